Context: an optimization exercise on an open-source flow, tuned for small area and a short achievable clock period. The choices shown serve that exercise and are no tape-out recipe.
RTL that was checked went through simulation tests only; none was proved equivalent to the original.
The runs stand in the order in which they began. Some may have run side by side, so a run need not build on the results above it, and the first need not be the original design.
Not every run is shown, and edits may drop behaviour that the tests do not exercise.
No functional check of the RTL was part of runs 2, 6 to 8 and 16.

==> design.v <==
module md_scheduler #(
    parameter int MULT_LAT = 5,
    parameter int DIV_LAT  = 10,
    parameter int CNT_W    = 4
) (
    input  logic                 clk_i,
    input  logic                 reset_n_i,
    input  logic                 start,
    input  logic [2:0]           mdop,
    input  logic [31:0]          rs_val,
    input  logic [31:0]          rt_val,
    input  logic                 md_use_d,
    output logic                 busy,
    output logic                 done,
    output logic                 stall,
    output logic [31:0]          hi,
    output logic [31:0]          lo
);
    typedef enum logic {IDLE, RUN} state_t;
    localparam logic [CNT_W-1:0] MULT_CNT = CNT_W'(MULT_LAT - 1);
    localparam logic [CNT_W-1:0] DIV_CNT  = CNT_W'(DIV_LAT - 1);
    state_t            state_q, state_d;
    logic [CNT_W-1:0]  cnt_q, cnt_d;
    logic [31:0]       hi_q, lo_q;
    logic [63:0]       sh_q, sh_d;
    logic              commit, cancel_w, issue_ok;
    logic              op_mult, op_div, op_mthi, op_mtlo;
    assign cancel_w = 1'b0;
    assign op_mult  = (mdop[2:1] == 2'b00);
    assign op_div   = (mdop[2:1] == 2'b01);
    assign op_mthi  = (mdop == 3'b100);
    assign op_mtlo  = (mdop == 3'b101);
    assign issue_ok = start & ~cancel_w & (state_q == IDLE);
    always_comb begin
        state_d = state_q;
        cnt_d   = cnt_q;
        commit  = 1'b0;
        busy    = 1'b0;
        done    = 1'b0;
        case (state_q)
            IDLE: begin
                if (issue_ok && op_mult) begin
                    state_d = RUN;
                    cnt_d   = MULT_CNT;
                end else if (issue_ok && op_div) begin
                    state_d = RUN;
                    cnt_d   = DIV_CNT;
                end
            end
            RUN: begin
                busy = 1'b1;
                if (cancel_w) begin
                    state_d = IDLE;
                    cnt_d   = '0;
                end else if (cnt_q == '0) begin
                    done    = 1'b1;
                    commit  = 1'b1;
                    state_d = IDLE;
                end else begin
                    cnt_d = cnt_q - 1'b1;
                end
            end
            default: begin
                state_d = IDLE;
                cnt_d   = '0;
            end
        endcase
    end
    always_ff @(posedge clk_i or negedge reset_n_i) begin
        if (!reset_n_i) begin
            state_q <= IDLE;
            cnt_q   <= '0;
        end else begin
            state_q <= state_d;
            cnt_q   <= cnt_d;
        end
    end
    logic        rs_neg, rt_neg, rt_zero;
    logic [31:0] abs_rs, abs_rt, divisor, q_mag, r_mag, quo, rem;
    logic [63:0] ma, mb;
    always_comb begin
        rs_neg  = rs_val[31] & ~mdop[0];
        rt_neg  = rt_val[31] & ~mdop[0];
        rt_zero = (rt_val == 32'd0);
        abs_rs  = rs_neg ? (32'd0 - rs_val) : rs_val;
        abs_rt  = rt_neg ? (32'd0 - rt_val) : rt_val;
        divisor = rt_zero ? 32'd1 : abs_rt;
        q_mag   = abs_rs / divisor;
        r_mag   = abs_rs % divisor;
        quo     = (rs_neg ^ rt_neg) ? (32'd0 - q_mag) : q_mag;
        rem     = rs_neg ? (32'd0 - r_mag) : r_mag;
        if (rt_zero) begin
            quo = 32'hFFFF_FFFF;
            rem = rs_val;
        end
        ma   = mdop[0] ? {32'd0, rs_val} : {{32{rs_val[31]}}, rs_val};
        mb   = mdop[0] ? {32'd0, rt_val} : {{32{rt_val[31]}}, rt_val};
        sh_d = op_div ? {rem, quo} : (ma * mb);
    end
    always_ff @(posedge clk_i or negedge reset_n_i) begin
        if (!reset_n_i) begin
            sh_q <= '0;
            hi_q <= '0;
            lo_q <= '0;
        end else begin
            if (issue_ok && (op_mult || op_div))
                sh_q <= sh_d;
            if (commit) begin
                hi_q <= sh_q[63:32];
                lo_q <= sh_q[31:0];
            end else if (issue_ok && op_mthi) begin
                hi_q <= rs_val;
            end else if (issue_ok && op_mtlo) begin
                lo_q <= rs_val;
            end
        end
    end
    assign hi    = hi_q;
    assign lo    = lo_q;
    assign stall = md_use_d & (busy | (start & ~mdop[2]));
endmodule
==> run.sh <==
#!/bin/bash
# synth_recipe.tcl (not shown) runs the flow's synth.tcl, then flattens the netlist and writes it again
# the make line also repeats each setting of config.mk as NAME=value (left out here)
make -C /OpenROAD-flow-scripts/flow DESIGN_CONFIG=/design/flow/config.mk WORK_HOME=/design/flow/orfs CLKGATE_MAP_FILE= SYNTH_SCRIPT=/design/flow/synth_recipe.tcl finish
==> config.mk <==
export PLATFORM = sky130hd
export DESIGN_NAME = md_scheduler
export DESIGN_NICKNAME = md_scheduler
export VERILOG_FILES = /design/flow/design.v
export SDC_FILE = /design/flow/constraint.sdc
export NUM_CORES = 4
export LEC_CHECK = 0
export CAP_MARGIN = 20
export CORE_MARGIN = 2
export CORE_UTILIZATION = 40
export SLEW_MARGIN = 20
==> constraint.sdc <==
create_clock -name core_clock -period 110.0 [get_ports {clk_i}]
set_input_delay 22.0000 -clock core_clock [delete_from_list [all_inputs] [get_ports {clk_i}]]
set_output_delay 22.0000 -clock core_clock [all_outputs]
set_load 0.01 [all_outputs]
==> Implementation_results.wiki, run 1 <==
{| class="wikitable"
! Metric !! Value
|-
| Compound-gate portion of the synthesized area || 16.6%
|-
| Top post-synthesis cells by area || fa_1 (33%), ha_1 (12%), inv_1 (6.5%), nand2_1 (6.1%), xnor2_1 (3.9%)
|-
| Top_reg_cell synth || dfrtp_1
|-
| Number of storage elements in the synthesis netlist || 133
|-
| Area share of the largest cell type after synthesis || 33.2%
|-
| Number of hold-repair buffers added at the cts stage || 0
|-
| Adder-cell area share of the yosys netlist || 45.1%
|-
| Largest fanout on the critical path || 35
|-
| Syn_area_per_cell || 8.10 um^2
|-
| Tmin final || 105.87 ns
|-
| Die width || 470 um
|-
| Clock Tree Buf Depth || 2
|-
| Drt drc || 0
|-
| DRT Pass-1 Iters || 8
|-
| Simple-gate share of the synthesized area || 18.1%
|-
| Cell type contributing the most total cell area after synthesis || fa_1
|-
| Buffers on Ports || 137
|-
| Mux share of post-synthesis cell area || 1.59%
|-
| Post-synthesis cell area || 0.0870 mm^2
|-
| Number of failing setup endpoints in the final timing report || 0
|-
| Last weighted congestion value of the routability-driven placer || 1.06
|-
| Most used standard cell by instance count after synthesis || inv_1
|-
| Critical Path Sink Type || flop
|-
| Clock skew || 0.0195 ns
|-
| Master cell of the clock root buffer || clkbuf_16
|-
| Routed metal-1 wire length || 168000 um
|-
| Total of max-cap violations || 0
|-
| Maximum number of pins on one net before global-route repair || 92
|-
| FMAX || 9.45 MHz
|-
| Number of unique standard cell types used by synthesis || 108
|-
| Crit path largest cell delay || 0.84 ns
|-
| Top layer used by detailed routing || met5
|-
| Number of nets in the layout || 13817
|-
| Cell repeated most along the worst path || buf_4
|-
| Share of the yosys chip area belonging to registers || 3.83%
|-
| Crit share post-route || 96.2%
|-
| Kind of start point of the critical path || primary input
|-
| Routed wire length on met3 || 32900 um
|-
| Synthesis warning total || 1
|-
| Number of nets produced by synthesis || 13075
|-
| Clock sinks || 133
|-
| Area of all placed cells without fillers || 0.0993 mm^2
|-
| Area overhead of the layout relative to synthesis || 14.1%
|-
| Placed cell areas || 0.0982 mm^2
|-
| Clock H-tree levels || 4
|-
| Run status || complete, no violations
|-
| Global-route wire length before repair || 599000 um
|-
| Number of buffers created by CTS || 17
|-
| Total via count after detailed routing || 84685
|-
| Required time of the worst setup path || 110.32 ns
|-
| WL per Instance || 28.6 um
|-
| Worst-path clk slew || 0.07 ns
|-
| Tightest slew margin relative to the limit || 22.1%
|-
| Category of the critical setup timing path || primary input to flop
|-
| Final Hold Vio Count || 0
|-
| DRT Wirelength || 410000 um
|-
| Core utilization of the finished layout || 45.8%
|-
| Starting DRT DRC Count || 7613
|-
| Minimum setup slack in the final design || 4.13 ns
|-
| Grt total ovfl || 0
|-
| Ratio of cells with drive above 1 in the final layout || 12.7%
|-
| Largest family of logic cells by synthesized area || adder cells
|-
| Number of fill cells in the layout || 21743
|-
| Startpoint of the lowest-slack hold path || sh_q[45]
|-
| Boundary pin count || 138
|-
| Xor/xnor share of the synthesized area || 6.06%
|-
| Slew @ Worst Pin || 1.16 ns
|-
| Initial Util || 40.2%
|-
| Clock tree from TritonCTS || built
|-
| Worst reg2reg startpoint || state_q
|-
| Total global routing track utilization || 36.7%
|-
| Synth cell count leaders || inv_1 (1514), fa_1 (1442), nand2_1 (1415), ha_1 (830), nor2_1 (671)
|-
| DRT antenna net count || 0
|-
| Die boundary height || 470 um
|-
| Met2 wire len || 183000 um
|-
| HPWL after detailed placement || 336000 um
|-
| Worst slack on hold paths || 0.482 ns
|-
| First element of the critical path || rt_val[1]
|-
| Final Slew Violations || 0
|-
| HP Class || flop to flop
|-
| Average vias per placed instance || 5.90
|-
| Worst slack at placement || -1.09 ns
|-
| Clock latency (worst-skew pair) || 0.49 ns
|-
| Core box area || 0.217 mm^2
|-
| Number of enable-type register cells in the synthesized netlist || 0
|-
| Worst endpoint data arrival time || 106.18 ns
|-
| Number of antenna violations at the first check in global routing || 22
|-
| Area of the die || 0.221 mm^2
|-
| Via count of the first global-routing pass || 87255
|-
| Cell with the largest stage delay on the worst path || a2bb2oi_1
|-
| Number of standard-cell rows in the floorplan || 171
|-
| Async set-reset flop share out of synthesis || 100%
|-
| Mapped Cells || 10732
|}
-- state kept, by name, indices dropped and copies added (netlist names) --
name	cells
cnt_q	4
hi_q	32
lo_q	32
sh_q	64
state_q	1
-- cells in the final DEF (no fill, tap or decap), types with 23 or more instances in the layout --
| master | n |
|---|---|
| o22ai_1 | 50 |
| buf_2 | 59 |
| ha_1 | 830 |
| fa_1 | 1441 |
| and4_1 | 25 |
| a211o_1 | 30 |
| or3_1 | 76 |
| o21bai_1 | 63 |
| nand2_1 | 1408 |
| xnor2_1 | 383 |
| dfrtp_1 | 133 |
| a31o_2 | 23 |
| o21a_1 | 116 |
| a21o_1 | 186 |
| clkdlybuf4s50_1 | 77 |
| a21oi_1 | 598 |
| o31ai_1 | 64 |
| nor3_1 | 181 |
| inv_1 | 1510 |
| nand2b_1 | 52 |
| a31oi_1 | 110 |
| a211oi_1 | 77 |
| o211ai_1 | 84 |
| nor2b_1 | 66 |
| and3_1 | 54 |
| mux2i_1 | 83 |
| o211a_1 | 23 |
| buf_4 | 1060 |
| nor4_1 | 44 |
| mux2_2 | 47 |
| o21ai_0 | 450 |
| nor2_1 | 665 |
| nand4_1 | 69 |
| nand3_1 | 170 |
| and2_1 | 378 |
| xor2_1 | 200 |
| or2_2 | 53 |
| or4_1 | 35 |
-- through the flow --
| stage | std cells | setup TNS [ns] |
|---|---|---|
| 6_report | 14357 | 0 |
| 5_1_grt | 14344 | -0.149 |
| 4_1_cts | 14328 | 0 |
| 3_5_place_dp | 14296 | -25.60 |
| 3_3_place_gp | 14296 | -3.95 |
| 2_1_floorplan | 10732 | 0 |
-- per-layer routing --
layer | vias to the layer above | global-route usage, %
met4 | 2 | 19.6
li1 | 37032 | -
met5 | - | 0
met2 | 3948 | 58.1
met3 | 902 | 5.70
met1 | 42801 | 48.4
-- critical path: cells and delay by family --
family / cells / cell delay, ns
AOI/OAI and AO/OA: 155 / 37.52
xor gates and xnor gates: 3 / 0.51
adders and majority gates: 32 / 10.45
buffers and inverters: 57 / 11.01
muxes: 2 / 0.52
and+or+nand+nor: 99 / 23.93
-- cell families (layout without fill, tap and decap cells) --
logic type | count (synthesis) | in the layout
compound gates | 2216 | 2216
flops | 133 | 133
mux | 132 | 132
xor+xnor | 601 | 601
fa+ha+maj | 2272 | 2272
other cells | 0 | 16
buf+inv | 2004 | 2759
simple gates | 3374 | 3374
-- final cells by class --
class	count	area (um^2)	share of cell area [%]
Antenna cell	16	40.0	0.0403
Clock buffer	18	429	0.432
Clock inverter	14	128	0.129
Inverter	1516	5690	5.74
Multi-Input combinational cell	8595	76800	77.4
Sequential cell	133	3330	3.35
Tap cell	2854	3570	3.60
Timing Repair Buffer	1211	9290	9.36
-- worst paths after layout --
kind                             to  cells after the start  slack, ns
max                        sh_q[29]                    348       4.13
min                        hi_q[13]                      2       0.48
max reg2reg                 lo_q[3]                      6     106.76
min reg2reg                hi_q[13]                      2       0.48
max in group asynchronous  hi_q[26]                      3      86.74
min in group asynchronous  lo_q[11]                      1      21.45
-- timing repair --
action / 4_1_cts / 5_1_grt
pin swaps: 0 / 7
setup buffers: 0 / 13
cloned: 0 / 0
gates resized for setup: 4 / 82
setup endpoints to repair: 37 / 64
Power of run 1 is left out: the tool's default activity adds up to more than one toggle a clock period on the data nets, which glitch-free logic cannot reach.
==> run 2: changes to the inputs <==
==> design.v (replaced) <==
module md_scheduler #(
    parameter int MULT_LAT = 5,
    parameter int DIV_LAT  = 10,
    parameter int CNT_W    = 4
) (
    input  logic                 clk_i,
    input  logic                 reset_n_i,
    input  logic                 start,
    input  logic [2:0]           mdop,
    input  logic [31:0]          rs_val,
    input  logic [31:0]          rt_val,
    input  logic                 md_use_d,
    output logic                 busy,
    output logic                 done,
    output logic                 stall,
    output logic [31:0]          hi,
    output logic [31:0]          lo
);
    localparam int W = 34;
    logic             busy_q;
    logic [CNT_W-1:0] cnt_q;
    logic             div_q, sgn_q, sx_q;
    logic             issue_ok, op_mult, op_div, op_mthi, op_mtlo, last;
    assign op_mult  = (mdop[2:1] == 2'b00);
    assign op_div   = (mdop[2:1] == 2'b01);
    assign op_mthi  = (mdop == 3'b100);
    assign op_mtlo  = (mdop == 3'b101);
    assign issue_ok = start & ~busy_q;
    assign last     = (cnt_q == '0);
    always_ff @(posedge clk_i or negedge reset_n_i) begin
        if (!reset_n_i) begin
            busy_q <= 1'b0;
            cnt_q  <= '0;
        end else if (busy_q) begin
            if (last) busy_q <= 1'b0;
            cnt_q <= cnt_q - 1'b1;
        end else if (issue_ok && (op_mult || op_div)) begin
            busy_q <= 1'b1;
            cnt_q  <= op_div ? CNT_W'(DIV_LAT - 1) : CNT_W'(MULT_LAT - 1);
        end
    end
    assign busy  = busy_q;
    assign done  = busy_q & last;
    assign stall = md_use_d & (busy_q | (start & ~mdop[2]));
    logic [31:0]  y_q;           
    logic [31:0]  l_q;           
    logic [3:0]   lx_q;          
    logic [W-1:0] h_q;           
    logic         bp_q;          
    logic [31:0]  hi_q, lo_q;
    logic         dstep;         
    logic         ysg;           
    logic [W-1:0] yx;
    logic         dz;            
    assign dstep = div_q & ~last;
    assign ysg   = sgn_q & y_q[31];
    assign yx    = {ysg, ysg, y_q};
    assign dz    = (y_q == 32'd0);
    logic [3:0]   r_one, r_two, r_neg, r_xb;
    logic [W-1:0] r_a [4];
    logic [W-1:0] r_b [4];
    logic [W-1:0] r_s [4];
    logic [8:0]   bw;            
    assign bw = {l_q[7:0], bp_q};
    always_comb begin
        for (int r = 0; r < 4; r++) begin
            logic [2:0] t;
            t = bw[2*r +: 3];
            r_xb[r] = lx_q[3-r];
            if (dstep) begin
                r_one[r] = 1'b1;
                r_two[r] = 1'b0;
                r_neg[r] = dz | ~(((r == 0) ? h_q[W-1] : r_s[(r+3)%4][W-1]) ^ ysg);
            end else if (last) begin
                r_one[r] = div_q | (~sgn_q & bp_q);
                r_two[r] = 1'b0;
                r_neg[r] = div_q & ~(h_q[W-1] ^ ysg);
            end else begin
                r_one[r] = t[1] ^ t[0];
                r_two[r] = (t == 3'b100) | (t == 3'b011);
                r_neg[r] = t[2] & ~(t[1] & t[0]);
            end
        end
    end
    for (genvar r = 0; r < 4; r++) begin : g_row
        logic [W-1:0] prev;
        logic [W:0]   c;
        if (r == 0) begin : g_p0
            assign prev = h_q;
            assign r_a[r] = dstep ? {prev[W-2:0], r_xb[r]} : prev;
        end else begin : g_pn
            assign prev = r_s[r-1];
            assign r_a[r] = dstep ? {prev[W-2:0], r_xb[r]} : {prev[W-1], prev[W-1], prev[W-1:2]};
        end
        for (genvar j = 0; j < W; j++) begin : g_bit
            logic m1, m0;
            assign m1 = yx[j];
            assign m0 = (j == 0) ? 1'b0 : yx[(j == 0) ? 0 : j-1];
            assign r_b[r][j] = ((r_one[r] & m1) | (r_two[r] & m0)) ^ r_neg[r];
        end
        assign c[0] = r_neg[r];
        for (genvar j = 0; j < W; j++) begin : g_fa
            assign r_s[r][j] = r_a[r][j] ^ r_b[r][j] ^ c[j];
            assign c[j+1]    = (r_a[r][j] & r_b[r][j]) | (c[j] & (r_a[r][j] ^ r_b[r][j]));
        end
    end
    logic zc, zr, take, inc;
    logic [30:0] qinc;
    logic [31:0] cq;
    assign zc   = (r_s[0] == '0);
    assign zr   = (h_q == '0);
    assign take = ~dz & (zc | (~sx_q & h_q[W-1]) | (sx_q & ~h_q[W-1] & ~zr));
    assign inc  = take & r_neg[0];
    always_comb begin
        logic c;
        c = inc;
        for (int j = 0; j < 31; j++) begin
            qinc[j] = l_q[j] ^ c;
            c       = l_q[j] & c;
        end
    end
    logic start_md;
    logic s_in;
    assign start_md = issue_ok & (op_mult | op_div);
    assign s_in     = op_div & ~mdop[0] & rs_val[31];
    always_ff @(posedge clk_i) begin
        if (start_md) begin
            y_q   <= rt_val;
            l_q   <= rs_val;
            lx_q  <= {4{s_in}};
            h_q   <= {W{s_in}};
            bp_q  <= 1'b0;
            div_q <= op_div;
            sgn_q <= ~mdop[0];
            sx_q  <= s_in;
        end else if (dstep) begin
            h_q  <= r_s[3];
            lx_q <= l_q[31:28];
            l_q  <= {l_q[27:0], r_neg[0], r_neg[1], r_neg[2], r_neg[3]};
        end else begin
            h_q  <= {r_s[3][W-1], r_s[3][W-1], r_s[3][W-1:2]};
            l_q  <= {r_s[3][1:0], r_s[2][1:0], r_s[1][1:0], r_s[0][1:0], l_q[31:8]};
            bp_q <= l_q[7];
        end
    end
    always_ff @(posedge clk_i or negedge reset_n_i) begin
        if (!reset_n_i) begin
            hi_q <= '0;
            lo_q <= '0;
        end else if (busy_q && last) begin
            hi_q <= (div_q & ~take) ? h_q[31:0] : r_s[0][31:0];
            lo_q <= div_q ? {qinc, ~take} : l_q;
        end else if (issue_ok && op_mthi) begin
            hi_q <= rs_val;
        end else if (issue_ok && op_mtlo) begin
            lo_q <= rs_val;
        end
    end
    assign hi = hi_q;
    assign lo = lo_q;
endmodule
==> run 2 against run 1 <==
Cell area fell by 82%; final cell count decreased by 84%; non-clock buffer count down 1047; clock skew increased by 0.0070 ns; area after synthesis shrank 82%; synthesized cell count decreased by 83%; via count shrank 84%; register-to-register slack got worse by 60 ns.
==> Implementation_results.wiki, run 2 <==
{| class="wikitable"
! Metric !! Value
|-
| Total via count after detailed routing || 13381 (was 84685)
|-
| Area overhead of the layout relative to synthesis || 14.5% (was 14.1%)
|-
| Clock Tree Buf Depth || 2 (unchanged)
|-
| Tmin final || 62.85 ns (was 105.87 ns)
|-
| Total negative setup slack || 0 ns (unchanged)
|-
| Die width || 202 um (was 470 um)
|-
| Most used standard cell by instance count after synthesis || nand2_1 (was inv_1)
|-
| FMAX || 15.9 MHz (was 9.45 MHz)
|-
| Total global routing track utilization || 25.2% (was 36.7%)
|-
| Average vias per placed instance || 5.77 (was 5.90)
|-
| Maximum number of pins on one net before global-route repair || 87 (was 92)
|-
| Die boundary height || 202 um (was 470 um)
|-
| Cell with the largest stage delay on the worst path || and2_4 (was a2bb2oi_1)
|-
| Number of standard-cell rows in the floorplan || 72 (was 171)
|-
| Tightest slew margin relative to the limit || 31.4% (was 22.1%)
|-
| Reg-to-Reg End || h_q[31] (was lo_q[3])
|-
| DRT Pass-1 Iters || 6 (was 8)
|-
| Number of nets produced by synthesis || 2009 (was 13075)
|-
| Area of the die || 0.0407 mm^2 (was 0.221 mm^2)
|-
| Crit path largest cell delay || 0.70 ns (was 0.84 ns)
|-
| Number of antenna violations at the first check in global routing || 0 (was 22)
|-
| Post-CTS Setup Inserts || 0 (unchanged)
|-
| Run status || complete, no violations (unchanged)
|-
| Number of nets in the layout || 2025 (was 13817)
|-
| Clock skew || 0.0265 ns (was 0.0195 ns)
|-
| Grt total ovfl || 0 (unchanged)
|-
| Cell type contributing the most total cell area after synthesis || fa_1 (unchanged)
|-
| Master cell of the clock root buffer || clkbuf_16 (unchanged)
|-
| Cell family contributing the most delay on the critical path || adder cells (was compound AO/OA/AOI/OAI gates)
|-
| Hold depth || 2 (unchanged)
|-
| Biggest register || h_q (was sh_q)
|-
| Minimum setup slack among reg-to-reg paths || 47.15 ns (was 106.76 ns)
|-
| Worst slack at placement || 46.92 ns (was -1.09 ns)
|-
| DRT Wirelength || 50600 um (was 410000 um)
|-
| Min-Delay Endpoint || l_q[23] (was hi_q[13])
|-
| Clock latency (worst-skew pair) || 0.48 ns (was 0.49 ns)
|-
| Number of enable-type register cells in the synthesized netlist || 39 (was 0)
|-
| Core utilization of the finished layout || 46.3% (was 45.8%)
|-
| HPWL after detailed placement || 38600 um (was 336000 um)
|-
| Ratio of cells with drive above 1 in the final layout || 5.00% (was 12.7%)
|-
| Highest-count cells in the layout ignoring fill and taps || nand2_1 (338), clkdlybuf4s50_1 (136), fa_1 (128) (was inv_1 (1510), fa_1 (1441), nand2_1 (1408))
|-
| Clock tree from TritonCTS || built (unchanged)
|-
| Minimum setup slack in the final design || 47.15 ns (was 4.13 ns)
|-
| HP Class || flop to flop (unchanged)
|-
| Top post-synthesis cells by area || fa_1 (16%), dfrtp_1 (11%), dfxtp_1 (8.6%), nand2_1 (8.2%), edfxtp_1 (7.5%) (was fa_1 (33%), ha_1 (12%), inv_1 (6.5%), nand2_1 (6.1%), xnor2_1 (3.9%))
|-
| Worst endpoint data arrival time || 63.25 ns (was 106.18 ns)
|-
| Critical Path Sink Type || flop (unchanged)
|-
| Final Slew Violations || 0 (unchanged)
|-
| Final Hold Vio Count || 0 (unchanged)
|-
| Area share of the largest cell type after synthesis || 16.4% (was 33.2%)
|-
| Clock H-tree levels || 4 (unchanged)
|-
| Number of fill cells in the layout || 3716 (was 21743)
|-
| Async set-reset flop share out of synthesis || 39.4% (was 100%)
|-
| Core box area || 0.0386 mm^2 (was 0.217 mm^2)
|-
| Post-synthesis cell area || 0.0156 mm^2 (was 0.0870 mm^2)
|-
| Boundary pin count || 138 (unchanged)
|-
| Initial Util || 40.5% (was 40.2%)
|-
| Required time of the worst setup path || 110.40 ns (was 110.32 ns)
|-
| First element of the critical path || div_q (was rt_val[1])
|-
| Worst-path clk slew || 0.09 ns (was 0.07 ns)
|-
| Slew @ Worst Pin || 1.03 ns (was 1.16 ns)
|-
| Last weighted congestion value of the routability-driven placer || 0.904 (was 1.06)
|-
| Depth of the worst register-to-register path || 164 (was 6)
|-
| CP bufs+invs || 12 (was 57)
|-
| Count of antenna diodes in the layout || 0 (was 16)
|-
| Clock sinks || 175 (was 133)
|-
| Starting DRT DRC Count || 1394 (was 7613)
|-
| Crit share post-route || 57.1% (was 96.2%)
|-
| Global-route wire length before repair || 78700 um (was 599000 um)
|-
| Commonest non-fill, non-tap cell in the layout || nand2_1 (was inv_1)
|-
| Total of max-cap violations || 0 (unchanged)
|-
| Category of the critical setup timing path || flop to flop (was primary input to flop)
|-
| Largest register FFs || 34 (was 64)
|-
| DRT antenna net count || 0 (unchanged)
|-
| Number of unique standard cell types used by synthesis || 59 (was 108)
|-
| RSZ-0062 raised after global routing || false
|-
| Synth cell count leaders || nand2_1 (340), fa_1 (128), a22oi_1 (124), nor2_1 (123), a21oi_1 (119) (was inv_1 (1514), fa_1 (1442), nand2_1 (1415), ha_1 (830), nor2_1 (671))
|-
| Drt drc || 0 (unchanged)
|-
| Synthesis warning total || 4 (was 1)
|-
| Startpoint of the lowest-slack hold path || l_q[31] (was sh_q[45])
|-
| Share of the yosys chip area belonging to registers || 27.1% (was 3.83%)
|-
| Kind of start point of the critical path || flop (was primary input)
|-
| Top_reg_cell synth || dfrtp_1 (unchanged)
|-
| Largest fanout on the critical path || 86 (was 35)
|-
| WL per Instance || 21.8 um (was 28.6 um)
|-
| Worst reg2reg startpoint || div_q (was state_q)
|-
| Number of cells upsized or downsized after cts || 0 (was 4)
|-
| Via count of the first global-routing pass || 12924 (was 87255)
|-
| Buffers on Ports || 137 (unchanged)
|-
| Number of buffers created by CTS || 17 (unchanged)
|-
| Mapped Cells || 1771 (was 10732)
|-
| Number of hold-repair buffers added at the cts stage || 0 (unchanged)
|-
| Number of failing setup endpoints in the final timing report || 0 (unchanged)
|-
| Cell repeated most along the worst path || fa_1 (was buf_4)
|-
| Number of storage elements in the synthesis netlist || 175 (was 133)
|-
| Syn_area_per_cell || 8.83 um^2 (was 8.10 um^2)
|}
==> run 2: cells by family after synthesis <==
logic type / synth area share [%]
compound gates: 17.4
mux: 6.90
flops: 27.1
simple gates: 15.1
buf+inv: 4.98
fa+ha+maj: 19.5
xor+xnor: 8.98
==> run 2: tightest hold or removal path: stages, from the launching register on <==
cell and delay, ns:
dfxtp_1 0.33, nand2_1 0.06, a31oi_1 0.07
==> run 2: layer usage <==
metal	GRT usage [%]	part of all wire (%)	up-vias
li1	-	-	6173
met1	37.0	46	6616
met2	38.1	44	527
met3	3.89	6.6	65
met4	8.17	2.8	0
met5	0	0	-
==> run 2: how the worst max path moves through the flow <==
stage	cells past startpoint	slack [ns]	to
floorplan	170	50.02	h_q[31]
global placement	166	47.64	h_q[32]
detailed placement	166	46.92	h_q[31]
CTS	166	46.95	h_q[31]
global route	164	44.72	h_q[32]
finish	164	47.15	h_q[31]
==> run 2: layout make-up <==
cell class	instances	area, um^2	share of cell area (%)
sequential	175	4240	23.7
clock buffer	17	425	2.38
clock inverter	15	206	1.15
inverter	23	86.3	0.482
tap	518	648	3.62
multi-input combinational	1406	10700	59.9
timing repair buffer	164	1570	8.76
==> run 2: metrics by stage <==
| step | std cells | instance area [um^2] | hold WS (ns) |
|---|---|---|---|
| after floorplan | 1771 | 15600 | 0.441 |
| after global placement | 2286 | 17300 | 0.467 |
| after detailed placement | 2286 | 17300 | 0.493 |
| after CTS | 2318 | 17900 | 0.489 |
| after global routing | 2318 | 17900 | 0.531 |
| final | 2318 | 17900 | 0.494 |
Power of run 2 is left out for the same reason.
==> run 3: changes to the inputs <==
--- a/design.v
+++ b/design.v
@@ -17,6 +17,7 @@
     output logic [31:0]          lo
 );
     localparam int W = 34;
+    localparam logic [16:0] LA = 17'h1FF00;
     logic             busy_q;
     logic [CNT_W-1:0] cnt_q;
     logic             div_q, sgn_q, sx_q;
@@ -84,7 +85,6 @@
     end
     for (genvar r = 0; r < 4; r++) begin : g_row
         logic [W-1:0] prev;
-        logic [W:0]   c;
         if (r == 0) begin : g_p0
             assign prev = h_q;
             assign r_a[r] = dstep ? {prev[W-2:0], r_xb[r]} : prev;
@@ -98,11 +98,7 @@
             assign m0 = (j == 0) ? 1'b0 : yx[(j == 0) ? 0 : j-1];
             assign r_b[r][j] = ((r_one[r] & m1) | (r_two[r] & m0)) ^ r_neg[r];
         end
-        assign c[0] = r_neg[r];
-        for (genvar j = 0; j < W; j++) begin : g_fa
-            assign r_s[r][j] = r_a[r][j] ^ r_b[r][j] ^ c[j];
-            assign c[j+1]    = (r_a[r][j] & r_b[r][j]) | (c[j] & (r_a[r][j] ^ r_b[r][j]));
-        end
+        md_add #(.W(W), .LA(LA)) u_add (.a(r_a[r]), .b(r_b[r]), .ci(r_neg[r]), .s(r_s[r]));
     end
     logic zc, zr, take, inc;
     logic [30:0] qinc;
@@ -159,3 +155,33 @@
     assign hi = hi_q;
     assign lo = lo_q;
 endmodule
+module md_add #(
+    parameter int W = 34,
+    parameter logic [W/2-1:0] LA = '0
+) (
+    input  logic [W-1:0] a,
+    input  logic [W-1:0] b,
+    input  logic         ci,
+    output logic [W-1:0] s
+);
+    logic [W/2:0] c;
+    assign c[0] = ci;
+    for (genvar k = 0; k < W/2; k++) begin : g
+        logic a0, b0, a1, b1, h0, h1, g0, g1;
+        assign a0 = a[2*k];   assign b0 = b[2*k];
+        assign a1 = a[2*k+1]; assign b1 = b[2*k+1];
+        assign h0 = a0 ^ b0;  assign g0 = a0 & b0;
+        assign h1 = a1 ^ b1;  assign g1 = a1 & b1;
+        if (LA[k]) begin : g_la
+            assign s[2*k]   = h0 ^ c[k];
+            assign s[2*k+1] = (h1 ^ g0) ^ (h0 & c[k]);
+            assign c[k+1]   = g1 | (h1 & a0 & b0) | ((h1 & h0) & c[k]);
+        end else begin : g_fa
+            logic cm;
+            assign s[2*k]   = h0 ^ c[k];
+            assign cm       = g0 | (h0 & c[k]);
+            assign s[2*k+1] = h1 ^ cm;
+            assign c[k+1]   = g1 | (h1 & cm);
+        end
+    end
+endmodule
==> run 3 against run 2 <==
Die area is 7.6% higher; synthesized cell count increased by 11%; worst hold slack lost 0.018 ns; highest routed layer unchanged; non-clock buffer count shrank 1; maximum frequency up 38%; global-route usage decreased by 0.063 points; still clean on timing, DRC and antenna; critical path type is now primary input to output port; clock skew decreased by 0.012 ns; final cell count rose by 9.9%; critical endpoint is now stall.
==> Implementation_results.wiki, run 3 <==
{| class="wikitable"
! Metric !! Value
|-
| Number of nets in the layout || 2269 (was 2025)
|-
| Syn_area_per_cell || 8.55 um^2 (was 8.83 um^2)
|-
| DRT Pass-1 Iters || 5 (was 6)
|-
| Worst-path clk slew || 0.07 ns (was 0.09 ns)
|-
| Biggest register || h_q (unchanged)
|-
| Buffers on Ports || 137 (unchanged)
|-
| Cell with the largest stage delay on the worst path || clkdlybuf4s50_1 (was and2_4)
|-
| Master cell of the clock root buffer || clkbuf_16 (unchanged)
|-
| Crit path largest cell delay || 0.54 ns (was 0.70 ns)
|-
| Cell Count Post-Placement || 2515 (was 2286)
|-
| Global-route wire length before repair || 85800 um (was 78700 um)
|-
| Final Slew Violations || 0 (unchanged)
|-
| Total via count after detailed routing || 14924 (was 13381)
|-
| Via count of the first global-routing pass || 14580 (was 12924)
|-
| Boundary pin count || 138 (unchanged)
|-
| Number of enable-type register cells in the synthesized netlist || 39 (unchanged)
|-
| Number of antenna violations at the first check in global routing || 0 (unchanged)
|-
| Number of nets produced by synthesis || 2245 (was 2009)
|-
| Final Hold Vio Count || 0 (unchanged)
|-
| Drt drc || 0 (unchanged)
|-
| DRT antenna net count || 0 (unchanged)
|-
| Post-synthesis cell area || 0.0169 mm^2 (was 0.0156 mm^2)
|-
| HPWL after detailed placement || 40700 um (was 38600 um)
|-
| Worst slack on hold paths || 0.476 ns (was 0.494 ns)
|-
| Tightest slew margin relative to the limit || 36.1% (was 31.4%)
|-
| WL per Instance || 21.5 um (was 21.8 um)
|-
| Top_reg_cell synth || dfrtp_1 (unchanged)
|-
| Commonest non-fill, non-tap cell in the layout || nand2_1 (unchanged)
|-
| Clock tree from TritonCTS || built (unchanged)
|-
| Area share of the largest cell type after synthesis || 10.6% (was 16.4%)
|-
| Largest fanout on the critical path || 3 (was 86)
|-
| Post-CTS Setup Inserts || 0 (unchanged)
|-
| Async set-reset flop share out of synthesis || 39.4% (unchanged)
|-
| Synthesis warning total || 6 (was 4)
|-
| Synth cell count leaders || nand2_1 (355), ha_1 (143), a22oi_1 (129), nor2_1 (116), xor2_1 (115) (was nand2_1 (340), fa_1 (128), a22oi_1 (124), nor2_1 (123), a21oi_1 (119))
|-
| Number of cells upsized or downsized after cts || 0 (unchanged)
|-
| Required time of the worst setup path || 88.00 ns (was 110.40 ns)
|-
| Grt total ovfl || 0 (unchanged)
|-
| Total of max-cap violations || 0 (unchanged)
|-
| Maximum number of pins on one net before global-route repair || 124 (was 87)
|-
| FMAX || 21.9 MHz (was 15.9 MHz)
|-
| Area overhead of the layout relative to synthesis || 14.0% (was 14.5%)
|-
| Starting DRT DRC Count || 1344 (was 1394)
|-
| Cell type contributing the most total cell area after synthesis || ha_1 (was fa_1)
|-
| Crit share post-route || 41.5% (was 57.1%)
|-
| Critical Path Sink Type || output port (was flop)
|-
| Initial Util || 40.4% (was 40.5%)
|-
| Chain of cells forming the critical path || clkdlybuf4s50_1 > nor2b_1 > nor2_1 > nor2b_1 > clkdlybuf4s50_1
|-
| Number of hold-repair buffers added at the cts stage || 0 (unchanged)
|-
| Number of cells in the finished layout apart from fillers || 2547 (was 2318)
|-
| Number of buffers created by CTS || 17 (unchanged)
|-
| DRT Wirelength || 54900 um (was 50600 um)
|-
| Mapped Cells || 1971 (was 1771)
|-
| Largest register FFs || 34 (unchanged)
|-
| Last weighted congestion value of the routability-driven placer || 0.893 (was 0.904)
|-
| Top post-synthesis cells by area || ha_1 (11%), dfrtp_1 (10%), dfxtp_1 (8.0%), nand2_1 (7.9%), fa_1 (7.1%) (was fa_1 (16%), dfrtp_1 (11%), dfxtp_1 (8.6%), nand2_1 (8.2%), edfxtp_1 (7.5%))
|-
| Number of fill cells in the layout || 4066 (was 3716)
|-
| Number of unique standard cell types used by synthesis || 73 (was 59)
|-
| Total global routing track utilization || 25.2% (about the same)
|-
| Area of the die || 0.0438 mm^2 (was 0.0407 mm^2)
|-
| Worst slack at placement || 64.36 ns (was 46.92 ns)
|-
| Kind of start point of the critical path || primary input (was flop)
|-
| Clock Tree Buf Depth || 2 (unchanged)
|-
| Clock H-tree levels || 4 (unchanged)
|-
| Count of antenna diodes in the layout || 0 (unchanged)
|-
| Number of storage elements in the synthesis netlist || 175 (unchanged)
|-
| Core box area || 0.0418 mm^2 (was 0.0386 mm^2)
|-
| Clock skew || 0.0149 ns (was 0.0265 ns)
|-
| Clock latency (worst-skew pair) || 0.47 ns (was 0.48 ns)
|-
| Die boundary height || 209 um (was 202 um)
|-
| Number of failing setup endpoints in the final timing report || 0 (unchanged)
|-
| Ratio of cells with drive above 1 in the final layout || 4.43% (was 5.00%)
|-
| Average vias per placed instance || 5.86 (was 5.77)
|-
| HP Class || flop to flop (unchanged)
|-
| RSZ-0062 raised after global routing || false (unchanged)
|-
| Die width || 209 um (was 202 um)
|-
| Highest-count cells in the layout ignoring fill and taps || nand2_1 (354), ha_1 (143), clkdlybuf4s50_1 (136) (was nand2_1 (338), clkdlybuf4s50_1 (136), fa_1 (128))
|-
| Category of the critical setup timing path || primary input to output port (was flop to flop)
|-
| Minimum setup slack in the final design || 64.37 ns (was 47.15 ns)
|-
| Most used standard cell by instance count after synthesis || nand2_1 (unchanged)
|-
| Slew @ Worst Pin || 0.959 ns (was 1.03 ns)
|-
| Tmin final || 45.63 ns (was 62.85 ns)
|-
| Clock sinks || 175 (unchanged)
|-
| Run status || complete, no violations (unchanged)
|-
| Number of standard-cell rows in the floorplan || 75 (was 72)
|-
| Worst endpoint data arrival time || 23.63 ns (was 63.25 ns)
|-
| Total negative setup slack || 0 ns (unchanged)
|-
| Share of the yosys chip area belonging to registers || 25.1% (was 27.1%)
|}
-- run 3: changes by cell type after synthesis, sizes merged, moves of 57 or more --
| cell | delta |
|---|---|
| a21oi | -77 |
| fa | -68 |
| a21o | +62 |
| xor2 | +66 |
| ha | +104 |
| o21ai | +57 |
-- run 3: area by class of cell --
class | count | area, um^2 | area share (%)
Multi-Input combinational cell | 1596 | 11900 | 62.2
Inverter | 42 | 158 | 0.820
Clock buffer | 23 | 510 | 2.66
Clock inverter | 9 | 113 | 0.586
Sequential cell | 175 | 4240 | 22.1
Timing Repair Buffer | 163 | 1570 | 8.19
Tap cell | 539 | 674 | 3.51
-- run 3: path summary, 6_finish.rpt --
check / depth (start not counted) / slack, ns / end / startpoint
max: 5 / 64.37 / stall / start
min: 1 / 0.48 / lo_q[26] / lo_q[26]
max reg2reg: 137 / 64.43 / h_q[32] / div_q
min reg2reg: 1 / 0.48 / lo_q[26] / lo_q[26]
max in group asynchronous: 2 / 87.66 / hi_q[6] / reset_n_i
min in group asynchronous: 2 / 21.72 / cnt_q[0] / reset_n_i
-- run 3: critical path, delay by kind of cell --
family                 cells  cell delay (ns)
buffers and inverters      2             1.03
and+or+nand+nor            3             0.60
-- run 3: cell families (layout without fill, tap and decap cells) --
group | after synthesis | count (layout) | share of synthesized area (%)
multiplexers | 95 | 95 | 5.67
adder cells (fa/ha/maj) | 203 | 203 | 17.7
XOR/XNOR | 226 | 226 | 12.2
AO/OA/AOI/OAI | 511 | 511 | 20.9
flip-flops | 175 | 175 | 25.1
AND/OR/NAND/NOR | 561 | 561 | 13.8
buffers and inverters | 200 | 237 | 4.52
-- run 3: through the flow --
step	instance area [um^2]	utilization [%]
after floorplan	16900	-
after global placement	18600	44.5
after detailed placement	18600	44.5
after CTS	19200	46.0
after global routing	19200	46.0
final	19200	46.0
-- run 3: layer usage --
layer  vias to the layer above  track usage, %  wire length, um
li1                       7062               -                -
met1                      7239            34.4            24700
met2                       528            40.2            24900
met3                        95            4.89             3760
met4                         0            8.05             1510
met5                         -               0                0
Power of run 3 is left out for the same reason.
==> run 4: changes to the inputs <==
==> flow/run.sh (new file) <==
#!/bin/bash
set -o pipefail
cp standard.sh standard_sh_copy.log
export BUFFER_PORTS_ARGS="-buffer_cell sky130_fd_sc_hd__buf_1"
bash standard.sh finish > standard.log 2>&1
==> standard.sh (new file) <==
#!/bin/bash
# synth_recipe.tcl (not shown) runs the flow's synth.tcl, then flattens the netlist and writes it again
# the make line also repeats each setting of config.mk as NAME=value (left out here)
make -C /OpenROAD-flow-scripts/flow DESIGN_CONFIG=/design/flow/config.mk WORK_HOME=/design/flow/orfs CLKGATE_MAP_FILE= SYNTH_SCRIPT=/design/flow/synth_recipe.tcl "${@:-finish}"
removed: run.sh
==> run 4 against run 3 <==
Still clean on timing, DRC and antenna; critical path depth increased by 129; first-iteration DRC count grew 2.4%; setup slack better by 0.58 ns; wire length down 0.89%.
==> Implementation_results.wiki, run 4 <==
{| class="wikitable"
! Metric !! Value
|-
| Clock H-tree levels || 4 (unchanged)
|-
| Worst slack at placement || 64.71 ns (was 64.36 ns)
|-
| Number of cells upsized or downsized after cts || 0 (unchanged)
|-
| Number of hold-repair buffers added at the cts stage || 0 (unchanged)
|-
| Grt total ovfl || 0 (unchanged)
|-
| Master cell of the clock root buffer || clkbuf_16 (unchanged)
|-
| Worst reg2reg startpoint || y_q[14] (was div_q)
|-
| Reg-to-Reg End || h_q[32] (unchanged)
|-
| Startpoint of the lowest-slack hold path || lo_q[18] (was lo_q[26])
|-
| Clock latency (worst-skew pair) || 0.47 ns (about the same)
|-
| Total of max-cap violations || 0 (unchanged)
|-
| Top_reg_cell synth || dfrtp_1 (unchanged)
|-
| Biggest register || h_q (unchanged)
|-
| Crit path largest cell delay || 0.67 ns (was 0.54 ns)
|-
| DRT antenna net count || 0 (unchanged)
|-
| Area taken by flip-flops and latches || 0.00424 mm^2 (unchanged)
|-
| Starting DRT DRC Count || 1376 (was 1344)
|-
| Number of standard-cell rows in the floorplan || 75 (unchanged)
|-
| Core box area || 0.0418 mm^2 (unchanged)
|-
| Synth cell count leaders || nand2_1 (355), ha_1 (143), a22oi_1 (129), nor2_1 (116), xor2_1 (115) (unchanged)
|-
| Area overhead of the layout relative to synthesis || 8.97% (was 14.0%)
|-
| DRT Pass-1 Iters || 6 (was 5)
|-
| Cell with the largest stage delay on the worst path || o21ai_4 (was clkdlybuf4s50_1)
|-
| Number of storage elements in the synthesis netlist || 175 (unchanged)
|-
| Required time of the worst setup path || 110.42 ns (was 88.00 ns)
|-
| Syn_area_per_cell || 8.55 um^2 (unchanged)
|-
| Last weighted congestion value of the routability-driven placer || 0.914 (was 0.893)
|-
| Hold depth || 1 (unchanged)
|-
| Total via count after detailed routing || 15006 (was 14924)
|-
| Placed cell areas || 0.0177 mm^2 (was 0.0186 mm^2)
|-
| Worst-path clk slew || 0.07 ns (about the same)
|-
| WL per Instance || 21.3 um (was 21.5 um)
|-
| Number of buffers created by CTS || 17 (unchanged)
|-
| Number of enable-type register cells in the synthesized netlist || 39 (unchanged)
|-
| Slew @ Worst Pin || 0.968 ns (was 0.959 ns)
|-
| Number of unique standard cell types used by synthesis || 73 (unchanged)
|-
| Average vias per placed instance || 5.89 (was 5.86)
|-
| Clock Tree Buf Depth || 2 (unchanged)
|-
| Highest-count cells in the layout ignoring fill and taps || nand2_1 (354), ha_1 (143), buf_1 (136) (was nand2_1 (354), ha_1 (143), clkdlybuf4s50_1 (136))
|-
| Category of the critical setup timing path || flop to flop (was primary input to output port)
|-
| Synthesis warning total || 6 (unchanged)
|-
| Top post-synthesis cells by area || ha_1 (11%), dfrtp_1 (10%), dfxtp_1 (8.0%), nand2_1 (7.9%), fa_1 (7.1%) (unchanged)
|-
| Worst endpoint data arrival time || 45.47 ns (was 23.63 ns)
|-
| Boundary pin count || 138 (unchanged)
|-
| Number of failing setup endpoints in the final timing report || 0 (unchanged)
|-
| Depth of the worst register-to-register path || 134 (was 137)
|-
| Global-route wire length before repair || 85100 um (was 85800 um)
|-
| Footprint of the multi-input gates || 0.0119 mm^2 (unchanged)
|-
| Most used standard cell by instance count after synthesis || nand2_1 (unchanged)
|-
| HPWL after detailed placement || 40900 um (was 40700 um)
|-
| Tmin final || 45.05 ns (was 45.63 ns)
|-
| Initial Util || 40.4% (unchanged)
|-
| Final Slew Violations || 0 (unchanged)
|-
| Cell Count Post-Placement || 2515 (unchanged)
|-
| Ratio of cells with drive above 1 in the final layout || 4.48% (was 4.43%)
|-
| Minimum setup slack among reg-to-reg paths || 64.95 ns (was 64.43 ns)
|-
| Minimum setup slack in the final design || 64.95 ns (was 64.37 ns)
|-
| HP Class || flop to flop (unchanged)
|-
| Clock skew || 0.0156 ns (was 0.0149 ns)
|-
| Post-CTS Setup Inserts || 0 (unchanged)
|-
| Kind of start point of the critical path || flop (was primary input)
|-
| Min-Delay Endpoint || lo_q[18] (was lo_q[26])
|-
| Run status || complete, no violations (unchanged)
|-
| Final Hold Vio Count || 0 (unchanged)
|-
| Total negative setup slack || 0 ns (unchanged)
|-
| Largest register FFs || 34 (unchanged)
|-
| Mapped Cells || 1971 (unchanged)
|-
| Clock sinks || 175 (unchanged)
|-
| Commonest non-fill, non-tap cell in the layout || nand2_1 (unchanged)
|-
| Area of the die || 0.0438 mm^2 (unchanged)
|-
| Async set-reset flop share out of synthesis || 39.4% (unchanged)
|-
| Maximum number of pins on one net before global-route repair || 88 (was 124)
|-
| FMAX || 22.2 MHz (was 21.9 MHz)
|-
| Cell type contributing the most total cell area after synthesis || ha_1 (unchanged)
|-
| Tightest slew margin relative to the limit || 35.3% (was 36.1%)
|-
| Buffers on Ports || 137 (unchanged)
|-
| Number of antenna violations at the first check in global routing || 1 (was 0)
|-
| Area of all placed cells without fillers || 0.0184 mm^2 (was 0.0192 mm^2)
|-
| Post-synthesis cell area || 0.0169 mm^2 (unchanged)
|-
| DRT Wirelength || 54400 um (was 54900 um)
|-
| Critical Path Sink Type || flop (was output port)
|-
| Number of nets produced by synthesis || 2245 (unchanged)
|-
| Die boundary height || 209 um (unchanged)
|-
| Clock tree from TritonCTS || built (unchanged)
|-
| Drt drc || 0 (unchanged)
|-
| RSZ-0062 raised after global routing || false (unchanged)
|-
| Area share of the largest cell type after synthesis || 10.6% (unchanged)
|-
| Share of the yosys chip area belonging to registers || 25.1% (unchanged)
|-
| Number of cells in the finished layout apart from fillers || 2549 (was 2547)
|-
| Crit share post-route || 41.0% (was 41.5%)
|-
| Largest fanout on the critical path || 36 (was 3)
|-
| Die width || 209 um (unchanged)
|-
| Total global routing track utilization || 25.0% (was 25.2%)
|-
| Number of fill cells in the layout || 4150 (was 4066)
|-
| Cell repeated most along the worst path || fa_1
|-
| Via count of the first global-routing pass || 14294 (was 14580)
|-
| Number of nets in the layout || 2270 (was 2269)
|}
[run 4: cell count changes in the layout (fill, tap and decap cells not counted), sizes merged]
| cell | change |
|---|---|
| buf | +137 |
| clkdlybuf4s50 | -136 |
| clkbuf | -3 |
| clkinv | +2 |
| bufinv | +1 |
| clkinvlp | +1 |
| diode | +1 |
| inv | -1 |
[run 4: worst max-delay path by stage]
stage	start	to	slack, ns	cells past startpoint
after global routing	cnt_q[0]	h_q[32]	62.62	135
final	y_q[14]	h_q[32]	64.95	134
after detailed placement	div_q	h_q[32]	64.71	134
after floorplan	start	stall	65.54	3
after global placement	start	stall	65.13	5
after CTS	div_q	h_q[32]	64.61	134
[run 4: cells by family after synthesis]
family                   Yosys count  synth area share [%]
buffers and inverters            200                  4.52
multiplexers                      95                  5.67
adder cells (fa/ha/maj)          203                  17.7
AO/OA/AOI/OAI                    511                  20.9
flip-flops                       175                  25.1
AND/OR/NAND/NOR                  561                  13.8
XOR/XNOR                         226                  12.2
[run 4: final cells by class]
cell class	instances	area share (%)
multi-input cells	1596	65.0
flip-flops and latches	175	23.1
repair buffers	164	3.98
well taps	539	3.67
clock buffers	20	2.55
inverters	42	0.858
clock inverters	12	0.817
diodes	1	0.0136
[run 4: layer usage]
layer / vias to the layer above / wire [um] / global-route usage (%)
li1: 7065 / - / -
met1: 7230 / 24700 / 35.3
met2: 608 / 24000 / 38.2
met3: 103 / 3950 / 4.07
met4: 0 / 1790 / 9.80
met5: - / 0 / 0
[run 4: critical path: cells and delay by family, from the launching register on]
family | cells | cell delay (ns)
muxes | 1 | 0.17
AOI/OAI and AO/OA | 36 | 8.62
and+or+nand+nor | 11 | 2.45
DFF | 1 | 0.53
buffers and inverters | 5 | 0.87
adders and majority gates | 64 | 28.15
xor gates and xnor gates | 17 | 4.15
[run 4: per-stage QoR]
stage / hold slack [ns] / util (%)
global route: 0.490 / 44.0
global placement: 0.458 / 42.5
finish: 0.476 / 44.0
detailed placement: 0.465 / 42.5
CTS: 0.481 / 43.9
floorplan: 0.458 / -
Power of run 4 is left out for the same reason.
==> run 5: changes to the inputs <==
--- a/design.v
+++ b/design.v
@@ -17,7 +17,7 @@
     output logic [31:0]          lo
 );
     localparam int W = 34;
-    localparam logic [16:0] LA = 17'h1FF00;
+    localparam logic [16:0] LA = 17'h07F80;
     logic             busy_q;
     logic [CNT_W-1:0] cnt_q;
     logic             div_q, sgn_q, sx_q;
@@ -115,12 +115,10 @@
             c       = l_q[j] & c;
         end
     end
-    logic start_md;
     logic s_in;
-    assign start_md = issue_ok & (op_mult | op_div);
-    assign s_in     = op_div & ~mdop[0] & rs_val[31];
+    assign s_in = op_div & ~mdop[0] & rs_val[31];
     always_ff @(posedge clk_i) begin
-        if (start_md) begin
+        if (!busy_q) begin
             y_q   <= rt_val;
             l_q   <= rs_val;
             lx_q  <= {4{s_in}};
==> flow/run.sh (replaced) <==
#!/bin/bash
set -o pipefail

export BUFFER_PORTS_ARGS="-buffer_cell sky130_fd_sc_hd__buf_1"
bash standard.sh finish > standard.log 2>&1
--- a/config.mk
+++ b/config.mk
@@ -5,6 +5,7 @@
 export SDC_FILE = /design/flow/constraint.sdc
 export NUM_CORES = 4
 export LEC_CHECK = 0
+export ABC_AREA = 1
 export CAP_MARGIN = 20
 export CORE_MARGIN = 2
 export CORE_UTILIZATION = 40
==> run 5 against run 4 <==
First-iteration DRC count shrank 9.5%; flip-flop and latch count unchanged; final cell count is 4.3% higher; area after synthesis decreased by 4.2%; utilization up 0.29 points; register-to-register slack better by 1.6 ns; critical path type is now primary input to output port; cell area shrank 4.0%.
==> Implementation_results.wiki, run 5 <==
{| class="wikitable"
! Metric !! Value
|-
| Depth of the worst register-to-register path || 171 (was 134)
|-
| Worst-path clk slew || 0.08 ns (was 0.07 ns)
|-
| Number of cells upsized or downsized after cts || 0 (unchanged)
|-
| Ratio of cells with drive above 1 in the final layout || 5.39% (was 4.48%)
|-
| Largest fanout on the critical path || 5 (was 36)
|-
| Number of unique standard cell types used by synthesis || 44 (was 73)
|-
| Final Hold Vio Count || 0 (unchanged)
|-
| Count of antenna diodes in the layout || 0 (was 1)
|-
| Number of enable-type register cells in the synthesized netlist || 39 (unchanged)
|-
| Total negative setup slack || 0 ns (unchanged)
|-
| Clock latency (worst-skew pair) || 0.47 ns (about the same)
|-
| Hold depth || 2 (was 1)
|-
| Buffers on Ports || 137 (unchanged)
|-
| Clock sinks || 175 (unchanged)
|-
| Number of hold-repair buffers added at the cts stage || 0 (unchanged)
|-
| Number of nets produced by synthesis || 2334 (was 2245)
|-
| Biggest register || h_q (unchanged)
|-
| Core box area || 0.0398 mm^2 (was 0.0418 mm^2)
|-
| Category of the critical setup timing path || primary input to output port (was flop to flop)
|-
| HPWL after detailed placement || 41300 um (was 40900 um)
|-
| Average vias per placed instance || 5.74 (was 5.89)
|-
| Clock skew || 0.0204 ns (was 0.0156 ns)
|-
| Tightest slew margin relative to the limit || 23.3% (was 35.3%)
|-
| Master cell of the clock root buffer || clkbuf_16 (unchanged)
|-
| Mapped Cells || 2064 (was 1971)
|-
| Async set-reset flop share out of synthesis || 39.4% (unchanged)
|-
| HP Class || flop to flop (unchanged)
|-
| Commonest non-fill, non-tap cell in the layout || nand2_1 (unchanged)
|-
| Grt total ovfl || 0 (unchanged)
|-
| Most used standard cell by instance count after synthesis || nand2_1 (unchanged)
|-
| Worst endpoint data arrival time || 22.87 ns (was 45.47 ns)
|-
| Critical Path Sink Type || output port (was flop)
|-
| Chain of cells forming the critical path || buf_1 > inv_1 > o21ai_0 > inv_1 > nor2_1 > buf_1
|-
| Final Slew Violations || 0 (unchanged)
|-
| Share of the yosys chip area belonging to registers || 26.2% (was 25.1%)
|-
| Run status || complete, no violations (unchanged)
|-
| Number of standard-cell rows in the floorplan || 73 (was 75)
|-
| Total via count after detailed routing || 15249 (was 15006)
|-
| Top_reg_cell synth || dfrtp_1 (unchanged)
|-
| Total global routing track utilization || 26.5% (was 25.0%)
|-
| Syn_area_per_cell || 7.83 um^2 (was 8.55 um^2)
|-
| Number of nets in the layout || 2390 (was 2270)
|-
| Worst reg2reg startpoint || cnt_q[0] (was y_q[14])
|-
| Number of failing setup endpoints in the final timing report || 0 (unchanged)
|-
| Maximum number of pins on one net before global-route repair || 70 (was 88)
|-
| Crit share post-route || 40.8% (was 41.0%)
|-
| WL per Instance || 20.8 um (was 21.3 um)
|-
| Post-CTS Setup Inserts || 0 (unchanged)
|-
| Min-Delay Endpoint || hi_q[29] (was lo_q[18])
|-
| Number of antenna violations at the first check in global routing || 0 (was 1)
|-
| Area share of the largest cell type after synthesis || 10.7% (was 10.6%)
|-
| RSZ-0062 raised after global routing || false (unchanged)
|-
| Global-route wire length before repair || 85200 um (was 85100 um)
|-
| Highest-count cells in the layout ignoring fill and taps || nand2_1 (405), o21ai_0 (181), inv_1 (180) (was nand2_1 (354), ha_1 (143), buf_1 (136))
|-
| Largest register FFs || 34 (unchanged)
|-
| Area overhead of the layout relative to synthesis || 9.15% (was 8.97%)
|-
| Crit path largest cell delay || 0.28 ns (was 0.67 ns)
|-
| Initial Util || 40.6% (was 40.4%)
|-
| FMAX || 22.3 MHz (was 22.2 MHz)
|-
| Starting DRT DRC Count || 1245 (was 1376)
|-
| Last weighted congestion value of the routability-driven placer || 0.937 (was 0.914)
|-
| Slew @ Worst Pin || 1.15 ns (was 0.968 ns)
|-
| Area of the die || 0.0420 mm^2 (was 0.0438 mm^2)
|-
| Reg-to-Reg End || h_q[31] (was h_q[32])
|-
| DRT antenna net count || 0 (unchanged)
|-
| Clock Tree Buf Depth || 2 (unchanged)
|-
| Boundary pin count || 138 (unchanged)
|-
| Minimum setup slack among reg-to-reg paths || 66.59 ns (was 64.95 ns)
|-
| Top post-synthesis cells by area || dfrtp_1 (11%), ha_1 (10%), nand2_1 (9.4%), dfxtp_1 (8.3%), fa_1 (7.9%) (was ha_1 (11%), dfrtp_1 (10%), dfxtp_1 (8.0%), nand2_1 (7.9%), fa_1 (7.1%))
|-
| Die width || 205 um (was 209 um)
|-
| Startpoint of the lowest-slack hold path || hi_q[29] (was lo_q[18])
|-
| Clock H-tree levels || 4 (unchanged)
|-
| Post-synthesis cell area || 0.0162 mm^2 (was 0.0169 mm^2)
|-
| Total of max-cap violations || 0 (unchanged)
|-
| Cell type contributing the most total cell area after synthesis || dfrtp_1 (was ha_1)
|-
| Kind of start point of the critical path || primary input (was flop)
|-
| Required time of the worst setup path || 88.00 ns (was 110.42 ns)
|-
| Synthesis warning total || 6 (unchanged)
|-
| DRT Pass-1 Iters || 7 (was 6)
|-
| Clock tree from TritonCTS || built (unchanged)
|-
| Number of buffers created by CTS || 17 (unchanged)
|-
| Via count of the first global-routing pass || 14717 (was 14294)
|-
| Cell with the largest stage delay on the worst path || o21ai_0 (was o21ai_4)
|-
| Number of storage elements in the synthesis netlist || 175 (unchanged)
|-
| Synth cell count leaders || nand2_1 (405), o21ai_0 (182), inv_1 (181), ha_1 (135), o22ai_1 (129) (was nand2_1 (355), ha_1 (143), a22oi_1 (129), nor2_1 (116), xor2_1 (115))
|-
| Die boundary height || 205 um (was 209 um)
|-
| Drt drc || 0 (unchanged)
|-
| DRT Wirelength || 55400 um (was 54400 um)
|-
| Tmin final || 44.87 ns (was 45.05 ns)
|}
[run 5: cell types whose count changed after synthesis, sizes merged, moves of 68 or more]
cell   change
a21o      -68
nand2     +70
inv      +149
o22ai    +125
mux2i     -90
a22oi    -129
o21ai     +93
[run 5: cell families after synthesis]
kind of cell / Yosys count / share of synthesized area [%]
AOI/OAI and AO/OA: 518 / 19.5
buffers and inverters: 317 / 7.48
adders and majority gates: 199 / 18.4
DFF: 175 / 26.2
xor gates and xnor gates: 200 / 10.9
muxes: 5 / 0.318
and+or+nand+nor: 650 / 17.2
[run 5: through the flow]
step                instances  utilization, %  area [um^2]  hold WS (ns)  setup WS (ns)
global placement         2626            42.8        17100         0.513          65.17
floorplan                2064               -        16200         0.494          65.44
finish                   2658            44.3        17600         0.531          65.13
global route             2658            44.3        17600         0.560          64.02
detailed placement       2626            42.8        17100         0.521          65.14
CTS                      2658            44.3        17600         0.540          65.14
[run 5: how the worst max path moves through the flow]
| stage | from | to | cells past startpoint |
|---|---|---|---|
| floorplan | start | stall | 4 |
| global placement | start | stall | 6 |
| detailed placement | start | stall | 6 |
| CTS | start | stall | 6 |
| global route | cnt_q[0] | h_q[31] | 171 |
| finish | start | stall | 6 |
[run 5: cell type report]
class / count / area, um^2
inverter: 195 / 733
tap: 525 / 657
fill: 4104 / 22200
clock inverter: 14 / 146
multi-input combinational: 1572 / 10800
clock buffer: 18 / 429
timing repair buffer: 159 / 681
sequential: 175 / 4240
[run 5: routing by layer]
metal | up-vias | share of wire [%] | track usage, %
li1 | 7194 | - | -
met1 | 7363 | 43 | 35.5
met2 | 607 | 45 | 42.4
met3 | 85 | 7.4 | 4.23
met4 | 0 | 3.9 | 11.4
met5 | - | 0 | 0
[run 5: critical path: cells and delay by family]
family	cells	cell delay [ns]
buffers and inverters	4	0.48
AO/OA/AOI/OAI	1	0.28
AND/OR/NAND/NOR	1	0.11
Power of run 5 is left out for the same reason.
==> run 6: changes to the inputs <==
--- a/design.v
+++ b/design.v
@@ -73,8 +73,8 @@
                 r_two[r] = 1'b0;
                 r_neg[r] = dz | ~(((r == 0) ? h_q[W-1] : r_s[(r+3)%4][W-1]) ^ ysg);
             end else if (last) begin
-                r_one[r] = div_q | (~sgn_q & bp_q);
-                r_two[r] = 1'b0;
+                r_one[r] = ~div_q & ~sgn_q & bp_q;
+                r_two[r] = div_q;
                 r_neg[r] = div_q & ~(h_q[W-1] ^ ysg);
             end else begin
                 r_one[r] = t[1] ^ t[0];
@@ -87,7 +87,7 @@
         logic [W-1:0] prev;
         if (r == 0) begin : g_p0
             assign prev = h_q;
-            assign r_a[r] = dstep ? {prev[W-2:0], r_xb[r]} : prev;
+            assign r_a[r] = prev;
         end else begin : g_pn
             assign prev = r_s[r-1];
             assign r_a[r] = dstep ? {prev[W-2:0], r_xb[r]} : {prev[W-1], prev[W-1], prev[W-1:2]};
@@ -103,8 +103,8 @@
     logic zc, zr, take, inc;
     logic [30:0] qinc;
     logic [31:0] cq;
-    assign zc   = (r_s[0] == '0);
-    assign zr   = (h_q == '0);
+    assign zc   = (r_s[0][W-1:1] == '0);
+    assign zr   = (h_q[W-1:1] == '0);
     assign take = ~dz & (zc | (~sx_q & h_q[W-1]) | (sx_q & ~h_q[W-1] & ~zr));
     assign inc  = take & r_neg[0];
     always_comb begin
@@ -128,7 +128,7 @@
             sgn_q <= ~mdop[0];
             sx_q  <= s_in;
         end else if (dstep) begin
-            h_q  <= r_s[3];
+            h_q  <= {r_s[3][W-2:0], l_q[31]};
             lx_q <= l_q[31:28];
             l_q  <= {l_q[27:0], r_neg[0], r_neg[1], r_neg[2], r_neg[3]};
         end else begin
@@ -142,7 +142,7 @@
             hi_q <= '0;
             lo_q <= '0;
         end else if (busy_q && last) begin
-            hi_q <= (div_q & ~take) ? h_q[31:0] : r_s[0][31:0];
+            hi_q <= ~div_q ? r_s[0][31:0] : take ? r_s[0][32:1] : h_q[32:1];
             lo_q <= div_q ? {qinc, ~take} : l_q;
         end else if (issue_ok && op_mthi) begin
             hi_q <= rs_val;
--- a/config.mk
+++ b/config.mk
@@ -9,4 +9,5 @@
 export CAP_MARGIN = 20
 export CORE_MARGIN = 2
 export CORE_UTILIZATION = 40
+export CTS_BUF_LIST = sky130_fd_sc_hd__clkbuf_8 sky130_fd_sc_hd__clkbuf_16
 export SLEW_MARGIN = 20
==> run 6 against run 5 <==
Maximum frequency decreased by 0.22%; flip-flop and latch count decreased by 1; count of clock-buffer cells in the layout unchanged; area after synthesis about the same; register-to-register slack improved by 0.39 ns; wire length increased by 1.6%; worst hold slack got worse by 0.045 ns; utilization increased by 0.091 points; synthesized cell count decreased by 0.73%; non-clock buffer count increased by 1.
==> Implementation_results.wiki, run 6 <==
{| class="wikitable"
! Metric !! Value
|-
| Top post-synthesis cells by area || dfrtp_1 (11%), ha_1 (10%), nand2_1 (9.1%), dfxtp_1 (8.3%), fa_1 (7.9%) (was dfrtp_1 (11%), ha_1 (10%), nand2_1 (9.4%), dfxtp_1 (8.3%), fa_1 (7.9%))
|-
| Number of enable-type register cells in the synthesized netlist || 38 (was 39)
|-
| Area share of the largest cell type after synthesis || 10.7% (about the same)
|-
| Buffers on Ports || 137 (unchanged)
|-
| Number of antenna violations at the first check in global routing || 4 (was 0)
|-
| DRT Pass-1 Iters || 6 (was 7)
|-
| Worst endpoint data arrival time || 22.97 ns (was 22.87 ns)
|-
| Average vias per placed instance || 5.75 (was 5.74)
|-
| Grt total ovfl || 0 (unchanged)
|-
| Most crowded layer after global routing || met2 (unchanged)
|-
| Post-synthesis cell area || 0.0162 mm^2 (about the same)
|-
| Crit share post-route || 40.9% (was 40.8%)
|-
| Hold depth || 2 (unchanged)
|-
| Worst reg2reg startpoint || cnt_q[0] (unchanged)
|-
| Reg-to-Reg End || h_q[31] (unchanged)
|-
| Number of storage elements in the synthesis netlist || 174 (was 175)
|-
| Met3 Use GR || 5.17% (was 4.23%)
|-
| WL per Instance || 21.2 um (was 20.8 um)
|-
| Starting DRT DRC Count || 1612 (was 1245)
|-
| Total negative setup slack || 0 ns (unchanged)
|-
| Min-Delay Endpoint || lo_q[1] (was hi_q[29])
|-
| Worst-path clk slew || 0.07 ns (was 0.08 ns)
|-
| Minimum setup slack among reg-to-reg paths || 66.98 ns (was 66.59 ns)
|-
| Highest-count cells in the layout ignoring fill and taps || nand2_1 (389), inv_1 (184), o21ai_0 (180) (was nand2_1 (405), o21ai_0 (181), inv_1 (180))
|-
| Syn_area_per_cell || 7.88 um^2 (was 7.83 um^2)
|-
| Area of the die || 0.0420 mm^2 (about the same)
|-
| Cell Count Post-Placement || 2613 (was 2626)
|-
| Slew @ Worst Pin || 1.09 ns (was 1.15 ns)
|-
| Kind of start point of the critical path || primary input (unchanged)
|-
| Number of fill cells in the layout || 4060 (was 4104)
|-
| Area overhead of the layout relative to synthesis || 9.42% (was 9.15%)
|-
| Run status || complete, no violations (unchanged)
|-
| Largest fanout on the critical path || 5 (unchanged)
|-
| Number of standard-cell rows in the floorplan || 73 (unchanged)
|-
| Mapped Cells || 2049 (was 2064)
|-
| Ratio of cells with drive above 1 in the final layout || 5.85% (was 5.39%)
|-
| Total of max-cap violations || 0 (unchanged)
|-
| Final Hold Vio Count || 0 (unchanged)
|-
| Synthesis warning total || 6 (unchanged)
|-
| Met1 Resource Use GR || 36.4% (was 35.5%)
|-
| Clock skew || 0.0180 ns (was 0.0204 ns)
|-
| Clock latency (worst-skew pair) || 0.48 ns (was 0.47 ns)
|-
| Number of nets produced by synthesis || 2319 (was 2334)
|-
| Clock tree from TritonCTS || built (unchanged)
|-
| Biggest register || h_q (unchanged)
|-
| Share of the yosys chip area belonging to registers || 26.1% (was 26.2%)
|-
| Core box area || 0.0398 mm^2 (unchanged)
|-
| HP Class || flop to flop (unchanged)
|-
| GR Util met2 || 42.4% (about the same)
|-
| Top_reg_cell synth || dfrtp_1 (unchanged)
|-
| RSZ-0062 raised after global routing || false (unchanged)
|-
| Synth cell count leaders || nand2_1 (391), inv_1 (184), o21ai_0 (180), o22ai_1 (139), ha_1 (135) (was nand2_1 (405), o21ai_0 (182), inv_1 (181), ha_1 (135), o22ai_1 (129))
|-
| Number of cells upsized or downsized after cts || 0 (unchanged)
|-
| Async set-reset flop share out of synthesis || 39.7% (was 39.4%)
|-
| Number of nets in the layout || 2377 (was 2390)
|-
| Number of unique standard cell types used by synthesis || 49 (was 44)
|-
| Maximum number of pins on one net before global-route repair || 111 (was 70)
|-
| Core utilization of the finished layout || 44.4% (was 44.3%)
|-
| Commonest non-fill, non-tap cell in the layout || nand2_1 (unchanged)
|-
| Startpoint of the lowest-slack hold path || lo_q[1] (was hi_q[29])
|-
| Critical Path Sink Type || output port (unchanged)
|-
| FMAX || 22.2 MHz (was 22.3 MHz)
|-
| Depth of the worst register-to-register path || 169 (was 171)
|-
| Last weighted congestion value of the routability-driven placer || 0.944 (was 0.937)
|-
| Category of the critical setup timing path || primary input to output port (unchanged)
|-
| HPWL after detailed placement || 42100 um (was 41300 um)
|-
| Die boundary height || 205 um (about the same)
|-
| Clock Tree Buf Depth || 2 (unchanged)
|-
| Boundary pin count || 138 (unchanged)
|-
| Tmin final || 44.97 ns (was 44.87 ns)
|-
| DRT Wirelength || 56200 um (was 55400 um)
|-
| Number of cells in the finished layout apart from fillers || 2647 (was 2658)
|-
| Tightest slew margin relative to the limit || 27.5% (was 23.3%)
|-
| Largest register FFs || 34 (unchanged)
|-
| Initial Util || 40.6% (about the same)
|-
| Die width || 205 um (about the same)
|-
| Clock sinks || 174 (was 175)
|-
| Drt drc || 0 (unchanged)
|-
| Global-route wire length before repair || 86500 um (was 85200 um)
|-
| Required time of the worst setup path || 88.00 ns (about the same)
|-
| Total global routing track utilization || 27.2% (was 26.5%)
|-
| Post-CTS Setup Inserts || 0 (unchanged)
|-
| Number of buffers created by CTS || 17 (unchanged)
|-
| Total via count after detailed routing || 15222 (was 15249)
|-
| Most used standard cell by instance count after synthesis || nand2_1 (unchanged)
|-
| Final Slew Violations || 0 (unchanged)
|-
| Master cell of the clock root buffer || clkbuf_16 (unchanged)
|-
| Number of failing setup endpoints in the final timing report || 0 (unchanged)
|-
| Via count of the first global-routing pass || 14690 (was 14717)
|-
| Number of hold-repair buffers added at the cts stage || 0 (unchanged)
|-
| Cell type contributing the most total cell area after synthesis || dfrtp_1 (unchanged)
|-
| Clock H-tree levels || 4 (unchanged)
|-
| DRT antenna net count || 0 (unchanged)
|}
[run 6: how the worst max path moves through the flow]
stage / startpoint / endpoint / slack (ns) / depth (start not counted)
floorplan: start / stall / 65.36 / 4
global placement: start / stall / 65.04 / 6
detailed placement: start / stall / 65.03 / 6
CTS: start / stall / 65.03 / 6
global route: cnt_q[0] / h_q[32] / 64.70 / 170
finish: start / stall / 65.03 / 6
[run 6: per-layer routing]
metal  vias up  part of all wire [%]
met5         -                 0.055
met4         4                   4.3
met3       112                   7.9
met2       672                    44
met1      7258                    44
li1       7176                     -
[run 6: logic make-up after synthesis]
| logic type | count (synthesis) | share of synthesized area [%] |
|---|---|---|
| and+or+nand+nor | 641 | 17.4 |
| AOI/OAI and AO/OA | 510 | 19.1 |
| buffers and inverters | 319 | 7.70 |
| xor gates and xnor gates | 199 | 10.9 |
| adders and majority gates | 199 | 18.4 |
| DFF | 174 | 26.1 |
| muxes | 7 | 0.442 |
[run 6: final cells by class]
class / instances / area (um^2) / area share (%)
Timing Repair Buffer: 160 / 688 / 3.89
Sequential cell: 174 / 4210 / 23.8
Clock buffer: 18 / 450 / 2.55
Inverter: 198 / 746 / 4.22
Antenna cell: 2 / 5.00 / 0.0283
Clock inverter: 14 / 201 / 1.14
Tap cell: 525 / 657 / 3.72
Multi-Input combinational cell: 1556 / 10700 / 60.6
[run 6: stage by stage]
| step | hold slack [ns] | instance area (um^2) | setup WS (ns) |
|---|---|---|---|
| 2_1_floorplan | 0.458 | 16200 | 65.36 |
| 3_3_place_gp | 0.466 | 17000 | 65.04 |
| 3_5_place_dp | 0.468 | 17000 | 65.03 |
| 5_1_grt | 0.515 | 17700 | 64.70 |
| 6_report | 0.486 | 17700 | 65.03 |
| 4_1_cts | 0.485 | 17700 | 65.03 |
[run 6: critical path, stage by stage]
cell     delay, ns
buf_1         0.09
inv_1         0.05
o21ai_0       0.40
inv_1         0.16
nor2_1        0.11
buf_1         0.15
Power of run 6 is left out for the same reason.
==> run 7: changes to the inputs <==
--- a/design.v
+++ b/design.v
@@ -17,7 +17,7 @@
     output logic [31:0]          lo
 );
     localparam int W = 34;
-    localparam logic [16:0] LA = 17'h07F80;
+    localparam logic [16:0] LA = 17'h03F80;
     logic             busy_q;
     logic [CNT_W-1:0] cnt_q;
     logic             div_q, sgn_q, sx_q;
--- a/config.mk
+++ b/config.mk
@@ -9,5 +9,4 @@
 export CAP_MARGIN = 20
 export CORE_MARGIN = 2
 export CORE_UTILIZATION = 40
-export CTS_BUF_LIST = sky130_fd_sc_hd__clkbuf_8 sky130_fd_sc_hd__clkbuf_16
 export SLEW_MARGIN = 20
==> run 7 against run 6 <==
Die area decreased by 1.2%; count of clock-buffer cells in the layout rose by 1; synthesized cell count is 2.0% lower; clock skew decreased by 0.0032 ns; via count shrank 2.8%; utilization decreased by 0.42 points; global-route usage decreased by 1.2 points; first-iteration DRC count fell by 15%; flip-flop and latch count unchanged; worst hold slack improved by 0.035 ns; largest cell class unchanged.
==> Implementation_results.wiki, run 7 <==
{| class="wikitable"
! Metric !! Value
|-
| Total global routing track utilization || 26.0% (was 27.2%)
|-
| Total of max-cap violations || 0 (unchanged)
|-
| DRT Wirelength || 53100 um (was 56200 um)
|-
| Most used standard cell by instance count after synthesis || nand2_1 (unchanged)
|-
| Clock tree from TritonCTS || built (unchanged)
|-
| Cell with the largest stage delay on the worst path || buf_4 (was o21ai_0)
|-
| Kind of start point of the critical path || flop (was primary input)
|-
| Core box area || 0.0395 mm^2 (was 0.0398 mm^2)
|-
| Final Hold Vio Count || 0 (unchanged)
|-
| Global-route wire length before repair || 82500 um (was 86500 um)
|-
| DRT Pass-1 Iters || 5 (was 6)
|-
| Worst-path clk slew || 0.08 ns (was 0.07 ns)
|-
| Slew @ Worst Pin || 1.05 ns (was 1.09 ns)
|-
| Die width || 204 um (was 205 um)
|-
| Crit share post-route || 41.4% (was 40.9%)
|-
| Average vias per placed instance || 5.68 (was 5.75)
|-
| Clock skew || 0.0148 ns (was 0.0180 ns)
|-
| Last weighted congestion value of the routability-driven placer || 0.967 (was 0.944)
|-
| Cell type contributing the most total cell area after synthesis || dfrtp_1 (unchanged)
|-
| Drt drc || 0 (unchanged)
|-
| Synth cell count leaders || nand2_1 (340), o21ai_0 (179), inv_1 (177), o22ai_1 (138), nor2_1 (130) (was nand2_1 (391), inv_1 (184), o21ai_0 (180), o22ai_1 (139), ha_1 (135))
|-
| Ratio of cells with drive above 1 in the final layout || 5.87% (was 5.85%)
|-
| Count of antenna diodes in the layout || 0 (was 2)
|-
| Async set-reset flop share out of synthesis || 39.7% (unchanged)
|-
| FMAX || 22.0 MHz (was 22.2 MHz)
|-
| Adder-cell area share of the yosys netlist || 18.7% (was 18.4%)
|-
| Buffers on Ports || 137 (unchanged)
|-
| Commonest non-fill, non-tap cell in the layout || nand2_1 (unchanged)
|-
| Grt total ovfl || 0 (unchanged)
|-
| Area of the die || 0.0415 mm^2 (was 0.0420 mm^2)
|-
| Via count of the first global-routing pass || 14530 (was 14690)
|-
| Number of buffers created by CTS || 17 (unchanged)
|-
| Final Slew Violations || 0 (unchanged)
|-
| CP bufs+invs || 10 (was 4)
|-
| Number of failing setup endpoints in the final timing report || 0 (unchanged)
|-
| HPWL after detailed placement || 40500 um (was 42100 um)
|-
| Post-CTS Setup Inserts || 0 (unchanged)
|-
| Number of nets in the layout || 2332 (was 2377)
|-
| Total negative setup slack || 0 ns (unchanged)
|-
| Simple-gate share of the synthesized area || 16.6% (was 17.4%)
|-
| Synthesis warning total || 6 (unchanged)
|-
| RSZ-0062 raised after global routing || false (unchanged)
|-
| Number of unique standard cell types used by synthesis || 48 (was 49)
|-
| Share of the yosys chip area belonging to registers || 26.4% (was 26.1%)
|-
| Mux share of post-synthesis cell area || 0.510% (was 0.442%)
|-
| Number of hold-repair buffers added at the cts stage || 0 (unchanged)
|-
| Run status || complete, no violations (unchanged)
|-
| Tmin final || 45.49 ns (was 44.97 ns)
|-
| Category of the critical setup timing path || flop to flop (was primary input to output port)
|-
| Starting DRT DRC Count || 1378 (was 1612)
|-
| WL per Instance || 20.4 um (was 21.2 um)
|-
| Worst endpoint data arrival time || 45.81 ns (was 22.97 ns)
|-
| Number of cells upsized or downsized after cts || 0 (unchanged)
|-
| Number of fill cells in the layout || 4049 (was 4060)
|-
| Area overhead of the layout relative to synthesis || 8.92% (was 9.42%)
|-
| Required time of the worst setup path || 110.33 ns (was 88.00 ns)
|-
| Largest family of logic cells by synthesized area || compound AO/OA/AOI/OAI gates (unchanged)
|-
| Cell repeated most along the worst path || fa_1
|-
| Tightest slew margin relative to the limit || 29.4% (was 27.5%)
|-
| Area share of the largest cell type after synthesis || 10.8% (was 10.7%)
|-
| Clock latency (worst-skew pair) || 0.47 ns (was 0.48 ns)
|-
| Cell family contributing the most delay on the critical path || adder cells (was buffers and inverters)
|-
| Number of storage elements in the synthesis netlist || 174 (unchanged)
|-
| Clock sinks || 174 (unchanged)
|-
| Highest-count cells in the layout ignoring fill and taps || nand2_1 (338), o21ai_0 (179), inv_1 (174) (was nand2_1 (389), inv_1 (184), o21ai_0 (180))
|-
| Syn_area_per_cell || 7.94 um^2 (was 7.88 um^2)
|-
| Mapped Cells || 2009 (was 2049)
|-
| Compound-gate portion of the synthesized area || 19.5% (was 19.1%)
|-
| Clock Tree Buf Depth || 2 (unchanged)
|-
| Number of nets produced by synthesis || 2275 (was 2319)
|-
| DRT antenna net count || 0 (unchanged)
|-
| Top post-synthesis cells by area || dfrtp_1 (11%), ha_1 (9.6%), fa_1 (9.0%), dfxtp_1 (8.4%), nand2_1 (8.0%) (was dfrtp_1 (11%), ha_1 (10%), nand2_1 (9.1%), dfxtp_1 (8.3%), fa_1 (7.9%))
|-
| Biggest register || h_q (unchanged)
|-
| Number of antenna violations at the first check in global routing || 0 (was 4)
|-
| Boundary pin count || 138 (unchanged)
|-
| Crit path largest cell delay || 0.62 ns (was 0.40 ns)
|-
| Master cell of the clock root buffer || clkbuf_16 (unchanged)
|-
| Xor/xnor share of the synthesized area || 10.5% (was 10.9%)
|-
| Clock H-tree levels || 4 (unchanged)
|-
| Post-synthesis cell area || 0.0160 mm^2 (was 0.0162 mm^2)
|-
| Maximum number of pins on one net before global-route repair || 81 (was 111)
|-
| HP Class || flop to flop (unchanged)
|-
| Total via count after detailed routing || 14800 (was 15222)
|-
| Die boundary height || 204 um (was 205 um)
|-
| Largest fanout on the critical path || 74 (was 5)
|-
| Core utilization of the finished layout || 44.0% (was 44.4%)
|-
| Number of standard-cell rows in the floorplan || 73 (unchanged)
|-
| Number of enable-type register cells in the synthesized netlist || 38 (unchanged)
|-
| Critical Path Sink Type || flop (was output port)
|-
| Initial Util || 40.4% (was 40.6%)
|-
| Top_reg_cell synth || dfrtp_1 (unchanged)
|-
| Largest register FFs || 34 (unchanged)
|}
## run 7: cell count changes after synthesis, moves of 8 or more
cell and delta:
a31oi_1 +13, fa_1 +8, o211ai_1 -11, nand2_1 -51, nor2_1 +18, ha_1 -12
a21oi_1 +16
## run 7: worst paths after layout
path	from	to	slack, ns	cells after the start
worst max-delay path	div_q	h_q[31]	64.51	167
worst min register to register	cnt_q[2]	cnt_q[2]	0.52	2
worst max register to register	div_q	h_q[31]	64.51	167
max in group asynchronous	reset_n_i	hi_q[28]	87.66	2
worst min-delay path	cnt_q[2]	cnt_q[2]	0.52	2
min in group asynchronous	reset_n_i	hi_q[9]	21.73	2
## run 7: area by class of cell
type,count,area [um^2],share of cell area (%)
clock buffers,19,443,2.55
clock inverters,13,108,0.619
inverters,193,728,4.19
multi-input cells,1521,10500,60.6
flip-flops and latches,174,4210,24.2
well taps,525,657,3.78
repair buffers,159,701,4.03
## run 7: cells by family after synthesis
| kind of cell | count (synthesis) |
|---|---|
| simple gates | 606 |
| compound gates | 522 |
| flops | 174 |
| xor+xnor | 190 |
| buf+inv | 314 |
| fa+ha+maj | 195 |
| mux | 8 |
## run 7: per-stage QoR
stage | hold WS (ns) | setup slack, ns | cell area (um^2) | instances
floorplan | 0.458 | 65.36 | 16000 | 2009
global placement | 0.496 | 65.08 | 16800 | 2571
detailed placement | 0.504 | 64.39 | 16800 | 2571
CTS | 0.520 | 64.36 | 17400 | 2603
global route | 0.564 | 61.98 | 17400 | 2604
finish | 0.522 | 64.51 | 17400 | 2604
## run 7: worst min-delay path, cell delays in order (launching register included)
cell     delay [ns]
dfrtp_1        0.37
nand2_1        0.07
o31ai_1        0.06
## run 7: metal layers
layer  up-vias  track usage, %  wire length, um
met5         -               0                0
met4         0            11.4             2100
met3       103            5.37             4170
met2       574            40.5            23600
met1      7097            34.8            23200
li1       7026               -                -
Power of run 7 is left out for the same reason.
==> run 8: changes to the inputs <==
--- a/design.v
+++ b/design.v
@@ -17,7 +17,7 @@
     output logic [31:0]          lo
 );
     localparam int W = 34;
-    localparam logic [16:0] LA = 17'h03F80;
+    localparam logic [16:0] LA = 17'h07F80;
     logic             busy_q;
     logic [CNT_W-1:0] cnt_q;
     logic             div_q, sgn_q, sx_q;
--- a/config.mk
+++ b/config.mk
@@ -6,7 +6,7 @@
 export NUM_CORES = 4
 export LEC_CHECK = 0
 export ABC_AREA = 1
-export CAP_MARGIN = 20
+export CAP_MARGIN = 0
 export CORE_MARGIN = 2
 export CORE_UTILIZATION = 40
-export SLEW_MARGIN = 20
+export SLEW_MARGIN = 0
==> run 8 against run 7 <==
Still clean on timing, DRC and antenna; maximum frequency up 1.1%; wire length up 6.0%; first-iteration DRC count up 17%; critical path depth down 161; worst hold slack worse by 0.035 ns; final cell count up 1.7%; cell area up 1.7%; non-clock buffer count up 1.
==> Implementation_results.wiki, run 8 <==
{| class="wikitable"
! Metric !! Value
|-
| Total global routing track utilization || 27.2% (was 26.0%)
|-
| Number of standard-cell rows in the floorplan || 73 (unchanged)
|-
| Worst reg2reg startpoint || cnt_q[0] (was div_q)
|-
| Synth cell count leaders || nand2_1 (391), inv_1 (184), o21ai_0 (180), o22ai_1 (139), ha_1 (135) (was nand2_1 (340), o21ai_0 (179), inv_1 (177), o22ai_1 (138), nor2_1 (130))
|-
| Total via count after detailed routing || 15235 (was 14800)
|-
| Mapped Cells || 2049 (was 2009)
|-
| Clock skew || 0.0180 ns (was 0.0148 ns)
|-
| Number of hold-repair buffers added at the cts stage || 0 (unchanged)
|-
| Die boundary height || 205 um (was 204 um)
|-
| RSZ-0062 raised after global routing || false (unchanged)
|-
| Clock Tree Buf Depth || 2 (unchanged)
|-
| Startpoint of the lowest-slack hold path || lo_q[1] (was cnt_q[2])
|-
| Core box area || 0.0398 mm^2 (was 0.0395 mm^2)
|-
| Met2 wire len || 24900 um (was 23600 um)
|-
| Grt total ovfl || 0 (unchanged)
|-
| Top_reg_cell synth || dfrtp_1 (unchanged)
|-
| Last weighted congestion value of the routability-driven placer || 0.944 (was 0.967)
|-
| DRT Wirelength || 56300 um (was 53100 um)
|-
| Routed metal-1 wire length || 24500 um (was 23200 um)
|-
| Worst-path clk slew || 0.07 ns (was 0.08 ns)
|-
| Via count of the first global-routing pass || 14690 (was 14530)
|-
| Starting DRT DRC Count || 1612 (was 1378)
|-
| Number of cells in the finished layout apart from fillers || 2647 (was 2604)
|-
| Area of the die || 0.0420 mm^2 (was 0.0415 mm^2)
|-
| Chain of cells forming the critical path || buf_1 > inv_1 > o21ai_0 > inv_1 > nor2_1 > buf_1
|-
| Maximum number of pins on one net before global-route repair || 111 (was 81)
|-
| Cell type contributing the most total cell area after synthesis || dfrtp_1 (unchanged)
|-
| DRT antenna net count || 0 (unchanged)
|-
| Cell with the largest stage delay on the worst path || o21ai_0 (was buf_4)
|-
| Initial Util || 40.6% (was 40.4%)
|-
| Number of nets produced by synthesis || 2319 (was 2275)
|-
| Highest-count cells in the layout ignoring fill and taps || nand2_1 (389), inv_1 (182), o21ai_0 (180) (was nand2_1 (338), o21ai_0 (179), inv_1 (174))
|-
| Category of the critical setup timing path || primary input to output port (was flop to flop)
|-
| Total of max-cap violations || 0 (unchanged)
|-
| Tmin final || 44.97 ns (was 45.49 ns)
|-
| Tightest slew margin relative to the limit || 27.4% (was 29.4%)
|-
| Number of enable-type register cells in the synthesized netlist || 38 (unchanged)
|-
| Worst endpoint data arrival time || 22.97 ns (was 45.81 ns)
|-
| Crit path largest cell delay || 0.40 ns (was 0.62 ns)
|-
| Final Hold Vio Count || 0 (unchanged)
|-
| Clock H-tree levels || 4 (unchanged)
|-
| Die width || 205 um (was 204 um)
|-
| Ratio of cells with drive above 1 in the final layout || 5.85% (was 5.87%)
|-
| Drt drc || 0 (unchanged)
|-
| Largest register FFs || 34 (unchanged)
|-
| Biggest register || h_q (unchanged)
|-
| Largest fanout on the critical path || 5 (was 74)
|-
| Top layer used by detailed routing || met5 (was met4)
|-
| HP Class || flop to flop (unchanged)
|-
| Global-route wire length before repair || 86500 um (was 82500 um)
|-
| Number of cells upsized or downsized after cts || 0 (unchanged)
|-
| Cell family contributing the most delay on the critical path || buffers and inverters (was adder cells)
|-
| Boundary pin count || 138 (unchanged)
|-
| Buffers on Ports || 137 (unchanged)
|-
| Number of failing setup endpoints in the final timing report || 0 (unchanged)
|-
| Clock tree from TritonCTS || built (unchanged)
|-
| Number of storage elements in the synthesis netlist || 174 (unchanged)
|-
| First element of the critical path || start (was div_q)
|-
| CP bufs+invs || 4 (was 10)
|-
| Average vias per placed instance || 5.76 (was 5.68)
|-
| Total negative setup slack || 0 ns (unchanged)
|-
| Required time of the worst setup path || 88.00 ns (was 110.33 ns)
|-
| Most used standard cell by instance count after synthesis || nand2_1 (unchanged)
|-
| Post-synthesis cell area || 0.0162 mm^2 (was 0.0160 mm^2)
|-
| Clock sinks || 174 (unchanged)
|-
| FMAX || 22.2 MHz (was 22.0 MHz)
|-
| Cell Count Post-Placement || 2613 (was 2571)
|-
| WL per Instance || 21.3 um (was 20.4 um)
|-
| Kind of start point of the critical path || primary input (was flop)
|-
| Clock latency (worst-skew pair) || 0.49 ns (was 0.47 ns)
|-
| Run status || complete, no violations (unchanged)
|-
| Crit share post-route || 40.9% (was 41.4%)
|-
| Number of antenna violations at the first check in global routing || 4 (was 0)
|-
| Synthesis warning total || 6 (unchanged)
|-
| Commonest non-fill, non-tap cell in the layout || nand2_1 (unchanged)
|-
| Final Slew Violations || 0 (unchanged)
|-
| Number of nets in the layout || 2377 (was 2332)
|-
| Slew @ Worst Pin || 1.09 ns (was 1.05 ns)
|-
| Syn_area_per_cell || 7.88 um^2 (was 7.94 um^2)
|-
| Routed wire length on met3 || 4450 um (was 4170 um)
|-
| DRT Pass-1 Iters || 8 (was 5)
|-
| Area overhead of the layout relative to synthesis || 9.42% (was 8.92%)
|-
| HPWL after detailed placement || 42100 um (was 40500 um)
|-
| Top post-synthesis cells by area || dfrtp_1 (11%), ha_1 (10%), nand2_1 (9.1%), dfxtp_1 (8.3%), fa_1 (7.9%) (was dfrtp_1 (11%), ha_1 (9.6%), fa_1 (9.0%), dfxtp_1 (8.4%), nand2_1 (8.0%))
|-
| Async set-reset flop share out of synthesis || 39.7% (unchanged)
|-
| Post-CTS Setup Inserts || 0 (unchanged)
|-
| Number of buffers created by CTS || 17 (unchanged)
|-
| Share of the yosys chip area belonging to registers || 26.1% (was 26.4%)
|-
| Master cell of the clock root buffer || clkbuf_16 (unchanged)
|-
| Area share of the largest cell type after synthesis || 10.7% (was 10.8%)
|-
| Number of unique standard cell types used by synthesis || 49 (was 48)
|-
| Critical Path Sink Type || output port (was flop)
|}
## run 8: metal layers
layer / GRT usage (%) / up-vias
met1: 36.4 / 7258
met3: 5.17 / 114
met4: 12.4 / 4
li1: - / 7174
met5: 0 / -
met2: 42.4 / 685
## run 8: area by class of cell
class,instances,area (um^2)
tap,525,657
clock inverter,12,194
fill,4060,22200
timing repair buffer,160,688
inverter,198,746
sequential,174,4210
clock buffer,20,458
multi-input combinational,1556,10700
antenna,2,5.00
## run 8: worst paths after layout
kind	to	slack (ns)	cells past startpoint
worst max-delay path	stall	65.03	6
worst min-delay path	lo_q[1]	0.49	2
worst max register to register	h_q[31]	66.98	169
worst min register to register	lo_q[1]	0.49	2
max in group asynchronous	lo_q[22]	87.67	2
min in group asynchronous	lo_q[6]	21.70	2
## run 8: tightest hold or removal path, cell delays in order, from the launching register on
cell and delay (ns):
dfrtp_1 0.34, nand2_1 0.06, nand2_1 0.06
## run 8: stage by stage
step                cell area (um^2)  setup WS [ns]  utilization (%)  hold WS [ns]
global route                   17700          64.70             44.4         0.515
detailed placement             17000          65.03             42.7         0.468
floorplan                      16200          65.36                -         0.458
global placement               17000          65.04             42.7         0.466
finish                         17700          65.03             44.4         0.486
CTS                            17700          65.03             44.4         0.485
## run 8: kinds of logic after synthesis
kind of cell | Yosys count | share of synthesized area, %
AO/OA/AOI/OAI | 510 | 19.1
XOR/XNOR | 199 | 10.9
adder cells (fa/ha/maj) | 199 | 18.4
buffers and inverters | 319 | 7.70
flip-flops | 174 | 26.1
multiplexers | 7 | 0.442
AND/OR/NAND/NOR | 641 | 17.4
Power of run 8 is left out for the same reason.
==> run 9: changes to the inputs <==
--- a/design.v
+++ b/design.v
@@ -35,9 +35,9 @@
         end else if (busy_q) begin
             if (last) busy_q <= 1'b0;
             cnt_q <= cnt_q - 1'b1;
-        end else if (issue_ok && (op_mult || op_div)) begin
-            busy_q <= 1'b1;
-            cnt_q  <= op_div ? CNT_W'(DIV_LAT - 1) : CNT_W'(MULT_LAT - 1);
+        end else begin
+            busy_q <= start & ~mdop[2];
+            cnt_q  <= mdop[1] ? CNT_W'(DIV_LAT - 1) : CNT_W'(MULT_LAT - 1);
         end
     end
     assign busy  = busy_q;
--- a/config.mk
+++ b/config.mk
@@ -6,7 +6,7 @@
 export NUM_CORES = 4
 export LEC_CHECK = 0
 export ABC_AREA = 1
-export CAP_MARGIN = 0
+export CAP_MARGIN = 20
 export CORE_MARGIN = 2
 export CORE_UTILIZATION = 40
-export SLEW_MARGIN = 0
+export SLEW_MARGIN = 20
==> run 9 against run 8 <==
Clock skew decreased by 0.00076 ns; global-route usage decreased by 1.7 points; setup slack improved by 0.42 ns; die area decreased by 0.84%; utilization decreased by 0.17 points; register-to-register slack improved by 0.64 ns; critical path depth decreased by 1; highest routed layer is now met4.
==> Implementation_results.wiki, run 9 <==
{| class="wikitable"
! Metric !! Value
|-
| Run status || complete, no violations (unchanged)
|-
| Maximum number of pins on one net before global-route repair || 70 (was 111)
|-
| DRT antenna net count || 0 (unchanged)
|-
| Number of enable-type register cells in the synthesized netlist || 38 (unchanged)
|-
| Critical Path Sink Type || output port (unchanged)
|-
| Number of fill cells in the layout || 4078 (was 4060)
|-
| Number of antenna violations at the first check in global routing || 0 (was 4)
|-
| Clock Tree Buf Depth || 2 (unchanged)
|-
| Final Slew Violations || 0 (unchanged)
|-
| HP Class || flop to flop (unchanged)
|-
| Total negative setup slack || 0 ns (unchanged)
|-
| Via count of the first global-routing pass || 14598 (was 14690)
|-
| Clock latency (worst-skew pair) || 0.45 ns (was 0.49 ns)
|-
| Mapped Cells || 2041 (was 2049)
|-
| HPWL after detailed placement || 40200 um (was 42100 um)
|-
| Largest fanout on the critical path || 3 (was 5)
|-
| Crit share post-route || 40.5% (was 40.9%)
|-
| Most used standard cell by instance count after synthesis || nand2_1 (unchanged)
|-
| Number of storage elements in the synthesis netlist || 174 (unchanged)
|-
| Highest-count cells in the layout ignoring fill and taps || nand2_1 (387), inv_1 (179), o21ai_0 (178) (was nand2_1 (389), inv_1 (182), o21ai_0 (180))
|-
| Buffers on Ports || 137 (unchanged)
|-
| Drt drc || 0 (unchanged)
|-
| Final Hold Vio Count || 0 (unchanged)
|-
| Placed cell areas || 0.0169 mm^2 (was 0.0170 mm^2)
|-
| Ratio of cells with drive above 1 in the final layout || 5.53% (was 5.85%)
|-
| Worst endpoint data arrival time || 22.55 ns (was 22.97 ns)
|-
| Biggest register || h_q (unchanged)
|-
| Core box area || 0.0396 mm^2 (was 0.0398 mm^2)
|-
| Category of the critical setup timing path || primary input to output port (unchanged)
|-
| Clock skew || 0.0172 ns (was 0.0180 ns)
|-
| Number of nets produced by synthesis || 2311 (was 2319)
|-
| Clock sinks || 174 (unchanged)
|-
| Number of cells upsized or downsized after cts || 0 (unchanged)
|-
| Total via count after detailed routing || 14959 (was 15235)
|-
| Area overhead of the layout relative to synthesis || 9.42% (about the same)
|-
| Post-synthesis cell area || 0.0160 mm^2 (was 0.0162 mm^2)
|-
| Commonest non-fill, non-tap cell in the layout || nand2_1 (unchanged)
|-
| Total global routing track utilization || 25.5% (was 27.2%)
|-
| Synthesis warning total || 6 (unchanged)
|-
| Largest register FFs || 34 (unchanged)
|-
| Grt total ovfl || 0 (unchanged)
|-
| Top post-synthesis cells by area || dfrtp_1 (11%), ha_1 (11%), nand2_1 (9.1%), dfxtp_1 (8.4%), fa_1 (8.0%) (was dfrtp_1 (11%), ha_1 (10%), nand2_1 (9.1%), dfxtp_1 (8.3%), fa_1 (7.9%))
|-
| DRT Pass-1 Iters || 6 (was 8)
|-
| Tightest slew margin relative to the limit || 29.9% (was 27.4%)
|-
| Area of all placed cells without fillers || 0.0175 mm^2 (was 0.0177 mm^2)
|-
| Syn_area_per_cell || 7.85 um^2 (was 7.88 um^2)
|-
| Required time of the worst setup path || 88.00 ns (about the same)
|-
| Kind of start point of the critical path || primary input (unchanged)
|-
| Master cell of the clock root buffer || clkbuf_16 (unchanged)
|-
| RSZ-0062 raised after global routing || false (unchanged)
|-
| Cell type contributing the most total cell area after synthesis || dfrtp_1 (unchanged)
|-
| Number of standard-cell rows in the floorplan || 73 (unchanged)
|-
| Total of max-cap violations || 0 (unchanged)
|-
| Number of failing setup endpoints in the final timing report || 0 (unchanged)
|-
| Tmin final || 44.55 ns (was 44.97 ns)
|-
| Top_reg_cell synth || dfrtp_1 (unchanged)
|-
| Die width || 204 um (was 205 um)
|-
| Boundary pin count || 138 (unchanged)
|-
| Footprint of the multi-input gates || 0.0106 mm^2 (was 0.0107 mm^2)
|-
| WL per Instance || 19.8 um (was 21.3 um)
|-
| Share of the yosys chip area belonging to registers || 26.3% (was 26.1%)
|-
| Clock tree from TritonCTS || built (unchanged)
|-
| Initial Util || 40.4% (was 40.6%)
|-
| Clock H-tree levels || 4 (unchanged)
|-
| Post-CTS Setup Inserts || 0 (unchanged)
|-
| FMAX || 22.4 MHz (was 22.2 MHz)
|-
| Worst-path clk slew || 0.08 ns (was 0.07 ns)
|-
| Number of nets in the layout || 2371 (was 2377)
|-
| Slew @ Worst Pin || 1.05 ns (was 1.09 ns)
|-
| Number of hold-repair buffers added at the cts stage || 0 (unchanged)
|-
| Area of the die || 0.0416 mm^2 (was 0.0420 mm^2)
|-
| Number of buffers created by CTS || 17 (unchanged)
|-
| Synth cell count leaders || nand2_1 (387), inv_1 (181), o21ai_0 (178), o22ai_1 (138), ha_1 (135) (was nand2_1 (391), inv_1 (184), o21ai_0 (180), o22ai_1 (139), ha_1 (135))
|-
| Die boundary height || 204 um (was 205 um)
|-
| Number of unique standard cell types used by synthesis || 44 (was 49)
|-
| Global-route wire length before repair || 82600 um (was 86500 um)
|-
| Async set-reset flop share out of synthesis || 39.7% (unchanged)
|-
| Starting DRT DRC Count || 1382 (was 1612)
|-
| Last weighted congestion value of the routability-driven placer || 0.916 (was 0.944)
|-
| Area share of the largest cell type after synthesis || 10.8% (was 10.7%)
|-
| Area taken by flip-flops and latches || 0.00421 mm^2 (unchanged)
|-
| DRT Wirelength || 52200 um (was 56300 um)
|-
| Average vias per placed instance || 5.67 (was 5.76)
|}
==> run 9: cell count changes in the layout (fill, tap and decap cells not counted), sizes merged, moves of 2 or more <==
cell    change
clkinv      +7
clkbuf      -2
o221ai      -2
a31oi       -2
nor4        -3
nand4       +2
a21oi       +9
nor2        -2
nand2       -2
inv         -2
o21bai      +2
bufinv      -3
nand3       -4
==> run 9: logic make-up (layout without fill, tap and decap cells) <==
| family | after synthesis | after routing | share of synthesized area [%] |
|---|---|---|---|
| adders and majority gates | 199 | 199 | 18.5 |
| and+or+nand+nor | 629 | 629 | 16.8 |
| DFF | 174 | 174 | 26.3 |
| muxes | 6 | 6 | 0.383 |
| other | 0 | 1 | 0 |
| AOI/OAI and AO/OA | 515 | 515 | 19.4 |
| xor gates and xnor gates | 200 | 200 | 11.0 |
| buffers and inverters | 318 | 391 | 7.56 |
==> run 9: path summary, 6_finish.rpt <==
kind                       cells after the start  endpoint  slack [ns]      start
min reg2reg                                    1  cnt_q[0]        0.48   cnt_q[0]
min in group asynchronous                      2  cnt_q[2]       21.72  reset_n_i
max reg2reg                                  172   h_q[33]       67.62   cnt_q[0]
max                                            5     stall       65.45    mdop[2]
min                                            1  cnt_q[0]        0.48   cnt_q[0]
max in group asynchronous                      2  hi_q[25]       87.66  reset_n_i
==> run 9: routing by layer <==
metal | vias to the layer above | GRT usage, % | part of all wire [%]
met3 | 80 | 4.42 | 7.9
met2 | 596 | 40.0 | 44
met1 | 7153 | 35.5 | 45
met5 | - | 0 | 0
li1 | 7130 | - | -
met4 | 0 | 8.31 | 2.9
==> run 9: stage by stage <==
stage / hold slack [ns] / instances / worst slack (ns) / util, %
global route: 0.509 / 2639 / 65.06 / 44.2
CTS: 0.477 / 2639 / 65.46 / 44.2
floorplan: 0.423 / 2041 / 65.71 / -
detailed placement: 0.466 / 2607 / 65.46 / 42.7
finish: 0.478 / 2640 / 65.45 / 44.2
global placement: 0.438 / 2607 / 65.43 / 42.7
==> run 9: critical path, cell delays in order <==
cell and delay, ns:
buf_1 0.12, inv_1 0.07, a21oi_1 0.17, nor2_1 0.06, buf_1 0.13
==> run 9: area by class of cell <==
class                   instances  area share, %
multi-input cells            1549           60.6
well taps                     525           3.75
diodes                          1         0.0143
flip-flops and latches        174           24.0
clock inverters                14          0.985
repair buffers                161           3.97
clock buffers                  18           2.45
inverters                     198           4.26
Power of run 9 is left out for the same reason.
==> run 10: changes to the inputs <==
==> flow/run.sh (replaced) <==
#!/bin/bash
set -o pipefail
export BUFFER_PORTS_ARGS="-buffer_cell sky130_fd_sc_hd__buf_1"
export CTS_ARGS="-sink_clustering_enable -repair_clock_nets -dont_use_dummy_load"
bash standard.sh finish > standard.log 2>&1
==> run 10 against run 9 <==
Critical path depth unchanged; sequential share of layout area increased by 0.24 points; global-route usage about the same; maximum frequency about the same.
==> Implementation_results.wiki, run 10 <==
{| class="wikitable"
! Metric !! Value
|-
| Core utilization of the finished layout || 43.8% (was 44.2%)
|-
| FMAX || 22.4 MHz (about the same)
|-
| DRT Pass-1 Iters || 5 (was 6)
|-
| Initial Util || 40.4% (unchanged)
|-
| Final Slew Violations || 0 (unchanged)
|-
| Drt drc || 0 (unchanged)
|-
| Global-route wire length before repair || 82400 um (was 82600 um)
|-
| Total negative setup slack || 0 ns (unchanged)
|-
| Async set-reset flop share out of synthesis || 39.7% (unchanged)
|-
| Cell type contributing the most total cell area after synthesis || dfrtp_1 (unchanged)
|-
| Starting DRT DRC Count || 1475 (was 1382)
|-
| Area overhead of the layout relative to synthesis || 8.32% (was 9.42%)
|-
| Number of hold-repair buffers added at the cts stage || 0 (unchanged)
|-
| Maximum number of pins on one net before global-route repair || 70 (unchanged)
|-
| Total global routing track utilization || 25.4% (was 25.5%)
|-
| HP Class || flop to flop (unchanged)
|-
| Category of the critical setup timing path || primary input to output port (unchanged)
|-
| Reg-to-Reg End || h_q[33] (unchanged)
|-
| Last weighted congestion value of the routability-driven placer || 0.916 (unchanged)
|-
| Clock sinks || 174 (unchanged)
|-
| Grt total ovfl || 0 (unchanged)
|-
| Final Hold Vio Count || 0 (unchanged)
|-
| Run status || complete, no violations (unchanged)
|-
| Top post-synthesis cells by area || dfrtp_1 (11%), ha_1 (11%), nand2_1 (9.1%), dfxtp_1 (8.4%), fa_1 (8.0%) (unchanged)
|-
| Post-synthesis cell area || 0.0160 mm^2 (unchanged)
|-
| Synthesis warning total || 6 (unchanged)
|-
| Boundary pin count || 138 (unchanged)
|-
| Number of enable-type register cells in the synthesized netlist || 38 (unchanged)
|-
| Ratio of cells with drive above 1 in the final layout || 4.91% (was 5.53%)
|-
| Depth of the worst register-to-register path || 172 (unchanged)
|-
| Number of failing setup endpoints in the final timing report || 0 (unchanged)
|-
| Number of cells upsized or downsized after cts || 0 (unchanged)
|-
| Die width || 204 um (unchanged)
|-
| Die boundary height || 204 um (unchanged)
|-
| Area of all placed cells without fillers || 0.0173 mm^2 (was 0.0175 mm^2)
|-
| Area of the die || 0.0416 mm^2 (unchanged)
|-
| Number of nets produced by synthesis || 2311 (unchanged)
|-
| Mapped Cells || 2041 (unchanged)
|-
| Placed cell areas || 0.0169 mm^2 (unchanged)
|-
| Share of the yosys chip area belonging to registers || 26.3% (unchanged)
|-
| Area share of the largest cell type after synthesis || 10.8% (unchanged)
|-
| Worst endpoint data arrival time || 22.55 ns (about the same)
|-
| Tightest slew margin relative to the limit || 28.4% (was 29.9%)
|-
| First element of the critical path || mdop[2] (unchanged)
|-
| Most used standard cell by instance count after synthesis || nand2_1 (unchanged)
|-
| Worst setup path end || stall (unchanged)
|-
| Commonest non-fill, non-tap cell in the layout || nand2_1 (unchanged)
|-
| Total of max-cap violations || 0 (unchanged)
|-
| Clock Tree Buf Depth || 2 (unchanged)
|-
| Largest register FFs || 34 (unchanged)
|-
| Clock H-tree levels || 4 (unchanged)
|-
| Buffers on Ports || 137 (unchanged)
|-
| Number of nets in the layout || 2371 (unchanged)
|-
| Number of standard-cell rows in the floorplan || 73 (unchanged)
|-
| Tmin final || 44.55 ns (about the same)
|-
| Largest fanout on the critical path || 3 (unchanged)
|-
| Total via count after detailed routing || 14923 (was 14959)
|-
| Synth cell count leaders || nand2_1 (387), inv_1 (181), o21ai_0 (178), o22ai_1 (138), ha_1 (135) (unchanged)
|-
| Average vias per placed instance || 5.68 (was 5.67)
|-
| RSZ-0062 raised after global routing || false (unchanged)
|-
| Clock tree from TritonCTS || built (unchanged)
|-
| Top_reg_cell synth || dfrtp_1 (unchanged)
|-
| Core box area || 0.0396 mm^2 (unchanged)
|-
| Number of storage elements in the synthesis netlist || 174 (unchanged)
|-
| Number of fill cells in the layout || 4094 (was 4078)
|-
| Worst-path clk slew || 0.08 ns (about the same)
|-
| Biggest register || h_q (unchanged)
|-
| Worst reg2reg startpoint || cnt_q[0] (unchanged)
|-
| Via count of the first global-routing pass || 14558 (was 14598)
|-
| DRT antenna net count || 0 (unchanged)
|-
| Number of antenna violations at the first check in global routing || 1 (was 0)
|-
| Master cell of the clock root buffer || clkbuf_16 (unchanged)
|-
| HPWL after detailed placement || 40200 um (unchanged)
|-
| Number of unique standard cell types used by synthesis || 44 (unchanged)
|-
| WL per Instance || 19.9 um (was 19.8 um)
|-
| Kind of start point of the critical path || primary input (unchanged)
|-
| Post-CTS Setup Inserts || 0 (unchanged)
|-
| Required time of the worst setup path || 88.00 ns (about the same)
|-
| Highest-count cells in the layout ignoring fill and taps || nand2_1 (387), inv_1 (179), o21ai_0 (178) (unchanged)
|-
| Clock latency (worst-skew pair) || 0.45 ns (about the same)
|-
| DRT Wirelength || 52100 um (was 52200 um)
|-
| Clock skew || 0.0328 ns (was 0.0172 ns)
|-
| Slew @ Worst Pin || 1.07 ns (was 1.05 ns)
|-
| Minimum setup slack among reg-to-reg paths || 67.64 ns (was 67.62 ns)
|-
| Number of buffers created by CTS || 17 (unchanged)
|-
| Critical Path Sink Type || output port (unchanged)
|-
| Crit share post-route || 40.5% (about the same)
|-
| Syn_area_per_cell || 7.85 um^2 (unchanged)
|}
[run 10: cell counts after synthesis]
Identical to the previous run, type by type.
[run 10: how the worst min path moves through the flow]
stage,end,cells past startpoint,startpoint
6_report,cnt_q[0],1,cnt_q[0]
5_1_grt,cnt_q[0],1,cnt_q[0]
3_3_place_gp,cnt_q[0],1,cnt_q[0]
3_5_place_dp,cnt_q[0],1,cnt_q[0]
4_1_cts,cnt_q[0],1,cnt_q[0]
2_1_floorplan,cnt_q[0],1,cnt_q[0]
[run 10: metal layers]
| metal | up-vias | GRT usage [%] | part of all wire [%] |
|---|---|---|---|
| met5 | - | 0 | 0 |
| met4 | 0 | 8.33 | 2.6 |
| met3 | 63 | 4.43 | 7.3 |
| met2 | 595 | 39.9 | 44 |
| met1 | 7165 | 35.4 | 46 |
| li1 | 7100 | - | - |
[run 10: cell families after synthesis]
logic type | share of synthesized area, %
adder cells (fa/ha/maj) | 18.5
flip-flops | 26.3
buffers and inverters | 7.56
AO/OA/AOI/OAI | 19.4
multiplexers | 0.383
XOR/XNOR | 11.0
AND/OR/NAND/NOR | 16.8
[run 10: through the flow]
stage | worst slack [ns] | std cells | hold slack (ns)
4_1_cts | 65.46 | 2624 | 0.477
2_1_floorplan | 65.71 | 2041 | 0.423
3_5_place_dp | 65.46 | 2607 | 0.466
5_1_grt | 65.06 | 2624 | 0.509
3_3_place_gp | 65.43 | 2607 | 0.438
6_report | 65.45 | 2625 | 0.479
[run 10: layout make-up]
cell class              count  area (um^2)  area share, %
multi-input cells        1549        10600           61.2
repair buffers            161          696           4.01
well taps                 525          657           3.79
diodes                      1         2.50         0.0144
flip-flops and latches    174         4210           24.3
clock buffers              17          425           2.45
inverters                 198          746           4.30
[run 10: worst max-delay path, cell delays in order]
cell     delay, ns
buf_1         0.12
inv_1         0.07
a21oi_1       0.17
nor2_1        0.06
buf_1         0.13
Power of run 10 is left out for the same reason.
==> run 11: changes to the inputs <==
==> flow/run.sh (replaced) <==
#!/bin/bash
set -o pipefail
export BUFFER_PORTS_ARGS="-buffer_cell sky130_fd_sc_hd__buf_1"
export CTS_ARGS="-sink_clustering_enable -repair_clock_nets -dont_use_dummy_load -buf_list sky130_fd_sc_hd__clkbuf_8 -sink_buffer_max_cap_derate 0.5"
bash standard.sh finish > standard.log 2>&1
==> run 11 against run 10 <==
Cell area down 1.1%; wire length up 0.18%; setup slack worse by 0.0029 ns; count of clock-buffer cells in the layout unchanged; global-route usage about the same; worst hold slack better by 0.0029 ns; sequential share of layout area up 0.27 points; critical path type unchanged; largest cell class unchanged.
==> Implementation_results.wiki, run 11 <==
{| class="wikitable"
! Metric !! Value
|-
| Maximum number of pins on one net before global-route repair || 70 (unchanged)
|-
| Largest fanout on the critical path || 3 (unchanged)
|-
| Number of fill cells in the layout || 4120 (was 4094)
|-
| Grt total ovfl || 0 (unchanged)
|-
| Count of antenna diodes in the layout || 0 (was 1)
|-
| Initial Util || 40.4% (unchanged)
|-
| DRT Wirelength || 52200 um (was 52100 um)
|-
| Worst-path clk slew || 0.12 ns (was 0.08 ns)
|-
| Clock H-tree levels || 4 (unchanged)
|-
| DRT antenna net count || 0 (unchanged)
|-
| Number of nets produced by synthesis || 2311 (unchanged)
|-
| Area of the die || 0.0416 mm^2 (unchanged)
|-
| Buffers on Ports || 137 (unchanged)
|-
| WL per Instance || 19.9 um (about the same)
|-
| Starting DRT DRC Count || 1405 (was 1475)
|-
| Clock Tree Buf Depth || 2 (unchanged)
|-
| Minimum setup slack among reg-to-reg paths || 67.60 ns (was 67.64 ns)
|-
| Final Slew Violations || 0 (unchanged)
|-
| Synth cell count leaders || nand2_1 (387), inv_1 (181), o21ai_0 (178), o22ai_1 (138), ha_1 (135) (unchanged)
|-
| Biggest register || h_q (unchanged)
|-
| Synthesis warning total || 6 (unchanged)
|-
| Number of failing setup endpoints in the final timing report || 0 (unchanged)
|-
| Die boundary height || 204 um (unchanged)
|-
| Worst slack on hold paths || 0.482 ns (was 0.479 ns)
|-
| Reg-to-Reg End || h_q[33] (unchanged)
|-
| Highest-count cells in the layout ignoring fill and taps || nand2_1 (387), inv_1 (179), o21ai_0 (178) (unchanged)
|-
| Last weighted congestion value of the routability-driven placer || 0.916 (unchanged)
|-
| Number of unique standard cell types used by synthesis || 44 (unchanged)
|-
| Most used standard cell by instance count after synthesis || nand2_1 (unchanged)
|-
| Ratio of cells with drive above 1 in the final layout || 4.91% (unchanged)
|-
| Kind of start point of the critical path || primary input (unchanged)
|-
| Number of standard-cell rows in the floorplan || 73 (unchanged)
|-
| Total via count after detailed routing || 14929 (was 14923)
|-
| Clock latency (worst-skew pair) || 0.51 ns (was 0.45 ns)
|-
| Tmin final || 44.55 ns (about the same)
|-
| Crit share post-route || 40.5% (about the same)
|-
| First element of the critical path || mdop[2] (unchanged)
|-
| HPWL after detailed placement || 40200 um (unchanged)
|-
| Number of storage elements in the synthesis netlist || 174 (unchanged)
|-
| Cell type contributing the most total cell area after synthesis || dfrtp_1 (unchanged)
|-
| Total global routing track utilization || 25.4% (about the same)
|-
| Number of antenna violations at the first check in global routing || 0 (was 1)
|-
| Final Hold Vio Count || 0 (unchanged)
|-
| DRT Pass-1 Iters || 5 (unchanged)
|-
| Global-route wire length before repair || 82300 um (was 82400 um)
|-
| Largest register FFs || 34 (unchanged)
|-
| Run status || complete, no violations (unchanged)
|-
| Master cell of the clock root buffer || clkbuf_8 (was clkbuf_16)
|-
| Drt drc || 0 (unchanged)
|-
| Total negative setup slack || 0 ns (unchanged)
|-
| Number of cells upsized or downsized after cts || 0 (unchanged)
|-
| Area overhead of the layout relative to synthesis || 7.11% (was 8.32%)
|-
| Commonest non-fill, non-tap cell in the layout || nand2_1 (unchanged)
|-
| Async set-reset flop share out of synthesis || 39.7% (unchanged)
|-
| Number of buffers created by CTS || 17 (unchanged)
|-
| Via count of the first global-routing pass || 14590 (was 14558)
|-
| Worst setup path end || stall (unchanged)
|-
| Critical Path Sink Type || output port (unchanged)
|-
| Average vias per placed instance || 5.69 (was 5.68)
|-
| Required time of the worst setup path || 88.00 ns (about the same)
|-
| Tightest slew margin relative to the limit || 28.1% (was 28.4%)
|-
| Post-synthesis cell area || 0.0160 mm^2 (unchanged)
|-
| Syn_area_per_cell || 7.85 um^2 (unchanged)
|-
| Area share of the largest cell type after synthesis || 10.8% (unchanged)
|-
| Mapped Cells || 2041 (unchanged)
|-
| Top_reg_cell synth || dfrtp_1 (unchanged)
|-
| Boundary pin count || 138 (unchanged)
|-
| Slew @ Worst Pin || 1.08 ns (was 1.07 ns)
|-
| Clock tree from TritonCTS || built (unchanged)
|-
| Number of enable-type register cells in the synthesized netlist || 38 (unchanged)
|-
| Die width || 204 um (unchanged)
|-
| Total of max-cap violations || 0 (unchanged)
|-
| Number of hold-repair buffers added at the cts stage || 0 (unchanged)
|-
| Top post-synthesis cells by area || dfrtp_1 (11%), ha_1 (11%), nand2_1 (9.1%), dfxtp_1 (8.4%), fa_1 (8.0%) (unchanged)
|-
| HP Class || flop to flop (unchanged)
|-
| Post-CTS Setup Inserts || 0 (unchanged)
|-
| Share of the yosys chip area belonging to registers || 26.3% (unchanged)
|-
| RSZ-0062 raised after global routing || false (unchanged)
|-
| Worst endpoint data arrival time || 22.55 ns (about the same)
|-
| Worst reg2reg startpoint || cnt_q[0] (unchanged)
|-
| Number of nets in the layout || 2371 (unchanged)
|-
| Category of the critical setup timing path || primary input to output port (unchanged)
|-
| Core box area || 0.0396 mm^2 (unchanged)
|-
| FMAX || 22.4 MHz (about the same)
|-
| Depth of the worst register-to-register path || 172 (unchanged)
|-
| Clock skew || 0.0502 ns (was 0.0328 ns)
|-
| Clock sinks || 174 (unchanged)
|}
run 11: worst min-delay path by stage:
stage	start	end	slack, ns	cells past startpoint
after floorplan	cnt_q[0]	cnt_q[0]	0.42	1
after global placement	cnt_q[0]	cnt_q[0]	0.44	1
after detailed placement	cnt_q[0]	cnt_q[0]	0.47	1
after CTS	cnt_q[0]	cnt_q[0]	0.48	1
after global routing	cnt_q[0]	cnt_q[0]	0.51	1
final	cnt_q[0]	cnt_q[0]	0.48	1
run 11: worst max-delay path, cell delays in order:
cell,delay [ns]
buf_1,0.12
inv_1,0.07
a21oi_1,0.17
nor2_1,0.06
buf_1,0.13
run 11: area by class of cell:
type | instances | area (um^2) | share of cell area (%)
timing repair buffer | 161 | 696 | 4.06
tap | 525 | 657 | 3.83
sequential | 174 | 4210 | 24.5
multi-input combinational | 1549 | 10600 | 61.9
inverter | 198 | 746 | 4.35
clock buffer | 17 | 234 | 1.36
run 11: metal layers:
layer | GRT usage, % | vias to the layer above | share of wire, %
met4 | 9.60 | 0 | 3.3
met1 | 35.2 | 7143 | 45
li1 | - | 7109 | -
met5 | 0 | - | 0
met3 | 4.61 | 76 | 7.7
met2 | 39.4 | 601 | 44
run 11: per-stage QoR:
stage,instances,area [um^2],setup slack (ns),util [%]
finish,2624,17200,65.45,43.3
global route,2624,17200,65.04,43.3
detailed placement,2607,16900,65.46,42.7
floorplan,2041,16000,65.71,-
global placement,2607,16900,65.43,42.7
CTS,2624,17200,65.46,43.3
run 11: logic make-up (layout without fill, tap and decap cells):
family                   count (synthesis)  in the layout  synth area share [%]
flip-flops                             174            174                  26.3
adder cells (fa/ha/maj)                199            199                  18.5
buffers and inverters                  318            376                  7.56
XOR/XNOR                               200            200                  11.0
AND/OR/NAND/NOR                        629            629                  16.8
AO/OA/AOI/OAI                          515            515                  19.4
multiplexers                             6              6                 0.383
Power of run 11 is left out for the same reason.
==> run 12: changes to the inputs <==
--- a/config.mk
+++ b/config.mk
@@ -9,4 +9,5 @@
 export CAP_MARGIN = 20
 export CORE_MARGIN = 2
 export CORE_UTILIZATION = 40
+export GPL_TIMING_DRIVEN = 0
 export SLEW_MARGIN = 20
==> run 12 against run 11 <==
Global-route usage rose by 5.0 points; critical path type is now flop to flop; wire length rose by 21%; worst hold slack got worse by 0.027 ns; still clean on timing, DRC and antenna; cell area rose by 1.9%.
==> Implementation_results.wiki, run 12 <==
{| class="wikitable"
! Metric !! Value
|-
| Placed cell areas || 0.0172 mm^2 (was 0.0169 mm^2)
|-
| WL per Instance || 23.2 um (was 19.9 um)
|-
| Worst endpoint data arrival time || 45.02 ns (was 22.55 ns)
|-
| Top post-synthesis cells by area || dfrtp_1 (11%), ha_1 (11%), nand2_1 (9.1%), dfxtp_1 (8.4%), fa_1 (8.0%) (unchanged)
|-
| FMAX || 22.4 MHz (about the same)
|-
| Initial Util || 40.4% (unchanged)
|-
| Largest register FFs || 34 (unchanged)
|-
| Maximum number of pins on one net before global-route repair || 33 (was 70)
|-
| Number of nets in the layout || 2470 (was 2371)
|-
| Tightest slew margin relative to the limit || 37.5% (was 28.1%)
|-
| Cell with the largest stage delay on the worst path || buf_1 (was a21oi_1)
|-
| Cell type contributing the most total cell area after synthesis || dfrtp_1 (unchanged)
|-
| Area of the die || 0.0416 mm^2 (unchanged)
|-
| Total global routing track utilization || 30.4% (was 25.4%)
|-
| Die boundary height || 204 um (unchanged)
|-
| Critical Path Sink Type || flop (was output port)
|-
| Drt drc || 0 (unchanged)
|-
| Share of the yosys chip area belonging to registers || 26.3% (unchanged)
|-
| Cell repeated most along the worst path || fa_1 (was buf_1)
|-
| Number of nets produced by synthesis || 2311 (unchanged)
|-
| Count of antenna diodes in the layout || 0 (unchanged)
|-
| Number of fill cells in the layout || 4107 (was 4120)
|-
| Top_reg_cell synth || dfrtp_1 (unchanged)
|-
| Ratio of cells with drive above 1 in the final layout || 3.91% (was 4.91%)
|-
| Worst slack on hold paths || 0.454 ns (was 0.482 ns)
|-
| Clock latency (worst-skew pair) || 0.54 ns (was 0.51 ns)
|-
| Via count of the first global-routing pass || 15461 (was 14590)
|-
| HP Class || flop to flop (unchanged)
|-
| Commonest non-fill, non-tap cell in the layout || nand2_1 (unchanged)
|-
| CP bufs+invs || 13 (was 3)
|-
| Category of the critical setup timing path || flop to flop (was primary input to output port)
|-
| Master cell of the clock root buffer || clkbuf_8 (unchanged)
|-
| DRT antenna net count || 0 (unchanged)
|-
| Cell family contributing the most delay on the critical path || adder cells (was buffers and inverters)
|-
| Worst slack at placement || 65.38 ns (was 65.46 ns)
|-
| DRT Pass-1 Iters || 5 (unchanged)
|-
| Highest-count cells in the layout ignoring fill and taps || nand2_1 (387), inv_1 (181), o21ai_0 (178) (was nand2_1 (387), inv_1 (179), o21ai_0 (178))
|-
| Global-route wire length before repair || 93700 um (was 82300 um)
|-
| Area share of the largest cell type after synthesis || 10.8% (unchanged)
|-
| Most used standard cell by instance count after synthesis || nand2_1 (unchanged)
|-
| GR Util met2 || 49.6% (was 39.4%)
|-
| Number of hold-repair buffers added at the cts stage || 0 (unchanged)
|-
| DRT Wirelength || 63200 um (was 52200 um)
|-
| Met1 Resource Use GR || 38.4% (was 35.2%)
|-
| Final Slew Violations || 0 (unchanged)
|-
| Run status || complete, no violations (unchanged)
|-
| Minimum setup slack in the final design || 65.34 ns (was 65.45 ns)
|-
| Tmin final || 44.66 ns (was 44.55 ns)
|-
| Grt total ovfl || 0 (unchanged)
|-
| Biggest register || h_q (unchanged)
|-
| Final Hold Vio Count || 0 (unchanged)
|-
| Average vias per placed instance || 5.82 (was 5.69)
|-
| Number of antenna violations at the first check in global routing || 0 (unchanged)
|-
| Total via count after detailed routing || 15855 (was 14929)
|-
| Post-CTS Setup Inserts || 0 (unchanged)
|-
| Clock Tree Buf Depth || 2 (unchanged)
|-
| Number of cells upsized or downsized after cts || 0 (unchanged)
|-
| Clock H-tree levels || 4 (unchanged)
|-
| RSZ-0062 raised after global routing || false (unchanged)
|-
| Most crowded layer after global routing || met2 (unchanged)
|-
| Clock sinks || 174 (unchanged)
|-
| Boundary pin count || 138 (unchanged)
|-
| Number of unique standard cell types used by synthesis || 44 (unchanged)
|-
| Core box area || 0.0396 mm^2 (unchanged)
|-
| Synthesis warning total || 6 (unchanged)
|-
| Number of enable-type register cells in the synthesized netlist || 38 (unchanged)
|-
| Number of storage elements in the synthesis netlist || 174 (unchanged)
|-
| Area overhead of the layout relative to synthesis || 9.17% (was 7.11%)
|-
| Synth cell count leaders || nand2_1 (387), inv_1 (181), o21ai_0 (178), o22ai_1 (138), ha_1 (135) (unchanged)
|-
| Number of failing setup endpoints in the final timing report || 0 (unchanged)
|-
| Total of max-cap violations || 0 (unchanged)
|-
| Async set-reset flop share out of synthesis || 39.7% (unchanged)
|-
| Crit share post-route || 40.6% (was 40.5%)
|-
| Number of standard-cell rows in the floorplan || 73 (unchanged)
|-
| Slew @ Worst Pin || 0.937 ns (was 1.08 ns)
|-
| Starting DRT DRC Count || 1626 (was 1405)
|-
| Number of buffers created by CTS || 17 (unchanged)
|-
| Required time of the worst setup path || 110.36 ns (was 88.00 ns)
|-
| Post-synthesis cell area || 0.0160 mm^2 (unchanged)
|-
| Area of all placed cells without fillers || 0.0175 mm^2 (was 0.0172 mm^2)
|-
| Buffers on Ports || 137 (unchanged)
|-
| Clock tree from TritonCTS || built (unchanged)
|-
| Mapped Cells || 2041 (unchanged)
|-
| Die width || 204 um (unchanged)
|-
| Last weighted congestion value of the routability-driven placer || 0.989 (was 0.916)
|-
| Worst-path clk slew || 0.07 ns (was 0.12 ns)
|-
| Kind of start point of the critical path || flop (was primary input)
|-
| Crit path largest cell delay || 0.57 ns (was 0.17 ns)
|-
| Largest fanout on the critical path || 10 (was 3)
|-
| HPWL after detailed placement || 51700 um (was 40200 um)
|-
| Syn_area_per_cell || 7.85 um^2 (unchanged)
|-
| Met3 Use GR || 5.48% (was 4.61%)
|-
| Clock skew || 0.0480 ns (was 0.0502 ns)
|-
| Total negative setup slack || 0 ns (unchanged)
|}
## run 12: worst paths after layout
kind                            from  endpoint  slack, ns  cells past startpoint
hold reg to reg             cnt_q[0]  cnt_q[0]       0.45                      1
setup reg to reg            cnt_q[0]   h_q[33]      65.34                    176
max in group asynchronous  reset_n_i  lo_q[25]      88.00                      3
hold / removal              cnt_q[0]  cnt_q[0]       0.45                      1
setup / recovery            cnt_q[0]   h_q[33]      65.34                    176
min in group asynchronous  reset_n_i   lo_q[2]      21.32                      1
## run 12: cells by family after synthesis
group	Yosys count	share of synthesized area, %
compound gates	515	19.4
xor+xnor	200	11.0
fa+ha+maj	199	18.5
buf+inv	318	7.56
flops	174	26.3
mux	6	0.383
simple gates	629	16.8
## run 12: layout make-up
type	instances	area [um^2]	share of cell area, %
Multi-Input combinational cell	1549	10600	60.6
Inverter	198	746	4.27
Buffer	120	465	2.66
Clock buffer	17	234	1.34
Timing Repair Buffer	140	576	3.29
Sequential cell	174	4210	24.1
Tap cell	525	657	3.76
## run 12: metal layers
metal	up-vias	wire length (um)
met4	0	3540
met3	172	5320
li1	7322	-
met1	7534	25700
met5	-	0
met2	827	28700
## run 12: worst reg2reg max path: cells and delay by family (launching register included)
kind | cells | cell delay [ns]
flip-flops | 1 | 0.38
AND/OR/NAND/NOR | 85 | 8.68
adder cells (fa/ha/maj) | 65 | 29.85
buffers and inverters | 13 | 3.41
AO/OA/AOI/OAI | 8 | 1.22
XOR/XNOR | 5 | 0.94
## run 12: through the flow
stage,util (%),cells
after floorplan,-,2041
after global placement,43.3,2703
after detailed placement,43.5,2706
after CTS,44.1,2723
after global routing,44.1,2723
final,44.1,2723
Power of run 12 is left out for the same reason.
==> run 13: changes to the inputs <==
--- a/design.v
+++ b/design.v
@@ -17,7 +17,7 @@
     output logic [31:0]          lo
 );
     localparam int W = 34;
-    localparam logic [16:0] LA = 17'h07F80;
+    localparam logic [16:0] LA = 17'h0FFC0;
     logic             busy_q;
     logic [CNT_W-1:0] cnt_q;
     logic             div_q, sgn_q, sx_q;
==> flow/run.sh (replaced) <==
#!/bin/bash
set -o pipefail
here=$PWD
{
  sed -n '1p' synth_recipe.tcl
  cat <<T
proc abc {args} {
  set i [lsearch -exact \$args -script]
  if {\$i >= 0} { set args [lreplace \$args [expr {\$i + 1}] [expr {\$i + 1}] $here/flow/area.abc] }
  yosys abc {*}\$args
}
T
  sed -n '2,$p' synth_recipe.tcl
} > synth_area.tcl
sed "s#SYNTH_SCRIPT=[^ ]*#SYNTH_SCRIPT=$here/synth_area.tcl#" standard.sh > standard_area.sh
export BUFFER_PORTS_ARGS="-buffer_cell sky130_fd_sc_hd__buf_1"
export CTS_ARGS="-sink_clustering_enable -repair_clock_nets -dont_use_dummy_load"
bash standard_area.sh finish > standard.log 2>&1
==> flow/area.abc (new file) <==
strash
dc2
dch -f
amap
topo
stime -c
upsize -c
dnsize -c
--- a/config.mk
+++ b/config.mk
@@ -9,5 +9,4 @@
 export CAP_MARGIN = 20
 export CORE_MARGIN = 2
 export CORE_UTILIZATION = 40
-export GPL_TIMING_DRIVEN = 0
 export SLEW_MARGIN = 20
==> run 13 against run 12 <==
Still clean on timing, DRC and antenna; sequential share of layout area grew 0.69 points; maximum frequency rose by 0.27%; die area fell by 5.4%; non-clock buffer count down 92; first-iteration DRC count shrank 11%; area after synthesis is 5.5% lower.
==> Implementation_results.wiki, run 13 <==
{| class="wikitable"
! Metric !! Value
|-
| Required time of the worst setup path || 88.00 ns (was 110.36 ns)
|-
| Run status || complete, no violations (unchanged)
|-
| Ratio of cells with drive above 1 in the final layout || 4.70% (was 3.91%)
|-
| Largest fanout on the critical path || 3 (was 10)
|-
| Number of antenna violations at the first check in global routing || 1 (was 0)
|-
| Post-synthesis cell area || 0.0151 mm^2 (was 0.0160 mm^2)
|-
| Core box area || 0.0375 mm^2 (was 0.0396 mm^2)
|-
| Kind of start point of the critical path || primary input (was flop)
|-
| Global-route wire length before repair || 88100 um (was 93700 um)
|-
| Synthesis warning total || 6 (unchanged)
|-
| Slew @ Worst Pin || 1.16 ns (was 0.937 ns)
|-
| Minimum setup slack among reg-to-reg paths || 70.49 ns (was 65.34 ns)
|-
| Via count of the first global-routing pass || 14911 (was 15461)
|-
| Clock skew || 0.0336 ns (was 0.0480 ns)
|-
| Clock H-tree levels || 4 (unchanged)
|-
| FMAX || 22.5 MHz (was 22.4 MHz)
|-
| Syn_area_per_cell || 8.15 um^2 (was 7.85 um^2)
|-
| Min-Delay Endpoint || lo_q[14] (was cnt_q[0])
|-
| Chain of cells forming the critical path || buf_1 > clkinv_1 > a21oi_1 > nor2b_1 > buf_1
|-
| RSZ-0062 raised after global routing || false (unchanged)
|-
| Count of antenna diodes in the layout || 0 (unchanged)
|-
| Final Slew Violations || 0 (unchanged)
|-
| Number of nets in the layout || 2322 (was 2470)
|-
| Area share of the largest cell type after synthesis || 13.1% (was 10.8%)
|-
| Maximum number of pins on one net before global-route repair || 82 (was 33)
|-
| Total of max-cap violations || 0 (unchanged)
|-
| WL per Instance || 22.4 um (was 23.2 um)
|-
| Category of the critical setup timing path || primary input to output port (was flop to flop)
|-
| Reg-to-Reg End || h_q[32] (was h_q[33])
|-
| Top post-synthesis cells by area || ha_1 (13%), dfrtp_1 (11%), a21oi_1 (8.9%), dfxtp_1 (8.9%), o22ai_1 (7.6%) (was dfrtp_1 (11%), ha_1 (11%), nand2_1 (9.1%), dfxtp_1 (8.4%), fa_1 (8.0%))
|-
| Number of cells upsized or downsized after cts || 0 (unchanged)
|-
| Number of fill cells in the layout || 3804 (was 4107)
|-
| Placed cell areas || 0.0166 mm^2 (was 0.0172 mm^2)
|-
| Crit path largest cell delay || 0.18 ns (was 0.57 ns)
|-
| Drt drc || 0 (unchanged)
|-
| Highest-count cells in the layout ignoring fill and taps || nor2_1 (277), a21oi_1 (269), o22ai_1 (184) (was nand2_1 (387), inv_1 (181), o21ai_0 (178))
|-
| Minimum setup slack in the final design || 65.46 ns (was 65.34 ns)
|-
| Async set-reset flop share out of synthesis || 39.7% (unchanged)
|-
| Worst reg2reg startpoint || y_q[30] (was cnt_q[0])
|-
| Clock Tree Buf Depth || 2 (unchanged)
|-
| Total via count after detailed routing || 15810 (was 15855)
|-
| Final Hold Vio Count || 0 (unchanged)
|-
| Total negative setup slack || 0 ns (unchanged)
|-
| Cell Count Post-Placement || 2536 (was 2706)
|-
| Clock latency (worst-skew pair) || 0.47 ns (was 0.54 ns)
|-
| Synth cell count leaders || nor2_1 (284), a21oi_1 (270), o22ai_1 (184), ha_1 (159), o21ai_0 (149) (was nand2_1 (387), inv_1 (181), o21ai_0 (178), o22ai_1 (138), ha_1 (135))
|-
| Hold depth || 2 (was 1)
|-
| Commonest non-fill, non-tap cell in the layout || nor2_1 (was nand2_1)
|-
| Biggest register || h_q (unchanged)
|-
| Initial Util || 40.4% (about the same)
|-
| Number of failing setup endpoints in the final timing report || 0 (unchanged)
|-
| Number of cells in the finished layout apart from fillers || 2553 (was 2723)
|-
| Buffers on Ports || 137 (unchanged)
|-
| Clock tree from TritonCTS || built (unchanged)
|-
| Tmin final || 44.54 ns (was 44.66 ns)
|-
| CP bufs+invs || 3 (was 13)
|-
| Mapped Cells || 1857 (was 2041)
|-
| Post-CTS Setup Inserts || 0 (unchanged)
|-
| Cell repeated most along the worst path || buf_1 (was fa_1)
|-
| Depth of the worst register-to-register path || 164 (was 176)
|-
| Master cell of the clock root buffer || clkbuf_16 (was clkbuf_8)
|-
| DRT Wirelength || 57100 um (was 63200 um)
|-
| Die boundary height || 198 um (was 204 um)
|-
| Average vias per placed instance || 6.19 (was 5.82)
|-
| Worst-path clk slew || 0.06 ns (was 0.07 ns)
|-
| Number of enable-type register cells in the synthesized netlist || 38 (unchanged)
|-
| Worst slack at placement || 65.45 ns (was 65.38 ns)
|-
| HP Class || flop to flop (unchanged)
|-
| HPWL after detailed placement || 41900 um (was 51700 um)
|-
| Crit share post-route || 40.5% (was 40.6%)
|-
| Total global routing track utilization || 29.2% (was 30.4%)
|-
| Number of hold-repair buffers added at the cts stage || 0 (unchanged)
|-
| Area of the die || 0.0394 mm^2 (was 0.0416 mm^2)
|-
| Boundary pin count || 138 (unchanged)
|-
| Die width || 198 um (was 204 um)
|-
| Top_reg_cell synth || dfrtp_1 (unchanged)
|-
| Cell family contributing the most delay on the critical path || buffers and inverters (was adder cells)
|-
| Grt total ovfl || 0 (unchanged)
|-
| Area overhead of the layout relative to synthesis || 12.3% (was 9.17%)
|-
| Cell type contributing the most total cell area after synthesis || ha_1 (was dfrtp_1)
|-
| DRT antenna net count || 0 (unchanged)
|-
| Number of storage elements in the synthesis netlist || 174 (unchanged)
|-
| Most used standard cell by instance count after synthesis || nor2_1 (was nand2_1)
|-
| Number of unique standard cell types used by synthesis || 54 (was 44)
|-
| Area of all placed cells without fillers || 0.0170 mm^2 (was 0.0175 mm^2)
|-
| Startpoint of the lowest-slack hold path || lo_q[14] (was cnt_q[0])
|-
| Worst endpoint data arrival time || 22.54 ns (was 45.02 ns)
|-
| Cell with the largest stage delay on the worst path || a21oi_1 (was buf_1)
|-
| Number of buffers created by CTS || 17 (unchanged)
|-
| Last weighted congestion value of the routability-driven placer || 0.921 (was 0.989)
|-
| Tightest slew margin relative to the limit || 22.0% (was 37.5%)
|-
| Clock sinks || 174 (unchanged)
|-
| Share of the yosys chip area belonging to registers || 27.8% (was 26.3%)
|-
| DRT Pass-1 Iters || 6 (was 5)
|-
| Number of nets produced by synthesis || 2135 (was 2311)
|-
| Critical Path Sink Type || output port (was flop)
|-
| Starting DRT DRC Count || 1454 (was 1626)
|-
| Number of standard-cell rows in the floorplan || 71 (was 73)
|-
| Largest register FFs || 34 (unchanged)
|}
## run 13: per-layer routing
metal / GRT usage, % / vias to the layer above / part of all wire [%]
li1: - / 7534 / -
met1: 39.3 / 7439 / 44
met2: 46.7 / 724 / 45
met3: 4.14 / 113 / 7.2
met4: 12.8 / 0 / 4.3
met5: 0 / - / 0
## run 13: logic make-up (layout without fill, tap and decap cells)
family	Yosys count	count (layout)	share of synthesized area (%)
compound gates	845	845	34.9
xor+xnor	1	1	0.0579
fa+ha+maj	207	207	19.5
buf+inv	124	309	3.39
flops	174	174	27.8
simple gates	506	506	14.3
## run 13: per-stage QoR
| step | hold slack, ns | utilization, % |
|---|---|---|
| floorplan | 0.448 | - |
| global placement | 0.461 | 44.2 |
| detailed placement | 0.470 | 44.2 |
| CTS | 0.482 | 45.3 |
| global route | 0.501 | 45.3 |
| finish | 0.474 | 45.3 |
## run 13: worst max-delay path by stage
| stage | to | slack [ns] | cells past startpoint | start |
|---|---|---|---|---|
| final | stall | 65.46 | 5 | mdop[2] |
| after CTS | stall | 65.45 | 5 | mdop[2] |
| after global placement | stall | 65.47 | 5 | mdop[2] |
| after floorplan | stall | 65.68 | 3 | mdop[2] |
| after detailed placement | stall | 65.45 | 5 | mdop[2] |
| after global routing | stall | 65.38 | 5 | mdop[2] |
## run 13: layout make-up
type	instances	area [um^2]	share of cell area, %
clock buffers	17	425	2.50
multi-input cells	1559	10500	61.5
flip-flops and latches	174	4210	24.8
repair buffers	168	751	4.42
inverters	124	513	3.02
well taps	511	639	3.76
## run 13: worst register-to-register path, delay by kind of cell, from the launching register on
| kind | cells | cell delay [ns] |
|---|---|---|
| simple gates | 71 | 7.80 |
| xor+xnor | 1 | 0.27 |
| flops | 1 | 0.40 |
| buf+inv | 10 | 2.39 |
| fa+ha+maj | 48 | 21.71 |
| compound gates | 34 | 6.91 |
Power of run 13 is left out for the same reason.
==> run 14: changes to the inputs <==
==> flow/area.abc (replaced) <==
strash
&get -n
&deepsyn -T 20
&put
dch -f
amap
topo
stime -c
upsize -c
dnsize -c
==> run 14 against run 13 <==
Highest routed layer unchanged; count of clock-buffer cells in the layout is the same; final cell count shrank 3.9%; utilization grew 0.25 points; wire length shrank 0.77%.
==> Implementation_results.wiki, run 14 <==
{| class="wikitable"
! Metric !! Value
|-
| Minimum setup slack in the final design || 65.40 ns (was 65.46 ns)
|-
| Clock sinks || 174 (unchanged)
|-
| RSZ-0062 raised after global routing || false (unchanged)
|-
| Met3 Use GR || 6.01% (was 4.14%)
|-
| Worst reg2reg startpoint || cnt_q[0] (was y_q[30])
|-
| Initial Util || 40.7% (was 40.4%)
|-
| Most used standard cell by instance count after synthesis || o22ai_1 (was nor2_1)
|-
| Grt total ovfl || 0 (unchanged)
|-
| Largest fanout on the critical path || 3 (unchanged)
|-
| FMAX || 22.4 MHz (was 22.5 MHz)
|-
| Worst slack at placement || 65.40 ns (was 65.45 ns)
|-
| Hold depth || 1 (was 2)
|-
| Mapped Cells || 1804 (was 1857)
|-
| Reg-to-Reg End || h_q[32] (unchanged)
|-
| Maximum number of pins on one net before global-route repair || 99 (was 82)
|-
| Final Hold Vio Count || 0 (unchanged)
|-
| Async set-reset flop share out of synthesis || 39.7% (unchanged)
|-
| Slew @ Worst Pin || 1.20 ns (was 1.16 ns)
|-
| Category of the critical setup timing path || primary input to output port (unchanged)
|-
| DRT Wirelength || 56600 um (was 57100 um)
|-
| Last weighted congestion value of the routability-driven placer || 0.938 (was 0.921)
|-
| Most crowded layer after global routing || met2 (unchanged)
|-
| Post-synthesis cell area || 0.0149 mm^2 (was 0.0151 mm^2)
|-
| Area of the die || 0.0389 mm^2 (was 0.0394 mm^2)
|-
| Buffers on Ports || 137 (unchanged)
|-
| Share of the yosys chip area belonging to registers || 28.2% (was 27.8%)
|-
| Top post-synthesis cells by area || ha_1 (13%), dfrtp_1 (12%), o22ai_1 (10%), dfxtp_1 (9.0%), edfxtp_1 (7.6%) (was ha_1 (13%), dfrtp_1 (11%), a21oi_1 (8.9%), dfxtp_1 (8.9%), o22ai_1 (7.6%))
|-
| WL per Instance || 23.1 um (was 22.4 um)
|-
| Number of buffers created by CTS || 17 (unchanged)
|-
| Total via count after detailed routing || 15380 (was 15810)
|-
| Average vias per placed instance || 6.27 (was 6.19)
|-
| Total negative setup slack || 0 ns (unchanged)
|-
| DRT Pass-1 Iters || 6 (unchanged)
|-
| Startpoint of the lowest-slack hold path || cnt_q[0] (was lo_q[14])
|-
| Clock tree from TritonCTS || built (unchanged)
|-
| Highest-count cells in the layout ignoring fill and taps || o22ai_1 (250), nor2_1 (235), clkinv_1 (210) (was nor2_1 (277), a21oi_1 (269), o22ai_1 (184))
|-
| Min-Delay Endpoint || cnt_q[0] (was lo_q[14])
|-
| Tmin final || 44.60 ns (was 44.54 ns)
|-
| Number of cells in the finished layout apart from fillers || 2454 (was 2553)
|-
| Clock H-tree levels || 4 (unchanged)
|-
| Clock latency (worst-skew pair) || 0.47 ns (about the same)
|-
| Number of failing setup endpoints in the final timing report || 0 (unchanged)
|-
| Synthesis warning total || 6 (unchanged)
|-
| Syn_area_per_cell || 8.29 um^2 (was 8.15 um^2)
|-
| Largest register FFs || 34 (unchanged)
|-
| Number of nets produced by synthesis || 2082 (was 2135)
|-
| DRT antenna net count || 0 (unchanged)
|-
| Biggest register || h_q (unchanged)
|-
| Cell type contributing the most total cell area after synthesis || ha_1 (unchanged)
|-
| Depth of the worst register-to-register path || 169 (was 164)
|-
| Worst endpoint data arrival time || 22.60 ns (was 22.54 ns)
|-
| Number of antenna violations at the first check in global routing || 0 (was 1)
|-
| Met1 Resource Use GR || 39.6% (was 39.3%)
|-
| Clock Tree Buf Depth || 2 (unchanged)
|-
| Synth cell count leaders || o22ai_1 (250), nor2_1 (240), clkinv_1 (211), a21oi_1 (173), ha_1 (159) (was nor2_1 (284), a21oi_1 (270), o22ai_1 (184), ha_1 (159), o21ai_0 (149))
|-
| Top_reg_cell synth || dfrtp_1 (unchanged)
|-
| Minimum setup slack among reg-to-reg paths || 68.20 ns (was 70.49 ns)
|-
| Global-route wire length before repair || 87400 um (was 88100 um)
|-
| Number of enable-type register cells in the synthesized netlist || 38 (unchanged)
|-
| Crit share post-route || 40.5% (about the same)
|-
| Post-CTS Setup Inserts || 0 (unchanged)
|-
| Number of cells upsized or downsized after cts || 0 (unchanged)
|-
| Die width || 197 um (was 198 um)
|-
| HP Class || flop to flop (unchanged)
|-
| Number of storage elements in the synthesis netlist || 174 (unchanged)
|-
| Tightest slew margin relative to the limit || 19.5% (was 22.0%)
|-
| Critical Path Sink Type || output port (unchanged)
|-
| Clock skew || 0.0282 ns (was 0.0336 ns)
|-
| Kind of start point of the critical path || primary input (unchanged)
|-
| Master cell of the clock root buffer || clkbuf_16 (unchanged)
|-
| Core utilization of the finished layout || 45.6% (was 45.3%)
|-
| Number of nets in the layout || 2265 (was 2322)
|-
| Final Slew Violations || 0 (unchanged)
|-
| Worst-path clk slew || 0.06 ns (about the same)
|-
| GR Util met2 || 47.1% (was 46.7%)
|-
| Via count of the first global-routing pass || 14409 (was 14911)
|-
| Core box area || 0.0367 mm^2 (was 0.0375 mm^2)
|-
| Starting DRT DRC Count || 1557 (was 1454)
|-
| Total global routing track utilization || 29.4% (was 29.2%)
|-
| Area overhead of the layout relative to synthesis || 11.9% (was 12.3%)
|-
| Number of hold-repair buffers added at the cts stage || 0 (unchanged)
|-
| Required time of the worst setup path || 88.00 ns (about the same)
|-
| Cell Count Post-Placement || 2436 (was 2536)
|-
| Drt drc || 0 (unchanged)
|-
| Boundary pin count || 138 (unchanged)
|-
| Total of max-cap violations || 0 (unchanged)
|-
| Number of standard-cell rows in the floorplan || 70 (was 71)
|-
| Number of unique standard cell types used by synthesis || 60 (was 54)
|-
| Commonest non-fill, non-tap cell in the layout || o22ai_1 (was nor2_1)
|-
| Run status || complete, no violations (unchanged)
|-
| Die boundary height || 197 um (was 198 um)
|-
| Area share of the largest cell type after synthesis || 13.3% (was 13.1%)
|-
| HPWL after detailed placement || 42300 um (was 41900 um)
|-
| Ratio of cells with drive above 1 in the final layout || 5.29% (was 4.70%)
|}
-- run 14: worst max path at each step --
stage | cells past startpoint | from | slack [ns] | end
floorplan | 3 | mdop[2] | 65.67 | stall
global placement | 5 | mdop[2] | 65.44 | stall
detailed placement | 5 | mdop[2] | 65.40 | stall
CTS | 5 | mdop[2] | 65.40 | stall
global route | 169 | cnt_q[0] | 65.01 | h_q[32]
finish | 5 | mdop[2] | 65.40 | stall
-- run 14: metrics by stage --
stage | hold WS, ns | cell area, um^2
after floorplan | 0.438 | 14900
after CTS | 0.482 | 16700
after global placement | 0.461 | 16300
after global routing | 0.507 | 16700
after detailed placement | 0.469 | 16300
final | 0.475 | 16700
-- run 14: cell families (layout without fill, tap and decap cells) --
family	Yosys count	in the layout	share of synthesized area, %
AO/OA/AOI/OAI	774	774	33.9
adder cells (fa/ha/maj)	207	207	19.7
buffers and inverters	221	402	5.99
flip-flops	174	174	28.2
other	0	1	0
AND/OR/NAND/NOR	428	428	12.2
-- run 14: critical path, stage by stage --
cell and delay, ns:
buf_1 0.13, clkinv_1 0.08, a21oi_1 0.19, nor2b_1 0.07
buf_1 0.12
-- run 14: cell type report --
class	instances	area, um^2
Multi-Input combinational cell	1409	9880
Tap cell	468	586
Clock buffer	17	425
Sequential cell	174	4210
Antenna cell	1	2.50
Fill cell	3658	20000
Timing Repair Buffer	164	721
Inverter	221	896
-- run 14: layer usage --
layer	up-vias	part of all wire, %
li1	7274	-
met2	771	45
met4	0	3.2
met3	111	8.7
met5	-	0
met1	7224	43
Power of run 14 is left out for the same reason.
==> run 15: changes to the inputs <==
==> flow/area.abc (replaced) <==
strash
&get -n
&deepsyn -T 60
&put
dch -f
amap
topo
stime -c
upsize -c
dnsize -c
==> run 15 against run 14 <==
Still clean on timing, DRC and antenna; final cell count is the same; flip-flop and latch count is the same; area after synthesis is the same; cell area is the same; sequential share of layout area is the same; synthesized cell count is the same; critical path type unchanged.
==> Implementation_results.wiki, run 15 <==
{| class="wikitable"
! Metric !! Value
|-
| Run status || complete, no violations (unchanged)
|-
| Async set-reset flop share out of synthesis || 39.7% (unchanged)
|-
| GR Util met2 || 47.1% (unchanged)
|-
| Global-route wire length before repair || 87400 um (unchanged)
|-
| Total via count after detailed routing || 15380 (unchanged)
|-
| Clock Tree Buf Depth || 2 (unchanged)
|-
| DRT antenna net count || 0 (unchanged)
|-
| Synthesis warning total || 6 (unchanged)
|-
| Number of nets produced by synthesis || 2082 (unchanged)
|-
| Cell family contributing the most delay on the critical path || buffers and inverters (unchanged)
|-
| Master cell of the clock root buffer || clkbuf_16 (unchanged)
|-
| Number of hold-repair buffers added at the cts stage || 0 (unchanged)
|-
| Clock H-tree levels || 4 (unchanged)
|-
| Crit path largest cell delay || 0.19 ns (about the same)
|-
| Tightest slew margin relative to the limit || 19.5% (unchanged)
|-
| CP bufs+invs || 3 (unchanged)
|-
| Total global routing track utilization || 29.4% (unchanged)
|-
| Number of storage elements in the synthesis netlist || 174 (unchanged)
|-
| Cell Count Post-Placement || 2436 (unchanged)
|-
| Kind of start point of the critical path || primary input (unchanged)
|-
| Top_reg_cell synth || dfrtp_1 (unchanged)
|-
| Starting DRT DRC Count || 1557 (unchanged)
|-
| WL per Instance || 23.1 um (unchanged)
|-
| DRT Wirelength || 56600 um (unchanged)
|-
| Worst endpoint data arrival time || 22.60 ns (about the same)
|-
| Buffers on Ports || 137 (unchanged)
|-
| Maximum number of pins on one net before global-route repair || 99 (unchanged)
|-
| Crit share post-route || 40.5% (unchanged)
|-
| Required time of the worst setup path || 88.00 ns (about the same)
|-
| Cell type contributing the most total cell area after synthesis || ha_1 (unchanged)
|-
| Via count of the first global-routing pass || 14409 (unchanged)
|-
| Core utilization of the finished layout || 45.6% (unchanged)
|-
| RSZ-0062 raised after global routing || false (unchanged)
|-
| Area share of the largest cell type after synthesis || 13.3% (unchanged)
|-
| Clock skew || 0.0282 ns (unchanged)
|-
| Number of cells in the finished layout apart from fillers || 2454 (unchanged)
|-
| Initial Util || 40.7% (unchanged)
|-
| Number of antenna violations at the first check in global routing || 0 (unchanged)
|-
| Average vias per placed instance || 6.27 (unchanged)
|-
| Highest-count cells in the layout ignoring fill and taps || o22ai_1 (250), nor2_1 (235), clkinv_1 (210) (unchanged)
|-
| HP Class || flop to flop (unchanged)
|-
| Final Slew Violations || 0 (unchanged)
|-
| Total negative setup slack || 0 ns (unchanged)
|-
| Worst-path clk slew || 0.06 ns (about the same)
|-
| Grt total ovfl || 0 (unchanged)
|-
| Total of max-cap violations || 0 (unchanged)
|-
| Category of the critical setup timing path || primary input to output port (unchanged)
|-
| Number of buffers created by CTS || 17 (unchanged)
|-
| Number of unique standard cell types used by synthesis || 60 (unchanged)
|-
| Drt drc || 0 (unchanged)
|-
| Die boundary height || 197 um (unchanged)
|-
| Critical Path Sink Type || output port (unchanged)
|-
| Area of all placed cells without fillers || 0.0167 mm^2 (unchanged)
|-
| Number of enable-type register cells in the synthesized netlist || 38 (unchanged)
|-
| Clock tree from TritonCTS || built (unchanged)
|-
| Met3 Use GR || 6.01% (unchanged)
|-
| Most used standard cell by instance count after synthesis || o22ai_1 (unchanged)
|-
| Commonest non-fill, non-tap cell in the layout || o22ai_1 (unchanged)
|-
| Mapped Cells || 1804 (unchanged)
|-
| Area overhead of the layout relative to synthesis || 11.9% (unchanged)
|-
| Synth cell count leaders || o22ai_1 (250), nor2_1 (240), clkinv_1 (211), a21oi_1 (173), ha_1 (159) (unchanged)
|-
| Tmin final || 44.60 ns (unchanged)
|-
| Syn_area_per_cell || 8.29 um^2 (unchanged)
|-
| Number of failing setup endpoints in the final timing report || 0 (unchanged)
|-
| Top post-synthesis cells by area || ha_1 (13%), dfrtp_1 (12%), o22ai_1 (10%), dfxtp_1 (9.0%), edfxtp_1 (7.6%) (unchanged)
|-
| Chain of cells forming the critical path || buf_1 > clkinv_1 > a21oi_1 > nor2b_1 > buf_1 (unchanged)
|-
| Slew @ Worst Pin || 1.20 ns (unchanged)
|-
| Share of the yosys chip area belonging to registers || 28.2% (unchanged)
|-
| Clock sinks || 174 (unchanged)
|-
| Area of the die || 0.0389 mm^2 (unchanged)
|-
| Post-CTS Setup Inserts || 0 (unchanged)
|-
| Placed cell areas || 0.0163 mm^2 (unchanged)
|-
| Biggest register || h_q (unchanged)
|-
| Die width || 197 um (unchanged)
|-
| Ratio of cells with drive above 1 in the final layout || 5.29% (unchanged)
|-
| Final Hold Vio Count || 0 (unchanged)
|-
| Cell with the largest stage delay on the worst path || a21oi_1 (unchanged)
|-
| Number of cells upsized or downsized after cts || 0 (unchanged)
|-
| Largest register FFs || 34 (unchanged)
|-
| DRT Pass-1 Iters || 6 (unchanged)
|-
| Post-synthesis cell area || 0.0149 mm^2 (unchanged)
|-
| Number of nets in the layout || 2265 (unchanged)
|-
| Most crowded layer after global routing || met2 (unchanged)
|-
| Boundary pin count || 138 (unchanged)
|-
| FMAX || 22.4 MHz (unchanged)
|-
| Cell repeated most along the worst path || buf_1 (unchanged)
|-
| Last weighted congestion value of the routability-driven placer || 0.938 (unchanged)
|-
| Clock latency (worst-skew pair) || 0.47 ns (about the same)
|-
| Number of standard-cell rows in the floorplan || 70 (unchanged)
|-
| Core box area || 0.0367 mm^2 (unchanged)
|-
| HPWL after detailed placement || 42300 um (unchanged)
|-
| Largest fanout on the critical path || 3 (unchanged)
|-
| Met1 Resource Use GR || 39.6% (unchanged)
|}
[run 15: cell counts after synthesis]
Identical to the previous run, type by type.
[run 15: area by class of cell]
cell class / instances / area, um^2
well taps: 468 / 586
repair buffers: 164 / 721
inverters: 221 / 896
clock buffers: 17 / 425
flip-flops and latches: 174 / 4210
multi-input cells: 1409 / 9880
fillers: 3658 / 20000
diodes: 1 / 2.50
[run 15: path summary, 6_finish.rpt]
kind	to	cells after the start	start	slack (ns)
min	cnt_q[0]	1	cnt_q[0]	0.48
max	stall	5	mdop[2]	65.40
max reg2reg	h_q[32]	169	cnt_q[0]	68.20
min in group asynchronous	lo_q[23]	1	reset_n_i	21.68
max in group asynchronous	hi_q[8]	1	reset_n_i	87.64
min reg2reg	cnt_q[0]	1	cnt_q[0]	0.48
[run 15: per-layer routing]
layer	part of all wire, %	wire length (um)	up-vias
li1	-	-	7274
met1	43	24200	7224
met2	45	25700	771
met3	8.7	4950	111
met4	3.2	1810	0
met5	0	0	-
[run 15: cell families after synthesis]
logic type,after synthesis,share of synthesized area (%)
AO/OA/AOI/OAI,774,33.9
AND/OR/NAND/NOR,428,12.2
adder cells (fa/ha/maj),207,19.7
flip-flops,174,28.2
buffers and inverters,221,5.99
[run 15: through the flow]
step / setup WS, ns / hold slack [ns]
2_1_floorplan: 65.67 / 0.438
4_1_cts: 65.40 / 0.482
3_5_place_dp: 65.40 / 0.469
6_report: 65.40 / 0.475
5_1_grt: 65.01 / 0.507
3_3_place_gp: 65.44 / 0.461
Power of run 15 is left out for the same reason.
==> run 16: changes to the inputs <==
--- a/design.v
+++ b/design.v
@@ -17,7 +17,7 @@
     output logic [31:0]          lo
 );
     localparam int W = 34;
-    localparam logic [16:0] LA = 17'h0FFC0;
+    localparam logic [16:0] LA = 17'h0FF80;
     logic             busy_q;
     logic [CNT_W-1:0] cnt_q;
     logic             div_q, sgn_q, sx_q;
==> flow/area.abc (replaced) <==
strash
&get -n
&deepsyn -T 20
&put
dch -f
amap
topo
stime -c
upsize -c
dnsize -c
==> run 16 against run 15 <==
Register-to-register slack lost 0.89 ns; worst hold slack lost 0.0068 ns; first-iteration DRC count grew 6.0%; setup slack gained 0.058 ns; via count shrank 1.9%; area after synthesis shrank 1.5%; cell area shrank 1.0%; global-route usage shrank 0.37 points; largest cell class unchanged.
==> Implementation_results.wiki, run 16 <==
{| class="wikitable"
! Metric !! Value
|-
| Run status || complete, no violations (unchanged)
|-
| Tmin final || 44.54 ns (was 44.60 ns)
|-
| Count of antenna diodes in the layout || 0 (was 1)
|-
| Worst slack at placement || 65.45 ns (was 65.40 ns)
|-
| Met3 Use GR || 5.05% (was 6.01%)
|-
| Worst-path clk slew || 0.05 ns (was 0.06 ns)
|-
| Initial Util || 40.4% (was 40.7%)
|-
| Category of the critical setup timing path || primary input to output port (unchanged)
|-
| Total via count after detailed routing || 15091 (was 15380)
|-
| Number of buffers created by CTS || 17 (unchanged)
|-
| Most crowded layer after global routing || met2 (unchanged)
|-
| Minimum setup slack among reg-to-reg paths || 67.31 ns (was 68.20 ns)
|-
| Number of fill cells in the layout || 3628 (was 3658)
|-
| GR Util met2 || 45.9% (was 47.1%)
|-
| Die boundary height || 196 um (was 197 um)
|-
| Depth of the worst register-to-register path || 169 (unchanged)
|-
| Starting DRT DRC Count || 1651 (was 1557)
|-
| Grt total ovfl || 0 (unchanged)
|-
| FMAX || 22.5 MHz (was 22.4 MHz)
|-
| Share of the yosys chip area belonging to registers || 28.6% (was 28.2%)
|-
| Area of all placed cells without fillers || 0.0166 mm^2 (was 0.0167 mm^2)
|-
| Area overhead of the layout relative to synthesis || 12.5% (was 11.9%)
|-
| Clock Tree Buf Depth || 2 (unchanged)
|-
| Reg-to-Reg End || h_q[32] (unchanged)
|-
| Number of antenna violations at the first check in global routing || 0 (unchanged)
|-
| Top post-synthesis cells by area || ha_1 (12%), dfrtp_1 (12%), o22ai_1 (10%), dfxtp_1 (9.1%), edfxtp_1 (7.8%) (was ha_1 (13%), dfrtp_1 (12%), o22ai_1 (10%), dfxtp_1 (9.0%), edfxtp_1 (7.6%))
|-
| Met1 Resource Use GR || 39.3% (was 39.6%)
|-
| Maximum number of pins on one net before global-route repair || 70 (was 99)
|-
| Synthesis warning total || 6 (unchanged)
|-
| Number of hold-repair buffers added at the cts stage || 0 (unchanged)
|-
| Post-synthesis cell area || 0.0147 mm^2 (was 0.0149 mm^2)
|-
| Top_reg_cell synth || dfrtp_1 (unchanged)
|-
| Total global routing track utilization || 29.1% (was 29.4%)
|-
| Min-Delay Endpoint || lo_q[17] (was cnt_q[0])
|-
| Tightest slew margin relative to the limit || 33.6% (was 19.5%)
|-
| Total of max-cap violations || 0 (unchanged)
|-
| DRT Pass-1 Iters || 9 (was 6)
|-
| Clock latency (worst-skew pair) || 0.46 ns (was 0.47 ns)
|-
| Clock sinks || 174 (unchanged)
|-
| Final Hold Vio Count || 0 (unchanged)
|-
| Die width || 196 um (was 197 um)
|-
| Global-route wire length before repair || 86200 um (was 87400 um)
|-
| Clock skew || 0.0274 ns (was 0.0282 ns)
|-
| Total negative setup slack || 0 ns (unchanged)
|-
| Number of failing setup endpoints in the final timing report || 0 (unchanged)
|-
| Cell type contributing the most total cell area after synthesis || ha_1 (unchanged)
|-
| Highest-count cells in the layout ignoring fill and taps || o22ai_1 (242), nor2_1 (214), clkinv_1 (189) (was o22ai_1 (250), nor2_1 (235), clkinv_1 (210))
|-
| DRT Wirelength || 55400 um (was 56600 um)
|-
| Number of enable-type register cells in the synthesized netlist || 38 (unchanged)
|-
| HP Class || flop to flop (unchanged)
|-
| Number of cells upsized or downsized after cts || 0 (unchanged)
|-
| Ratio of cells with drive above 1 in the final layout || 5.25% (was 5.29%)
|-
| HPWL after detailed placement || 40800 um (was 42300 um)
|-
| Biggest register || h_q (unchanged)
|-
| Minimum setup slack in the final design || 65.46 ns (was 65.40 ns)
|-
| Worst endpoint data arrival time || 22.54 ns (was 22.60 ns)
|-
| Required time of the worst setup path || 88.00 ns (about the same)
|-
| Kind of start point of the critical path || primary input (unchanged)
|-
| Number of nets produced by synthesis || 2033 (was 2082)
|-
| Area share of the largest cell type after synthesis || 12.5% (was 13.3%)
|-
| Number of storage elements in the synthesis netlist || 174 (unchanged)
|-
| Via count of the first global-routing pass || 14331 (was 14409)
|-
| Final Slew Violations || 0 (unchanged)
|-
| Slew @ Worst Pin || 0.995 ns (was 1.20 ns)
|-
| Master cell of the clock root buffer || clkbuf_16 (unchanged)
|-
| Core utilization of the finished layout || 45.4% (was 45.6%)
|-
| Commonest non-fill, non-tap cell in the layout || o22ai_1 (unchanged)
|-
| Buffers on Ports || 137 (unchanged)
|-
| Boundary pin count || 138 (unchanged)
|-
| Number of standard-cell rows in the floorplan || 70 (unchanged)
|-
| Worst reg2reg startpoint || cnt_q[0] (unchanged)
|-
| Average vias per placed instance || 6.26 (was 6.27)
|-
| Critical Path Sink Type || output port (unchanged)
|-
| Post-CTS Setup Inserts || 0 (unchanged)
|-
| Clock H-tree levels || 4 (unchanged)
|-
| Placed cell areas || 0.0161 mm^2 (was 0.0163 mm^2)
|-
| Hold depth || 2 (was 1)
|-
| Startpoint of the lowest-slack hold path || lo_q[17] (was cnt_q[0])
|-
| Clock tree from TritonCTS || built (unchanged)
|-
| Most used standard cell by instance count after synthesis || o22ai_1 (unchanged)
|-
| Number of unique standard cell types used by synthesis || 55 (was 60)
|-
| Syn_area_per_cell || 8.37 um^2 (was 8.29 um^2)
|-
| Async set-reset flop share out of synthesis || 39.7% (unchanged)
|-
| Mapped Cells || 1759 (was 1804)
|-
| Core box area || 0.0364 mm^2 (was 0.0367 mm^2)
|-
| DRT antenna net count || 0 (unchanged)
|-
| Largest register FFs || 34 (unchanged)
|-
| Largest fanout on the critical path || 2 (was 3)
|-
| Drt drc || 0 (unchanged)
|-
| WL per Instance || 23.0 um (was 23.1 um)
|-
| Crit share post-route || 40.5% (about the same)
|-
| RSZ-0062 raised after global routing || false (unchanged)
|-
| Synth cell count leaders || o22ai_1 (242), nor2_1 (220), clkinv_1 (190), nand2_1 (157), ha_1 (147) (was o22ai_1 (250), nor2_1 (240), clkinv_1 (211), a21oi_1 (173), ha_1 (159))
|-
| Area of the die || 0.0383 mm^2 (was 0.0389 mm^2)
|-
| Last weighted congestion value of the routability-driven placer || 0.933 (was 0.938)
|-
| Number of nets in the layout || 2218 (was 2265)
|}
-- run 16: per-stage QoR --
step	hold slack, ns	instances
2_1_floorplan	0.449	1759
3_3_place_gp	0.458	2391
3_5_place_dp	0.460	2392
4_1_cts	0.472	2409
5_1_grt	0.501	2410
6_report	0.469	2410
-- run 16: layer usage --
layer,wire length (um),up-vias
li1,-,7096
met1,23100,7077
met2,24700,788
met3,5310,130
met4,2220,0
met5,0,-
-- run 16: area by class of cell --
type / instances / area [um^2] / area share, %
clock buffer: 17 / 425 / 2.57
inverter: 200 / 792 / 4.78
multi-input combinational: 1385 / 9780 / 59.0
sequential: 174 / 4210 / 25.4
tap: 468 / 586 / 3.54
timing repair buffer: 166 / 768 / 4.64
-- run 16: critical path, stage by stage --
cell,delay (ns)
buf_1,0.10
clkinv_1,0.08
a21oi_1,0.17
nor2b_1,0.07
buf_1,0.13
-- run 16: logic make-up (layout without fill, tap and decap cells) --
logic type               Yosys count  in the layout  synth area share, %
buffers and inverters            200            383                 5.38
flip-flops                       174            174                 28.6
adder cells (fa/ha/maj)          203            203                 20.1
AND/OR/NAND/NOR                  440            440                 12.4
AO/OA/AOI/OAI                    742            742                 33.5
-- run 16: worst max-delay path by stage --
stage | slack [ns] | end | cells after the start | from
final | 65.46 | stall | 5 | mdop[2]
after global routing | 64.11 | h_q[32] | 169 | cnt_q[0]
after CTS | 65.45 | stall | 5 | mdop[2]
after detailed placement | 65.45 | stall | 5 | mdop[2]
after global placement | 65.44 | stall | 5 | mdop[2]
after floorplan | 65.69 | stall | 3 | mdop[2]
Power of run 16 is left out for the same reason.
==> run 17: changes to the inputs <==
--- a/design.v
+++ b/design.v
@@ -17,7 +17,7 @@
     output logic [31:0]          lo
 );
     localparam int W = 34;
-    localparam logic [16:0] LA = 17'h0FF80;
+    localparam logic [16:0] LA = 17'h07FC0;
     logic             busy_q;
     logic [CNT_W-1:0] cnt_q;
     logic             div_q, sgn_q, sx_q;
==> run 17 against run 16 <==
Critical path type unchanged; critical path depth did not move; clock skew fell by 0.00095 ns; largest cell class unchanged; wire length rose by 3.0%; critical endpoint unchanged.
==> Implementation_results.wiki, run 17 <==
{| class="wikitable"
! Metric !! Value
|-
| Share of the yosys chip area belonging to registers || 28.7% (was 28.6%)
|-
| Number of storage elements in the synthesis netlist || 174 (unchanged)
|-
| Cell with the largest stage delay on the worst path || a21oi_1 (unchanged)
|-
| Number of antenna violations at the first check in global routing || 1 (was 0)
|-
| Number of cells upsized or downsized after cts || 0 (unchanged)
|-
| Number of failing setup endpoints in the final timing report || 0 (unchanged)
|-
| Commonest non-fill, non-tap cell in the layout || o22ai_1 (unchanged)
|-
| First element of the critical path || mdop[2] (unchanged)
|-
| Average vias per placed instance || 6.31 (was 6.26)
|-
| FMAX || 22.4 MHz (was 22.5 MHz)
|-
| Clock Tree Buf Depth || 2 (unchanged)
|-
| Tmin final || 44.57 ns (was 44.54 ns)
|-
| Highest-count cells in the layout ignoring fill and taps || o22ai_1 (280), nor2_1 (200), clkinv_1 (187) (was o22ai_1 (242), nor2_1 (214), clkinv_1 (189))
|-
| Placed cell areas || 0.0160 mm^2 (was 0.0161 mm^2)
|-
| Footprint of the multi-input gates || 0.00968 mm^2 (was 0.00978 mm^2)
|-
| Clock skew || 0.0265 ns (was 0.0274 ns)
|-
| Number of unique standard cell types used by synthesis || 60 (was 55)
|-
| Area overhead of the layout relative to synthesis || 12.2% (was 12.5%)
|-
| Top_reg_cell synth || dfrtp_1 (unchanged)
|-
| Number of standard-cell rows in the floorplan || 70 (unchanged)
|-
| DRT Pass-1 Iters || 9 (unchanged)
|-
| Total negative setup slack || 0 ns (unchanged)
|-
| Global-route wire length before repair || 87400 um (was 86200 um)
|-
| Number of enable-type register cells in the synthesized netlist || 38 (unchanged)
|-
| Largest register FFs || 34 (unchanged)
|-
| Syn_area_per_cell || 8.36 um^2 (was 8.37 um^2)
|-
| Run status || complete, no violations (unchanged)
|-
| Total of max-cap violations || 0 (unchanged)
|-
| Area of all placed cells without fillers || 0.0164 mm^2 (was 0.0166 mm^2)
|-
| Reg-to-Reg End || h_q[33] (was h_q[32])
|-
| Number of hold-repair buffers added at the cts stage || 0 (unchanged)
|-
| Area share of the largest cell type after synthesis || 12.6% (was 12.5%)
|-
| Clock H-tree levels || 4 (unchanged)
|-
| Async set-reset flop share out of synthesis || 39.7% (unchanged)
|-
| Minimum setup slack among reg-to-reg paths || 66.16 ns (was 67.31 ns)
|-
| Largest fanout on the critical path || 2 (unchanged)
|-
| Worst setup path end || stall (unchanged)
|-
| Boundary pin count || 138 (unchanged)
|-
| Starting DRT DRC Count || 1632 (was 1651)
|-
| Initial Util || 40.3% (was 40.4%)
|-
| Slew @ Worst Pin || 1.08 ns (was 0.995 ns)
|-
| Clock tree from TritonCTS || built (unchanged)
|-
| Grt total ovfl || 0 (unchanged)
|-
| Post-synthesis cell area || 0.0147 mm^2 (about the same)
|-
| Area taken by flip-flops and latches || 0.00421 mm^2 (unchanged)
|-
| Required time of the worst setup path || 88.00 ns (about the same)
|-
| DRT antenna net count || 0 (unchanged)
|-
| Total via count after detailed routing || 15160 (was 15091)
|-
| Cell Count Post-Placement || 2387 (was 2392)
|-
| Number of buffers created by CTS || 17 (unchanged)
|-
| Synthesis warning total || 6 (unchanged)
|-
| Category of the critical setup timing path || primary input to output port (unchanged)
|-
| Last weighted congestion value of the routability-driven placer || 0.964 (was 0.933)
|-
| Number of fill cells in the layout || 3595 (was 3628)
|-
| Depth of the worst register-to-register path || 169 (unchanged)
|-
| Final Hold Vio Count || 0 (unchanged)
|-
| Tightest slew margin relative to the limit || 27.3% (was 33.6%)
|-
| Critical Path Sink Type || output port (unchanged)
|-
| Worst-path clk slew || 0.07 ns (was 0.05 ns)
|-
| Final Slew Violations || 0 (unchanged)
|-
| Number of cells in the finished layout apart from fillers || 2404 (was 2410)
|-
| Kind of start point of the critical path || primary input (unchanged)
|-
| Core box area || 0.0363 mm^2 (was 0.0364 mm^2)
|-
| RSZ-0062 raised after global routing || false (unchanged)
|-
| Crit path largest cell delay || 0.18 ns (was 0.17 ns)
|-
| Number of nets in the layout || 2212 (was 2218)
|-
| Via count of the first global-routing pass || 14451 (was 14331)
|-
| DRT Wirelength || 57000 um (was 55400 um)
|-
| WL per Instance || 23.7 um (was 23.0 um)
|-
| Worst slack on hold paths || 0.476 ns (was 0.469 ns)
|-
| Master cell of the clock root buffer || clkbuf_16 (unchanged)
|-
| Chain of cells forming the critical path || buf_1 > clkinv_1 > a21oi_1 > nor2b_1 > buf_1 (unchanged)
|-
| Worst reg2reg startpoint || cnt_q[0] (unchanged)
|-
| Count of antenna diodes in the layout || 0 (unchanged)
|-
| Cell type contributing the most total cell area after synthesis || ha_1 (unchanged)
|-
| Synth cell count leaders || o22ai_1 (280), nor2_1 (202), clkinv_1 (188), nand2_1 (153), ha_1 (147) (was o22ai_1 (242), nor2_1 (220), clkinv_1 (190), nand2_1 (157), ha_1 (147))
|-
| Die width || 195 um (was 196 um)
|-
| Die boundary height || 195 um (was 196 um)
|-
| Ratio of cells with drive above 1 in the final layout || 4.91% (was 5.25%)
|-
| Buffers on Ports || 137 (unchanged)
|-
| Mapped Cells || 1752 (was 1759)
|-
| Drt drc || 0 (unchanged)
|-
| Post-CTS Setup Inserts || 0 (unchanged)
|-
| Area of the die || 0.0382 mm^2 (was 0.0383 mm^2)
|-
| Most used standard cell by instance count after synthesis || o22ai_1 (unchanged)
|-
| Biggest register || h_q (unchanged)
|-
| Worst endpoint data arrival time || 22.57 ns (was 22.54 ns)
|-
| Clock latency (worst-skew pair) || 0.46 ns (about the same)
|-
| Clock sinks || 174 (unchanged)
|-
| HPWL after detailed placement || 41300 um (was 40800 um)
|-
| Top post-synthesis cells by area || ha_1 (13%), o22ai_1 (12%), dfrtp_1 (12%), dfxtp_1 (9.2%), edfxtp_1 (7.8%) (was ha_1 (12%), dfrtp_1 (12%), o22ai_1 (10%), dfxtp_1 (9.1%), edfxtp_1 (7.8%))
|-
| Cell repeated most along the worst path || buf_1 (unchanged)
|-
| Crit share post-route || 40.5% (about the same)
|-
| Number of nets produced by synthesis || 2026 (was 2033)
|-
| HP Class || flop to flop (unchanged)
|-
| Maximum number of pins on one net before global-route repair || 108 (was 70)
|-
| Total global routing track utilization || 29.9% (was 29.1%)
|}
-- run 17: stage by stage --
stage | util, % | setup slack [ns]
6_report | 45.2 | 65.43
5_1_grt | 45.2 | 63.27
4_1_cts | 45.2 | 65.42
3_5_place_dp | 44.1 | 65.42
3_3_place_gp | 44.1 | 65.46
2_1_floorplan | - | 65.68
-- run 17: critical path, delay by kind of cell --
kind,cells,cell delay [ns]
simple gates,1,0.07
buf+inv,3,0.32
compound gates,1,0.18
-- run 17: logic make-up after synthesis --
logic type	count (synthesis)	share of synthesized area, %
AOI/OAI and AO/OA	761	33.8
buffers and inverters	196	5.36
and+or+nand+nor	417	11.9
xor gates and xnor gates	1	0.0598
adders and majority gates	203	20.2
DFF	174	28.7
-- run 17: worst min path at each step --
stage               startpoint        to  slack (ns)  depth (start not counted)
CTS                   cnt_q[0]  cnt_q[0]        0.48                          1
floorplan              l_q[31]   l_q[23]        0.43                          2
global route          cnt_q[0]  cnt_q[0]        0.50                          1
detailed placement     lo_q[6]   lo_q[6]        0.47                          2
global placement      lo_q[11]  lo_q[11]        0.46                          2
finish                cnt_q[0]  cnt_q[0]        0.48                          1
-- run 17: routing by layer --
layer	vias up	GRT usage (%)	share of wire, %
met5	-	0	0
met4	0	13.3	4.1
met3	147	4.73	8.3
met2	777	47.8	45
met1	7144	39.9	42
li1	7092	-	-
-- run 17: area by class of cell --
type | count | area share [%]
Tap cell | 468 | 3.56
Clock buffer | 17 | 2.59
Timing Repair Buffer | 167 | 4.60
Inverter | 196 | 4.78
Multi-Input combinational cell | 1382 | 58.9
Sequential cell | 174 | 25.6
Power of run 17 is left out for the same reason.
==> run 18: changes to the inputs <==
--- a/flow/run.sh
+++ b/flow/run.sh
@@ -14,5 +14,5 @@
 } > synth_area.tcl
 sed "s#SYNTH_SCRIPT=[^ ]*#SYNTH_SCRIPT=$here/synth_area.tcl#" standard.sh > standard_area.sh
 export BUFFER_PORTS_ARGS="-buffer_cell sky130_fd_sc_hd__buf_1"
-export CTS_ARGS="-sink_clustering_enable -repair_clock_nets -dont_use_dummy_load"
+export CTS_ARGS="-sink_clustering_enable -repair_clock_nets -dont_use_dummy_load -buf_list sky130_fd_sc_hd__clkbuf_8 -sink_buffer_max_cap_derate 0.5"
 bash standard_area.sh finish > standard.log 2>&1
==> run 18 against run 17 <==
Count of clock-buffer cells in the layout did not move; cell area fell by 1.2%; critical path depth stayed put; non-clock buffer count is the same; worst hold slack improved by 0.0029 ns; flip-flop and latch count is the same; critical endpoint unchanged.
==> Implementation_results.wiki, run 18 <==
{| class="wikitable"
! Metric !! Value
|-
| Clock latency (worst-skew pair) || 0.51 ns (was 0.46 ns)
|-
| Boundary pin count || 138 (unchanged)
|-
| Slew @ Worst Pin || 1.09 ns (was 1.08 ns)
|-
| Clock Tree Buf Depth || 2 (unchanged)
|-
| Die width || 195 um (unchanged)
|-
| Worst slack at placement || 65.42 ns (unchanged)
|-
| DRT Wirelength || 56900 um (was 57000 um)
|-
| Total via count after detailed routing || 15072 (was 15160)
|-
| Kind of start point of the critical path || primary input (unchanged)
|-
| Largest fanout on the critical path || 2 (unchanged)
|-
| Number of enable-type register cells in the synthesized netlist || 38 (unchanged)
|-
| Syn_area_per_cell || 8.36 um^2 (unchanged)
|-
| Ratio of cells with drive above 1 in the final layout || 4.91% (unchanged)
|-
| Buffers on Ports || 137 (unchanged)
|-
| Number of nets produced by synthesis || 2026 (unchanged)
|-
| Global-route wire length before repair || 87300 um (was 87400 um)
|-
| Crit share post-route || 40.5% (unchanged)
|-
| Required time of the worst setup path || 88.00 ns (about the same)
|-
| Grt total ovfl || 0 (unchanged)
|-
| Number of buffers created by CTS || 17 (unchanged)
|-
| Initial Util || 40.3% (unchanged)
|-
| Area of the die || 0.0382 mm^2 (unchanged)
|-
| Core box area || 0.0363 mm^2 (unchanged)
|-
| Drt drc || 0 (unchanged)
|-
| Post-synthesis cell area || 0.0147 mm^2 (unchanged)
|-
| Master cell of the clock root buffer || clkbuf_8 (was clkbuf_16)
|-
| Clock sinks || 174 (unchanged)
|-
| Via count of the first global-routing pass || 14415 (was 14451)
|-
| RSZ-0062 raised after global routing || false (unchanged)
|-
| Run status || complete, no violations (unchanged)
|-
| Total negative setup slack || 0 ns (unchanged)
|-
| Area share of the largest cell type after synthesis || 12.6% (unchanged)
|-
| Number of storage elements in the synthesis netlist || 174 (unchanged)
|-
| Count of antenna diodes in the layout || 0 (unchanged)
|-
| Highest-count cells in the layout ignoring fill and taps || o22ai_1 (280), nor2_1 (200), clkinv_1 (187) (unchanged)
|-
| Biggest register || h_q (unchanged)
|-
| Total global routing track utilization || 29.9% (about the same)
|-
| Top_reg_cell synth || dfrtp_1 (unchanged)
|-
| Cell with the largest stage delay on the worst path || a21oi_1 (unchanged)
|-
| Crit path largest cell delay || 0.18 ns (about the same)
|-
| Depth of the worst register-to-register path || 169 (unchanged)
|-
| Worst-path clk slew || 0.09 ns (was 0.07 ns)
|-
| Tmin final || 44.57 ns (unchanged)
|-
| Async set-reset flop share out of synthesis || 39.7% (unchanged)
|-
| FMAX || 22.4 MHz (unchanged)
|-
| Final Hold Vio Count || 0 (unchanged)
|-
| Most used standard cell by instance count after synthesis || o22ai_1 (unchanged)
|-
| DRT antenna net count || 0 (unchanged)
|-
| Tightest slew margin relative to the limit || 27.0% (was 27.3%)
|-
| Commonest non-fill, non-tap cell in the layout || o22ai_1 (unchanged)
|-
| Last weighted congestion value of the routability-driven placer || 0.964 (unchanged)
|-
| DRT Pass-1 Iters || 6 (was 9)
|-
| Number of hold-repair buffers added at the cts stage || 0 (unchanged)
|-
| Die boundary height || 195 um (unchanged)
|-
| Synthesis warning total || 6 (unchanged)
|-
| Clock skew || 0.0391 ns (was 0.0265 ns)
|-
| Chain of cells forming the critical path || buf_1 > clkinv_1 > a21oi_1 > nor2b_1 > buf_1 (unchanged)
|-
| Share of the yosys chip area belonging to registers || 28.7% (unchanged)
|-
| Clock tree from TritonCTS || built (unchanged)
|-
| Category of the critical setup timing path || primary input to output port (unchanged)
|-
| Largest register FFs || 34 (unchanged)
|-
| Critical Path Sink Type || output port (unchanged)
|-
| Average vias per placed instance || 6.27 (was 6.31)
|-
| HPWL after detailed placement || 41300 um (unchanged)
|-
| Number of antenna violations at the first check in global routing || 0 (was 1)
|-
| HP Class || flop to flop (unchanged)
|-
| Hold depth || 1 (unchanged)
|-
| Clock H-tree levels || 4 (unchanged)
|-
| Synth cell count leaders || o22ai_1 (280), nor2_1 (202), clkinv_1 (188), nand2_1 (153), ha_1 (147) (unchanged)
|-
| Number of unique standard cell types used by synthesis || 60 (unchanged)
|-
| Area overhead of the layout relative to synthesis || 10.9% (was 12.2%)
|-
| Minimum setup slack in the final design || 65.43 ns (unchanged)
|-
| Number of cells upsized or downsized after cts || 0 (unchanged)
|-
| Mapped Cells || 1752 (unchanged)
|-
| Total of max-cap violations || 0 (unchanged)
|-
| Cell type contributing the most total cell area after synthesis || ha_1 (unchanged)
|-
| Number of fill cells in the layout || 3621 (was 3595)
|-
| WL per Instance || 23.7 um (about the same)
|-
| Cell repeated most along the worst path || buf_1 (unchanged)
|-
| Starting DRT DRC Count || 1673 (was 1632)
|-
| Final Slew Violations || 0 (unchanged)
|-
| Number of nets in the layout || 2212 (unchanged)
|-
| Post-CTS Setup Inserts || 0 (unchanged)
|-
| Top post-synthesis cells by area || ha_1 (13%), o22ai_1 (12%), dfrtp_1 (12%), dfxtp_1 (9.2%), edfxtp_1 (7.8%) (unchanged)
|-
| Number of standard-cell rows in the floorplan || 70 (unchanged)
|-
| Maximum number of pins on one net before global-route repair || 108 (unchanged)
|-
| Worst endpoint data arrival time || 22.57 ns (about the same)
|-
| Number of failing setup endpoints in the final timing report || 0 (unchanged)
|}
run 18: worst max-delay path: cells and delay by family:
kind	cells	cell delay, ns
AOI/OAI and AO/OA	1	0.18
buffers and inverters	3	0.32
and+or+nand+nor	1	0.07
run 18: logic make-up (layout without fill, tap and decap cells):
kind of cell	after synthesis	count (layout)	synth area share [%]
compound gates	761	761	33.8
fa+ha+maj	203	203	20.2
simple gates	417	417	11.9
xor+xnor	1	1	0.0598
buf+inv	196	380	5.36
flops	174	174	28.7
run 18: cell type report:
cell class | count | area [um^2] | area share (%)
clock buffers | 17 | 234 | 1.44
inverters | 196 | 786 | 4.84
multi-input cells | 1382 | 9680 | 59.6
flip-flops and latches | 174 | 4210 | 25.9
well taps | 468 | 586 | 3.60
repair buffers | 167 | 756 | 4.65
run 18: stage by stage:
| stage | hold slack (ns) | instances | instance area [um^2] | util, % |
|---|---|---|---|---|
| 2_1_floorplan | 0.435 | 1752 | 14700 | - |
| 3_3_place_gp | 0.460 | 2387 | 16000 | 44.1 |
| 3_5_place_dp | 0.470 | 2387 | 16000 | 44.1 |
| 4_1_cts | 0.484 | 2404 | 16200 | 44.7 |
| 5_1_grt | 0.499 | 2404 | 16200 | 44.7 |
| 6_report | 0.479 | 2404 | 16200 | 44.7 |
run 18: path summary, 6_finish.rpt:
kind                       startpoint        to  slack (ns)
max                           mdop[2]     stall       65.43
min                          cnt_q[0]  cnt_q[0]        0.48
max reg2reg                  cnt_q[0]   h_q[33]       66.24
min reg2reg                  cnt_q[0]  cnt_q[0]        0.48
max in group asynchronous   reset_n_i  lo_q[27]       87.57
min in group asynchronous   reset_n_i   lo_q[7]       21.76
run 18: per-layer routing:
| metal | track usage, % | up-vias | part of all wire, % |
|---|---|---|---|
| met5 | 0 | - | 0 |
| met4 | 13.8 | 0 | 4.1 |
| met3 | 4.91 | 132 | 8.2 |
| met2 | 47.3 | 766 | 45 |
| met1 | 40.0 | 7096 | 42 |
| li1 | - | 7078 | - |
Power of run 18 is left out for the same reason.

-- port drivers added, routing unchanged --
Ports are ideal in the flow. The routed layouts listed here were re-timed in OpenROAD.
Step 1 assumes that a clkbuf_16 drives the clock port and a buf_2 every other input.
Step 2, shift: input delay + t, output delay - t, t = (earliest + latest rising clock arrival at the registers) / 2. This alone moves slack from input paths to output paths.
a / b / c = ideal ports / drivers / drivers and shift; a / b = the first two.
| run | t (ns) | setup WS [ns] | slew at the worst register clock pin (ns) |
|---|---|---|---|
| run 1 | 0.555 | 4.134 / 4.088 / 3.533 | 0.08 / 0.08 |
| run 2 | 0.522 | 47.146 / 47.146 / 47.146 | 0.09 / 0.09 |
| run 3 | 0.512 | 64.365 / 64.340 / 64.340 | 0.08 / 0.08 |
| run 4 | 0.516 | 64.948 / 64.948 / 64.948 | 0.08 / 0.08 |
| run 5 | 0.517 | 65.126 / 65.104 / 65.104 | 0.09 / 0.09 |
| run 6 | 0.531 | 65.028 / 65.000 / 65.000 | 0.08 / 0.08 |
| run 7 | 0.518 | 64.512 / 64.512 / 64.512 | 0.08 / 0.08 |
| run 8 | 0.532 | 65.028 / 65.000 / 65.000 | 0.08 / 0.08 |
| run 9 | 0.494 | 65.453 / 65.430 / 65.430 | 0.08 / 0.08 |
| run 10 | 0.487 | 65.454 / 65.431 / 65.431 | 0.08 / 0.08 |
| run 11 | 0.529 | 65.451 / 65.428 / 65.428 | 0.12 / 0.12 |
| run 12 | 0.570 | 65.338 / 65.333 / 65.333 | 0.12 / 0.12 |
| run 13 | 0.510 | 65.458 / 65.432 / 65.432 | 0.09 / 0.09 |
| run 14 | 0.507 | 65.402 / 65.378 / 65.378 | 0.08 / 0.08 |
| run 15 | 0.507 | 65.402 / 65.378 / 65.378 | 0.08 / 0.08 |
| run 16 | 0.497 | 65.459 / 65.435 / 65.435 | 0.08 / 0.08 |
| run 17 | 0.497 | 65.427 / 65.404 / 65.404 | 0.07 / 0.07 |
| run 18 | 0.540 | 65.427 / 65.404 / 65.404 | 0.11 / 0.11 |
After both steps setup and hold are still met in every run listed. For run 1, which loses most, drivers alone change the setup slack by -0.046 ns; drivers and shift together by -0.601 ns.
